This is an optimization exercise on Yosys and OpenROAD, whose aim is small area, not a production implementation.
At most, simulation tests tie the RTL to the original design; equivalence was not proved.
Order is by start time. A run may have started before the one above it ended, and the first run may already hold edits.
Not every run is shown, and edits may drop behaviour that the tests do not exercise.
For runs 7, 8 and 10, only the layout was checked, not whether the RTL still works.
Power is estimated from default activity; no workload was simulated.

==> flow/design.v <==
package rename_pkg;
  localparam int num_lregs  = 32;   
  localparam int num_pregs  = 64;   
  localparam int rob_depth  = 16;
  localparam int free_depth = 32;   
  localparam int free_idx_w = $clog2(free_depth);
  localparam int free_cnt_w = free_idx_w + 1;
  localparam int rob_cnt_w  = $clog2(rob_depth) + 1;
  typedef logic [$clog2(num_lregs)-1:0] lreg_t;
  typedef logic [$clog2(num_pregs)-1:0] preg_t;
  typedef logic [$clog2(rob_depth)-1:0] rob_idx_t;
  typedef logic [5:0]                   opcode_t;
  localparam opcode_t op_rtype = 6'h00;   
  localparam opcode_t op_beq   = 6'h04;
  localparam opcode_t op_addi  = 6'h08;   
  localparam opcode_t op_lw    = 6'h23;   
  localparam opcode_t op_sw    = 6'h2b;
  typedef struct packed {
    opcode_t    opcode;
    lreg_t      rs;
    lreg_t      rt;
    lreg_t      rd;
    logic [4:0] shamt;
    logic [5:0] funct;
  } r_fields_t;
  typedef struct packed {
    opcode_t     opcode;
    lreg_t       rs;
    lreg_t       rt;    
    logic [15:0] imm;
  } i_fields_t;
  typedef union packed {
    r_fields_t r;
    i_fields_t i;
  } instr_u;
endpackage
module opcode_decoder (
  input  rename_pkg::opcode_t i_opcode,
  output logic                o_valid,
  output logic                o_write_rd,
  output logic                o_reg_dest,
  output logic                o_read_rs,
  output logic                o_read_rt
);
  always_comb begin
    o_valid    = 1'b0;
    o_write_rd = 1'b0;
    o_reg_dest = 1'b0;
    o_read_rs  = 1'b0;
    o_read_rt  = 1'b0;
    case (i_opcode)
      rename_pkg::op_rtype: begin
        o_valid    = 1'b1;
        o_write_rd = 1'b1;   
        o_reg_dest = 1'b1;
        o_read_rs  = 1'b1;
        o_read_rt  = 1'b1;
      end
      rename_pkg::op_addi,
      rename_pkg::op_lw: begin
        o_valid    = 1'b1;
        o_reg_dest = 1'b1;   
        o_read_rs  = 1'b1;
      end
      rename_pkg::op_sw,
      rename_pkg::op_beq: begin
        o_valid   = 1'b1;
        o_read_rs = 1'b1;
        o_read_rt = 1'b1;
      end
      default: begin
        o_valid = 1'b0;
      end
    endcase
  end
endmodule
module map_table (
  input  logic              clk,
  input  logic              rst,
  input  logic              i_accept,
  input  logic              i_reg_dest,
  input  rename_pkg::lreg_t i_lrs,
  input  rename_pkg::lreg_t i_lrt,
  input  rename_pkg::lreg_t i_lrd,
  input  rename_pkg::preg_t i_p_rd_new,
  input  logic              i_compl_set,
  input  rename_pkg::preg_t i_compl_preg,
  input  logic              i_restore,
  input  rename_pkg::lreg_t i_restore_lrd,
  input  rename_pkg::preg_t i_restore_preg,
  output rename_pkg::preg_t o_p_rs,
  output rename_pkg::preg_t o_p_rt,
  output rename_pkg::preg_t o_p_rd_old,
  output logic              o_rs_ready,
  output logic              o_rt_ready
);
  rename_pkg::preg_t                  map [rename_pkg::num_lregs];
  logic [rename_pkg::num_pregs-1:0]   ready;
  logic rename_en;
  assign rename_en = i_accept && i_reg_dest;
  assign o_p_rs     = map[i_lrs];
  assign o_p_rt     = map[i_lrt];
  assign o_p_rd_old = map[i_lrd];   
  assign o_rs_ready = ready[o_p_rs];
  assign o_rt_ready = ready[o_p_rt];
  always_ff @(posedge clk or negedge rst) begin
    if (!rst) begin
      for (int i = 0; i < rename_pkg::num_lregs; i++) begin
        map[i] <= rename_pkg::preg_t'(i);   
      end
    end else begin
      if (rename_en) begin
        map[i_lrd] <= i_p_rd_new;
      end
      if (i_restore) begin
        map[i_restore_lrd] <= i_restore_preg;
      end
    end
  end
  always_ff @(posedge clk or negedge rst) begin
    if (!rst) begin
      ready <= '1;
    end else begin
      if (rename_en) begin
        ready[i_p_rd_new] <= 1'b0;   
      end
      if (i_compl_set) begin
        ready[i_compl_preg] <= 1'b1;
      end
    end
  end
endmodule
module free_list (
  input  logic              clk,
  input  logic              rst,
  input  logic              i_pop,
  input  logic              i_push,
  input  rename_pkg::preg_t i_push_preg,
  output rename_pkg::preg_t o_head,
  output logic              o_empty
);
  rename_pkg::preg_t                    fifo [rename_pkg::free_depth];
  logic [rename_pkg::free_idx_w-1:0]    head;
  logic [rename_pkg::free_idx_w-1:0]    tail;
  logic [rename_pkg::free_cnt_w-1:0]    count;
  logic do_pop;
  assign do_pop  = i_pop && !o_empty;
  assign o_head  = fifo[head];
  assign o_empty = (count == '0);
  always_ff @(posedge clk or negedge rst) begin
    if (!rst) begin
      for (int i = 0; i < rename_pkg::free_depth; i++) begin
        fifo[i] <= rename_pkg::preg_t'(rename_pkg::num_lregs + i);
      end
    end else if (i_push) begin
      fifo[tail] <= i_push_preg;
    end
  end
  always_ff @(posedge clk or negedge rst) begin
    if (!rst) begin
      head <= '0;
      tail <= '0;   
    end else begin
      if (do_pop) begin
        head <= head + 1'b1;
      end
      if (i_push) begin
        tail <= tail + 1'b1;
      end
    end
  end
  always_ff @(posedge clk or negedge rst) begin
    if (!rst) begin
      count <= rename_pkg::free_cnt_w'(rename_pkg::free_depth);
    end else begin
      case ({do_pop, i_push})
        2'b10:   count <= count - 1'b1;
        2'b01:   count <= count + 1'b1;
        default: count <= count;   
      endcase
    end
  end
endmodule
module reorder_buffer (
  input  logic                 clk,
  input  logic                 rst,
  input  logic                 i_dispatch,
  input  logic                 i_valid_op,
  input  logic                 i_reg_dest,
  input  logic                 i_free_empty,
  input  rename_pkg::lreg_t    i_lrd,
  input  rename_pkg::preg_t    i_p_rd_new,
  input  rename_pkg::preg_t    i_p_rd_old,
  input  logic                 i_complete,
  input  logic                 i_mispredict,
  input  rename_pkg::rob_idx_t i_compl_rob,
  output logic                 o_accept,
  output logic                 o_stall,
  output rename_pkg::rob_idx_t o_rob_num,
  output logic                 o_compl_set,
  output rename_pkg::preg_t    o_compl_preg,
  output logic                 o_retire,
  output rename_pkg::lreg_t    o_retire_lrd,
  output rename_pkg::preg_t    o_retire_p_rd,
  output logic                 o_free_push,
  output rename_pkg::preg_t    o_free_preg,
  output logic                 o_restore,
  output rename_pkg::lreg_t    o_restore_lrd,
  output rename_pkg::preg_t    o_restore_preg
);
  logic [rename_pkg::rob_depth-1:0] dest;
  logic [rename_pkg::rob_depth-1:0] done;
  rename_pkg::lreg_t                lrd   [rename_pkg::rob_depth];
  rename_pkg::preg_t                p_old [rename_pkg::rob_depth];
  rename_pkg::preg_t                p_new [rename_pkg::rob_depth];
  rename_pkg::rob_idx_t             head;
  rename_pkg::rob_idx_t             tail;
  rename_pkg::rob_idx_t             tail_m1;   
  logic [rename_pkg::rob_cnt_w-1:0] count;
  logic [rename_pkg::rob_cnt_w-1:0] count_nxt;
  logic                 rec_active;
  rename_pkg::rob_idx_t rec_target;   
  logic                 walk;
  logic                 full;
  assign tail_m1 = tail - 1'b1;
  assign full    = (count == rename_pkg::rob_cnt_w'(rename_pkg::rob_depth));
  assign walk    = rec_active && (tail != rec_target);
  assign o_stall   = full || walk || (i_reg_dest && i_free_empty);
  assign o_accept  = i_dispatch && i_valid_op && !o_stall;
  assign o_rob_num = tail;
  assign o_compl_set  = i_complete && dest[i_compl_rob];
  assign o_compl_preg = p_new[i_compl_rob];
  assign o_retire      = (count != '0) && done[head] && !rec_active;
  assign o_retire_lrd  = lrd[head];
  assign o_retire_p_rd = p_new[head];
  assign o_restore      = walk && dest[tail_m1];
  assign o_restore_lrd  = lrd[tail_m1];
  assign o_restore_preg = p_old[tail_m1];
  assign o_free_push = walk ? dest[tail_m1] : (o_retire && dest[head]);
  assign o_free_preg = walk ? p_new[tail_m1] : p_old[head];
  always_comb begin
    count_nxt = count;
    if (o_accept) count_nxt = count_nxt + 1'b1;
    if (o_retire) count_nxt = count_nxt - 1'b1;
    if (walk)     count_nxt = count_nxt - 1'b1;
  end
  always_ff @(posedge clk or negedge rst) begin
    if (!rst) begin
      head  <= '0;
      tail  <= '0;
      count <= '0;
    end else begin
      count <= count_nxt;
      if (o_accept) tail <= tail + 1'b1;
      if (walk)     tail <= tail_m1;
      if (o_retire) head <= head + 1'b1;
    end
  end
  always_ff @(posedge clk or negedge rst) begin
    if (!rst) begin
      rec_active <= 1'b0;
      rec_target <= '0;
    end else if (i_complete && i_mispredict && !rec_active) begin
      rec_active <= 1'b1;
      rec_target <= i_compl_rob + 1'b1;   
    end else if (rec_active && (!walk || tail_m1 == rec_target)) begin
      rec_active <= 1'b0;   
    end
  end
  always_ff @(posedge clk or negedge rst) begin
    if (!rst) begin
      dest <= '0;
      done <= '0;
    end else begin
      if (o_accept) begin
        dest[tail] <= i_reg_dest;
        done[tail] <= 1'b0;
      end
      if (i_complete) begin
        done[i_compl_rob] <= 1'b1;
      end
    end
  end
  always_ff @(posedge clk) begin
    if (o_accept) begin
      lrd[tail]   <= i_lrd;
      p_old[tail] <= i_p_rd_old;
      p_new[tail] <= i_p_rd_new;
    end
  end
endmodule
module rename_core (
  input  logic                 clk,
  input  logic                 rst,
  input  logic                 i_dispatch,
  input  rename_pkg::instr_u   i_instr,
  input  logic                 i_complete,
  input  logic                 i_compl_mispredict,
  input  rename_pkg::rob_idx_t i_compl_rob,
  output logic                 o_stall,
  output rename_pkg::rob_idx_t o_rob_num,
  output rename_pkg::preg_t    o_p_rs,
  output rename_pkg::preg_t    o_p_rt,
  output rename_pkg::preg_t    o_p_rd_new,
  output logic                 o_rs_ready,
  output logic                 o_rt_ready,
  output logic                 o_retire,
  output rename_pkg::lreg_t    o_retire_lrd,
  output rename_pkg::preg_t    o_retire_p_rd
);
  logic valid_op, write_rd, reg_dest, read_rs, read_rt;
  rename_pkg::lreg_t l_rd;
  logic              rs_ready_map, rt_ready_map;
  rename_pkg::preg_t p_rd_old;
  rename_pkg::preg_t free_head;
  logic              free_empty;
  logic              accept;
  logic              compl_set, free_push, restore;
  rename_pkg::preg_t compl_preg, free_preg, restore_preg;
  rename_pkg::lreg_t restore_lrd;
  opcode_decoder i_opcode_decoder (
    .i_opcode   (i_instr.r.opcode),
    .o_valid    (valid_op),
    .o_write_rd (write_rd),
    .o_reg_dest (reg_dest),
    .o_read_rs  (read_rs),
    .o_read_rt  (read_rt)
  );
  assign l_rd = write_rd ? i_instr.r.rd : i_instr.i.rt;
  assign o_p_rd_new = free_head;
  assign o_rs_ready = rs_ready_map || !read_rs;
  assign o_rt_ready = rt_ready_map || !read_rt;
  map_table i_map_table (
    .clk            (clk),
    .rst            (rst),
    .i_accept       (accept),
    .i_reg_dest     (reg_dest),
    .i_lrs          (i_instr.r.rs),
    .i_lrt          (i_instr.r.rt),
    .i_lrd          (l_rd),
    .i_p_rd_new     (free_head),
    .i_compl_set    (compl_set),
    .i_compl_preg   (compl_preg),
    .i_restore      (restore),
    .i_restore_lrd  (restore_lrd),
    .i_restore_preg (restore_preg),
    .o_p_rs         (o_p_rs),
    .o_p_rt         (o_p_rt),
    .o_p_rd_old     (p_rd_old),
    .o_rs_ready     (rs_ready_map),
    .o_rt_ready     (rt_ready_map)
  );
  free_list i_free_list (
    .clk         (clk),
    .rst         (rst),
    .i_pop       (accept && reg_dest),
    .i_push      (free_push),
    .i_push_preg (free_preg),
    .o_head      (free_head),
    .o_empty     (free_empty)
  );
  reorder_buffer i_reorder_buffer (
    .clk            (clk),
    .rst            (rst),
    .i_dispatch     (i_dispatch),
    .i_valid_op     (valid_op),
    .i_reg_dest     (reg_dest),
    .i_free_empty   (free_empty),
    .i_lrd          (l_rd),
    .i_p_rd_new     (free_head),
    .i_p_rd_old     (p_rd_old),
    .i_complete     (i_complete),
    .i_mispredict   (i_compl_mispredict),
    .i_compl_rob    (i_compl_rob),
    .o_accept       (accept),
    .o_stall        (o_stall),
    .o_rob_num      (o_rob_num),
    .o_compl_set    (compl_set),
    .o_compl_preg   (compl_preg),
    .o_retire       (o_retire),
    .o_retire_lrd   (o_retire_lrd),
    .o_retire_p_rd  (o_retire_p_rd),
    .o_free_push    (free_push),
    .o_free_preg    (free_preg),
    .o_restore      (restore),
    .o_restore_lrd  (restore_lrd),
    .o_restore_preg (restore_preg)
  );
endmodule
==> flow/run.sh <==
#!/bin/bash
# synth_recipe.tcl (not shown) runs the flow's synth.tcl, then flattens the netlist and writes it again
# the make line also repeats each setting of config.mk as NAME=value (left out here)
make -C /OpenROAD-flow-scripts/flow DESIGN_CONFIG=/design/flow/config.mk WORK_HOME=/design/flow/orfs CLKGATE_MAP_FILE= SYNTH_SCRIPT=/design/flow/synth_recipe.tcl finish
==> flow/config.mk <==
export PLATFORM = sky130hd
export DESIGN_NAME = rename_core
export DESIGN_NICKNAME = rename_core
export VERILOG_FILES = /design/flow/design.v
export SDC_FILE = /design/flow/constraint.sdc
export NUM_CORES = 4
export LEC_CHECK = 0
export CAP_MARGIN = 20
export CORE_MARGIN = 2
export CORE_UTILIZATION = 40
export PLACE_DENSITY = 0.6
export SETUP_SLACK_MARGIN = 0.2
export SLEW_MARGIN = 20
==> flow/constraint.sdc <==
create_clock -name core_clock -period 7.0 [get_ports {clk}]
set_input_delay 1.4000 -clock core_clock [delete_from_list [all_inputs] [get_ports {clk}]]
set_output_delay 1.4000 -clock core_clock [all_outputs]
set_load 0.01 [all_outputs]
==> reports/qor.csv, run 1 <==
stage;metric;value;unit
synth;synthTopCellsByArea;edfxtp_1 18%, dfstp_2 15%, dfrtp_1 14%;
timing;timing.final.crit_share;95.7;%
worst_hold_path;hp-start;i_reorder_buffer.done[0]$_DFF_PN0_;
cts;clock_latency;0.71;ns
die;chipWidth;343;um
synth;synthMuxAreaShare;15.2;%
die;core;0.114;mm2
synth;syn_nets;4315;
power_and_ir_drop;power_density;351;mW/mm2
setup_path;worstPathMaxFanout;31;
setup_path;slowest_delay;0.54;ns
routing;drc;0;
synth;synth_comb_area_leader;compound AO/OA/AOI/OAI gates;
cts;cts_tree;done;
synth;synth_warnings;6;
place;dpl_worst_slack;-0.0620;ns
setup_path;path_class;primary input to output port;
die;dieArea;0.117;mm2
synth;yosys.area_share.adder;1.08;%
cts;htreeDepth;3;
setup_path;crit_path_top_delay_cell;mux2i_1;
synth;synth-xor-area-share;0.952;%
grt;grt_use_total;37.4;%
setup_path;r2r-start;i_reorder_buffer.tail[0]$_DFFE_PN0P_;
synth;syn-cell-area;0.0458;mm2
timing;fmax;149;MHz
cts;cts_sinks;786;
timing;final.min_clock_period;6.70;ns
grt;antenna_found_initial;17;
setup_path;critPathTopFamily;compound AO/OA/AOI/OAI gates;
cts;cts.clk_slew.worst_paths;0.06;ns
cts;max-clock-path-buffers;3;
cells_and_area;nets;4430;
routing;drt-total-wl;222000;um
setup_path;path_buf_inv;3;
routing;drtAntennaViolNets;0;
timing;finalHoldViolCount;0;
routing;drt-initial-drc-count;5332;
cts;numCtsBuffers;90;
synth;synth_ff_type;edfxtp_1;
synth;synth_edf_count;272;
place;hpwl;161000;um
grt;grt_pass1_vias;37600;
synth;synthCells;4235;
grt;grt_pass1_wl;308000;um
place;place_congestion;1.09;
setup_path;critPathLaunch;i_instr[22];
synth;synth_cell_types;116;
setup_path;crit_chain;buf_2 -> buf_12 -> mux2i_1 -> o21ai_0 -> nand3_1 -> o221ai_1 -> o32ai_4 -> mux2i_1 -> a211oi_1 -> a311oi_2 -> nor2_1 -> or3_1 -> a211o_1 -> clkdlybuf4s50_1;
timing;rsz0062_at_grt;no;
synth;avgSynthCellArea;10.8;um2
place;numPortBuffers;66;
synth;yosys_register_bits;786;
worst_hold_path;worstHoldPathType;register to register;
power_and_ir_drop;cellLeakagePower;20.2;nW
synth;synth-seq-area-share;46.6;%
die;rows;124;
place;dpl_cell_area;0.0496;mm2
cells_and_area;instances_no_fill;5947;
cells_and_area;layout_commonest_cell;nor2_1;
flow_run;max_cap_viol_count;0;
die;start_util;40.2;%
power_and_ir_drop;ir_worst_vdd;0.409;mV
timing;fin_skew;0.0443;ns
setup_path;cp.required;5.60;ns
timing;max_slew_margin;25.7;%
cells_and_area;mostFrequentLayoutCells;368 x nor2_1, 328 x nand2_1, 296 x buf_4;
cells_and_area;seq_area;0.0214;mm2
routing;firstDrtPassIters;8;
setup_path;cp-end-kind;output port;
grt;grt.overflow.total;0;
grt;grt_start_max_net_pins;144;
timing;setup_viol;0;
synth;synthArstFlopShare;65.4;%
routing;vias_per_cell;6.67;
synth;synth_top_area_share;17.8;%
cells_and_area;postLayoutCellArea;0.0529;mm2
timing;holdWs;0.497;ns
setup_path;arrival;5.30;ns
synth;synth-simple-area-share;13.6;%
setup_path;cpMostUsedCell;mux2i_1;
timing;worst_pin_slew;1.11;ns
setup_path;startpoint_type;primary input;
routing;detail_route.wl_per_cell;37.3;um
cts;root_buffer;clkbuf_16;
status;status;finished clean;
timing;layout_setup_ws;0.302;ns
die;die_h;343;um
cells_and_area;multi_input_area;0.0231;mm2
synth;synth_compound_area_share;18.8;%
cells_and_area;drive_gt1_share;25.9;%
cells_and_area;syn_to_final_growth;15.4;%
timing;slew_viol_final;0;
die;num_io_pins;78;
cells_and_area;fillers;10600;
cts;post-cts-setup-buffers;0;
place;dp_cells;5768;
routing;vias;39700;
synth;yosys.area.top_type;edfxtp_1;
-- state kept, by name (all words and copies together) (netlist names) --
register and cells:
i_free_list.fifo 192, i_reorder_buffer.p_new 96, i_reorder_buffer.p_old 96, i_reorder_buffer.lrd 80
i_free_list.head 5, i_reorder_buffer.head 4, i_map_table.ready 64, i_free_list.count 6
i_reorder_buffer.dest 16, i_free_list.tail 5, i_map_table.map 192, i_reorder_buffer.rec_target 4
i_reorder_buffer.count 5, i_reorder_buffer.rec_active 1, i_reorder_buffer.done 16, i_reorder_buffer.tail 4
-- Yosys cell counts (28+ instances only) --
library cell	instances
ha_1	38
nor2_1	380
nor2b_1	113
a22o_1	153
clkbuf_1	222
buf_2	83
inv_1	50
a221oi_1	83
edfxtp_1	272
dfstp_2	257
a211oi_1	172
nand4_1	49
dfrtp_1	257
mux2i_1	172
nand2_1	328
o21ai_0	114
buf_1	33
xnor2_1	28
a21oi_1	225
and3_1	66
nand3_1	101
mux2_2	128
nor3_1	54
a22oi_1	92
and2_1	28
a31oi_1	176
a32oi_1	29
mux4_2	167
-- final timing paths --
check                      cells past startpoint  slack [ns]                                 end
max in group asynchronous                      2        4.88    i_map_table.map[31][5]$_DFF_PN0_
max reg2reg                                   10        1.32     i_map_table.map[9][2]$_DFF_PN0_
min in group asynchronous                      1        0.71    i_free_list.count[4]$_DFFE_PN0P_
min                                            1        0.50  i_reorder_buffer.done[0]$_DFF_PN0_
max                                           14        0.30                          o_rs_ready
min reg2reg                                    1        0.50  i_reorder_buffer.done[0]$_DFF_PN0_
-- metal layers --
metal	vias up	share of wire [%]	global-route usage, %
met5	-	0.035	0
li1	16600	-	-
met3	448	8.5	6.60
met4	12	5.7	18.1
met2	2176	43	55.4
met1	20400	42	53.0
-- stage by stage --
| stage | total power, W | util, % | setup TNS, ns |
|---|---|---|---|
| 2_1_floorplan | 0.00973 | - | 0 |
| 3_3_place_gp | 0.0134 | 43.5 | -0.177 |
| 3_5_place_dp | 0.0135 | 43.5 | -0.0966 |
| 4_1_cts | 0.0184 | 46.3 | 0 |
| 5_1_grt | 0.0190 | 46.4 | 0 |
| 6_report | 0.0186 | 46.4 | 0 |
-- where the power goes --
group	leakage [nW]	switching [W]	internal, W
registers	8.50	0.000374	0.00503
logic	10.2	0.00571	0.00247
clock network	1.51	0.00208	0.00290
total	20.2	0.00817	0.0104
-- final cells by class --
class | count | share of cell area (%)
Multi-Input combinational cell | 3032 | 43.6
Sequential cell | 786 | 40.4
Timing Repair Buffer | 381 | 6.12
Clock buffer | 124 | 4.81
Tap cell | 1512 | 3.58
Clock inverter | 45 | 1.02
Inverter | 59 | 0.419
Antenna cell | 8 | 0.0379
-- repair_timing --
item / 4_1_cts / 5_1_grt
resized for setup: 16 / 16
pin swaps: 0 / 3
setup endpoints to repair: 2 / 2
hold buffers: 0 / 0
cloned: 1 / 0
-- cell families after synthesis --
group,Yosys count
adder cells (fa/ha/maj),39
flip-flops,786
AND/OR/NAND/NOR,1265
AO/OA/AOI/OAI,1213
XOR/XNOR,46
multiplexers,469
buffers and inverters,417
==> run 2: changes to the inputs <==
==> flow/design.v (replaced) <==
package rename_pkg;
  localparam int num_lregs  = 32;   
  localparam int num_pregs  = 64;   
  localparam int rob_depth  = 16;
  localparam int free_depth = 32;   
  localparam int free_idx_w = $clog2(free_depth);
  localparam int free_cnt_w = free_idx_w + 1;
  localparam int rob_cnt_w  = $clog2(rob_depth) + 1;
  typedef logic [$clog2(num_lregs)-1:0] lreg_t;
  typedef logic [$clog2(num_pregs)-1:0] preg_t;
  typedef logic [$clog2(rob_depth)-1:0] rob_idx_t;
  typedef logic [5:0]                   opcode_t;
  localparam opcode_t op_rtype = 6'h00;   
  localparam opcode_t op_beq   = 6'h04;
  localparam opcode_t op_addi  = 6'h08;   
  localparam opcode_t op_lw    = 6'h23;   
  localparam opcode_t op_sw    = 6'h2b;
  typedef struct packed {
    opcode_t    opcode;
    lreg_t      rs;
    lreg_t      rt;
    lreg_t      rd;
    logic [4:0] shamt;
    logic [5:0] funct;
  } r_fields_t;
  typedef struct packed {
    opcode_t     opcode;
    lreg_t       rs;
    lreg_t       rt;    
    logic [15:0] imm;
  } i_fields_t;
  typedef union packed {
    r_fields_t r;
    i_fields_t i;
  } instr_u;
endpackage
module rename_core (
  input  logic                 clk,
  input  logic                 rst,
  input  logic                 i_dispatch,
  input  rename_pkg::instr_u   i_instr,
  input  logic                 i_complete,
  input  logic                 i_compl_mispredict,
  input  rename_pkg::rob_idx_t i_compl_rob,
  output logic                 o_stall,
  output rename_pkg::rob_idx_t o_rob_num,
  output rename_pkg::preg_t    o_p_rs,
  output rename_pkg::preg_t    o_p_rt,
  output rename_pkg::preg_t    o_p_rd_new,
  output logic                 o_rs_ready,
  output logic                 o_rt_ready,
  output logic                 o_retire,
  output rename_pkg::lreg_t    o_retire_lrd,
  output rename_pkg::preg_t    o_retire_p_rd
);
  logic [5:0] opcode;
  logic       valid_op, write_rd, reg_dest, read_rs, read_rt;
  logic [4:0] l_rs, l_rt, l_rd;
  assign opcode = i_instr.r.opcode;
  assign l_rs   = i_instr.r.rs;
  assign l_rt   = i_instr.r.rt;
  always_comb begin
    valid_op = 1'b0; write_rd = 1'b0; reg_dest = 1'b0; read_rs = 1'b0; read_rt = 1'b0;
    case (opcode)
      rename_pkg::op_rtype: begin
        valid_op = 1'b1; write_rd = 1'b1; reg_dest = 1'b1; read_rs = 1'b1; read_rt = 1'b1;
      end
      rename_pkg::op_addi, rename_pkg::op_lw: begin
        valid_op = 1'b1; reg_dest = 1'b1; read_rs = 1'b1;
      end
      rename_pkg::op_sw, rename_pkg::op_beq: begin
        valid_op = 1'b1; read_rs = 1'b1; read_rt = 1'b1;
      end
      default: ;
    endcase
  end
  assign l_rd = write_rd ? i_instr.r.rd : i_instr.i.rt;
  logic [15:0] dest, done;
  logic [4:0]  lrd   [16];
  logic [5:0]  p_new [16];
  logic [3:0]  head, tail, tail_m1;
  logic [4:0]  count;
  logic        rec_active;
  logic [3:0]  rec_target;
  logic [5:0]  ring [32];
  logic [4:0]  m;
  logic [5:0]  map [32];
  logic full, walk, accept, pop, retire, retire_dest, walk_dest;
  logic [4:0] lrd_w, idx3;
  logic [5:0] p3;
  assign tail_m1 = tail - 1'b1;
  assign full    = count[4];
  assign walk    = rec_active && (tail != rec_target);
  assign o_stall = full || walk;
  assign accept  = i_dispatch && valid_op && !o_stall;
  assign pop     = accept && reg_dest;
  assign retire      = (count != '0) && done[head] && !rec_active;
  assign retire_dest = retire && dest[head];
  assign walk_dest   = walk && dest[tail_m1];
  assign lrd_w       = lrd[tail_m1];
  assign o_retire      = retire;
  assign o_retire_lrd  = lrd[head];
  assign o_retire_p_rd = p_new[head];
  assign o_rob_num     = tail;
  assign o_p_rd_new    = ring[0];
  assign idx3   = walk ? lrd_w : l_rd;
  assign p3     = map[idx3];
  assign o_p_rs = map[l_rs];
  assign o_p_rt = map[l_rt];
  logic [15:0] live, ge_head, lt_tail, lt_head, m_rs, m_rt;
  logic        wrap;
  always_comb begin
    for (int e = 0; e < 16; e++) begin
      ge_head[e] = (4'(e) >= head);
      lt_head[e] = (4'(e) < head);
      lt_tail[e] = (4'(e) < tail);
    end
  end
  assign wrap = (tail < head) || (tail == head && full);
  assign live = full ? 16'hffff : (wrap ? (ge_head | lt_tail) : (ge_head & lt_tail));
  always_comb begin
    for (int e = 0; e < 16; e++) begin
      m_rs[e] = live[e] && dest[e] && (lrd[e] == l_rs);
      m_rt[e] = live[e] && dest[e] && (lrd[e] == l_rt);
    end
  end
  logic [15:0] lo_rs, lo_rt, sel_rs, sel_rt;
  logic        busy_rs, busy_rt;
  assign lo_rs  = m_rs & lt_head;
  assign lo_rt  = m_rt & lt_head;
  assign sel_rs = (lo_rs != '0) ? lo_rs : m_rs;
  assign sel_rt = (lo_rt != '0) ? lo_rt : m_rt;
  always_comb begin
    busy_rs = 1'b0;
    busy_rt = 1'b0;
    for (int e = 0; e < 16; e++) begin
      if (sel_rs[e]) busy_rs = !done[e];
      if (sel_rt[e]) busy_rt = !done[e];
    end
  end
  assign o_rs_ready = !read_rs || !busy_rs;
  assign o_rt_ready = !read_rt || !busy_rt;
  always_ff @(posedge clk or negedge rst) begin
    if (!rst) begin
      head  <= '0;
      tail  <= '0;
      count <= '0;
    end else begin
      count <= count + 5'(accept) - 5'(retire) - 5'(walk);
      if (accept) tail <= tail + 1'b1;
      if (walk)   tail <= tail_m1;
      if (retire) head <= head + 1'b1;
    end
  end
  always_ff @(posedge clk or negedge rst) begin
    if (!rst) begin
      rec_active <= 1'b0;
      rec_target <= '0;
    end else if (i_complete && i_compl_mispredict && !rec_active) begin
      rec_active <= 1'b1;
      rec_target <= i_compl_rob + 1'b1;
    end else if (rec_active && (!walk || tail_m1 == rec_target)) begin
      rec_active <= 1'b0;
    end
  end
  always_ff @(posedge clk) begin
    if (accept) begin
      dest[tail]  <= reg_dest;
      done[tail]  <= 1'b0;
      lrd[tail]   <= l_rd;
      p_new[tail] <= ring[0];
    end
    if (i_complete) begin
      done[i_compl_rob] <= 1'b1;
    end
  end
  always_ff @(posedge clk or negedge rst) begin
    if (!rst) begin
      m <= '0;
    end else begin
      m <= m + 5'(pop) - 5'(retire_dest) - 5'(walk_dest);
    end
  end
  always_ff @(posedge clk or negedge rst) begin
    if (!rst) begin
      for (int i = 0; i < 32; i++) ring[i] <= 6'(32 + i);
    end else if (pop) begin
      for (int i = 0; i < 31; i++) ring[i] <= ring[i+1];
      ring[31] <= p3;
    end else if (walk_dest) begin
      for (int i = 16; i < 32; i++) begin
        if (6'(i) == 6'd32 - 6'(m))      ring[i] <= p3;
        else if (6'(i) > 6'd32 - 6'(m))  ring[i] <= ring[i-1];
      end
    end
  end
  always_ff @(posedge clk or negedge rst) begin
    if (!rst) begin
      for (int i = 0; i < 32; i++) map[i] <= 6'(i);
    end else if (pop || walk_dest) begin
      map[idx3] <= walk ? ring[31] : ring[0];
    end
  end
endmodule
==> reports/qor.csv, run 2 <==
stage;metric;value;unit
setup_path;r2r-start;tail[0]$_DFFE_PN0P_;
place;dp_cells;4913;
synth;yosys.area.top_type;edfxtp_1;
routing;drt-total-wl;144000;um
flow_run;max_cap_viol_count;0;
routing;drt-initial-drc-count;4039;
synth;synth_ff_type;dfrtp_1;
grt;grt_start_max_net_pins;146;
cts;root_buffer;clkbuf_16;
cts;clock_latency;0.67;ns
cells_and_area;mostFrequentLayoutCells;667 x nand2_1, 316 x o21ai_0, 240 x nor2_1;
status;status;finished clean;
setup_path;path_class;register to output port;
synth;synth-seq-area-share;46.3;%
cells_and_area;reg_top3;map: 192 flops, ring: 192 flops, p_new: 96 flops;
power_and_ir_drop;ir_worst_vdd;0.299;mV
synth;synth_top_area_share;16.2;%
routing;drtAntennaViolNets;0;
cells_and_area;drive_gt1_share;17.3;%
worst_hold_path;hp-start;ring[7][2]$_DFFE_PN1P_;
routing;firstDrtPassIters;9;
timing;finalSetupTns;0;ns
timing;final.min_clock_period;6.69;ns
setup_path;r2r_cells;17;
cells_and_area;fillers;8452;
synth;synth_edf_count;192;
place;place_congestion;1.05;
setup_path;reg2reg_slack;0.80;ns
power_and_ir_drop;cellLeakagePower;15.7;nW
die;num_io_pins;78;
setup_path;cp-end-kind;output port;
worst_hold_path;worst_hold_path.num_cells;2;
cts;cts_tree;done;
setup_path;arrival;5.29;ns
synth;synthTopCellsByArea;edfxtp_1 16%, dfrtp_1 15%, dfstp_2 14%;
grt;grt_pass1_vias;30700;
cells_and_area;postLayoutCellArea;0.0410;mm2
synth;synth.most_common_cell;nand2_1;
cells_and_area;syn_to_final_growth;14.8;%
routing;vias;32000;
timing;fmax;149;MHz
timing;max_slew_margin;24.1;%
synth;syn-cell-area;0.0357;mm2
die;rows;109;
worst_hold_path;worstHoldPathType;register to register;
timing;slew_viol_final;0;
cts;numCtsBuffers;71;
cts;max-clock-path-buffers;3;
timing;rsz0062_at_grt;no;
synth;synthCells;3783;
place;dpl_cell_area;0.0383;mm2
die;start_util;40.4;%
timing;worst_pin_slew;1.13;ns
synth;synth_warnings;3;
timing;fin_skew;0.0716;ns
routing;drc;0;
timing;finalHoldViolCount;0;
cts;cts.clk_slew.worst_paths;0.06;ns
routing;vias_per_cell;6.33;
grt;grt_use_total;30.9;%
synth;synth_cell_types;96;
setup_path;r2r-end;ring[18][0]$_DFFE_PN0P_;
timing;timing.final.crit_share;95.6;%
place;numPortBuffers;66;
grt;grt.overflow.total;0;
power_and_ir_drop;power_density;480;mW/mm2
worst_hold_path;worstHoldEndpoint;ring[6][2]$_DFFE_PN1P_;
cts;cts_sinks;615;
die;dieArea;0.0916;mm2
synth;syn_nets;3867;
cells_and_area;instances_no_fill;5057;
die;core;0.0884;mm2
setup_path;startpoint_type;register;
die;chipWidth;303;um
cells_and_area;nets;3915;
timing;setup_viol;0;
place;hpwl;102000;um
cts;htreeDepth;3;
synth;synthArstFlopShare;66.2;%
die;die_h;303;um
routing;detail_route.wl_per_cell;28.4;um
cells_and_area;layout_commonest_cell;nand2_1;
synth;avgSynthCellArea;9.43;um2
grt;antenna_found_initial;7;
setup_path;cp.required;5.60;ns
synth;yosys_register_bits;615;
synth;yosys-top-cells-count;667 x nand2_1, 320 x o21ai_0, 250 x nor2_1;
setup_path;worstPathMaxFanout;5;
grt;grt_pass1_wl;209000;um
run 2: changes by cell type after synthesis, moves of 57 or more:
cell,delta
nand2_1,+339
o21ai_0,+206
a31oi_1,-139
nor2_1,-130
a211oi_1,-119
a22o_1,-117
mux4_2,-115
xor2_1,+103
mux2_2,-98
nor2b_1,-93
edfxtp_1,-80
buf_2,-70
dfstp_2,-65
mux2i_1,-57
run 2: repair_timing:
item / 4_1_cts / 5_1_grt
setup endpoints to repair: 2 / 2
gates cloned: 0 / 1
endpoints found under the hold margin: 0 / 0
pin swaps: 1 / 4
hold buffers: 0 / 0
gates resized for setup: 15 / 25
setup buffers: 2 / 2
run 2: cell families after synthesis:
family	share of synthesized area, %
XOR/XNOR	4.71
AO/OA/AOI/OAI	19.8
AND/OR/NAND/NOR	16.3
flip-flops	46.3
adder cells (fa/ha/maj)	1.71
buffers and inverters	3.68
multiplexers	7.53
run 2: per-layer routing:
metal,vias up,wire length [um],GRT usage [%]
met1,15900,60400,42.7
met3,387,14700,8.23
li1,14100,-,-
met2,1666,61600,45.8
met4,10,6850,13.2
met5,-,90,0
run 2: worst max-delay path by stage:
stage                        start    endpoint  slack, ns
2_1_floorplan  head[0]$_DFFE_PN0P_  o_rs_ready       0.66
3_3_place_gp           i_instr[17]  o_rt_ready       0.25
3_5_place_dp           i_instr[22]  o_rs_ready       0.25
4_1_cts        head[1]$_DFFE_PN0P_  o_rs_ready       0.18
5_1_grt                i_instr[23]  o_rs_ready       0.16
6_report       head[1]$_DFFE_PN0P_  o_rt_ready       0.31
run 2: layout make-up:
cell class / instances / area (um2) / area share, %
clock inverter: 40 / 444 / 1.08
clock buffer: 92 / 2000 / 4.88
sequential: 615 / 16500 / 40.3
antenna: 2 / 5.00 / 0.0122
tap: 1165 / 1460 / 3.56
timing repair buffer: 240 / 2050 / 5.01
inverter: 66 / 258 / 0.629
multi-input combinational: 2837 / 18300 / 44.5
run 2: per-stage QoR:
step	hold slack, ns	setup WS, ns	util (%)	total power [W]
floorplan	0.435	0.660	-	0.0110
detailed placement	0.443	0.253	43.3	0.0154
CTS	0.442	0.183	46.2	0.0193
global placement	0.440	0.253	43.3	0.0153
global route	0.467	0.162	46.4	0.0204
finish	0.441	0.309	46.4	0.0197
run 2: worst max-delay path, cell delays in order, from the launching register on:
cell and delay, ns:
dfrtp_2 0.44, clkinvlp_4 0.19, ha_1 0.33, nor2b_4 0.16
o21ba_2 0.23, o41ai_2 0.32, buf_4 0.20, and4_2 0.29
a2111oi_2 0.09, buf_4 0.16, and4_1 0.20, o41a_1 0.31
a211o_1 0.30, a211oi_1 0.24, o21ai_1 0.16, a32oi_1 0.32
buf_4 0.17, clkdlybuf4s50_1 0.52
run 2: report_power, final:
part	switching [W]	internal (W)	leakage [nW]
clock	0.00159	0.00227	1.20
sequential	0.00114	0.00471	6.72
combinational	0.00664	0.00335	7.78
total	0.00937	0.0103	15.7
==> run 3: changes to the inputs <==
--- a/flow/config.mk
+++ b/flow/config.mk
@@ -7,2 +7,3 @@
 export LEC_CHECK = 0
+export ABC_AREA = 1
 export CAP_MARGIN = 20
==> reports/qor.csv, run 3 <==
stage;metric;value;unit
status;status;finished clean;
grt;grt_pass1_vias;31400;
setup_path;cp.required;5.60;ns
synth;synth_compound_area_share;19.4;%
place;hpwl;90200;um
synth;syn_nets;4677;
synth;synthTopCellsByArea;edfxtp_1 16%, dfrtp_1 15%, dfstp_2 14%;
place;dpl_cell_area;0.0382;mm2
setup_path;worstPathMaxFanout;17;
cts;root_buffer;clkbuf_16;
die;start_util;40.5;%
die;die_h;304;um
cts;holdBufCountCts;0;
routing;detail_route.wl_per_cell;21.7;um
timing;holdWs;0.461;ns
power_and_ir_drop;power_frac_seq;27.4;%
synth;synth.most_common_cell;nand2_1;
synth;synth_cell_types;64;
power_and_ir_drop;swShare;49.3;%
cts;cts.clk_slew.worst_paths;0.06;ns
timing;finalSetupTns;0;ns
grt;use_met1;38.3;%
timing;finalHoldViolCount;0;
cells_and_area;postLayoutCellArea;0.0406;mm2
timing;fin_skew;0.0355;ns
synth;yosys_register_bits;615;
synth;syn-cell-area;0.0360;mm2
cells_and_area;reg_top3;map: 192 flops, ring: 192 flops, p_new: 96 flops;
setup_path;reg2reg_slack;1.65;ns
die;core;0.0888;mm2
synth;synth-seq-area-share;45.9;%
synth;yosys.area_share.adder;1.56;%
die;dieArea;0.0924;mm2
setup_path;startpoint_type;primary input;
routing;drt-initial-drc-count;3586;
synth;synthCells;4593;
synth;synth_comb_area_leader;simple AND/OR/NAND/NOR gates;
die;chipWidth;304;um
routing;vias;32900;
power_and_ir_drop;cellLeakagePower;17.6;nW
cts;cts_sinks;615;
cells_and_area;drive_gt1_share;11.6;%
grt;grt.overflow.total;0;
synth;yosys-top-cells-count;1033 x nand2_1, 591 x inv_1, 590 x o21ai_0;
timing;slew_viol_final;0;
timing;max_slew_margin;24.3;%
cts;numCtsBuffers;73;
synth;avgSynthCellArea;7.83;um2
setup_path;arrival;5.27;ns
routing;firstDrtPassIters;5;
synth;yosys.area.top_type;edfxtp_1;
cts;cts_tree;done;
grt;met2_usage;41.9;%
power_and_ir_drop;power_switching;0.00963;W
grt;grt_start_max_net_pins;150;
synth;synthMuxAreaShare;0.376;%
timing;worst_pin_slew;1.13;ns
setup_path;path_class;primary input to output port;
synth;synth-xor-area-share;3.48;%
synth;synth_edf_count;192;
cells_and_area;mostFrequentLayoutCells;1033 x nand2_1, 589 x inv_1, 582 x o21ai_0;
routing;drt-total-wl;127000;um
grt;antenna_found_initial;0;
timing;timing.final.crit_share;95.3;%
synth;synth-simple-area-share;20.3;%
synth;synth_ff_type;dfrtp_1;
grt;grt_use_total;27.0;%
cells_and_area;nets;4731;
flow_run;max_cap_viol_count;0;
power_and_ir_drop;power_frac_clock;19.4;%
routing;vias_per_cell;5.61;
synth;synthArstFlopShare;66.2;%
grt;grt_pass1_wl;194000;um
power_and_ir_drop;pwr-share-comb;53.2;%
cells_and_area;fillers;8817;
grt;globalRoute.busiestLayer;met2;
die;num_io_pins;78;
place;place_congestion;0.983;
timing;rsz0062_at_grt;yes;
grt;met3_usage;3.28;%
power_and_ir_drop;power_density;480;mW/mm2
cells_and_area;layout_commonest_cell;nand2_1;
cells_and_area;syn_to_final_growth;12.9;%
worst_hold_path;worstHoldPathType;register to register;
timing;setup_viol;0;
place;numPortBuffers;66;
cts;clock_latency;0.66;ns
cells_and_area;num_antenna_cells;0;
cts;max-clock-path-buffers;3;
synth;synth_top_area_share;16.0;%
die;rows;109;
power_and_ir_drop;p_int;0.00989;W
routing;drc;0;
synth;synth_warnings;3;
cts;htreeDepth;3;
setup_path;cp-end-kind;output port;
timing;fmax;150;MHz
timing;final.min_clock_period;6.67;ns
power_and_ir_drop;ir_worst_vdd;0.426;mV
routing;drtAntennaViolNets;0;
run 3: changes by cell type after synthesis, sizes merged, moves of 62 or more:
cell,delta
a22oi,-64
clkbuf,-62
inv,+554
mux2i,-116
nand2,+401
nor2,+142
o21ai,+323
o22ai,+117
xor2,-98
run 3: stage by stage:
step	setup slack (ns)	power (W)	cells	utilization, %
after global placement	0.00403	0.0155	5735	43.0
after detailed placement	0.0424	0.0156	5735	43.0
final	0.329	0.0195	5872	45.8
after CTS	0.100	0.0194	5870	45.7
after global routing	0.142	0.0207	5872	45.8
after floorplan	1.90	0.0117	4593	-
run 3: timing repair:
action | 4_1_cts | 5_1_grt
pin swaps | 0 | 1
setup buffers | 0 | 2
setup endpoints to repair | 2 | 4
gates cloned | 0 | 0
gates resized for setup | 2 | 17
run 3: layout make-up:
| type | count | area (um2) | area share, % |
|---|---|---|---|
| Timing Repair Buffer | 182 | 1630 | 4.02 |
| Multi-Input combinational cell | 3155 | 16300 | 40.2 |
| Sequential cell | 615 | 16500 | 40.6 |
| Inverter | 620 | 2340 | 5.76 |
| Clock inverter | 32 | 324 | 0.798 |
| Tap cell | 1165 | 1460 | 3.59 |
| Clock buffer | 103 | 2030 | 5.00 |
run 3: cells by family (layout without fill, tap and decap cells):
logic type	after synthesis	in the layout
simple gates	1752	1752
fa+ha+maj	43	43
xor+xnor	140	140
buf+inv	823	937
mux	12	12
flops	615	615
compound gates	1208	1208
run 3: power by group through the flow:
| stage | combinational (W) | clock, W | sequential (W) |
|---|---|---|---|
| final | 0.0104 | 0.00379 | 0.00535 |
| after global routing | 0.0112 | 0.00399 | 0.00544 |
| after CTS | 0.0102 | 0.00386 | 0.00535 |
| after detailed placement | 0.0102 | 0 | 0.00540 |
| after global placement | 0.0101 | 0 | 0.00540 |
| after floorplan | 0.00646 | 0 | 0.00521 |
run 3: path summary, 6_finish.rpt:
path,from,to,cells past startpoint
worst max-delay path,i_instr[20],o_p_rt[1],13
worst min-delay path,ring[9][5]$_DFFE_PN1P_,ring[9][5]$_DFFE_PN1P_,2
worst max register to register,tail[1]$_DFFE_PN0P_,ring[18][3]$_DFFE_PN0P_,24
worst min register to register,ring[9][5]$_DFFE_PN1P_,ring[9][5]$_DFFE_PN1P_,2
max in group asynchronous,rst,map[14][0]$_DFFE_PN0P_,2
min in group asynchronous,rst,ring[23][3]$_DFFE_PN0P_,1
run 3: per-layer routing:
layer	vias to the layer above	wire (um)
met1	15800	56500
met3	291	8850
met5	-	0
li1	15500	-
met2	1341	56800
met4	0	5210
run 3: critical path: stages:
cell	delay, ns
buf_2	0.49
buf_4	0.33
inv_1	0.20
buf_4	0.21
nand2_1	0.28
o22ai_1	0.15
a2111oi_1	0.55
buf_4	0.21
nand3_1	0.08
a2111oi_2	0.36
buf_4	0.19
nand4_1	0.22
clkdlybuf4s50_1	0.57
==> run 4: changes to the inputs <==
--- a/flow/config.mk
+++ b/flow/config.mk
@@ -11,2 +11,3 @@
 export CORE_UTILIZATION = 40
+export CTS_BUF_LIST = sky130_fd_sc_hd__clkbuf_4 sky130_fd_sc_hd__clkbuf_8
 export PLACE_DENSITY = 0.6
==> reports/qor.csv, run 4 <==
stage;metric;value;unit
setup_path;critPathLaunch;i_instr[17];
setup_path;cp-end-kind;output port;
synth;synth_ff_type;dfrtp_1;
worst_hold_path;worstHoldPathType;register to register;
cells_and_area;nets;4766;
routing;vias;33200;
cells_and_area;drive_gt1_share;13.4;%
cts;cts_tree;done;
place;dp_cells;5735;
synth;synth_top_area_share;16.0;%
timing;finalSetupTns;0;ns
synth;yosys.area.top_type;edfxtp_1;
power_and_ir_drop;power_density;477;mW/mm2
setup_path;critPathTopFamily;buffers and inverters;
synth;synth_cell_types;64;
routing;firstDrtPassIters;9;
flow_run;max_cap_viol_count;0;
cts;cts_sinks;615;
status;status;finished clean;
routing;vias_per_cell;5.59;
die;die_h;304;um
setup_path;path_class;primary input to output port;
timing;fmax;150;MHz
power_and_ir_drop;ir_worst_vdd;0.376;mV
worst_hold_path;hp-start;ring[13][2]$_DFFE_PN1P_;
place;place_congestion;0.983;
timing;worst_pin_slew;1.14;ns
cts;htreeDepth;3;
routing;drc;0;
cells_and_area;fillers;8838;
grt;grt.overflow.total;0;
grt;grt_use_total;27.1;%
synth;synthArstFlopShare;66.2;%
routing;drt-initial-drc-count;3716;
timing;setup_viol;0;
power_and_ir_drop;cellLeakagePower;17.7;nW
synth;synth_warnings;3;
die;num_io_pins;78;
timing;fin_skew;0.0560;ns
synth;syn-cell-area;0.0360;mm2
grt;grt_start_max_net_pins;150;
setup_path;startpoint_type;primary input;
power_and_ir_drop;power;0.0194;W
synth;yosys_register_bits;615;
cts;numCtsBuffers;108;
setup_path;cp.required;5.60;ns
grt;antenna_found_initial;1;
timing;max_slew_margin;23.8;%
setup_path;path_buf_inv;7;
synth;synth_edf_count;192;
synth;syn_nets;4677;
cells_and_area;reg_top3;map: 192 flops, ring: 192 flops, p_new: 96 flops;
cts;max-clock-path-buffers;3;
setup_path;crit_chain;clkdlybuf4s50_1 -> inv_1 -> buf_4 -> nor2_1 -> inv_1 -> nor2_1 -> nand2_1 -> o22ai_1 -> a2111oi_1 -> buf_4 -> nand3_1 -> a2111oi_2 -> buf_4 -> nand4_1 -> clkdlybuf4s50_1;
die;core;0.0888;mm2
synth;yosys-top-cells-count;1033 x nand2_1, 591 x inv_1, 590 x o21ai_0;
cts;root_buffer;clkbuf_8;
timing;finalHoldViolCount;0;
setup_path;cpMostUsedCell;buf_4;
timing;rsz0062_at_grt;yes;
routing;detail_route.wl_per_cell;21.5;um
routing;drtAntennaViolNets;0;
setup_path;reg2reg_slack;1.57;ns
synth;synthCells;4593;
setup_path;arrival;5.26;ns
cells_and_area;mostFrequentLayoutCells;1032 x nand2_1, 589 x inv_1, 582 x o21ai_0;
cells_and_area;layout_commonest_cell;nand2_1;
setup_path;slowest_delay;0.57;ns
cells_and_area;syn_to_final_growth;13.2;%
setup_path;crit_path_top_delay_cell;clkdlybuf4s50_1;
place;numPortBuffers;66;
die;dieArea;0.0924;mm2
setup_path;r2r-start;tail[1]$_DFFE_PN0P_;
cts;clock_latency;0.79;ns
die;chipWidth;304;um
synth;synthTopCellsByArea;edfxtp_1 16%, dfrtp_1 15%, dfstp_2 14%;
cts;cts.clk_slew.worst_paths;0.06;ns
synth;synth.most_common_cell;nand2_1;
setup_path;worstPathMaxFanout;7;
grt;grt_pass1_wl;195000;um
place;hpwl;90200;um
timing;final.min_clock_period;6.66;ns
timing;slew_viol_final;0;
timing;timing.final.crit_share;95.1;%
grt;grt_pass1_vias;31900;
die;start_util;40.5;%
routing;drt-total-wl;128000;um
cells_and_area;instances_no_fill;5942;
synth;synth-seq-area-share;45.9;%
synth;avgSynthCellArea;7.83;um2
die;rows;109;
-- run 4: worst min-delay path: cells and delay by family, from the launching register on --
family / cells / cell delay, ns
DFF: 1 / 0.36
and+or+nand+nor: 2 / 0.09
-- run 4: logic make-up after synthesis --
group           after synthesis  synth area share [%]
compound gates             1208                  19.4
buf+inv                     823                  8.95
simple gates               1752                  20.3
fa+ha+maj                    43                  1.56
flops                       615                  45.9
xor+xnor                    140                  3.48
mux                          12                 0.376
-- run 4: per-layer routing --
| layer | GRT usage (%) | up-vias | routed length, um |
|---|---|---|---|
| li1 | - | 15600 | - |
| met1 | 37.9 | 15900 | 56300 |
| met2 | 42.2 | 1379 | 57000 |
| met3 | 3.89 | 292 | 9380 |
| met4 | 11.3 | 0 | 5090 |
| met5 | 0 | - | 0 |
-- run 4: stage by stage --
step / setup WS (ns) / cell area [um2] / util, % / hold WS (ns)
after global placement: 0.00403 / 38200 / 43.0 / 0.451
after detailed placement: 0.0424 / 38200 / 43.0 / 0.455
after CTS: 0.214 / 40600 / 45.8 / 0.463
after floorplan: 1.90 / 36000 / - / 0.442
after global routing: 0.107 / 40700 / 45.9 / 0.476
final: 0.343 / 40700 / 45.9 / 0.462
-- run 4: path summary, 6_finish.rpt --
| kind | endpoint | depth (start not counted) |
|---|---|---|
| setup / recovery | o_p_rt[1] | 15 |
| hold / removal | ring[13][2]$_DFFE_PN1P_ | 2 |
| setup reg to reg | ring[18][3]$_DFFE_PN0P_ | 24 |
| hold reg to reg | ring[13][2]$_DFFE_PN1P_ | 2 |
| max in group asynchronous | map[13][1]$_DFFE_PN0P_ | 2 |
| min in group asynchronous | ring[23][3]$_DFFE_PN0P_ | 1 |
-- run 4: area by class of cell --
type / instances / area (um2) / share of cell area [%]
inverter: 620 / 2340 / 5.74
timing repair buffer: 182 / 1630 / 4.01
sequential: 615 / 16500 / 40.6
antenna: 2 / 5.00 / 0.0123
multi-input combinational: 3155 / 16300 / 40.1
clock inverter: 44 / 373 / 0.916
tap: 1165 / 1460 / 3.58
clock buffer: 159 / 2050 / 5.04
-- run 4: power by group --
part	total (W)	leakage (nW)	switching (W)	internal, W
combinational	0.0104	10.1	0.00749	0.00290
clock	0.00368	1.29	0.00163	0.00205
sequential	0.00535	6.36	0.000520	0.00483
total	0.0194	17.7	0.00964	0.00978
-- run 4: what timing repair did --
action / in CTS / in global routing
endpoints found under the setup margin: 3 / 4
resized for setup: 4 / 17
setup buffers: 1 / 1
pin swaps: 0 / 1
hold buffers: 0 / 0
==> run 5: changes to the inputs <==
==> flow/flow/run.sh (new file) <==
#!/bin/bash
# Layout flow: the standard ORFS flow, with an area-oriented ABC mapping
# script in synthesis (registers and their names are unchanged).
set -euo pipefail
HERE=$(pwd)

# synthesis script: the standard flow's, with abc run on flow/area.abc
sed 's|log_cmd abc {\*}\$abc_args|log_cmd abc {*}[lreplace $abc_args 1 1 '"$HERE"'/flow/area.abc]|' \
  "$FLOW_HOME/scripts/synth.tcl" > "$HERE/area_synth_body.tcl"
grep -q "flow/area.abc" "$HERE/area_synth_body.tcl"
sed 's|source \$::env(SCRIPTS_DIR)/synth.tcl|source '"$HERE"'/area_synth_body.tcl|' \
  synth_recipe.tcl > "$HERE/area_synth.tcl"
grep -q "area_synth_body.tcl" "$HERE/area_synth.tcl"

EXTRA=()
if [[ -f flow/extra.txt ]]; then mapfile -t EXTRA < <(grep -v '^#' flow/extra.txt | grep .); fi

bash standard.sh SYNTH_SCRIPT="$HERE/area_synth.tcl" "${EXTRA[@]}" finish > "$HERE/orfs_flow.log" 2>&1
==> flow/flow/area.abc (new file) <==
strash
&get -n
&fraig -x
&put
scorr
dc2
strash
&get -n
&dch -f
&nf -R 1000
&put
strash
&get -n
&dch -f
&nf -R 1000
&put
==> flow/flow/extra.txt (new file) <==
==> flow/standard.sh (new file) <==
#!/bin/bash
# synth_recipe.tcl (not shown) runs the flow's synth.tcl, then flattens the netlist and writes it again
# the make line also repeats each setting of config.mk as NAME=value (left out here)
make -C /OpenROAD-flow-scripts/flow DESIGN_CONFIG=/design/flow/config.mk WORK_HOME=/design/flow/orfs CLKGATE_MAP_FILE= SYNTH_SCRIPT=/design/flow/synth_recipe.tcl "${@:-finish}"
--- a/flow/config.mk
+++ b/flow/config.mk
@@ -7,3 +7,2 @@
 export LEC_CHECK = 0
-export ABC_AREA = 1
 export CAP_MARGIN = 20
@@ -11,3 +10,2 @@
 export CORE_UTILIZATION = 40
-export CTS_BUF_LIST = sky130_fd_sc_hd__clkbuf_4 sky130_fd_sc_hd__clkbuf_8
 export PLACE_DENSITY = 0.6
removed: flow/run.sh
==> reports/qor.csv, run 5 <==
stage;metric;value;unit
setup_path;arrival;5.66;ns
grt;grt_use_total;35.1;%
setup_path;critPathTopFamily;compound AO/OA/AOI/OAI gates;
timing;final.min_clock_period;7.06;ns
status;status;complete, but fails checks;
timing;setup_viol;2;
power_and_ir_drop;power_frac_seq;32.8;%
cells_and_area;mostFrequentLayoutCells;587 x nor2_1, 525 x nand2_1, 314 x o21ai_0;
cts;numCtsBuffers;69;
timing;finalSetupTns;-0.118;ns
cts;root_buffer;clkbuf_16;
power_and_ir_drop;pwr-share-comb;46.8;%
power_and_ir_drop;power;0.0185;W
synth;synth_top_area_share;17.7;%
setup_path;crit_path_top_delay_cell;dfrtp_4;
grt;grt.overflow.total;0;
power_and_ir_drop;swShare;46.4;%
die;rows;104;
die;core;0.0805;mm2
grt;antenna_found_initial;1;
routing;detail_route.wl_per_cell;29.9;um
timing;fmax;142;MHz
grt;grt_pass1_vias;29200;
setup_path;cp.required;5.60;ns
flow_run;max_cap_viol_count;0;
synth;synthCells;3388;
timing;rsz0062_at_grt;yes;
setup_path;cp-end-kind;output port;
die;chipWidth;289;um
die;die_h;289;um
place;place_congestion;1.08;
status;failed_checks;setup timing;
die;num_io_pins;78;
worst_hold_path;worstHoldPathType;register to register;
routing;drc;0;
cells_and_area;nets;3915;
routing;drt-initial-drc-count;4051;
cts;holdBufCountCts;0;
cells_and_area;layout_commonest_cell;nor2_1;
cells_and_area;syn_to_final_growth;23.1;%
setup_path;cpMostUsedCell;buf_4;
routing;drtAntennaViolNets;0;
cells_and_area;drive_gt1_share;19.5;%
routing;drt-total-wl;148000;um
setup_path;worstPathMaxFanout;5;
cells_and_area;fillers;7489;
power_and_ir_drop;power_frac_clock;20.4;%
synth;syn_nets;3472;
routing;vias;30500;
synth;synth_warnings;3;
timing;fin_skew;0.0550;ns
place;hpwl;111000;um
die;dieArea;0.0837;mm2
synth;synth_edf_count;192;
synth;yosys_register_bits;615;
cts;clock_latency;0.66;ns
timing;max_slew_margin;27.0;%
setup_path;path_class;register to output port;
setup_path;startpoint_type;register;
routing;vias_per_cell;6.17;
power_and_ir_drop;power_switching;0.00858;W
timing;timing.final.crit_share;101;%
synth;synth_ff_type;dfrtp_1;
synth;synthTopCellsByArea;edfxtp_1 18%, dfrtp_1 17%, dfstp_2 15%;
power_and_ir_drop;cellLeakagePower;15.7;nW
setup_path;path_buf_inv;8;
place;numPortBuffers;66;
grt;grt_pass1_wl;211000;um
power_and_ir_drop;p_int;0.00989;W
cts;cts_sinks;615;
synth;synth.most_common_cell;nor2_1;
cells_and_area;reg_top3;map: 192 flops, ring: 192 flops, p_new: 96 flops;
setup_path;slowest_delay;0.49;ns
synth;syn-cell-area;0.0326;mm2
routing;firstDrtPassIters;9;
timing;worst_pin_slew;1.09;ns
die;start_util;40.4;%
power_and_ir_drop;ir_worst_vdd;0.254;mV
timing;layout_setup_ws;-0.0620;ns
synth;synthArstFlopShare;66.2;%
power_and_ir_drop;power_density;461;mW/mm2
cts;htreeDepth;3;
grt;grt_start_max_net_pins;165;
synth;synth-seq-area-share;50.7;%
cts;max-clock-path-buffers;3;
cts;cts.clk_slew.worst_paths;0.06;ns
synth;avgSynthCellArea;9.62;um2
timing;slew_viol_final;0;
synth;yosys.area.top_type;edfxtp_1;
timing;finalHoldViolCount;0;
cts;cts_tree;done;
synth;synth_cell_types;62;
synth;yosys-top-cells-count;595 x nor2_1, 530 x nand2_1, 331 x o21ai_0;
cells_and_area;num_antenna_cells;0;
run 5: cell count changes after synthesis, sizes merged, moves of 144 or more:
cell	before	now
clkbuf	144	0
nand2	1068	530
inv	618	0
o22ai	177	17
nor2	392	595
o21ai	648	331
run 5: logic make-up (layout without fill, tap and decap cells):
family,count (synthesis),in the layout,synth area share (%)
AND/OR/NAND/NOR,1408,1408,18.0
flip-flops,615,615,50.7
XOR/XNOR,184,184,4.95
multiplexers,92,92,5.08
buffers and inverters,54,547,0.622
AO/OA/AOI/OAI,991,992,18.9
adder cells (fa/ha/maj),44,44,1.75
run 5: worst paths after layout:
kind / start / end / slack (ns) / depth (start not counted)
setup / recovery: head[1]$_DFFE_PN0P_ / o_rt_ready / -0.06 / 33
hold reg to reg: ring[26][4]$_DFFE_PN1P_ / ring[26][4]$_DFFE_PN1P_ / 0.46 / 2
setup reg to reg: tail[0]$_DFFE_PN0P_ / ring[19][0]$_DFFE_PN1P_ / 0.35 / 18
max in group asynchronous: rst / ring[5][4]$_DFFE_PN0P_ / 4.98 / 2
hold / removal: ring[26][4]$_DFFE_PN1P_ / ring[26][4]$_DFFE_PN1P_ / 0.46 / 2
min in group asynchronous: rst / ring[18][3]$_DFFE_PN0P_ / 0.74 / 1
run 5: cell type report:
class                           count  area, um2  share of cell area (%)
Clock buffer                       83       1810                    4.51
Clock inverter                     39        557                    1.39
Inverter                           54        219                   0.546
Multi-Input combinational cell   2720      16500                    41.1
Sequential cell                   615      16500                    41.2
Tap cell                         1060       1330                    3.31
Timing Repair Buffer              371       3170                    7.89
run 5: metrics by stage:
step                instances  area, um2  util (%)  hold WS [ns]  setup WS, ns
global route             4942      40100      49.8         0.485        -0.363
detailed placement       4803      37100      46.1         0.457        -0.570
CTS                      4937      39900      49.5         0.467       -0.0538
global placement         4802      37100      46.1         0.450        -0.522
floorplan                3388      32600         -         0.438         0.247
finish                   4942      40100      49.8         0.465       -0.0620
run 5: worst reg2reg max path: cells and delay by family (launching register included):
| family | cells | cell delay (ns) |
|---|---|---|
| buffers and inverters | 3 | 0.72 |
| xor gates and xnor gates | 1 | 0.33 |
| AOI/OAI and AO/OA | 5 | 1.73 |
| DFF | 1 | 0.35 |
| muxes | 1 | 0.08 |
| and+or+nand+nor | 8 | 3.37 |
run 5: metal layers:
layer  global-route usage [%]  share of wire, %  vias up
met3                     7.35               8.7      334
met5                        0                 0        -
met4                     13.0               4.3        0
li1                         -                 -    13400
met1                     50.8                44    15200
met2                     51.7                43     1529
run 5: timing repair:
item | CTS | global route
setup endpoints to repair | 2 | 2
cloned | 1 | 0
setup buffers | 11 | 4
resized for setup | 90 | 27
pin swaps | 53 | 32
run 5: power groups by stage:
stage / logic [W] / clock network (W) / registers (W)
6_report: 0.00865 / 0.00377 / 0.00606
5_1_grt: 0.00922 / 0.00399 / 0.00606
4_1_cts: 0.00837 / 0.00386 / 0.00595
3_5_place_dp: 0.00813 / 0 / 0.00600
3_3_place_gp: 0.00805 / 0 / 0.00602
2_1_floorplan: 0.00427 / 0 / 0.00543
==> run 6: changes to the inputs <==
==> flow/run.sh (new file) <==
#!/bin/bash
# synth_recipe.tcl (not shown) runs the flow's synth.tcl, then flattens the netlist and writes it again
# the make line also repeats each setting of config.mk as NAME=value (left out here)
make -C /OpenROAD-flow-scripts/flow DESIGN_CONFIG=/design/flow/config.mk WORK_HOME=/design/flow/orfs CLKGATE_MAP_FILE= SYNTH_SCRIPT=/design/flow/synth_recipe.tcl finish
--- a/flow/config.mk
+++ b/flow/config.mk
@@ -10,2 +10,4 @@
 export CORE_UTILIZATION = 40
+export CTS_CLUSTER_DIAMETER = 100
+export CTS_CLUSTER_SIZE = 30
 export PLACE_DENSITY = 0.6
removed: flow/flow/run.sh
removed: flow/flow/area.abc
removed: flow/flow/extra.txt
removed: flow/standard.sh
==> reports/qor.csv, run 6 <==
stage;metric;value;unit
die;core;0.0884;mm2
worst_hold_path;worstHoldPathType;register to register;
synth;synth_ff_type;dfrtp_1;
cells_and_area;syn_to_final_growth;10.8;%
routing;vias_per_cell;6.36;
power_and_ir_drop;cellLeakagePower;15.0;nW
power_and_ir_drop;power_density;454;mW/mm2
routing;drtAntennaViolNets;0;
die;start_util;40.4;%
grt;grt_use_total;30.5;%
cts;max-clock-path-buffers;3;
setup_path;path_class;primary input to output port;
routing;dr_wl_met3;14200;um
cts;cts_tree;done;
cells_and_area;reg_top3;map: 192 flops, ring: 192 flops, p_new: 96 flops;
cts;clock_latency;0.70;ns
timing;fmax;149;MHz
setup_path;arrival;5.30;ns
cells_and_area;fillers;8592;
die;chipWidth;303;um
grt;grt.overflow.total;0;
setup_path;startpoint_type;primary input;
synth;synth-seq-area-share;46.3;%
place;hpwl;102000;um
die;rows;109;
timing;final.min_clock_period;6.70;ns
place;numPortBuffers;66;
synth;avgSynthCellArea;9.43;um2
routing;drt-initial-drc-count;4115;
cells_and_area;postLayoutCellArea;0.0395;mm2
synth;syn_nets;3867;
synth;synth_edf_count;192;
routing;drc;0;
cells_and_area;mostFrequentLayoutCells;667 x nand2_1, 316 x o21ai_0, 239 x nor2_1;
cells_and_area;multi_input_area;0.0182;mm2
routing;vias;31600;
setup_path;worstPathMaxFanout;15;
timing;worst_pin_slew;1.14;ns
routing;wl_met2;61100;um
cells_and_area;num_antenna_cells;0;
cts;cts.clk_slew.worst_paths;0.11;ns
die;die_h;303;um
cells_and_area;layout_commonest_cell;nand2_1;
synth;synth_cell_types;96;
cells_and_area;seq_area;0.0165;mm2
die;dieArea;0.0916;mm2
timing;timing.final.crit_share;95.7;%
routing;top_layer_used;met5;
timing;rsz0062_at_grt;no;
synth;synthCells;3783;
timing;slew_viol_final;0;
status;status;finished clean;
cts;htreeDepth;1;
routing;firstDrtPassIters;11;
place;place_congestion;1.05;
synth;synthTopCellsByArea;edfxtp_1 16%, dfrtp_1 15%, dfstp_2 14%;
synth;synthArstFlopShare;66.2;%
cts;root_buffer;clkbuf_16;
routing;drt-total-wl;142000;um
synth;yosys.area.top_type;edfxtp_1;
die;num_io_pins;78;
grt;grt_pass1_wl;207000;um
place;dp_cells;4913;
timing;finalHoldViolCount;0;
place;dpl_worst_slack;0.253;ns
timing;setup_viol;0;
timing;holdWs;0.456;ns
place;dpl_cell_area;0.0383;mm2
synth;syn-cell-area;0.0357;mm2
cts;numCtsBuffers;29;
setup_path;cp.required;5.60;ns
synth;yosys-top-cells-count;667 x nand2_1, 320 x o21ai_0, 250 x nor2_1;
flow_run;max_cap_viol_count;0;
synth;yosys_register_bits;615;
timing;finalSetupTns;0;ns
timing;max_slew_margin;23.6;%
timing;fin_skew;0.0545;ns
synth;synth_top_area_share;16.2;%
cts;cts_sinks;615;
synth;synth_warnings;3;
grt;grt_pass1_vias;30200;
cells_and_area;instances_no_fill;4975;
routing;detail_route.wl_per_cell;28.5;um
cells_and_area;drive_gt1_share;15.9;%
cells_and_area;nets;3871;
timing;layout_setup_ws;0.302;ns
routing;wl_met1;60000;um
synth;synth.most_common_cell;nand2_1;
grt;grt_start_max_net_pins;146;
grt;antenna_found_initial;3;
power_and_ir_drop;ir_worst_vdd;0.367;mV
setup_path;cp-end-kind;output port;
[run 6: cell types whose count changed after synthesis, moves of 40 or more]
cell,previous run,this run
buf_1,0,40
inv_1,0,62
clkinv_1,54,2
nor2_1,595,250
nand3_1,79,146
o22ai_1,17,60
a22oi_1,134,83
clkbuf_1,0,206
o221ai_1,2,42
a21oi_1,293,181
a211oi_1,8,53
nand2_1,530,667
mux2i_1,27,115
[run 6: final timing paths]
path                       slack, ns                       to  depth (start not counted)                   start
hold / removal                  0.46   ring[5][2]$_DFFE_PN1P_                          2  ring[6][2]$_DFFE_PN1P_
setup reg to reg                0.81  ring[18][0]$_DFFE_PN0P_                         17     tail[0]$_DFFE_PN0P_
max in group asynchronous       4.95   ring[0][1]$_DFFE_PN0P_                          2                     rst
hold reg to reg                 0.46   ring[5][2]$_DFFE_PN1P_                          2  ring[6][2]$_DFFE_PN1P_
min in group asynchronous       0.66   map[11][5]$_DFFE_PN0P_                          1                     rst
setup / recovery                0.30               o_rt_ready                         15             i_instr[18]
[run 6: area by class of cell]
| class | instances | area share [%] |
|---|---|---|
| multi-input combinational | 2836 | 46.2 |
| sequential | 615 | 41.8 |
| timing repair buffer | 239 | 5.17 |
| tap | 1165 | 3.69 |
| clock buffer | 39 | 1.98 |
| inverter | 66 | 0.652 |
| clock inverter | 15 | 0.554 |
[run 6: critical path: stages]
cell and delay [ns]:
buf_2 0.42, buf_4 0.22, xor2_1 0.07, nor4_1 0.29, nand3_1 0.23, nor3_1 0.36, nor2_1 0.11, and4_1 0.21
o41a_1 0.31, a211o_1 0.30, a211oi_1 0.23, o21ai_1 0.17, a32oi_2 0.29, buf_4 0.16, clkdlybuf4s50_1 0.52
[run 6: kinds of logic (layout without fill, tap and decap cells)]
kind of cell             count (synthesis)  count (layout)  share of synthesized area, %
AO/OA/AOI/OAI                         1066            1066                          19.8
AND/OR/NAND/NOR                       1332            1332                          16.3
multiplexers                           199             199                          7.53
buffers and inverters                  332             359                          3.68
XOR/XNOR                               191             191                          4.71
flip-flops                             615             615                          46.3
adder cells (fa/ha/maj)                 48              48                          1.71
[run 6: repair_timing]
action                     CTS  global route
resized for setup           19            16
setup buffers                2             3
hold buffers                 0             0
pin swaps                    2             3
setup endpoints to repair    2             2
[run 6: per-stage QoR]
step | total power (W) | util, %
final | 0.0179 | 44.7
after global routing | 0.0187 | 44.7
after CTS | 0.0176 | 44.6
after detailed placement | 0.0154 | 43.3
after global placement | 0.0153 | 43.3
after floorplan | 0.0110 | -
[run 6: per-layer routing]
| metal | vias to the layer above | global-route usage (%) |
|---|---|---|
| met3 | 365 | 7.40 |
| met1 | 15700 | 42.6 |
| li1 | 13900 | - |
| met5 | - | 0.311 |
| met4 | 8 | 11.6 |
| met2 | 1657 | 45.7 |
[run 6: power by group]
part	switching, W	internal, W
logic	0.00661	0.00334
registers	0.00113	0.00470
clock network	0.00131	0.000854
total	0.00905	0.00889
==> run 7: changes to the inputs <==
--- a/flow/design.v
+++ b/flow/design.v
@@ -86,2 +86,5 @@
   logic [4:0]  m;
+  logic [5:0]  fresh_cnt;   
+  logic        fresh;
+  logic [5:0]  free_head;
   logic [5:0]  map [32];
@@ -104,3 +107,5 @@
   assign o_rob_num     = tail;
-  assign o_p_rd_new    = ring[0];
+  assign fresh         = !fresh_cnt[5];
+  assign free_head     = fresh ? {1'b1, fresh_cnt[4:0]} : ring[0];
+  assign o_p_rd_new    = free_head;
   assign idx3   = walk ? lrd_w : l_rd;
@@ -170,3 +175,3 @@
       lrd[tail]   <= l_rd;
-      p_new[tail] <= ring[0];
+      p_new[tail] <= free_head;
     end
@@ -185,4 +190,9 @@
     if (!rst) begin
-      for (int i = 0; i < 32; i++) ring[i] <= 6'(32 + i);
-    end else if (pop) begin
+      fresh_cnt <= '0;
+    end else if (pop && fresh) begin
+      fresh_cnt <= fresh_cnt + 1'b1;
+    end
+  end
+  always_ff @(posedge clk) begin
+    if (pop) begin
       for (int i = 0; i < 31; i++) ring[i] <= ring[i+1];
@@ -196,7 +206,15 @@
   end
-  always_ff @(posedge clk or negedge rst) begin
-    if (!rst) begin
-      for (int i = 0; i < 32; i++) map[i] <= 6'(i);
-    end else if (pop || walk_dest) begin
-      map[idx3] <= walk ? ring[31] : ring[0];
+  logic [5:0]  map_wd, map_wd_hi, map_wd_lo;
+  logic [31:0] map_we;
+  assign map_wd    = walk ? ring[31] : free_head;
+  assign map_wd_hi = map_wd | {6{!rst}};
+  assign map_wd_lo = map_wd & {6{rst}};
+  always_comb begin
+    for (int i = 0; i < 32; i++) map_we[i] = !rst || ((pop || walk_dest) && idx3 == 5'(i));
+  end
+  always_ff @(posedge clk) begin
+    for (int i = 0; i < 32; i++) begin
+      if (map_we[i]) begin
+        for (int b = 0; b < 6; b++) map[i][b] <= ((i >> b) & 1) ? map_wd_hi[b] : map_wd_lo[b];
+      end
     end
==> reports/qor.csv, run 7 <==
stage;metric;value;unit
grt;grt_start_max_net_pins;83;
timing;rsz0062_at_grt;no;
synth;synthCells;3167;
timing;max_slew_margin;25.5;%
grt;grt_pass1_vias;27600;
routing;vias;28700;
synth;yosys-top-cells-count;576 x edfxtp_1, 306 x nand2_1, 275 x a21oi_1;
cells_and_area;reg_top3;map: 192 flops, ring: 192 flops, p_new: 96 flops;
die;core;0.0866;mm2
setup_path;r2r_cells;15;
timing;setup_viol;0;
timing;final.min_clock_period;6.68;ns
routing;firstDrtPassIters;7;
setup_path;cpMostUsedCell;buf_4;
cells_and_area;mostFrequentLayoutCells;576 x edfxtp_1, 305 x nand2_1, 275 x a21oi_1;
grt;grt_pass1_wl;198000;um
synth;synthTopCellsByArea;edfxtp_1 50%, mux4_2 4.2%, a21oi_1 3.9%;
synth;synth-seq-area-share;52.5;%
timing;finalHoldViolCount;0;
cts;max-clock-path-buffers;3;
die;chipWidth;299;um
setup_path;cp.required;5.60;ns
routing;vias_per_cell;6.50;
power_and_ir_drop;cellLeakagePower;13.2;nW
worst_hold_path;hp-start;ring[9][1]$_DFFE_PP_;
synth;syn-cell-area;0.0349;mm2
cts;root_buffer;clkbuf_16;
setup_path;r2r-start;tail[1]$_DFFE_PN0P_;
synth;synth_edf_count;576;
status;status;finished clean;
cells_and_area;syn_to_final_growth;11.3;%
setup_path;arrival;5.28;ns
grt;antenna_found_initial;1;
setup_path;worst-path-stages;17;
power_and_ir_drop;ir_worst_vdd;0.378;mV
timing;slew_viol_final;0;
die;num_io_pins;78;
timing;fmax;150;MHz
die;start_util;40.3;%
timing;finalSetupTns;0;ns
routing;drtAntennaViolNets;0;
cells_and_area;drive_gt1_share;13.5;%
cts;clock_latency;0.69;ns
routing;drt-total-wl;138000;um
synth;synth_cell_types;99;
setup_path;worstPathMaxFanout;10;
place;place_congestion;1.07;
setup_path;path_buf_inv;6;
place;hpwl;101000;um
synth;synth.most_common_cell;edfxtp_1;
place;numPortBuffers;66;
cells_and_area;layout_commonest_cell;edfxtp_1;
worst_hold_path;worst_hold_path.num_cells;0;
setup_path;r2r-end;ring[20][5]$_DFFE_PP_;
cells_and_area;fillers;8136;
setup_path;reg2reg_slack;1.28;ns
grt;grt.overflow.total;0;
power_and_ir_drop;power;0.0172;W
synth;synthArstFlopShare;4.67;%
setup_path;slowest_delay;0.53;ns
cts;numCtsBuffers;31;
setup_path;crit_path_top_delay_cell;clkdlybuf4s50_1;
setup_path;critPathTopFamily;buffers and inverters;
power_and_ir_drop;power_density;443;mW/mm2
synth;synth_warnings;3;
die;rows;108;
flow_run;max_cap_viol_count;0;
worst_hold_path;worstHoldPathType;register to register;
synth;synth_top_area_share;49.5;%
synth;avgSynthCellArea;11.0;um2
synth;yosys_register_bits;621;
grt;grt_use_total;30.1;%
cts;cts_sinks;621;
die;die_h;299;um
setup_path;path_class;primary input to output port;
routing;drc;0;
cts;cts.clk_slew.worst_paths;0.11;ns
synth;synth_ff_type;edfxtp_1;
timing;worst_pin_slew;1.11;ns
routing;detail_route.wl_per_cell;31.3;um
place;dpl_cell_area;0.0375;mm2
cts;holdBufCountCts;0;
setup_path;startpoint_type;primary input;
setup_path;cp-end-kind;output port;
cells_and_area;nets;3312;
die;dieArea;0.0897;mm2
cts;htreeDepth;1;
setup_path;crit_chain;buf_2 -> buf_12 -> xor2_1 -> nor4_1 -> buf_4 -> and3_1 -> a22oi_1 -> o2111ai_1 -> nor2_1 -> and2_1 -> buf_4 -> o2111a_1 -> o22ai_1 -> o2111ai_1 -> o31ai_1 -> buf_4 -> clkdlybuf4s50_1;
worst_hold_path;worstHoldEndpoint;ring[8][1]$_DFFE_PP_;
routing;drt-initial-drc-count;3990;
timing;timing.final.crit_share;95.4;%
synth;yosys.area.top_type;edfxtp_1;
timing;fin_skew;0.0611;ns
synth;syn_nets;3251;
cells_and_area;fin_util;44.9;%
cells_and_area;postLayoutCellArea;0.0389;mm2
cts;cts_tree;done;
==> run 7: cell types whose count changed in the layout (fill, tap and decap cells not counted), moves of 37 or more <==
cell	delta
edfxtp_1	+384
o22ai_1	-39
nand2_1	-362
dfrtp_1	-190
a21oi_1	+95
o21ai_0	-205
a211oi_1	-37
dfstp_2	-192
==> run 7: layout make-up <==
| cell class | count | area [um2] | share of cell area [%] |
|---|---|---|---|
| antenna | 3 | 7.51 | 0.0193 |
| clock buffer | 44 | 845 | 2.17 |
| clock inverter | 14 | 249 | 0.640 |
| inverter | 61 | 241 | 0.621 |
| multi-input combinational | 2271 | 15700 | 40.4 |
| sequential | 621 | 18400 | 47.2 |
| tap | 1155 | 1450 | 3.72 |
| timing repair buffer | 242 | 2020 | 5.20 |
==> run 7: per-layer routing <==
layer / track usage, % / vias to the layer above / share of wire (%)
met4: 17.2 / 0 / 6.8
met2: 47.0 / 1725 / 45
met1: 39.9 / 14300 / 40
met5: 0 / - / 0
li1: - / 12200 / -
met3: 4.87 / 443 / 8.7
==> run 7: kinds of logic after synthesis <==
kind of cell / synth area share [%]
xor+xnor: 4.94
simple gates: 13.6
fa+ha+maj: 1.69
flops: 52.5
mux: 7.74
buf+inv: 3.27
compound gates: 16.2
==> run 7: where the power goes <==
| group | switching, W | internal, W | total (W) |
|---|---|---|---|
| Clock | 0.00131 | 0.000973 | 0.00228 |
| Sequential | 0.000794 | 0.00521 | 0.00600 |
| Combinational | 0.00590 | 0.00306 | 0.00895 |
==> run 7: worst max-delay path by stage <==
stage                             start    endpoint
floorplan           head[0]$_DFFE_PN0P_  o_rs_ready
global placement            i_instr[20]  o_rt_ready
detailed placement          i_instr[20]  o_rt_ready
CTS                 head[1]$_DFFE_PN0P_  o_rs_ready
global route                i_instr[18]  o_rt_ready
finish                      i_instr[19]  o_rt_ready
==> run 7: repair_timing <==
action / in CTS / in global routing
endpoints found under the setup margin: 2 / 2
pin swaps: 1 / 5
gates cloned: 0 / 0
resized for setup: 6 / 41
setup buffers: 0 / 6
==> run 7: stage by stage <==
step / worst slack, ns / hold WS (ns) / std cells
floorplan: 0.823 / 0.400 / 3167
global placement: 0.206 / 0.401 / 4342
detailed placement: 0.173 / 0.405 / 4342
CTS: 0.159 / 0.411 / 4400
global route: 0.204 / 0.426 / 4408
finish: 0.324 / 0.405 / 4411
==> run 8: changes to the inputs <==
==> flow/flow/run.sh (new file) <==
#!/bin/bash
# Layout flow: the standard ORFS flow, with an area-oriented ABC mapping
# script in synthesis (registers and their names are unchanged).
set -euo pipefail
HERE=$(pwd)

# synthesis script: the standard flow's, with abc run on flow/area.abc
sed 's|log_cmd abc {\*}\$abc_args|log_cmd abc {*}[lreplace $abc_args 1 1 '"$HERE"'/flow/area.abc]|' \
  "$FLOW_HOME/scripts/synth.tcl" > "$HERE/area_synth_body.tcl"
grep -q "flow/area.abc" "$HERE/area_synth_body.tcl"
sed 's|source \$::env(SCRIPTS_DIR)/synth.tcl|source '"$HERE"'/area_synth_body.tcl|' \
  synth_recipe.tcl > "$HERE/area_synth.tcl"
grep -q "area_synth_body.tcl" "$HERE/area_synth.tcl"

EXTRA=()
if [[ -f flow/extra.txt ]]; then mapfile -t EXTRA < <(grep -v '^#' flow/extra.txt | grep .); fi

bash standard.sh SYNTH_SCRIPT="$HERE/area_synth.tcl" "${EXTRA[@]}" finish > "$HERE/orfs_flow.log" 2>&1
==> flow/flow/area.abc (new file) <==
strash
&get -n
&fraig -x
&put
scorr
dc2
strash
&get -n
&dch -f
&nf -R 1000
&put
strash
&get -n
&dch -f
&nf -R 1000
&put
==> flow/flow/extra.txt (new file) <==
==> flow/standard.sh (new file) <==
#!/bin/bash
# synth_recipe.tcl (not shown) runs the flow's synth.tcl, then flattens the netlist and writes it again
# the make line also repeats each setting of config.mk as NAME=value (left out here)
make -C /OpenROAD-flow-scripts/flow DESIGN_CONFIG=/design/flow/config.mk WORK_HOME=/design/flow/orfs CLKGATE_MAP_FILE= SYNTH_SCRIPT=/design/flow/synth_recipe.tcl "${@:-finish}"
--- a/flow/config.mk
+++ b/flow/config.mk
@@ -13,3 +13,3 @@
 export PLACE_DENSITY = 0.6
-export SETUP_SLACK_MARGIN = 0.2
+export SETUP_SLACK_MARGIN = 0.5
 export SLEW_MARGIN = 20
removed: flow/run.sh
==> reports/qor.csv, run 8 <==
stage;metric;value;unit
status;status;complete, but fails checks;
status;failed_checks;setup timing;
synth;yosys.area.top_type;edfxtp_1;
routing;drt-total-wl;141000;um
cells_and_area;layout_commonest_cell;edfxtp_1;
setup_path;cp-end-kind;output port;
timing;final.min_clock_period;7.52;ns
cells_and_area;syn_to_final_growth;20.8;%
cells_and_area;fin_util;49.1;%
cells_and_area;instances_no_fill;4102;
cts;root_buffer;clkbuf_16;
setup_path;slowest_delay;0.46;ns
setup_path;arrival;6.12;ns
synth;synthArstFlopShare;4.67;%
cts;cts_tree;done;
routing;drtAntennaViolNets;0;
routing;detail_route.wl_per_cell;34.4;um
synth;synth_cell_types;58;
place;place_congestion;1.08;
grt;grt_pass1_wl;197000;um
timing;rsz0062_at_grt;yes;
setup_path;worstPathMaxFanout;3;
synth;yosys-top-cells-count;576 x edfxtp_1, 268 x o21ai_0, 266 x nand2_1;
die;start_util;40.6;%
routing;drt-initial-drc-count;4073;
timing;finalSetupTns;-0.978;ns
routing;vias_per_cell;6.55;
synth;synth_top_area_share;55.9;%
setup_path;crit_path_top_delay_cell;dfrtp_4;
timing;layout_setup_ws;-0.520;ns
power_and_ir_drop;power_density;453;mW/mm2
cts;clock_latency;0.68;ns
cells_and_area;reg_top3;map: 192 flops, ring: 192 flops, p_new: 96 flops;
place;dpl_worst_slack;-0.602;ns
timing;max_slew_margin;17.0;%
grt;grt_start_max_net_pins;105;
cells_and_area;postLayoutCellArea;0.0374;mm2
timing;fmax;133;MHz
setup_path;cp.required;5.60;ns
power_and_ir_drop;ir_worst_vdd;0.416;mV
die;rows;101;
timing;timing.final.crit_share;107;%
synth;yosys_register_bits;621;
grt;grt_pass1_vias;25900;
synth;synth_ff_type;edfxtp_1;
cells_and_area;drive_gt1_share;17.9;%
setup_path;cpMostUsedCell;a211oi_1;
synth;synth_warnings;3;
grt;antenna_found_initial;2;
setup_path;critPathTopFamily;compound AO/OA/AOI/OAI gates;
cells_and_area;fillers;6859;
cells_and_area;mostFrequentLayoutCells;576 x edfxtp_1, 361 x buf_4, 262 x nand2_1;
setup_path;path_class;register to output port;
cts;cts.clk_slew.worst_paths;0.12;ns
timing;setup_viol;2;
synth;syn_nets;2649;
cts;cts_sinks;621;
die;num_io_pins;78;
power_and_ir_drop;cellLeakagePower;12.8;nW
die;dieArea;0.0796;mm2
timing;slew_viol_final;0;
routing;firstDrtPassIters;9;
grt;grt_use_total;35.1;%
worst_hold_path;worstHoldPathType;register to register;
cts;htreeDepth;1;
die;chipWidth;282;um
cells_and_area;nets;3131;
routing;vias;26900;
synth;synth_edf_count;576;
routing;drc;0;
synth;synthTopCellsByArea;edfxtp_1 56%, o21ai_0 4.3%, mux4_2 3.6%;
grt;grt.overflow.total;0;
place;dpl_cell_area;0.0360;mm2
synth;syn-cell-area;0.0309;mm2
timing;fin_skew;0.0608;ns
place;dp_cells;4022;
flow_run;max_cap_viol_count;0;
timing;worst_pin_slew;1.24;ns
synth;avgSynthCellArea;12.1;um2
timing;finalHoldViolCount;0;
die;core;0.0762;mm2
setup_path;startpoint_type;register;
synth;synth-seq-area-share;59.3;%
synth;synthCells;2565;
setup_path;path_buf_inv;5;
place;numPortBuffers;66;
cts;max-clock-path-buffers;3;
place;hpwl;106000;um
die;die_h;282;um
synth;synth.most_common_cell;edfxtp_1;
cts;numCtsBuffers;30;
-- run 8: changes by cell type after synthesis, sizes merged, moves of 24 or more --
cell    change
o21ai     +149
nand2      -40
and3       -24
nand4      +28
a21oi     -195
clkinv     +80
inv        -59
mux2i      -65
buf        -56
clkbuf    -158
nand3      -97
a222oi     +65
a22oi      +33
-- run 8: final cells by class --
type | instances | area, um2 | share of cell area (%)
sequential | 621 | 18400 | 49.1
multi-input combinational | 1862 | 12600 | 33.7
timing repair buffer | 450 | 3760 | 10.1
tap | 1030 | 1290 | 3.45
clock buffer | 41 | 802 | 2.15
inverter | 82 | 327 | 0.874
clock inverter | 15 | 256 | 0.686
antenna | 1 | 2.50 | 0.00670
-- run 8: power by group --
group | total (W) | internal, W | switching, W
Sequential | 0.00591 | 0.00518 | 0.000730
Clock | 0.00220 | 0.000884 | 0.00132
Combinational | 0.00880 | 0.00319 | 0.00561
-- run 8: path summary, 6_finish.rpt --
kind                                 startpoint               endpoint  slack [ns]  cells after the start
hold reg to reg            ring[5][3]$_DFFE_PP_   ring[4][3]$_DFFE_PP_        0.42                      0
setup reg to reg            tail[1]$_DFFE_PN0P_  ring[21][1]$_DFFE_PP_        0.89                     21
setup / recovery            head[1]$_DFFE_PN0P_             o_rs_ready       -0.52                     35
min in group asynchronous                   rst         m[3]$_DFF_PN0_        0.78                      1
hold / removal             ring[5][3]$_DFFE_PP_   ring[4][3]$_DFFE_PP_        0.42                      0
max in group asynchronous                   rst    head[1]$_DFFE_PN0P_        5.48                      2
-- run 8: what timing repair did --
item	4_1_cts	5_1_grt
setup buffers	13	6
endpoints found under the hold margin	0	0
setup endpoints to repair	4	7
pin swaps	19	10
hold buffers	0	0
gates resized for setup	38	16
-- run 8: logic make-up (layout without fill, tap and decap cells) --
| logic type | Yosys count | after routing | share of synthesized area [%] |
|---|---|---|---|
| AOI/OAI and AO/OA | 769 | 769 | 16.7 |
| xor gates and xnor gates | 164 | 164 | 4.64 |
| adders and majority gates | 48 | 48 | 1.97 |
| buffers and inverters | 82 | 588 | 0.995 |
| DFF | 621 | 621 | 59.3 |
| muxes | 86 | 86 | 4.88 |
| other | 0 | 1 | 0 |
| and+or+nand+nor | 795 | 795 | 11.5 |
-- run 8: per-layer routing --
layer / vias to the layer above / track usage, % / wire [um]
li1: 11200 / - / -
met1: 13400 / 44.4 / 52800
met2: 1742 / 56.9 / 64700
met3: 472 / 5.53 / 12400
met4: 2 / 21.5 / 11100
met5: - / 0 / 13
-- run 8: through the flow --
| stage | total power, W | hold slack, ns |
|---|---|---|
| 6_report | 0.0169 | 0.424 |
| 5_1_grt | 0.0176 | 0.429 |
| 4_1_cts | 0.0167 | 0.427 |
| 3_5_place_dp | 0.0144 | 0.405 |
| 3_3_place_gp | 0.0142 | 0.401 |
| 2_1_floorplan | 0.00956 | 0.400 |
==> run 9: changes to the inputs <==
--- a/flow/design.v
+++ b/flow/design.v
@@ -131,16 +131,10 @@
   end
-  logic [15:0] lo_rs, lo_rt, sel_rs, sel_rt;
-  logic        busy_rs, busy_rt;
-  assign lo_rs  = m_rs & lt_head;
-  assign lo_rt  = m_rt & lt_head;
-  assign sel_rs = (lo_rs != '0) ? lo_rs : m_rs;
-  assign sel_rt = (lo_rt != '0) ? lo_rt : m_rt;
-  always_comb begin
-    busy_rs = 1'b0;
-    busy_rt = 1'b0;
-    for (int e = 0; e < 16; e++) begin
-      if (sel_rs[e]) busy_rs = !done[e];
-      if (sel_rt[e]) busy_rt = !done[e];
-    end
-  end
+  logic [1:0] yb_rs_lo, yb_rs_all, yb_rt_lo, yb_rt_all;
+  logic       busy_rs, busy_rt;
+  youngest_busy i_yb_rs_lo  (.i_match(m_rs & lt_head), .i_done(done), .o_any(yb_rs_lo[1]),  .o_busy(yb_rs_lo[0]));
+  youngest_busy i_yb_rs_all (.i_match(m_rs),           .i_done(done), .o_any(yb_rs_all[1]), .o_busy(yb_rs_all[0]));
+  youngest_busy i_yb_rt_lo  (.i_match(m_rt & lt_head), .i_done(done), .o_any(yb_rt_lo[1]),  .o_busy(yb_rt_lo[0]));
+  youngest_busy i_yb_rt_all (.i_match(m_rt),           .i_done(done), .o_any(yb_rt_all[1]), .o_busy(yb_rt_all[0]));
+  assign busy_rs   = yb_rs_lo[1] ? yb_rs_lo[0] : (yb_rs_all[1] && yb_rs_all[0]);
+  assign busy_rt   = yb_rt_lo[1] ? yb_rt_lo[0] : (yb_rt_all[1] && yb_rt_all[0]);
   assign o_rs_ready = !read_rs || !busy_rs;
@@ -222 +216,27 @@
 endmodule
+module youngest_busy (
+  input  logic [15:0] i_match,
+  input  logic [15:0] i_done,
+  output logic        o_any,
+  output logic        o_busy
+);
+  logic [7:0] a1, b1;
+  logic [3:0] a2, b2;
+  logic [1:0] a3, b3;
+  always_comb begin
+    for (int k = 0; k < 8; k++) begin
+      a1[k] = i_match[2*k+1] | i_match[2*k];
+      b1[k] = i_match[2*k+1] ? !i_done[2*k+1] : !i_done[2*k];
+    end
+    for (int k = 0; k < 4; k++) begin
+      a2[k] = a1[2*k+1] | a1[2*k];
+      b2[k] = a1[2*k+1] ? b1[2*k+1] : b1[2*k];
+    end
+    for (int k = 0; k < 2; k++) begin
+      a3[k] = a2[2*k+1] | a2[2*k];
+      b3[k] = a2[2*k+1] ? b2[2*k+1] : b2[2*k];
+    end
+  end
+  assign o_any  = a3[1] | a3[0];
+  assign o_busy = a3[1] ? b3[1] : b3[0];
+endmodule
==> flow/run.sh (new file) <==
#!/bin/bash
# synth_recipe.tcl (not shown) runs the flow's synth.tcl, then flattens the netlist and writes it again
# the make line also repeats each setting of config.mk as NAME=value (left out here)
make -C /OpenROAD-flow-scripts/flow DESIGN_CONFIG=/design/flow/config.mk WORK_HOME=/design/flow/orfs CLKGATE_MAP_FILE= SYNTH_SCRIPT=/design/flow/synth_recipe.tcl finish
--- a/flow/config.mk
+++ b/flow/config.mk
@@ -13,3 +13,3 @@
 export PLACE_DENSITY = 0.6
-export SETUP_SLACK_MARGIN = 0.5
+export SETUP_SLACK_MARGIN = 0.2
 export SLEW_MARGIN = 20
removed: flow/flow/run.sh
removed: flow/flow/area.abc
removed: flow/flow/extra.txt
removed: flow/standard.sh
==> reports/qor.csv, run 9 <==
stage;metric;value;unit
status;status;finished clean;
synth;synth_edf_count;576;
cells_and_area;mostFrequentLayoutCells;576 x edfxtp_1, 229 x nand2_1, 216 x a21oi_1;
routing;firstDrtPassIters;7;
power_and_ir_drop;cellLeakagePower;13.2;nW
timing;timing.final.crit_share;93.6;%
routing;detail_route.wl_per_cell;33.2;um
cts;cts.clk_slew.worst_paths;0.11;ns
synth;synth_cell_types;104;
timing;holdWs;0.422;ns
timing;rsz0062_at_grt;no;
worst_hold_path;worstHoldEndpoint;ring[4][1]$_DFFE_PP_;
synth;syn_nets;3157;
setup_path;r2r-end;ring[23][2]$_DFFE_PP_;
setup_path;reg2reg_slack;0.78;ns
timing;setup_viol;0;
cts;clock_latency;0.68;ns
place;place_congestion;1.06;
synth;synth.most_common_cell;edfxtp_1;
synth;synth-seq-area-share;52.3;%
synth;synthCells;3074;
synth;yosys-top-cells-count;576 x edfxtp_1, 230 x nand2_1, 216 x a21oi_1;
worst_hold_path;worstHoldPathType;register to register;
grt;grt_pass1_wl;205000;um
setup_path;r2r-start;tail[0]$_DFFE_PN0P_;
place;hpwl;102000;um
synth;yosys.area.top_type;edfxtp_1;
routing;drt-initial-drc-count;4147;
cts;max-clock-path-buffers;3;
synth;synth_top_area_share;49.3;%
place;numPortBuffers;66;
synth;avgSynthCellArea;11.4;um2
synth;synthArstFlopShare;4.67;%
cells_and_area;reg_top3;map: 192 flops, ring: 192 flops, p_new: 96 flops;
grt;grt.overflow.total;0;
cells_and_area;layout_commonest_cell;edfxtp_1;
routing;drc;0;
cts;cts_tree;done;
timing;fmax;153;MHz
setup_path;startpoint_type;register;
grt;grt_start_max_net_pins;253;
setup_path;worstPathMaxFanout;10;
die;num_io_pins;78;
die;rows;108;
timing;max_slew_margin;20.2;%
timing;worst_pin_slew;1.19;ns
cts;htreeDepth;1;
die;chipWidth;300;um
routing;vias;29200;
power_and_ir_drop;ir_worst_vdd;0.301;mV
setup_path;cp-end-kind;output port;
cts;holdBufCountCts;0;
setup_path;path_class;register to output port;
timing;final.min_clock_period;6.56;ns
synth;syn-cell-area;0.0351;mm2
worst_hold_path;worst_hold_path.num_cells;0;
worst_hold_path;hp-start;ring[5][1]$_DFFE_PP_;
die;dieArea;0.0901;mm2
synth;synth_ff_type;edfxtp_1;
setup_path;r2r_cells;14;
setup_path;cp.required;5.60;ns
cts;root_buffer;clkbuf_16;
flow_run;max_cap_viol_count;0;
die;core;0.0869;mm2
timing;finalSetupTns;0;ns
cells_and_area;syn_to_final_growth;11.1;%
timing;slew_viol_final;0;
die;start_util;40.4;%
setup_path;arrival;5.16;ns
synth;yosys_register_bits;621;
routing;drt-total-wl;144000;um
synth;synthTopCellsByArea;edfxtp_1 49%, mux4_2 3.3%, mux2i_1 3.3%;
cts;numCtsBuffers;30;
die;die_h;300;um
grt;grt_pass1_vias;27900;
cells_and_area;nets;3238;
power_and_ir_drop;power_density;466;mW/mm2
timing;finalHoldViolCount;0;
routing;drtAntennaViolNets;0;
timing;fin_skew;0.0442;ns
grt;grt_use_total;31.3;%
cts;cts_sinks;621;
routing;vias_per_cell;6.73;
cells_and_area;drive_gt1_share;13.5;%
grt;antenna_found_initial;5;
synth;synth_warnings;4;
## run 9: through the flow
step	std cells	power (W)	cell area, um2	setup WS (ns)	utilization, %
floorplan	3074	0.0115	35100	0.962	-
global placement	4272	0.0155	37900	0.586	43.6
detailed placement	4273	0.0156	37900	0.566	43.6
CTS	4329	0.0178	38900	0.261	44.8
global route	4335	0.0188	39000	0.191	44.9
finish	4336	0.0182	39000	0.445	44.9
## run 9: metal layers
metal | wire [um] | vias up | GRT usage, %
met4 | 10600 | 6 | 19.0
met1 | 55400 | 14600 | 40.8
li1 | - | 12200 | -
met3 | 14800 | 481 | 6.97
met2 | 63100 | 1972 | 47.8
met5 | 39 | - | 0
## run 9: how the worst max path moves through the flow
stage / from / end / depth (start not counted)
CTS: head[0]$_DFFE_PN0P_ / o_rs_ready / 13
global placement: i_instr[21] / o_rs_ready / 12
global route: head[3]$_DFFE_PN0P_ / o_rs_ready / 14
finish: head[3]$_DFFE_PN0P_ / o_rs_ready / 13
detailed placement: i_instr[21] / o_rs_ready / 12
floorplan: head[0]$_DFFE_PN0P_ / o_rs_ready / 15
## run 9: cells by family after synthesis
kind of cell | after synthesis | share of synthesized area [%]
mux | 220 | 8.35
simple gates | 873 | 12.7
buf+inv | 274 | 3.30
compound gates | 845 | 16.8
flops | 621 | 52.3
fa+ha+maj | 46 | 1.68
xor+xnor | 195 | 4.94
## run 9: final cells by class
class / instances / area (um2)
fillers: 7972 / 47900
flip-flops and latches: 621 / 18300
multi-input cells: 2179 / 15700
repair buffers: 268 / 2250
well taps: 1155 / 1450
clock buffers: 42 / 806
clock inverters: 14 / 253
inverters: 55 / 216
diodes: 2 / 5.00
## run 9: repair_timing
| item | in CTS | in global routing |
|---|---|---|
| gates resized for setup | 0 | 6 |
| setup buffers | 0 | 5 |
| hold endpoints to repair | 0 | 0 |
| endpoints found under the setup margin | 0 | 2 |
## run 9: power by group
part / internal (W) / switching (W) / leakage [nW]
Clock: 0.000914 / 0.00132 / 0.501
Combinational: 0.00326 / 0.00684 / 6.87
Sequential: 0.00514 / 0.000722 / 5.85
Total: 0.00931 / 0.00887 / 13.2
## run 9: worst max-delay path, cell delays in order (launching register included)
cell and delay (ns):
dfrtp_1 0.62, inv_1 0.12, ha_1 0.33, a21oi_1 0.67, a21boi_1 0.15, buf_4 0.22
a21oi_1 0.31, nand4_1 0.32, mux2_2 0.37, a221oi_1 0.35, nor3_1 0.11, o211ai_1 0.21
o311ai_0 0.17, clkdlybuf4s50_1 0.54
==> run 10: changes to the inputs <==
--- a/flow/design.v
+++ b/flow/design.v
@@ -83,2 +83,5 @@
   logic        rec_active;
+  logic        y_dest;
+  logic [4:0]  y_lrd;
+  logic [3:0]  tail_m2;
   logic [3:0]  rec_target;
@@ -101,4 +104,4 @@
   assign retire_dest = retire && dest[head];
-  assign walk_dest   = walk && dest[tail_m1];
-  assign lrd_w       = lrd[tail_m1];
+  assign walk_dest   = walk && y_dest;
+  assign lrd_w       = y_lrd;
   assign o_retire      = retire;
@@ -164,2 +167,12 @@
   end
+  assign tail_m2 = tail - 2'd2;
+  always_ff @(posedge clk) begin
+    if (accept) begin
+      y_dest <= reg_dest;
+      y_lrd  <= l_rd;
+    end else if (walk) begin
+      y_dest <= dest[tail_m2];
+      y_lrd  <= lrd[tail_m2];
+    end
+  end
   always_ff @(posedge clk) begin
==> flow/flow/run.sh (new file) <==
#!/bin/bash
# Layout flow: the standard ORFS flow, with an area-oriented ABC mapping
# script in synthesis (registers and their names are unchanged).
set -euo pipefail
HERE=$(pwd)

# synthesis script: the standard flow's, with abc run on flow/area.abc
sed 's|log_cmd abc {\*}\$abc_args|log_cmd abc {*}[lreplace $abc_args 1 1 '"$HERE"'/flow/area.abc]|' \
  "$FLOW_HOME/scripts/synth.tcl" > "$HERE/area_synth_body.tcl"
grep -q "flow/area.abc" "$HERE/area_synth_body.tcl"
sed 's|source \$::env(SCRIPTS_DIR)/synth.tcl|source '"$HERE"'/area_synth_body.tcl|' \
  synth_recipe.tcl > "$HERE/area_synth.tcl"
grep -q "area_synth_body.tcl" "$HERE/area_synth.tcl"

EXTRA=()
if [[ -f flow/extra.txt ]]; then mapfile -t EXTRA < <(grep -v '^#' flow/extra.txt | grep .); fi

bash standard.sh SYNTH_SCRIPT="$HERE/area_synth.tcl" "${EXTRA[@]}" finish > "$HERE/orfs_flow.log" 2>&1
==> flow/flow/area.abc (new file) <==
strash
&get -n
&fraig -x
&put
scorr
dc2
strash
&get -n
&dch -f
&nf -R 1000
&put
strash
&get -n
&dch -f
&nf -R 1000
&put
==> flow/flow/extra.txt (new file) <==
==> flow/standard.sh (new file) <==
#!/bin/bash
# synth_recipe.tcl (not shown) runs the flow's synth.tcl, then flattens the netlist and writes it again
# the make line also repeats each setting of config.mk as NAME=value (left out here)
make -C /OpenROAD-flow-scripts/flow DESIGN_CONFIG=/design/flow/config.mk WORK_HOME=/design/flow/orfs CLKGATE_MAP_FILE= SYNTH_SCRIPT=/design/flow/synth_recipe.tcl "${@:-finish}"
removed: flow/run.sh
==> reports/qor.csv, run 10 <==
stage;metric;value;unit
cells_and_area;nets;2990;
routing;vias_per_cell;6.44;
cells_and_area;syn_to_final_growth;15.9;%
synth;yosys-top-cells-count;582 x edfxtp_1, 331 x nand2_1, 256 x nor2_1;
synth;synthTopCellsByArea;edfxtp_1 56%, mux4_2 5.4%, nand2_1 4.0%;
timing;rsz0062_at_grt;no;
synth;synth_cell_types;59;
synth;synth_warnings;4;
timing;finalHoldViolCount;0;
timing;setup_viol;0;
synth;yosys_register_bits;627;
cts;cts.clk_slew.worst_paths;0.11;ns
synth;synth_edf_count;582;
grt;grt_use_total;32.6;%
cts;max-clock-path-buffers;3;
power_and_ir_drop;cellLeakagePower;12.4;nW
timing;max_slew_margin;19.5;%
routing;drt-total-wl;134000;um
cells_and_area;layout_commonest_cell;edfxtp_1;
grt;grt.overflow.total;0;
setup_path;cp-end-kind;output port;
routing;firstDrtPassIters;9;
synth;synth_ff_type;edfxtp_1;
timing;final.min_clock_period;6.71;ns
cts;htreeDepth;1;
cells_and_area;drive_gt1_share;13.5;%
power_and_ir_drop;power;0.0145;W
routing;drc;0;
routing;drtAntennaViolNets;0;
flow_run;max_cap_viol_count;0;
cts;clock_latency;0.66;ns
cts;numCtsBuffers;29;
worst_hold_path;hp-start;ring[14][1]$_DFFE_PP_;
setup_path;startpoint_type;primary input;
place;numPortBuffers;66;
setup_path;worstPathMaxFanout;17;
place;place_congestion;0.999;
status;status;finished clean;
cells_and_area;postLayoutCellArea;0.0364;mm2
setup_path;cp.required;5.60;ns
routing;drt-initial-drc-count;3632;
synth;synthArstFlopShare;4.63;%
die;core;0.0776;mm2
grt;grt_pass1_vias;24900;
synth;avgSynthCellArea;12.2;um2
die;chipWidth;284;um
timing;finalSetupTns;0;ns
routing;vias;25500;
cells_and_area;reg_top3;map: 192 flops, ring: 192 flops, p_new: 96 flops;
grt;grt_pass1_wl;189000;um
cts;root_buffer;clkbuf_16;
power_and_ir_drop;ir_worst_vdd;0.338;mV
cts;cts_tree;done;
grt;antenna_found_initial;3;
synth;synth_top_area_share;55.6;%
synth;synthCells;2570;
setup_path;path_class;primary input to output port;
setup_path;critPathLaunch;i_instr[16];
cells_and_area;fillers;7106;
die;start_util;40.5;%
die;die_h;284;um
timing;timing.final.crit_share;95.9;%
timing;worst_pin_slew;1.20;ns
timing;fin_skew;0.0306;ns
die;dieArea;0.0809;mm2
synth;syn-cell-area;0.0315;mm2
die;num_io_pins;78;
routing;detail_route.wl_per_cell;33.8;um
grt;grt_start_max_net_pins;76;
place;dpl_cell_area;0.0354;mm2
place;hpwl;103000;um
setup_path;r2r-start;tail[0]$_DFFE_PN0P_;
setup_path;reg2reg_slack;1.75;ns
power_and_ir_drop;power_density;399;mW/mm2
cells_and_area;mostFrequentLayoutCells;582 x edfxtp_1, 331 x nand2_1, 252 x nor2_1;
synth;yosys.area.top_type;edfxtp_1;
timing;fmax;149;MHz
die;rows;102;
cts;cts_sinks;627;
timing;slew_viol_final;0;
synth;synth-seq-area-share;58.9;%
synth;syn_nets;2658;
setup_path;arrival;5.31;ns
worst_hold_path;worstHoldPathType;register to register;
synth;synth.most_common_cell;edfxtp_1;
run 10: changes by cell type after synthesis, sizes merged, moves of 72 or more:
cell    delta
nor2      +87
nand2    +101
mux2i     -96
and3      -86
o21ai     +72
clkinv    +79
a21oi    -126
clkbuf   -150
run 10: path summary, 6_finish.rpt:
check | end | cells past startpoint
worst min-delay path | ring[13][1]$_DFFE_PP_ | 0
worst max-delay path | o_p_rt[2] | 13
worst max register to register | ring[25][5]$_DFFE_PP_ | 16
max in group asynchronous | head[0]$_DFFE_PN0P_ | 2
min in group asynchronous | rec_target[0]$_DFFE_PN0P_ | 2
worst min register to register | ring[13][1]$_DFFE_PP_ | 0
run 10: through the flow:
step           util (%)  cells  hold slack, ns  setup slack, ns
5_1_grt            47.0   3965           0.422            0.174
3_3_place_gp       45.6   3908           0.400            0.202
4_1_cts            46.9   3964           0.416            0.218
6_report           47.0   3966           0.416            0.290
2_1_floorplan         -   2570           0.400            0.597
3_5_place_dp       45.6   3909           0.405            0.240
run 10: repair_timing:
action	4_1_cts	5_1_grt
hold buffers	0	0
setup buffers	1	1
pin swaps	3	11
gates resized for setup	7	19
setup endpoints to repair	2	2
run 10: final cells by class:
| type | instances | area [um2] | share of cell area (%) |
|---|---|---|---|
| Antenna cell | 1 | 2.50 | 0.00687 |
| Inverter | 82 | 324 | 0.889 |
| Tap cell | 1040 | 1300 | 3.57 |
| Clock buffer | 42 | 774 | 2.13 |
| Multi-Input combinational cell | 1861 | 12800 | 35.1 |
| Clock inverter | 12 | 169 | 0.463 |
| Sequential cell | 627 | 18500 | 50.8 |
| Timing Repair Buffer | 301 | 2540 | 6.98 |
run 10: worst max-delay path, cell delays in order:
cell and delay (ns):
clkdlybuf4s50_1 0.52, buf_4 0.18, buf_4 0.32, clkinv_1 0.23
nand3_1 0.23, nor2_1 0.14, buf_4 0.21, a22oi_1 0.27
nand4_1 0.24, a2111oi_0 0.69, buf_4 0.22, nand4_1 0.09
clkdlybuf4s50_1 0.55
run 10: power by group:
group	switching, W	total, W	internal [W]
Combinational	0.00431	0.00662	0.00231
Sequential	0.000709	0.00583	0.00512
Clock	0.00124	0.00210	0.000858
run 10: kinds of logic after synthesis:
kind of cell / Yosys count / share of synthesized area [%]
and+or+nand+nor: 854 / 11.9
AOI/OAI and AO/OA: 680 / 14.9
DFF: 627 / 58.9
xor gates and xnor gates: 159 / 4.43
muxes: 116 / 6.79
buffers and inverters: 82 / 0.979
adders and majority gates: 52 / 2.10
run 10: per-layer routing:
metal / vias up / routed length [um] / share of wire [%] / track usage, %
met5: - / 11 / 0.0082 / 0
met4: 2 / 8810 / 6.6 / 16.9
met3: 347 / 10800 / 8.0 / 4.73
met2: 1485 / 62100 / 46 / 52.6
met1: 12800 / 52500 / 39 / 42.9
li1: 10900 / - / - / -
==> run 11: changes to the inputs <==
--- a/flow/design.v
+++ b/flow/design.v
@@ -83,5 +83,2 @@
   logic        rec_active;
-  logic        y_dest;
-  logic [4:0]  y_lrd;
-  logic [3:0]  tail_m2;
   logic [3:0]  rec_target;
@@ -104,4 +101,4 @@
   assign retire_dest = retire && dest[head];
-  assign walk_dest   = walk && y_dest;
-  assign lrd_w       = y_lrd;
+  assign walk_dest   = walk && dest[tail_m1];
+  assign lrd_w       = lrd[tail_m1];
   assign o_retire      = retire;
@@ -167,12 +164,2 @@
   end
-  assign tail_m2 = tail - 2'd2;
-  always_ff @(posedge clk) begin
-    if (accept) begin
-      y_dest <= reg_dest;
-      y_lrd  <= l_rd;
-    end else if (walk) begin
-      y_dest <= dest[tail_m2];
-      y_lrd  <= lrd[tail_m2];
-    end
-  end
   always_ff @(posedge clk) begin
--- a/flow/config.mk
+++ b/flow/config.mk
@@ -13,3 +13,3 @@
 export PLACE_DENSITY = 0.6
-export SETUP_SLACK_MARGIN = 0.2
+export SETUP_SLACK_MARGIN = 0.5
 export SLEW_MARGIN = 20
==> reports/qor.csv, run 11 <==
stage;metric;value;unit
status;status;finished clean;
setup_path;path_class;primary input to output port;
routing;drc;0;
cells_and_area;multi_input_area;0.0128;mm2
synth;synth_cell_types;56;
routing;drt-initial-drc-count;4193;
die;chipWidth;283;um
setup_path;r2r-start;tail[0]$_DFFE_PN0P_;
cts;numCtsBuffers;28;
worst_hold_path;worstHoldEndpoint;ring[10][0]$_DFFE_PP_;
place;dpl_cell_area;0.0351;mm2
grt;grt.overflow.total;0;
cells_and_area;layout_commonest_cell;edfxtp_1;
grt;grt_pass1_wl;190000;um
timing;fin_skew;0.0304;ns
worst_hold_path;worstHoldPathType;register to register;
setup_path;arrival;5.14;ns
setup_path;worstPathMaxFanout;13;
cts;cts.clk_slew.worst_paths;0.11;ns
cells_and_area;postLayoutCellArea;0.0362;mm2
synth;synth-seq-area-share;59.0;%
cts;cts_sinks;621;
place;hpwl;103000;um
die;start_util;40.3;%
routing;firstDrtPassIters;9;
cts;clock_latency;0.64;ns
synth;synth.most_common_cell;edfxtp_1;
grt;grt_start_max_net_pins;86;
timing;max_slew_margin;18.6;%
grt;grt_pass1_vias;25100;
synth;syn-cell-area;0.0311;mm2
synth;synth_edf_count;576;
routing;vias_per_cell;6.60;
power_and_ir_drop;ir_worst_vdd;0.369;mV
setup_path;r2r-end;ring[21][5]$_DFFE_PP_;
die;rows;102;
synth;yosys_register_bits;621;
synth;syn_nets;2640;
place;numPortBuffers;66;
routing;detail_route.wl_per_cell;34.0;um
cts;cts_tree;done;
cts;max-clock-path-buffers;3;
cells_and_area;drive_gt1_share;13.7;%
flow_run;max_cap_viol_count;0;
worst_hold_path;worst_hold_path.num_cells;0;
grt;grt_use_total;33.5;%
routing;drtAntennaViolNets;0;
routing;vias;26100;
synth;synth_top_area_share;55.6;%
die;num_io_pins;78;
worst_hold_path;hp-start;ring[11][0]$_DFFE_PP_;
setup_path;cp-end-kind;output port;
setup_path;startpoint_type;primary input;
cells_and_area;seq_area;0.0183;mm2
timing;rsz0062_at_grt;yes;
synth;avgSynthCellArea;12.2;um2
timing;setup_viol;0;
timing;finalHoldViolCount;0;
setup_path;cp.required;5.60;ns
cells_and_area;instances_no_fill;3961;
synth;yosys.area.top_type;edfxtp_1;
timing;worst_pin_slew;1.22;ns
synth;synthTopCellsByArea;edfxtp_1 56%, mux4_2 4.0%, o21ai_0 3.7%;
power_and_ir_drop;power_density;463;mW/mm2
die;core;0.0772;mm2
routing;drt-total-wl;135000;um
cells_and_area;fillers;7055;
synth;yosys-top-cells-count;576 x edfxtp_1, 255 x nand2_1, 227 x o21ai_0;
cts;htreeDepth;1;
timing;timing.final.crit_share;93.4;%
cells_and_area;syn_to_final_growth;16.5;%
die;die_h;283;um
synth;synth_ff_type;edfxtp_1;
cells_and_area;nets;2982;
synth;synthArstFlopShare;4.67;%
place;place_congestion;1.04;
power_and_ir_drop;cellLeakagePower;12.3;nW
setup_path;r2r_cells;20;
place;dp_cells;3903;
timing;fmax;153;MHz
cells_and_area;fin_util;46.9;%
grt;antenna_found_initial;3;
setup_path;reg2reg_slack;0.62;ns
cts;holdBufCountCts;0;
cts;root_buffer;clkbuf_16;
timing;slew_viol_final;0;
cells_and_area;mostFrequentLayoutCells;576 x edfxtp_1, 249 x nand2_1, 236 x buf_4;
cells_and_area;reg_top3;map: 192 flops, ring: 192 flops, p_new: 96 flops;
synth;synthCells;2557;
die;dieArea;0.0800;mm2
synth;synth_warnings;4;
timing;final.min_clock_period;6.54;ns
==> run 11: changes by cell type in the layout (fill, tap and decap cells not counted), sizes merged, moves of 18 or more <==
cell and delta:
mux4 -21, o31ai +25, a21o +18, nand2 -76, o21ai +19, a21oi +21, nor2 -32
==> run 11: layout make-up <==
type / count / area share (%)
inverters: 70 / 0.780
clock inverters: 11 / 0.432
diodes: 1 / 0.00691
repair buffers: 312 / 7.20
clock buffers: 40 / 2.12
well taps: 1040 / 3.59
multi-input cells: 1866 / 35.2
flip-flops and latches: 621 / 50.6
==> run 11: cells by family after synthesis <==
group                      Yosys count  synth area share (%)
adders and majority gates           45                  1.86
xor gates and xnor gates           163                  4.59
buffers and inverters               70                 0.845
DFF                                621                  59.0
AOI/OAI and AO/OA                  782                  17.2
and+or+nand+nor                    789                  11.5
muxes                               87                  5.07
==> run 11: report_power, final <==
part	switching [W]	leakage [nW]	internal [W]
Sequential	0.000736	5.90	0.00521
Combinational	0.00585	5.96	0.00292
Clock	0.00124	0.435	0.000816
==> run 11: per-layer routing <==
| layer | wire length, um | vias to the layer above | share of wire, % | GRT usage (%) |
|---|---|---|---|---|
| li1 | - | 11000 | - | - |
| met3 | 11900 | 375 | 8.9 | 5.94 |
| met4 | 8430 | 4 | 6.3 | 16.6 |
| met2 | 60100 | 1636 | 45 | 52.4 |
| met1 | 54300 | 13200 | 40 | 45.1 |
| met5 | 66 | - | 0.049 | 0 |
==> run 11: worst max-delay path, stage by stage <==
cell and delay, ns:
clkdlybuf4s50_1 0.57, buf_4 0.16, buf_4 0.27, nand2_1 0.34, nor2_1 0.87, a22oi_1 0.22
nand4_1 0.24, a2111oi_0 0.12, buf_4 0.18, nand3_1 0.12, clkdlybuf4s50_1 0.63
==> run 11: what timing repair did <==
action / in CTS / in global routing
pin swaps: 5 / 8
setup buffers: 2 / 2
gates resized for setup: 22 / 37
setup endpoints to repair: 10 / 40
==> run 11: stage by stage <==
stage                     setup WS (ns)  setup TNS, ns  hold WS, ns  power, W
final                             0.461              0        0.422    0.0168
after global routing              0.423              0        0.438    0.0175
after CTS                         0.460              0        0.428    0.0166
after detailed placement         0.0536              0        0.405    0.0145
after global placement          -0.0311        -0.0311        0.404    0.0144
after floorplan                   0.627              0        0.400   0.00978
==> run 11: worst max path at each step <==
stage                                 end  cells past startpoint  slack (ns)                start
detailed placement  ring[21][5]$_DFFE_PP_                     16        0.05          i_instr[27]
global route                   o_rt_ready                     25        0.42  head[1]$_DFFE_PN0P_
floorplan           ring[25][0]$_DFFE_PP_                      9        0.63  tail[3]$_DFFE_PN0P_
CTS                            o_rt_ready                     25        0.46  head[1]$_DFFE_PN0P_
finish                          o_p_rt[0]                     11        0.46          i_instr[17]
global placement                o_p_rt[4]                     13       -0.03          i_instr[18]
==> run 12: changes to the inputs <==
==> flow/flow/extra.txt (replaced) <==
# extra make variables for standard.sh, one per line
CTS_ARGS=-sink_clustering_enable -repair_clock_nets -sink_clustering_size 30 -sink_clustering_max_diameter 100 -dont_use_dummy_load
BUFFER_PORTS_ARGS=-buffer_cell sky130_fd_sc_hd__buf_1
==> reports/qor.csv, run 12 <==
stage;metric;value;unit
timing;worst_pin_slew;1.35;ns
place;numPortBuffers;66;
power_and_ir_drop;power_switching;0.00756;W
timing;setup_viol;0;
cts;holdBufCountCts;0;
cts;numCtsBuffers;34;
grt;grt_use_total;32.8;%
power_and_ir_drop;cellLeakagePower;11.7;nW
cts;cts.clk_slew.worst_paths;0.11;ns
timing;max_slew_margin;9.39;%
cells_and_area;reg_top3;map: 192 flops, ring: 192 flops, p_new: 96 flops;
routing;vias_per_cell;6.68;
cells_and_area;nets;2924;
synth;synth_top_area_share;55.6;%
timing;fin_skew;0.0731;ns
grt;grt.overflow.total;0;
grt;grt_start_max_net_pins;78;
synth;yosys.area_share.adder;1.86;%
cells_and_area;syn_to_final_growth;13.2;%
routing;vias;25900;
die;core;0.0772;mm2
worst_hold_path;worstHoldEndpoint;ring[7][4]$_DFFE_PP_;
die;die_h;283;um
die;num_io_pins;78;
synth;syn_nets;2640;
timing;rsz0062_at_grt;yes;
grt;antenna_found_initial;3;
synth;yosys-top-cells-count;576 x edfxtp_1, 255 x nand2_1, 227 x o21ai_0;
synth;synth_cell_types;56;
synth;synth-seq-area-share;59.0;%
power_and_ir_drop;pwr-share-comb;50.2;%
cts;clock_latency;0.61;ns
cts;cts_sinks;621;
die;start_util;40.3;%
synth;synth_warnings;4;
setup_path;r2r-start;tail[0]$_DFFE_PN0P_;
cts;cts_tree;done;
routing;drt-total-wl;133000;um
place;hpwl;98300;um
synth;yosys_register_bits;621;
synth;yosys.area.top_type;edfxtp_1;
timing;fmax;153;MHz
routing;firstDrtPassIters;10;
timing;final.min_clock_period;6.55;ns
setup_path;reg2reg_slack;0.78;ns
synth;synth_edf_count;576;
routing;drt-initial-drc-count;4277;
synth;synth.most_common_cell;edfxtp_1;
place;place_congestion;1.05;
synth;synthArstFlopShare;4.67;%
synth;synth_compound_area_share;17.2;%
synth;synthMuxAreaShare;5.07;%
setup_path;startpoint_type;primary input;
setup_path;cp.required;5.60;ns
timing;finalHoldViolCount;0;
power_and_ir_drop;power_density;457;mW/mm2
die;rows;102;
power_and_ir_drop;p_int;0.00852;W
timing;finalSetupTns;0;ns
worst_hold_path;worst_hold_path.num_cells;0;
cells_and_area;layout_commonest_cell;edfxtp_1;
routing;drc;0;
cts;htreeDepth;2;
setup_path;path_class;primary input to output port;
setup_path;cp-end-kind;output port;
worst_hold_path;hp-start;ring[8][4]$_DFFE_PP_;
setup_path;arrival;5.15;ns
power_and_ir_drop;power_frac_seq;37.0;%
cts;root_buffer;clkbuf_16;
synth;synthTopCellsByArea;edfxtp_1 56%, mux4_2 4.0%, o21ai_0 3.7%;
cts;max-clock-path-buffers;3;
power_and_ir_drop;swShare;47.0;%
timing;timing.final.crit_share;93.6;%
synth;synthCells;2557;
synth;synth-xor-area-share;4.59;%
die;chipWidth;283;um
status;status;finished clean;
cells_and_area;drive_gt1_share;11.7;%
setup_path;r2r_cells;20;
die;dieArea;0.0800;mm2
power_and_ir_drop;power_frac_clock;12.8;%
place;dpl_worst_slack;0.453;ns
routing;drtAntennaViolNets;0;
power_and_ir_drop;ir_worst_vdd;0.481;mV
setup_path;worstPathMaxFanout;8;
synth;syn-cell-area;0.0311;mm2
timing;slew_viol_final;0;
flow_run;max_cap_viol_count;0;
timing;layout_setup_ws;0.446;ns
grt;grt_pass1_vias;24400;
routing;detail_route.wl_per_cell;34.2;um
synth;avgSynthCellArea;12.2;um2
setup_path;r2r-end;ring[28][5]$_DFFE_PP_;
worst_hold_path;worstHoldPathType;register to register;
synth;synth-simple-area-share;11.5;%
cells_and_area;mostFrequentLayoutCells;576 x edfxtp_1, 254 x nand2_1, 221 x o21ai_0;
synth;synth_ff_type;edfxtp_1;
synth;synth_comb_area_leader;compound AO/OA/AOI/OAI gates;
grt;grt_pass1_wl;185000;um
## run 12: cell types whose count changed in the layout (fill, tap and decap cells not counted), sizes merged
cell and delta:
clkdlybuf4s50 -59, buf -4, clkinv -4, inv -4, clkbuf -3, clkinvlp -3, dlygate4sd2 -2, dlymetal6s2s -2
diode +1
## run 12: per-layer routing
layer | global-route usage [%] | share of wire [%]
met3 | 7.24 | 10
met2 | 50.6 | 44
met1 | 43.9 | 40
met4 | 16.2 | 5.8
met5 | 0 | 0.025
## run 12: cell type report
type	count	area, um2
antenna	2	5.00
clock buffer	34	851
fill	7099	42000
inverter	70	275
multi-input combinational	1866	12800
sequential	621	18300
tap	1040	1300
timing repair buffer	248	1650
## run 12: critical path, cell delays in order
cell	delay [ns]
buf_1	0.54
clkinv_1	0.60
nand2_1	0.51
nor2_1	0.31
a222oi_1	0.53
nand4_1	0.15
a2111oi_0	0.63
nand4_1	0.27
buf_1	0.21
## run 12: cell families (layout without fill, tap and decap cells)
group | after synthesis | in the layout
buffers and inverters | 70 | 352
xor gates and xnor gates | 163 | 163
adders and majority gates | 45 | 45
other | 0 | 2
DFF | 621 | 621
AOI/OAI and AO/OA | 782 | 782
muxes | 87 | 87
and+or+nand+nor | 789 | 789
## run 12: repair_timing
item | in CTS | in global routing
endpoints found under the setup margin | 3 | 73
setup buffers | 0 | 8
pin swaps | 0 | 8
gates resized for setup | 8 | 19
endpoints found under the hold margin | 0 | 0
## run 12: how the worst max path moves through the flow
stage	from	to	cells past startpoint
after CTS	tail[1]$_DFFE_PN0P_	o_rt_ready	23
after global routing	head[1]$_DFFE_PN0P_	o_rt_ready	24
after global placement	i_instr[18]	o_p_rt[0]	9
final	i_instr[23]	o_p_rs[4]	9
after floorplan	tail[3]$_DFFE_PN0P_	ring[25][0]$_DFFE_PP_	9
after detailed placement	i_instr[18]	o_p_rt[0]	9
## run 12: power by group through the flow
| stage | Sequential (W) | Combinational, W | Clock, W |
|---|---|---|---|
| 4_1_cts | 0.00591 | 0.00776 | 0.00210 |
| 3_3_place_gp | 0.00599 | 0.00764 | 0 |
| 6_report | 0.00595 | 0.00807 | 0.00206 |
| 2_1_floorplan | 0.00578 | 0.00400 | 0 |
| 3_5_place_dp | 0.00598 | 0.00772 | 0 |
| 5_1_grt | 0.00599 | 0.00854 | 0.00220 |
## run 12: metrics by stage
| stage | total power (W) | hold WS [ns] | cells | utilization (%) | area (um2) |
|---|---|---|---|---|---|
| global route | 0.0167 | 0.433 | 3879 | 45.6 | 35200 |
| finish | 0.0161 | 0.409 | 3881 | 45.6 | 35200 |
| global placement | 0.0136 | 0.402 | 3837 | 44.3 | 34200 |
| detailed placement | 0.0137 | 0.405 | 3837 | 44.3 | 34200 |
| floorplan | 0.00978 | 0.400 | 2557 | - | 31100 |
| CTS | 0.0158 | 0.427 | 3871 | 45.4 | 35100 |
==> run 13: changes to the inputs <==
--- a/flow/design.v
+++ b/flow/design.v
@@ -81,3 +81,3 @@
   logic [3:0]  head, tail, tail_m1;
-  logic [4:0]  count;
+  logic        full_q;   
   logic        rec_active;
@@ -94,3 +94,3 @@
   assign tail_m1 = tail - 1'b1;
-  assign full    = count[4];
+  assign full    = full_q;
   assign walk    = rec_active && (tail != rec_target);
@@ -99,3 +99,3 @@
   assign pop     = accept && reg_dest;
-  assign retire      = (count != '0) && done[head] && !rec_active;
+  assign retire      = (full_q || head != tail) && done[head] && !rec_active;
   assign retire_dest = retire && dest[head];
@@ -145,5 +145,6 @@
       tail  <= '0;
-      count <= '0;
+      full_q <= 1'b0;
     end else begin
-      count <= count + 5'(accept) - 5'(retire) - 5'(walk);
+      if (retire || walk)                     full_q <= 1'b0;
+      else if (accept && tail + 1'b1 == head) full_q <= 1'b1;
       if (accept) tail <= tail + 1'b1;
==> flow/flow/extra.txt (replaced) <==
# extra make variables for standard.sh, one per line
CTS_ARGS=-sink_clustering_enable -repair_clock_nets -sink_clustering_size 24 -sink_clustering_max_diameter 80 -dont_use_dummy_load
BUFFER_PORTS_ARGS=-buffer_cell sky130_fd_sc_hd__buf_1
--- a/flow/config.mk
+++ b/flow/config.mk
@@ -9,6 +9,4 @@
 export CORE_MARGIN = 2
-export CORE_UTILIZATION = 40
-export CTS_CLUSTER_DIAMETER = 100
-export CTS_CLUSTER_SIZE = 30
-export PLACE_DENSITY = 0.6
+export CORE_UTILIZATION = 55
+export PLACE_DENSITY = 0.72
 export SETUP_SLACK_MARGIN = 0.5
==> reports/qor.csv, run 13 <==
stage;metric;value;unit
status;status;finished clean;
setup_path;r2r_cells;20;
power_and_ir_drop;power_frac_seq;35.9;%
die;chipWidth;241;um
cts;max-clock-path-buffers;3;
setup_path;reg2reg_slack;0.68;ns
die;rows;86;
flow_run;max_cap_viol_count;0;
setup_path;crit_path_top_delay_cell;a32oi_1;
power_and_ir_drop;power_switching;0.00756;W
timing;finalSetupTns;0;ns
cells_and_area;nets;2968;
cts;cts_sinks;617;
synth;syn-cell-area;0.0309;mm2
routing;drt-total-wl;132000;um
synth;synth_warnings;4;
power_and_ir_drop;power_frac_clock;12.7;%
grt;grt_start_max_net_pins;147;
setup_path;r2r-start;tail[0]$_DFFE_PN0P_;
timing;final.min_clock_period;6.44;ns
cells_and_area;reg_top3;map: 192 flops, ring: 192 flops, p_new: 96 flops;
power_and_ir_drop;power_density;461;mW/mm2
synth;synthTopCellsByArea;edfxtp_1 56%, mux4_2 3.8%, nand2_1 3.8%;
synth;synthArstFlopShare;4.05;%
worst_hold_path;worstHoldEndpoint;ring[12][3]$_DFFE_PP_;
setup_path;worstPathMaxFanout;13;
setup_path;slowest_delay;0.58;ns
synth;yosys-top-cells-count;576 x edfxtp_1, 311 x nand2_1, 271 x nor2_1;
timing;rsz0062_at_grt;no;
setup_path;arrival;6.74;ns
setup_path;startpoint_type;primary input;
die;num_io_pins;78;
worst_hold_path;hp-start;ring[13][3]$_DFFE_PP_;
synth;avgSynthCellArea;12.0;um2
synth;synth_edf_count;576;
die;dieArea;0.0581;mm2
timing;finalHoldViolCount;0;
cells_and_area;layout_commonest_cell;edfxtp_1;
synth;syn_nets;2653;
synth;synthCells;2578;
timing;slew_viol_final;0;
routing;vias_per_cell;7.53;
timing;fmax;155;MHz
place;place_congestion;1.18;
routing;vias;27400;
routing;drt-initial-drc-count;5798;
place;numPortBuffers;66;
setup_path;path_class;primary input to register;
die;die_h;241;um
synth;yosys_register_bits;617;
cts;root_buffer;clkbuf_16;
setup_path;cpMostUsedCell;nand2_1;
cells_and_area;syn_to_final_growth;12.8;%
power_and_ir_drop;power;0.0161;W
power_and_ir_drop;p_int;0.00853;W
grt;grt_use_total;45.5;%
setup_path;crit_chain;buf_1 -> or4_1 -> or3_1 -> mux2_1 -> a32oi_1 -> nand2_1 -> and2_0 -> nand2_1 -> nor2_1 -> nand2_1 -> nand4_1 -> a221oi_1 -> nand4_1 -> a221oi_1 -> nand3_1 -> buf_12 -> a222oi_1 -> clkinv_1;
power_and_ir_drop;cellLeakagePower;11.6;nW
synth;synth-seq-area-share;59.0;%
cells_and_area;mostFrequentLayoutCells;576 x edfxtp_1, 309 x nand2_1, 252 x nor2_1;
grt;grt_pass1_wl;185000;um
power_and_ir_drop;ir_worst_vdd;0.548;mV
grt;antenna_found_initial;2;
place;hpwl;93100;um
die;core;0.0553;mm2
worst_hold_path;worst_hold_path.num_cells;0;
timing;fin_skew;0.0640;ns
synth;synth.most_common_cell;edfxtp_1;
routing;drc;0;
timing;timing.final.crit_share;92.0;%
synth;synth_top_area_share;55.9;%
synth;yosys.area.top_type;edfxtp_1;
grt;grt.overflow.total;0;
routing;firstDrtPassIters;10;
power_and_ir_drop;pwr-share-comb;51.4;%
cts;cts.clk_slew.worst_paths;0.09;ns
synth;synth_ff_type;edfxtp_1;
synth;synth_cell_types;58;
cts;numCtsBuffers;35;
timing;setup_viol;0;
cts;htreeDepth;2;
cts;cts_tree;done;
setup_path;cp.required;7.30;ns
cells_and_area;drive_gt1_share;12.4;%
die;start_util;55.9;%
routing;drtAntennaViolNets;0;
timing;max_slew_margin;7.18;%
timing;worst_pin_slew;1.39;ns
grt;grt_pass1_vias;25500;
worst_hold_path;worstHoldPathType;register to register;
setup_path;cp-end-kind;register;
power_and_ir_drop;swShare;47.0;%
routing;detail_route.wl_per_cell;36.3;um
cts;clock_latency;0.60;ns
setup_path;r2r-end;ring[21][5]$_DFFE_PP_;
## run 13: changes by cell type after synthesis, sizes merged, moves of 20 or more
cell / change
nor2: +47
a21oi: -28
clkinv: -20
nand2: +56
xnor2: +23
a21o: -23
## run 13: logic make-up (layout without fill, tap and decap cells)
logic type | Yosys count | after routing | share of synthesized area, %
flops | 617 | 617 | 59.0
simple gates | 871 | 871 | 12.5
other cells | 0 | 4 | 0
buf+inv | 50 | 363 | 0.607
mux | 83 | 83 | 4.88
xor+xnor | 186 | 186 | 5.27
fa+ha+maj | 42 | 42 | 1.68
compound gates | 729 | 729 | 16.0
## run 13: layout make-up
type,count,area [um2]
fillers,4271,20400
well taps,748,936
inverters,50,208
clock buffers,35,876
flip-flops and latches,617,18200
multi-input cells,1911,12700
repair buffers,278,1880
diodes,4,10.0
## run 13: routing by layer
| metal | vias to the layer above | share of wire (%) | track usage (%) |
|---|---|---|---|
| li1 | 10800 | - | - |
| met1 | 13100 | 34 | 56.8 |
| met2 | 2750 | 41 | 64.8 |
| met3 | 733 | 16 | 19.0 |
| met4 | 2 | 9.0 | 30.4 |
| met5 | - | 0.0060 | 0.337 |
## run 13: worst max path at each step
stage                                  endpoint  slack, ns           startpoint
final                     ring[21][5]$_DFFE_PP_       0.56          i_instr[27]
after global routing                 o_rs_ready       0.42  head[1]$_DFFE_PN0P_
after CTS                            o_rs_ready       0.52  tail[0]$_DFFE_PN0P_
after detailed placement  ring[21][5]$_DFFE_PP_       0.38          i_instr[27]
after global placement    ring[21][1]$_DFFE_PP_       0.44          i_instr[27]
after floorplan                      o_rs_ready       0.53  head[0]$_DFFE_PN0P_
## run 13: repair_timing
| action | in CTS | in global routing |
|---|---|---|
| setup buffers | 0 | 7 |
| pin swaps | 0 | 8 |
| endpoints found under the hold margin | 0 | 0 |
| hold buffers | 0 | 0 |
| endpoints found under the setup margin | 1 | 8 |
| resized for setup | 1 | 24 |
## run 13: worst max-delay path: cells and delay by family
kind                   cells  cell delay [ns]
buffers and inverters      3             0.43
muxes                      1             0.43
AOI/OAI and AO/OA          4             1.66
and+or+nand+nor           10             2.80
## run 13: power by group through the flow
stage | sequential (W) | clock [W] | combinational, W
floorplan | 0.00566 | 0 | 0.00388
global placement | 0.00580 | 0 | 0.00745
detailed placement | 0.00581 | 0 | 0.00765
CTS | 0.00573 | 0.00204 | 0.00770
global route | 0.00582 | 0.00215 | 0.00850
finish | 0.00578 | 0.00204 | 0.00827
## run 13: stage by stage
stage,std cells,util [%],cell area (um2),setup WS [ns],hold slack (ns)
after floorplan,2578,-,31000,0.528,0.400
after global placement,3591,61.1,33800,0.435,0.400
after detailed placement,3593,61.1,33800,0.376,0.405
after CTS,3628,62.7,34700,0.519,0.378
after global routing,3639,63.1,34900,0.416,0.397
final,3643,63.1,34900,0.561,0.381
==> run 14: changes to the inputs <==
--- a/flow/flow/area.abc
+++ b/flow/flow/area.abc
@@ -8,2 +8,3 @@
 &get -n
+&deepsyn -T 60
 &dch -f
--- a/flow/config.mk
+++ b/flow/config.mk
@@ -7,3 +7,3 @@
 export LEC_CHECK = 0
-export CAP_MARGIN = 20
+export CAP_MARGIN = 5
 export CORE_MARGIN = 2
@@ -12,2 +12,2 @@
 export SETUP_SLACK_MARGIN = 0.5
-export SLEW_MARGIN = 20
+export SLEW_MARGIN = 5
==> reports/qor.csv, run 14 <==
stage;metric;value;unit
cts;clock_latency;0.62;ns
worst_hold_path;worst_hold_path.num_cells;0;
synth;synthArstFlopShare;4.05;%
cts;cts_tree;done;
synth;syn_nets;2655;
timing;finalHoldViolCount;0;
die;dieArea;0.0570;mm2
timing;timing.final.crit_share;95.6;%
die;core;0.0548;mm2
cells_and_area;nets;2959;
cts;cts_sinks;617;
synth;synthTopCellsByArea;edfxtp_1 57%, a22oi_1 5.2%, nor2_1 4.2%;
timing;max_slew_margin;-0.816;%
power_and_ir_drop;power;0.0172;W
power_and_ir_drop;cellLeakagePower;11.5;nW
die;num_io_pins;78;
routing;vias;28100;
grt;antenna_found_initial;2;
routing;firstDrtPassIters;14;
status;status;complete, but fails checks;
cells_and_area;mostFrequentLayoutCells;576 x edfxtp_1, 328 x nor2_1, 250 x nand2_1;
synth;synthCells;2580;
cells_and_area;drive_gt1_share;9.37;%
setup_path;r2r_cells;19;
routing;drt-total-wl;139000;um
timing;rsz0062_at_grt;yes;
worst_hold_path;hp-start;ring[3][2]$_DFFE_PP_;
setup_path;cp-end-kind;output port;
timing;fin_skew;0.0954;ns
routing;detail_route.wl_per_cell;38.8;um
setup_path;startpoint_type;register;
grt;grt.overflow.total;0;
die;chipWidth;239;um
status;failed_checks;capacitance limit, slew limit;
setup_path;crit_chain;buf_4 -> nor2_2 -> nand2_1 -> a21oi_1 -> o31ai_1 -> buf_4 -> nor3_1 -> nand4_1 -> o31ai_2 -> a21oi_1 -> a211o_1 -> nand3_1 -> o211ai_1 -> a211oi_2 -> o211ai_1 -> o21ai_0 -> o21ai_0 -> nand2_1 -> nand4_1 -> nor4_1 -> nor4_1 -> a2111oi_1 -> o21ai_1 -> buf_1;
place;numPortBuffers;66;
die;rows;86;
cts;max-clock-path-buffers;3;
synth;yosys-top-cells-count;576 x edfxtp_1, 340 x nor2_1, 251 x nand2_1;
timing;setup_viol;0;
grt;grt_use_total;48.4;%
setup_path;r2r-start;tail[1]$_DFFE_PN0P_;
routing;drtAntennaViolNets;0;
synth;avgSynthCellArea;11.7;um2
synth;synth_warnings;4;
cells_and_area;reg_top3;map: 192 flops, ring: 192 flops, p_new: 96 flops;
synth;synth_ff_type;edfxtp_1;
die;start_util;55.3;%
setup_path;reg2reg_slack;0.39;ns
place;hpwl;97800;um
flow_run;max_cap_viol_count;2;
timing;final.min_clock_period;6.70;ns
place;place_congestion;1.20;
grt;grt_pass1_vias;25900;
routing;drc;0;
setup_path;path_class;register to output port;
synth;synth.most_common_cell;edfxtp_1;
timing;fmax;149;MHz
power_and_ir_drop;power_density;504;mW/mm2
cells_and_area;syn_to_final_growth;12.2;%
synth;synth_top_area_share;57.1;%
grt;grt_start_max_net_pins;86;
synth;yosys.area.top_type;edfxtp_1;
setup_path;r2r-end;ring[22][5]$_DFFE_PP_;
synth;synth_edf_count;576;
setup_path;crit_path_top_delay_cell;nor2_2;
cts;cts.clk_slew.worst_paths;0.10;ns
routing;vias_per_cell;7.82;
cells_and_area;layout_commonest_cell;edfxtp_1;
timing;worst_pin_slew;1.51;ns
routing;drt-initial-drc-count;5862;
setup_path;cp.required;5.60;ns
synth;yosys_register_bits;617;
synth;synth-seq-area-share;60.2;%
grt;grt_pass1_wl;193000;um
setup_path;slowest_delay;0.42;ns
die;die_h;239;um
cts;holdBufCountCts;0;
setup_path;arrival;5.30;ns
setup_path;worstPathMaxFanout;16;
worst_hold_path;worstHoldPathType;register to register;
cts;root_buffer;clkbuf_16;
worst_hold_path;worstHoldEndpoint;ring[2][2]$_DFFE_PP_;
synth;syn-cell-area;0.0303;mm2
timing;finalSetupTns;0;ns
timing;slew_viol_final;7;
power_and_ir_drop;ir_worst_vdd;0.382;mV
synth;synth_cell_types;57;
cts;numCtsBuffers;38;
cts;htreeDepth;2;
run 14: cell count changes after synthesis, sizes merged, moves of 52 or more:
cell | previous run | this run
o22ai | 19 | 79
mux4 | 52 | 0
nor2 | 271 | 340
o21ai | 233 | 104
nand2 | 311 | 251
a22oi | 151 | 210
run 14: critical path: cells and delay by family (launching register included):
family | cells | cell delay, ns
and+or+nand+nor | 9 | 1.58
buffers and inverters | 3 | 0.56
DFF | 1 | 0.41
AOI/OAI and AO/OA | 12 | 2.16
run 14: metal layers:
metal,track usage [%],vias up,wire [um]
met3,20.4,817,22600
met5,0.693,-,60
li1,-,10900,-
met2,69.5,3001,57700
met1,58.0,13300,44900
met4,36.3,2,14100
run 14: cells by family (layout without fill, tap and decap cells):
family	count (synthesis)	after routing	synth area share, %
AND/OR/NAND/NOR	907	907	13.3
AO/OA/AOI/OAI	764	764	18.3
flip-flops	617	617	60.2
XOR/XNOR	179	179	5.17
buffers and inverters	57	359	0.706
adder cells (fa/ha/maj)	37	37	1.55
multiplexers	19	19	0.694
other	0	4	0
run 14: power breakdown:
group	leakage [nW]	total, W	switching, W	internal [W]
clock network	0.468	0.00214	0.00117	0.000966
logic	5.26	0.00884	0.00640	0.00244
registers	5.77	0.00617	0.000800	0.00537
run 14: cell type report:
class / count / area, um2
fill: 4184 / 20800
clock buffer: 38 / 951
antenna: 4 / 10.0
inverter: 57 / 219
timing repair buffer: 264 / 1740
tap: 704 / 881
multi-input combinational: 1906 / 12000
sequential: 617 / 18200
run 14: worst max-delay path by stage:
| stage | start | end | slack, ns |
|---|---|---|---|
| floorplan | head[1]$_DFFE_PN0P_ | o_rs_ready | 0.79 |
| global placement | i_instr[27] | ring[31][0]$_DFFE_PP_ | 0.46 |
| detailed placement | i_instr[27] | ring[31][0]$_DFFE_PP_ | 0.38 |
| CTS | tail[1]$_DFFE_PN0P_ | o_rs_ready | 0.35 |
| global route | head[3]$_DFFE_PN0P_ | o_rs_ready | 0.04 |
| finish | head[3]$_DFFE_PN0P_ | o_rs_ready | 0.30 |
run 14: what timing repair did:
item | 4_1_cts | 5_1_grt
setup buffers | 0 | 9
pin swaps | 1 | 7
resized for setup | 4 | 23
endpoints found under the setup margin | 2 | 57
run 14: per-stage QoR:
stage          std cells  util [%]  hold WS, ns  area, um2  worst slack (ns)
5_1_grt             3587      62.1        0.435      34000            0.0426
3_5_place_dp        3539      60.1        0.405      32900             0.383
6_report            3590      62.1        0.421      34000             0.305
4_1_cts             3577      61.8        0.422      33900             0.348
3_3_place_gp        3539      60.1        0.400      32900             0.464
2_1_floorplan       2580         -        0.400      30300             0.793
==> run 15: changes to the inputs <==
--- a/flow/config.mk
+++ b/flow/config.mk
@@ -7,7 +7,7 @@
 export LEC_CHECK = 0
-export CAP_MARGIN = 5
+export CAP_MARGIN = 20
 export CORE_MARGIN = 2
-export CORE_UTILIZATION = 55
-export PLACE_DENSITY = 0.72
+export CORE_UTILIZATION = 45
+export PLACE_DENSITY = 0.65
 export SETUP_SLACK_MARGIN = 0.5
-export SLEW_MARGIN = 5
+export SLEW_MARGIN = 20
==> reports/qor.csv, run 15 <==
stage;metric;value;unit
routing;vias;27100;
die;dieArea;0.0694;mm2
timing;fin_skew;0.0929;ns
routing;dr_wl_met3;17500;um
timing;rsz0062_at_grt;yes;
setup_path;path_class;register to output port;
setup_path;cp-end-kind;output port;
die;die_h;263;um
synth;yosys_register_bits;617;
timing;timing.final.crit_share;90.8;%
grt;grt_use_total;40.7;%
synth;synth_ff_type;edfxtp_1;
synth;avgSynthCellArea;11.7;um2
synth;yosys.area.top_type;edfxtp_1;
cells_and_area;mostFrequentLayoutCells;576 x edfxtp_1, 327 x nor2_1, 249 x nand2_1;
die;core;0.0669;mm2
grt;grt_pass1_wl;199000;um
cts;cts_tree;done;
cts;cts.clk_slew.worst_paths;0.09;ns
timing;finalSetupTns;0;ns
timing;setup_viol;0;
setup_path;cp.required;5.60;ns
setup_path;startpoint_type;register;
place;place_congestion;1.16;
grt;grt_start_max_net_pins;85;
routing;detail_route.wl_per_cell;37.9;um
setup_path;r2r_cells;20;
grt;grt.overflow.total;0;
cells_and_area;syn_to_final_growth;14.4;%
routing;top_layer_used;met5;
synth;synth_warnings;4;
timing;final.min_clock_period;6.36;ns
synth;syn_nets;2655;
worst_hold_path;worstHoldPathType;register to register;
setup_path;path_buf_inv;3;
die;chipWidth;263;um
setup_path;crit_chain;clkinv_1 -> ha_1 -> nand2_1 -> o21ai_1 -> a21oi_1 -> buf_4 -> a21oi_1 -> a21oi_1 -> o21ai_1 -> nor4_1 -> o21ai_0 -> nand3_1 -> o211ai_1 -> a22oi_1 -> o211ai_1 -> o21ai_0 -> o21ai_0 -> and4_1 -> nor4_1 -> o21ai_0 -> nand2_1 -> nand3_1 -> buf_1;
setup_path;worst-path-stages;23;
place;hpwl;104000;um
timing;max_slew_margin;20.7;%
cells_and_area;layout_commonest_cell;edfxtp_1;
synth;synthTopCellsByArea;edfxtp_1 57%, a22oi_1 5.2%, nor2_1 4.2%;
die;rows;95;
power_and_ir_drop;power;0.0174;W
setup_path;slowest_delay;0.73;ns
setup_path;arrival;4.96;ns
routing;wl_met2;62300;um
grt;grt_pass1_vias;25900;
routing;firstDrtPassIters;12;
cells_and_area;fillers;5854;
cells_and_area;nets;3001;
synth;yosys-top-cells-count;576 x edfxtp_1, 340 x nor2_1, 251 x nand2_1;
timing;slew_viol_final;0;
worst_hold_path;worst_hold_path.num_cells;0;
synth;synth.most_common_cell;edfxtp_1;
status;status;finished clean;
flow_run;max_cap_viol_count;0;
cells_and_area;drive_gt1_share;11.2;%
power_and_ir_drop;cellLeakagePower;11.7;nW
synth;syn-cell-area;0.0303;mm2
routing;drc;0;
synth;synth-seq-area-share;60.2;%
cts;holdBufCountCts;0;
synth;synth_top_area_share;57.1;%
cts;cts_sinks;617;
setup_path;crit_path_top_delay_cell;nor4_1;
cells_and_area;reg_top3;map: 192 flops, ring: 192 flops, p_new: 96 flops;
cts;clock_latency;0.63;ns
routing;drt-total-wl;144000;um
synth;synth_cell_types;57;
place;numPortBuffers;66;
routing;vias_per_cell;7.14;
grt;antenna_found_initial;6;
timing;worst_pin_slew;1.19;ns
die;num_io_pins;78;
timing;fmax;157;MHz
synth;synth_edf_count;576;
synth;synthArstFlopShare;4.05;%
setup_path;cpMostUsedCell;o21ai_0;
cts;htreeDepth;2;
setup_path;critPathTopFamily;compound AO/OA/AOI/OAI gates;
setup_path;worstPathMaxFanout;3;
cts;max-clock-path-buffers;3;
routing;drt-initial-drc-count;4922;
timing;finalHoldViolCount;0;
routing;wl_met1;51600;um
cts;root_buffer;clkbuf_16;
synth;synthCells;2580;
cts;numCtsBuffers;37;
power_and_ir_drop;ir_worst_vdd;0.451;mV
die;start_util;45.3;%
power_and_ir_drop;power_density;502;mW/mm2
routing;drtAntennaViolNets;0;
run 15: changes by cell type in the layout (fill, tap and decap cells not counted), moves of 3 or more:
cell and delta:
ha_4 +3, clkinv_2 +3, ha_1 -5, o21ai_0 -3, buf_4 +37, nor4_1 -3, clkinv_1 -4
run 15: logic make-up after synthesis:
logic type	synth area share, %
compound gates	18.3
fa+ha+maj	1.55
flops	60.2
mux	0.694
buf+inv	0.706
xor+xnor	5.17
simple gates	13.3
run 15: cell type report:
type / instances / area, um2 / share of cell area [%]
multi-input combinational: 1906 / 12100 / 34.8
antenna: 3 / 7.51 / 0.0217
sequential: 617 / 18200 / 52.6
timing repair buffer: 307 / 2110 / 6.09
tap: 873 / 1090 / 3.15
clock buffer: 37 / 926 / 2.67
inverter: 57 / 226 / 0.653
run 15: metrics by stage:
stage / hold slack (ns) / cell area, um2 / util, % / setup WS [ns] / std cells
5_1_grt: 0.415 / 34700 / 51.8 / 0.370 / 3797
6_report: 0.403 / 34700 / 51.8 / 0.644 / 3800
3_5_place_dp: 0.405 / 33500 / 50.0 / 0.450 / 3748
2_1_floorplan: 0.400 / 30300 / - / 0.793 / 2580
4_1_cts: 0.403 / 34500 / 51.6 / 0.502 / 3792
3_3_place_gp: 0.400 / 33400 / 50.0 / 0.602 / 3747
run 15: final timing paths:
kind	start	to	slack, ns
setup reg to reg	tail[0]$_DFFE_PN0P_	ring[31][0]$_DFFE_PP_	1.15
min in group asynchronous	rst	fresh_cnt[5]$_DFFE_PN0P_	0.83
setup / recovery	head[1]$_DFFE_PN0P_	o_rt_ready	0.64
max in group asynchronous	rst	m[3]$_DFF_PN0_	5.28
hold reg to reg	ring[5][2]$_DFFE_PP_	ring[4][2]$_DFFE_PP_	0.40
hold / removal	ring[5][2]$_DFFE_PP_	ring[4][2]$_DFFE_PP_	0.40
run 15: repair_timing:
item / CTS / global route
resized for setup: 22 / 20
endpoints found under the setup margin: 2 / 2
pin swaps: 12 / 16
setup buffers: 7 / 4
run 15: where the power goes:
| group | leakage, nW | internal, W | total, W | switching [W] |
|---|---|---|---|---|
| sequential | 5.76 | 0.00537 | 0.00614 | 0.000775 |
| combinational | 5.51 | 0.00275 | 0.00913 | 0.00638 |
| clock | 0.456 | 0.000942 | 0.00213 | 0.00119 |
run 15: worst reg2reg max path, stage by stage, from the launching register on:
cell	delay, ns
dfrtp_1	0.37
clkinv_2	0.18
ha_1	0.32
xnor2_1	0.21
buf_4	0.24
nor2_1	0.52
nand2_1	0.22
o22ai_1	0.19
nor4_1	0.08
a211oi_1	0.24
buf_4	0.19
nand2b_1	0.15
clkinv_1	0.10
nand2_1	0.19
nor2_1	0.30
buf_4	0.27
buf_4	0.16
a222oi_1	0.86
nand3_1	0.33
buf_4	0.25
mux2_1	0.28
run 15: per-layer routing:
layer	GRT usage, %	vias up
met2	61.1	2140
met5	1.73	-
li1	-	11000
met3	12.8	597
met4	27.8	10
met1	50.1	13400
==> run 16: changes to the inputs <==
--- a/flow/config.mk
+++ b/flow/config.mk
@@ -9,4 +9,4 @@
 export CORE_MARGIN = 2
-export CORE_UTILIZATION = 45
-export PLACE_DENSITY = 0.65
+export CORE_UTILIZATION = 55
+export PLACE_DENSITY = 0.72
 export SETUP_SLACK_MARGIN = 0.5
==> reports/qor.csv, run 16 <==
stage;metric;value;unit
routing;firstDrtPassIters;21;
power_and_ir_drop;p_int;0.00872;W
place;hpwl;98100;um
timing;fmax;152;MHz
setup_path;crit_path_top_delay_cell;nor2b_1;
grt;use_met1;58.4;%
power_and_ir_drop;cellLeakagePower;11.5;nW
cts;clock_latency;0.62;ns
die;die_h;239;um
setup_path;critPathTopFamily;simple AND/OR/NAND/NOR gates;
timing;final.min_clock_period;6.58;ns
setup_path;critPathLaunch;tail[1]$_DFFE_PN0P_;
routing;drt-initial-drc-count;5879;
timing;timing.final.crit_share;94.0;%
timing;worst_pin_slew;1.34;ns
synth;yosys.area.top_type;edfxtp_1;
die;start_util;55.3;%
routing;drtAntennaViolNets;0;
timing;rsz0062_at_grt;no;
setup_path;cp-end-kind;register;
synth;synth_cell_types;57;
grt;grt_use_total;48.5;%
grt;grt.overflow.total;0;
synth;synth-seq-area-share;60.2;%
flow_run;max_cap_viol_count;0;
setup_path;reg2reg_slack;0.42;ns
power_and_ir_drop;power;0.0171;W
routing;drt-total-wl;140000;um
routing;detail_route.wl_per_cell;38.9;um
synth;synth.most_common_cell;edfxtp_1;
setup_path;cp.required;7.45;ns
synth;avgSynthCellArea;11.7;um2
worst_hold_path;worstHoldPathType;register to register;
setup_path;arrival;7.03;ns
synth;syn-cell-area;0.0303;mm2
cts;cts.clk_slew.worst_paths;0.09;ns
cts;htreeDepth;2;
power_and_ir_drop;power_frac_seq;36.0;%
routing;vias_per_cell;7.81;
cells_and_area;syn_to_final_growth;12.7;%
synth;synthArstFlopShare;4.05;%
timing;max_slew_margin;10.2;%
setup_path;startpoint_type;register;
cells_and_area;drive_gt1_share;10.1;%
timing;slew_viol_final;0;
power_and_ir_drop;power_density;501;mW/mm2
synth;synth_warnings;4;
power_and_ir_drop;pwr-share-comb;51.5;%
die;chipWidth;239;um
grt;globalRoute.busiestLayer;met2;
cells_and_area;reg_top3;map: 192 flops, ring: 192 flops, p_new: 96 flops;
grt;met3_usage;20.5;%
setup_path;path_buf_inv;2;
power_and_ir_drop;ir_worst_vdd;0.485;mV
cells_and_area;mostFrequentLayoutCells;576 x edfxtp_1, 324 x nor2_1, 247 x nand2_1;
power_and_ir_drop;power_frac_clock;12.5;%
place;place_congestion;1.20;
worst_hold_path;hp-start;ring[4][0]$_DFFE_PP_;
setup_path;cpMostUsedCell;nor2_1;
synth;synth_ff_type;edfxtp_1;
timing;finalHoldViolCount;0;
routing;vias;28100;
cts;numCtsBuffers;38;
setup_path;slowest_delay;0.62;ns
timing;finalSetupTns;0;ns
grt;grt_pass1_vias;26000;
cts;holdBufCountCts;0;
setup_path;worstPathMaxFanout;12;
cts;cts_tree;done;
grt;grt_start_max_net_pins;86;
grt;grt_pass1_wl;194000;um
cts;max-clock-path-buffers;3;
synth;synth_top_area_share;57.1;%
cells_and_area;fillers;4183;
die;core;0.0548;mm2
cts;cts_sinks;617;
power_and_ir_drop;power_switching;0.00840;W
synth;yosys_register_bits;617;
die;num_io_pins;78;
synth;synth_edf_count;576;
cells_and_area;layout_commonest_cell;edfxtp_1;
synth;syn_nets;2655;
setup_path;r2r-start;tail[1]$_DFFE_PN0P_;
die;rows;86;
place;numPortBuffers;66;
grt;antenna_found_initial;2;
die;dieArea;0.0570;mm2
power_and_ir_drop;swShare;49.1;%
cts;root_buffer;clkbuf_16;
timing;setup_viol;0;
setup_path;path_class;register to register;
synth;synthTopCellsByArea;edfxtp_1 57%, a22oi_1 5.2%, nor2_1 4.2%;
synth;yosys-top-cells-count;576 x edfxtp_1, 340 x nor2_1, 251 x nand2_1;
timing;fin_skew;0.101;ns
cells_and_area;nets;2964;
routing;drc;0;
status;status;finished clean;
synth;synthCells;2580;
grt;met2_usage;70.3;%
setup_path;crit_chain;clkinv_1 -> ha_1 -> nand2_1 -> nor2_1 -> a22o_1 -> a221oi_1 -> nand3_1 -> o22ai_1 -> nor2_1 -> nor3b_1 -> nor2b_1 -> buf_4 -> a22oi_1 -> and3_1 -> nand3_1 -> or3_1 -> nand2b_1 -> o22ai_1 -> nor2_1;
==> run 16: worst paths after layout <==
check                                      endpoint  cells past startpoint
setup reg to reg              ring[22][5]$_DFFE_PP_                     19
setup / recovery              ring[22][5]$_DFFE_PP_                     19
hold / removal                 ring[3][0]$_DFFE_PP_                      0
max in group asynchronous       tail[1]$_DFFE_PN0P_                      2
min in group asynchronous  fresh_cnt[5]$_DFFE_PN0P_                      1
hold reg to reg                ring[3][0]$_DFFE_PP_                      0
==> run 16: cell type report <==
| type | count | area (um2) | area share, % |
|---|---|---|---|
| Multi-Input combinational cell | 1906 | 12000 | 35.3 |
| Clock buffer | 38 | 951 | 2.79 |
| Tap cell | 704 | 881 | 2.58 |
| Timing Repair Buffer | 269 | 1780 | 5.21 |
| Antenna cell | 6 | 15.0 | 0.0440 |
| Sequential cell | 617 | 18200 | 53.4 |
| Inverter | 57 | 223 | 0.652 |
==> run 16: power groups by stage <==
stage                     Sequential, W  Combinational, W  Clock (W)
after floorplan                 0.00589           0.00429          0
after global placement          0.00615           0.00769          0
after detailed placement        0.00617           0.00793          0
after CTS                       0.00610           0.00799    0.00212
after global routing            0.00619           0.00899    0.00223
final                           0.00616           0.00881    0.00214
==> run 16: cell families after synthesis <==
group / Yosys count / share of synthesized area (%)
simple gates: 907 / 13.3
compound gates: 764 / 18.3
flops: 617 / 60.2
xor+xnor: 179 / 5.17
buf+inv: 57 / 0.706
fa+ha+maj: 37 / 1.55
mux: 19 / 0.694
==> run 16: routing by layer <==
metal | vias to the layer above | routed length (um)
met4 | 8 | 13200
met5 | - | 182
met3 | 826 | 22700
met1 | 13300 | 45500
li1 | 10900 | -
met2 | 3047 | 58400
==> run 16: timing repair <==
item,in CTS,in global routing
setup endpoints to repair,2,46
pin swaps,0,18
hold endpoints to repair,0,0
setup buffers,0,11
gates resized for setup,3,38
==> run 16: metrics by stage <==
step / instance area, um2 / setup WS, ns / utilization, % / hold slack (ns) / std cells
2_1_floorplan: 30300 / 0.793 / - / 0.400 / 2580
3_3_place_gp: 32900 / 0.464 / 60.1 / 0.400 / 3539
3_5_place_dp: 32900 / 0.349 / 60.1 / 0.405 / 3540
4_1_cts: 33900 / 0.310 / 61.9 / 0.421 / 3578
5_1_grt: 34100 / 0.475 / 62.3 / 0.432 / 3591
6_report: 34100 / 0.423 / 62.3 / 0.417 / 3597
==> run 17: changes to the inputs <==
--- a/flow/config.mk
+++ b/flow/config.mk
@@ -9,4 +9,4 @@
 export CORE_MARGIN = 2
-export CORE_UTILIZATION = 55
-export PLACE_DENSITY = 0.72
+export CORE_UTILIZATION = 50
+export PLACE_DENSITY = 0.68
 export SETUP_SLACK_MARGIN = 0.5
==> reports/qor.csv, run 17 <==
stage;metric;value;unit
setup_path;startpoint_type;register;
synth;synthMuxAreaShare;0.694;%
timing;setup_viol;0;
synth;syn_nets;2655;
synth;avgSynthCellArea;11.7;um2
cells_and_area;seq_area;0.0182;mm2
cts;root_buffer;clkbuf_16;
setup_path;crit_path_top_delay_cell;o211ai_1;
synth;yosys_register_bits;617;
cts;cts_tree;done;
timing;worst_pin_slew;1.31;ns
timing;max_slew_margin;12.4;%
routing;vias_per_cell;7.49;
synth;synth_comb_area_leader;compound AO/OA/AOI/OAI gates;
setup_path;path_class;register to output port;
synth;yosys.area_share.adder;1.55;%
die;start_util;50.4;%
synth;synth_ff_type;edfxtp_1;
die;rows;90;
timing;fin_skew;0.0785;ns
routing;drt-initial-drc-count;5538;
setup_path;worstPathMaxFanout;4;
cts;numCtsBuffers;36;
die;core;0.0601;mm2
synth;yosys-top-cells-count;576 x edfxtp_1, 340 x nor2_1, 251 x nand2_1;
cells_and_area;reg_top3;map: 192 flops, ring: 192 flops, p_new: 96 flops;
power_and_ir_drop;ir_worst_vdd;0.558;mV
cells_and_area;fillers;4951;
status;status;finished clean;
synth;synthArstFlopShare;4.05;%
timing;holdWs;0.402;ns
synth;synth_warnings;4;
setup_path;cp-end-kind;output port;
die;chipWidth;250;um
place;place_congestion;1.19;
timing;timing.final.crit_share;94.0;%
grt;grt_pass1_vias;25300;
timing;final.min_clock_period;6.58;ns
place;dpl_cell_area;0.0331;mm2
synth;synthTopCellsByArea;edfxtp_1 57%, a22oi_1 5.2%, nor2_1 4.2%;
place;dpl_worst_slack;0.159;ns
cells_and_area;layout_commonest_cell;edfxtp_1;
cells_and_area;drive_gt1_share;11.3;%
cells_and_area;syn_to_final_growth;13.5;%
die;die_h;250;um
synth;synth_cell_types;57;
cells_and_area;multi_input_area;0.0122;mm2
synth;syn-cell-area;0.0303;mm2
cells_and_area;postLayoutCellArea;0.0344;mm2
cts;cts_sinks;617;
timing;finalSetupTns;0;ns
routing;drtAntennaViolNets;0;
die;num_io_pins;78;
power_and_ir_drop;power;0.0170;W
cts;cts.clk_slew.worst_paths;0.09;ns
synth;synth_top_area_share;57.1;%
timing;rsz0062_at_grt;yes;
timing;layout_setup_ws;0.420;ns
synth;synth.most_common_cell;edfxtp_1;
setup_path;crit_chain;ha_4 -> nand2_1 -> o21ai_2 -> a21o_1 -> nand2b_4 -> o211ai_1 -> nor3_2 -> nand2_1 -> a21oi_1 -> a211o_1 -> nand3_2 -> o211ai_1 -> a211oi_2 -> o211ai_1 -> o21ai_1 -> o21ai_1 -> nand2_1 -> nand4_1 -> nor4_2 -> nor4_2 -> a2111oi_2 -> o21ai_2 -> buf_2;
cells_and_area;nets;2968;
place;hpwl;97800;um
timing;fmax;152;MHz
synth;synth-xor-area-share;5.17;%
synth;synth-seq-area-share;60.2;%
routing;drt-total-wl;139000;um
timing;finalHoldViolCount;0;
setup_path;arrival;5.18;ns
power_and_ir_drop;power_density;494;mW/mm2
routing;vias;27500;
synth;synth-simple-area-share;13.3;%
setup_path;slowest_delay;0.48;ns
synth;synthCells;2580;
setup_path;critPathTopFamily;compound AO/OA/AOI/OAI gates;
power_and_ir_drop;cellLeakagePower;11.6;nW
setup_path;path_buf_inv;1;
die;dieArea;0.0626;mm2
routing;drc;0;
timing;slew_viol_final;0;
grt;grt_use_total;43.3;%
grt;grt_start_max_net_pins;86;
cts;clock_latency;0.61;ns
cells_and_area;mostFrequentLayoutCells;576 x edfxtp_1, 317 x nor2_1, 248 x nand2_1;
cts;holdBufCountCts;0;
synth;synth_compound_area_share;18.3;%
synth;synth_edf_count;576;
synth;yosys.area.top_type;edfxtp_1;
worst_hold_path;worstHoldPathType;register to register;
place;numPortBuffers;66;
setup_path;cp.required;5.60;ns
cts;htreeDepth;2;
grt;grt.overflow.total;0;
flow_run;max_cap_viol_count;0;
routing;detail_route.wl_per_cell;37.7;um
routing;firstDrtPassIters;10;
grt;grt_pass1_wl;191000;um
grt;antenna_found_initial;3;
cts;max-clock-path-buffers;3;
run 17: cell counts after synthesis:
Identical to the previous run, type by type.
run 17: worst reg2reg max path, cell delays in order (launching register included):
cell and delay, ns:
dfrtp_2 0.44, clkinv_1 0.17, ha_1 0.30, xor2_1 0.27
nor2_1 0.58, nand2_1 0.22, o22ai_1 0.17, nor4_1 0.08
a211oi_1 0.93, nor2b_1 0.27, nand2_1 0.23, nor2_1 0.97
a222oi_1 0.30, nand2_1 0.17, a221oi_1 0.07, nand4_1 0.29
nand2b_1 0.49, o22ai_1 0.22, nor2_1 0.15
run 17: final timing paths:
path	from	endpoint	slack (ns)	cells past startpoint
max reg2reg	tail[1]$_DFFE_PN0P_	ring[18][1]$_DFFE_PP_	0.55	18
min in group asynchronous	rst	fresh_cnt[1]$_DFFE_PN0P_	0.72	1
min	ring[6][0]$_DFFE_PP_	ring[5][0]$_DFFE_PP_	0.40	0
max	tail[1]$_DFFE_PN0P_	o_rs_ready	0.42	23
max in group asynchronous	rst	tail[3]$_DFFE_PN0P_	5.02	2
min reg2reg	ring[6][0]$_DFFE_PP_	ring[5][0]$_DFFE_PP_	0.40	0
run 17: area by class of cell:
cell class	count	area share, %
repair buffers	275	5.34
flip-flops and latches	617	53.1
inverters	57	0.655
diodes	3	0.0218
multi-input cells	1906	35.5
well taps	782	2.84
clock buffers	36	2.62
run 17: power by group:
| part | switching (W) | internal [W] |
|---|---|---|
| Sequential | 0.000802 | 0.00537 |
| Clock | 0.00115 | 0.000918 |
| Combinational | 0.00628 | 0.00245 |
| Total | 0.00824 | 0.00874 |
run 17: cell families after synthesis:
kind of cell,Yosys count
adders and majority gates,37
AOI/OAI and AO/OA,764
and+or+nand+nor,907
muxes,19
buffers and inverters,57
xor gates and xnor gates,179
DFF,617
run 17: layer usage:
layer | GRT usage (%) | routed length [um]
met1 | 54.2 | 47300
met2 | 63.9 | 58900
met3 | 15.7 | 20700
met4 | 26.7 | 11700
met5 | 0.232 | 0
run 17: what timing repair did:
action                                  4_1_cts  5_1_grt
setup buffers                                 1       14
resized for setup                            14       60
pin swaps                                     3       22
endpoints found under the setup margin        2       46
run 17: metrics by stage:
stage	utilization (%)	instances
2_1_floorplan	-	2580
6_report	57.2	3676
5_1_grt	57.2	3673
3_5_place_dp	55.0	3621
4_1_cts	56.6	3658
3_3_place_gp	54.9	3621
==> run 18: changes to the inputs <==
==> flow/flow/extra.txt (replaced) <==
# extra make variables for standard.sh, one per line
CTS_ARGS=-sink_clustering_enable -repair_clock_nets -sink_clustering_size 27 -sink_clustering_max_diameter 90 -dont_use_dummy_load
BUFFER_PORTS_ARGS=-buffer_cell sky130_fd_sc_hd__buf_1
--- a/flow/config.mk
+++ b/flow/config.mk
@@ -11,3 +11,3 @@
 export PLACE_DENSITY = 0.68
-export SETUP_SLACK_MARGIN = 0.5
+export SETUP_SLACK_MARGIN = 0.3
 export SLEW_MARGIN = 20
==> reports/qor.csv, run 18 <==
stage;metric;value;unit
status;status;finished clean;
cts;cts.clk_slew.worst_paths;0.10;ns
cells_and_area;reg_top3;map: 192 flops, ring: 192 flops, p_new: 96 flops;
timing;worst_pin_slew;1.37;ns
routing;drtAntennaViolNets;0;
timing;slew_viol_final;0;
timing;finalSetupTns;0;ns
setup_path;cp.required;5.60;ns
cells_and_area;layout_commonest_cell;edfxtp_1;
cts;holdBufCountCts;0;
power_and_ir_drop;ir_worst_vdd;0.525;mV
timing;timing.final.crit_share;95.5;%
die;core;0.0601;mm2
synth;synth.most_common_cell;edfxtp_1;
cts;htreeDepth;1;
setup_path;worstPathMaxFanout;10;
grt;grt_pass1_vias;25200;
routing;firstDrtPassIters;10;
cells_and_area;drive_gt1_share;10.4;%
timing;rsz0062_at_grt;yes;
timing;fin_skew;0.0664;ns
synth;synth_ff_type;edfxtp_1;
synth;synth_edf_count;576;
synth;synth_top_area_share;57.1;%
synth;yosys_register_bits;617;
synth;synth_cell_types;57;
setup_path;path_buf_inv;1;
setup_path;slowest_delay;0.50;ns
timing;max_slew_margin;8.05;%
cells_and_area;syn_to_final_growth;12.6;%
timing;final.min_clock_period;6.69;ns
setup_path;crit_path_top_delay_cell;dfrtp_1;
setup_path;path_class;register to output port;
synth;synthCells;2580;
grt;grt.overflow.total;0;
cts;numCtsBuffers;29;
setup_path;critPathTopFamily;compound AO/OA/AOI/OAI gates;
setup_path;arrival;5.29;ns
synth;syn-cell-area;0.0303;mm2
synth;synth-seq-area-share;60.2;%
setup_path;crit_chain;ha_1 -> nor2b_2 -> nor3_1 -> o211ai_1 -> nor3_2 -> nand2_1 -> a21oi_1 -> a211o_1 -> nand3_1 -> o211ai_1 -> a211oi_2 -> o211ai_1 -> o21ai_1 -> o21ai_1 -> nand2_1 -> nand4_1 -> nor4_2 -> nor4_2 -> a2111oi_2 -> o21ai_2 -> buf_2;
timing;holdWs;0.416;ns
grt;grt_pass1_wl;191000;um
cts;cts_sinks;617;
cells_and_area;mostFrequentLayoutCells;576 x edfxtp_1, 320 x nor2_1, 249 x nand2_1;
die;rows;90;
timing;fmax;150;MHz
place;dp_cells;3621;
routing;drt-initial-drc-count;5428;
synth;yosys.area.top_type;edfxtp_1;
die;dieArea;0.0626;mm2
die;chipWidth;250;um
place;place_congestion;1.19;
timing;layout_setup_ws;0.314;ns
die;start_util;50.4;%
cts;clock_latency;0.65;ns
die;num_io_pins;78;
cells_and_area;nets;2955;
place;dpl_worst_slack;0.159;ns
cells_and_area;instances_no_fill;3666;
grt;grt_start_max_net_pins;86;
flow_run;max_cap_viol_count;0;
synth;synthTopCellsByArea;edfxtp_1 57%, a22oi_1 5.2%, nor2_1 4.2%;
synth;synthArstFlopShare;4.05;%
routing;vias_per_cell;7.50;
cts;max-clock-path-buffers;3;
routing;vias;27500;
cts;cts_tree;done;
setup_path;cpMostUsedCell;o211ai_1;
synth;yosys-top-cells-count;576 x edfxtp_1, 340 x nor2_1, 251 x nand2_1;
place;numPortBuffers;66;
timing;finalHoldViolCount;0;
die;die_h;250;um
synth;syn_nets;2655;
setup_path;cp-end-kind;output port;
place;hpwl;97800;um
routing;detail_route.wl_per_cell;37.6;um
grt;antenna_found_initial;5;
grt;grt_use_total;43.0;%
cts;root_buffer;clkbuf_16;
timing;setup_viol;0;
power_and_ir_drop;power_density;487;mW/mm2
setup_path;startpoint_type;register;
routing;drc;0;
power_and_ir_drop;cellLeakagePower;11.4;nW
routing;drt-total-wl;138000;um
synth;synth_warnings;4;
synth;avgSynthCellArea;11.7;um2
worst_hold_path;worstHoldPathType;register to register;
run 18: changes by cell type in the layout (fill, tap and decap cells not counted), moves of 2 or more:
cell       change
a21oi_1        +2
a21oi_2        -2
buf_1          +3
buf_4          -3
buf_6          -3
clkbuf_16      -7
clkbuf_2       -3
diode_2        +3
nand3_1        +3
nand3_2        -3
nor2_1         +3
nor2_2         -3
run 18: power by group:
part	total (W)	switching, W	internal (W)
Clock	0.00186	0.00112	0.000736
Combinational	0.00860	0.00623	0.00237
Sequential	0.00617	0.000800	0.00537
Total	0.0166	0.00815	0.00847
run 18: worst paths after layout:
kind | startpoint | end | slack [ns] | depth (start not counted)
worst min-delay path | ring[12][5]$_DFFE_PP_ | ring[11][5]$_DFFE_PP_ | 0.42 | 0
worst max-delay path | head[0]$_DFFE_PN0P_ | o_rs_ready | 0.31 | 21
worst max register to register | tail[1]$_DFFE_PN0P_ | ring[18][1]$_DFFE_PP_ | 0.33 | 17
min in group asynchronous | rst | fresh_cnt[2]$_DFFE_PN0P_ | 0.67 | 1
worst min register to register | ring[12][5]$_DFFE_PP_ | ring[11][5]$_DFFE_PP_ | 0.42 | 0
max in group asynchronous | rst | head[1]$_DFFE_PN0P_ | 5.13 | 2
run 18: layout make-up:
type | count | area, um2
diodes | 6 | 15.0
clock buffers | 29 | 726
fillers | 4976 | 26000
inverters | 57 | 225
multi-input cells | 1906 | 12100
flip-flops and latches | 617 | 18200
well taps | 782 | 978
repair buffers | 269 | 1780
run 18: cells by family (layout without fill, tap and decap cells):
family | after synthesis | after routing | synth area share, %
flip-flops | 617 | 617 | 60.2
buffers and inverters | 57 | 355 | 0.706
AO/OA/AOI/OAI | 764 | 764 | 18.3
multiplexers | 19 | 19 | 0.694
other | 0 | 6 | 0
AND/OR/NAND/NOR | 907 | 907 | 13.3
XOR/XNOR | 179 | 179 | 5.17
adder cells (fa/ha/maj) | 37 | 37 | 1.55
run 18: worst register-to-register path, delay by kind of cell (launching register included):
| kind | cells | cell delay [ns] |
|---|---|---|
| buf+inv | 1 | 0.17 |
| xor+xnor | 1 | 0.27 |
| fa+ha+maj | 1 | 0.30 |
| flops | 1 | 0.46 |
| compound gates | 4 | 1.67 |
| simple gates | 10 | 3.69 |
run 18: through the flow:
step / cell area [um2] / total power [W] / util [%]
after floorplan: 30300 / 0.0102 / -
after global placement: 33000 / 0.0140 / 54.9
after detailed placement: 33100 / 0.0141 / 55.0
after CTS: 33800 / 0.0160 / 56.3
after global routing: 34100 / 0.0171 / 56.7
final: 34100 / 0.0166 / 56.7
run 18: metal layers:
| metal | up-vias | track usage [%] | part of all wire (%) |
|---|---|---|---|
| li1 | 10900 | - | - |
| met1 | 13300 | 53.5 | 34 |
| met2 | 2636 | 63.8 | 43 |
| met3 | 658 | 15.8 | 15 |
| met4 | 2 | 26.8 | 8.4 |
| met5 | - | 0.0772 | 0.014 |
run 18: timing repair:
action,CTS,global route
pin swaps,2,14
setup buffers,1,8
cloned,0,0
gates resized for setup,13,40
setup endpoints to repair,2,13
==> run 19: changes to the inputs <==
==> flow/flow/extra.txt (replaced) <==
# extra make variables for standard.sh, one per line
CTS_ARGS=-sink_clustering_enable -repair_clock_nets -sink_clustering_size 24 -sink_clustering_max_diameter 80 -dont_use_dummy_load
BUFFER_PORTS_ARGS=-buffer_cell sky130_fd_sc_hd__buf_1
RECOVER_POWER=100
--- a/flow/config.mk
+++ b/flow/config.mk
@@ -11,3 +11,3 @@
 export PLACE_DENSITY = 0.68
-export SETUP_SLACK_MARGIN = 0.3
+export SETUP_SLACK_MARGIN = 0.5
 export SLEW_MARGIN = 20
==> reports/qor.csv, run 19 <==
stage;metric;value;unit
synth;syn-cell-area;0.0303;mm2
cells_and_area;mostFrequentLayoutCells;576 x edfxtp_1, 328 x nor2_1, 249 x nand2_1;
routing;vias_per_cell;7.52;
setup_path;arrival;6.60;ns
setup_path;worstPathMaxFanout;57;
status;failed_checks;capacitance limit, slew limit;
grt;grt_use_total;43.3;%
timing;final.min_clock_period;6.76;ns
synth;syn_nets;2655;
grt;grt_pass1_wl;191000;um
setup_path;crit_path_top_delay_cell;clkbuf_1;
routing;drt-total-wl;138000;um
setup_path;cp.required;6.84;ns
power_and_ir_drop;ir_worst_vdd;0.506;mV
routing;firstDrtPassIters;10;
synth;synth_ff_type;edfxtp_1;
setup_path;cpMostUsedCell;clkbuf_1;
grt;grt_start_max_net_pins;86;
cells_and_area;multi_input_area;0.0121;mm2
die;core;0.0601;mm2
cts;clock_latency;0.61;ns
power_and_ir_drop;power_density;492;mW/mm2
setup_path;cp-end-kind;register;
synth;synth_cell_types;57;
timing;slew_viol_final;210;
timing;max_slew_margin;-130;%
timing;holdWs;0.398;ns
synth;yosys_register_bits;617;
cts;htreeDepth;2;
grt;antenna_found_initial;3;
die;num_io_pins;78;
synth;synthCells;2580;
cells_and_area;reg_top3;map: 192 flops, ring: 192 flops, p_new: 96 flops;
routing;drtAntennaViolNets;0;
cells_and_area;seq_area;0.0182;mm2
worst_hold_path;worstHoldPathType;register to register;
grt;grt_pass1_vias;25300;
synth;avgSynthCellArea;11.7;um2
synth;synth_edf_count;576;
die;chipWidth;250;um
die;dieArea;0.0626;mm2
timing;finalHoldViolCount;0;
cts;cts.clk_slew.worst_paths;0.09;ns
routing;vias;27600;
timing;fmax;148;MHz
routing;drt-initial-drc-count;5309;
timing;setup_viol;0;
power_and_ir_drop;cellLeakagePower;11.3;nW
die;rows;90;
synth;yosys-top-cells-count;576 x edfxtp_1, 340 x nor2_1, 251 x nand2_1;
cells_and_area;fin_util;56.7;%
cells_and_area;nets;2968;
cells_and_area;drive_gt1_share;8.44;%
synth;synth_top_area_share;57.1;%
setup_path;slowest_delay;2.48;ns
cts;cts_sinks;617;
synth;synthTopCellsByArea;edfxtp_1 57%, a22oi_1 5.2%, nor2_1 4.2%;
place;hpwl;97800;um
timing;fin_skew;0.0778;ns
synth;synth-seq-area-share;60.2;%
synth;synthArstFlopShare;4.05;%
cts;cts_tree;done;
routing;drc;0;
cts;root_buffer;clkbuf_16;
cells_and_area;syn_to_final_growth;12.5;%
routing;detail_route.wl_per_cell;37.6;um
synth;synth_warnings;4;
place;place_congestion;1.19;
setup_path;crit_chain;clkbuf_1 -> clkbuf_1 -> o21ai_0;
die;start_util;50.4;%
cts;numCtsBuffers;36;
cells_and_area;fillers;5035;
setup_path;startpoint_type;primary input;
synth;yosys.area.top_type;edfxtp_1;
timing;rsz0062_at_grt;yes;
timing;worst_pin_slew;3.45;ns
status;status;complete, but fails checks;
setup_path;path_class;primary input to register;
die;die_h;250;um
flow_run;max_cap_viol_count;9;
cts;holdBufCountCts;0;
grt;grt.overflow.total;0;
timing;timing.final.crit_share;96.6;%
cells_and_area;layout_commonest_cell;edfxtp_1;
cts;max-clock-path-buffers;3;
timing;finalSetupTns;0;ns
place;numPortBuffers;66;
synth;synth.most_common_cell;edfxtp_1;
-- run 19: cell count changes in the layout (fill, tap and decap cells not counted), sizes merged --
cell	change
diode	-4
clkinv	-1
inv	+1
buf	-64
clkbuf	+77
-- run 19: logic make-up after synthesis --
kind of cell	synth area share [%]
AND/OR/NAND/NOR	13.3
AO/OA/AOI/OAI	18.3
flip-flops	60.2
XOR/XNOR	5.17
buffers and inverters	0.706
adder cells (fa/ha/maj)	1.55
multiplexers	0.694
-- run 19: routing by layer --
layer / vias to the layer above / part of all wire, % / GRT usage (%)
met2: 2731 / 42 / 63.9
met3: 669 / 15 / 15.7
met1: 13300 / 34 / 54.2
li1: 11000 / - / -
met4: 0 / 9.0 / 26.7
met5: - / 0 / 0.232
-- run 19: final timing paths --
kind	slack (ns)	depth (start not counted)	from	to
max	0.24	3	rst	map[26][5]$_DFFE_PP_
min	0.40	0	ring[6][0]$_DFFE_PP_	ring[5][0]$_DFFE_PP_
max reg2reg	0.32	22	tail[1]$_DFFE_PN0P_	ring[24][3]$_DFFE_PP_
min reg2reg	0.40	0	ring[6][0]$_DFFE_PP_	ring[5][0]$_DFFE_PP_
max in group asynchronous	2.11	2	rst	head[1]$_DFFE_PN0P_
min in group asynchronous	0.89	1	rst	fresh_cnt[2]$_DFFE_PN0P_
-- run 19: critical path, delay by kind of cell --
kind                   cells  cell delay, ns
buffers and inverters      2            3.13
AO/OA/AOI/OAI              1            2.01
-- run 19: where the power goes --
part / total [W] / internal (W) / switching, W
combinational: 0.00852 / 0.00226 / 0.00626
sequential: 0.00618 / 0.00538 / 0.000801
clock: 0.00207 / 0.000918 / 0.00115
-- run 19: what timing repair did --
item / in CTS / in global routing
setup endpoints to repair: 2 / 46
setup buffers: 1 / 14
cloned: 0 / 0
endpoints found under the hold margin: 0 / 0
resized for setup: 14 / 60
pin swaps: 3 / 22
-- run 19: cell type report --
cell class,count,area share (%)
inverter,57,0.661
antenna,2,0.0147
sequential,617,53.5
tap,782,2.87
clock buffer,36,2.64
timing repair buffer,275,4.68
multi-input combinational,1906,35.6
-- run 19: through the flow --
step | std cells | worst slack [ns] | instance area [um2] | power, W
3_3_place_gp | 3621 | 0.267 | 33000 | 0.0140
6_report | 3675 | 0.238 | 34100 | 0.0168
2_1_floorplan | 2580 | 0.793 | 30300 | 0.0102
4_1_cts | 3658 | 0.490 | 34000 | 0.0162
5_1_grt | 3673 | 0.116 | 34100 | 0.0173
3_5_place_dp | 3621 | 0.159 | 33100 | 0.0141
==> run 20: changes to the inputs <==
--- a/flow/design.v
+++ b/flow/design.v
@@ -114,3 +114,3 @@
   assign o_p_rt = map[l_rt];
-  logic [15:0] live, ge_head, lt_tail, lt_head, m_rs, m_rt;
+  logic [15:0] live, ge_head, lt_tail, m_rs, m_rt;
   logic        wrap;
@@ -119,3 +119,2 @@
       ge_head[e] = (4'(e) >= head);
-      lt_head[e] = (4'(e) < head);
       lt_tail[e] = (4'(e) < tail);
@@ -133,5 +132,5 @@
   logic       busy_rs, busy_rt;
-  youngest_busy i_yb_rs_lo  (.i_match(m_rs & lt_head), .i_done(done), .o_any(yb_rs_lo[1]),  .o_busy(yb_rs_lo[0]));
+  youngest_busy i_yb_rs_lo  (.i_match(m_rs & lt_tail), .i_done(done), .o_any(yb_rs_lo[1]),  .o_busy(yb_rs_lo[0]));
   youngest_busy i_yb_rs_all (.i_match(m_rs),           .i_done(done), .o_any(yb_rs_all[1]), .o_busy(yb_rs_all[0]));
-  youngest_busy i_yb_rt_lo  (.i_match(m_rt & lt_head), .i_done(done), .o_any(yb_rt_lo[1]),  .o_busy(yb_rt_lo[0]));
+  youngest_busy i_yb_rt_lo  (.i_match(m_rt & lt_tail), .i_done(done), .o_any(yb_rt_lo[1]),  .o_busy(yb_rt_lo[0]));
   youngest_busy i_yb_rt_all (.i_match(m_rt),           .i_done(done), .o_any(yb_rt_all[1]), .o_busy(yb_rt_all[0]));
==> flow/flow/extra.txt (replaced) <==
# extra make variables for standard.sh, one per line
CTS_ARGS=-sink_clustering_enable -repair_clock_nets -sink_clustering_size 27 -sink_clustering_max_diameter 90 -dont_use_dummy_load
BUFFER_PORTS_ARGS=-buffer_cell sky130_fd_sc_hd__buf_1
--- a/flow/config.mk
+++ b/flow/config.mk
@@ -11,3 +11,3 @@
 export PLACE_DENSITY = 0.68
-export SETUP_SLACK_MARGIN = 0.5
+export SETUP_SLACK_MARGIN = 0.3
 export SLEW_MARGIN = 20
==> reports/qor.csv, run 20 <==
stage;metric;value;unit
routing;drtAntennaViolNets;0;
power_and_ir_drop;ir_worst_vdd;0.323;mV
place;numPortBuffers;66;
routing;vias;27400;
routing;firstDrtPassIters;13;
synth;yosys-top-cells-count;576 x edfxtp_1, 238 x nand2_1, 213 x a22oi_1;
timing;layout_setup_ws;0.449;ns
synth;synth_warnings;4;
synth;synth.most_common_cell;edfxtp_1;
setup_path;slowest_delay;0.45;ns
timing;timing.final.crit_share;93.6;%
synth;synth_top_area_share;57.4;%
die;rows;90;
timing;final.min_clock_period;6.55;ns
cells_and_area;syn_to_final_growth;13.0;%
power_and_ir_drop;power_density;464;mW/mm2
grt;grt_start_max_net_pins;195;
setup_path;cpMostUsedCell;buf_4;
synth;synth_cell_types;62;
cells_and_area;reg_top3;map: 192 flops, ring: 192 flops, p_new: 96 flops;
grt;antenna_found_initial;10;
timing;setup_viol;0;
timing;fmax;153;MHz
cts;numCtsBuffers;30;
timing;finalSetupTns;0;ns
synth;syn-cell-area;0.0301;mm2
die;die_h;250;um
synth;syn_nets;2572;
setup_path;startpoint_type;register;
routing;detail_route.wl_per_cell;38.8;um
place;hpwl;99100;um
cells_and_area;mostFrequentLayoutCells;576 x edfxtp_1, 237 x nand2_1, 212 x a22oi_1;
cts;htreeDepth;1;
setup_path;critPathLaunch;tail[1]$_DFFE_PN0P_;
timing;max_slew_margin;12.3;%
grt;grt_pass1_vias;25300;
cts;clock_latency;0.65;ns
flow_run;max_cap_viol_count;0;
setup_path;cp-end-kind;output port;
setup_path;arrival;5.15;ns
cts;root_buffer;clkbuf_16;
cts;max-clock-path-buffers;3;
cells_and_area;nets;2888;
synth;synth_edf_count;576;
worst_hold_path;worstHoldPathType;register to register;
setup_path;worstPathMaxFanout;6;
setup_path;critPathTopFamily;compound AO/OA/AOI/OAI gates;
routing;vias_per_cell;7.62;
synth;yosys_register_bits;617;
setup_path;crit_path_top_delay_cell;dfrtp_2;
timing;fin_skew;0.0639;ns
worst_hold_path;worst_hold_path.num_cells;0;
place;place_congestion;1.17;
synth;yosys.area.top_type;edfxtp_1;
cts;cts_sinks;617;
timing;finalHoldViolCount;0;
synth;synthArstFlopShare;4.05;%
setup_path;path_buf_inv;4;
die;chipWidth;250;um
status;status;finished clean;
cts;cts_tree;done;
grt;grt.overflow.total;0;
routing;drc;0;
cells_and_area;multi_input_area;0.0119;mm2
setup_path;r2r-start;tail[1]$_DFFE_PN0P_;
setup_path;worst-path-stages;25;
worst_hold_path;hp-start;ring[13][2]$_DFFE_PP_;
timing;worst_pin_slew;1.31;ns
routing;drt-total-wl;139000;um
cells_and_area;drive_gt1_share;10.9;%
power_and_ir_drop;cellLeakagePower;11.3;nW
cells_and_area;layout_commonest_cell;edfxtp_1;
setup_path;path_class;register to output port;
timing;holdWs;0.420;ns
synth;synth_ff_type;edfxtp_1;
synth;synthTopCellsByArea;edfxtp_1 57%, a22oi_1 5.3%, a222oi_1 3.3%;
grt;grt_pass1_wl;193000;um
die;start_util;50.2;%
die;core;0.0600;mm2
timing;rsz0062_at_grt;yes;
synth;synthCells;2497;
cells_and_area;fillers;4899;
die;num_io_pins;78;
synth;avgSynthCellArea;12.1;um2
cells_and_area;seq_area;0.0182;mm2
setup_path;r2r_cells;16;
die;dieArea;0.0623;mm2
setup_path;cp.required;5.60;ns
grt;grt_use_total;43.9;%
timing;slew_viol_final;0;
place;dpl_worst_slack;0.278;ns
routing;drt-initial-drc-count;5262;
synth;synth-seq-area-share;60.5;%
cts;cts.clk_slew.worst_paths;0.10;ns
## run 20: cell count changes in the layout (fill, tap and decap cells not counted), sizes merged, moves of 12 or more
cell    change
o21ai      +37
nor2      -129
clkinv     +23
buf        +81
a221o      +13
a21oi      +16
a221oi     +14
xnor2      -57
o22ai      -21
nand2      -13
nand3      -12
a222oi     +15
clkbuf     -78
## run 20: final cells by class
type                       instances  area share [%]
timing repair buffer             284            5.63
clock buffer                      30            2.20
tap                              782            2.87
antenna                            4          0.0294
sequential                       617            53.5
multi-input combinational       1801            34.8
inverter                          79           0.907
## run 20: worst paths after layout
kind / endpoint / slack, ns
max in group asynchronous: tail[1]$_DFFE_PN0P_ / 5.18
worst min register to register: ring[12][2]$_DFFE_PP_ / 0.42
worst max-delay path: o_rs_ready / 0.45
worst max register to register: ring[16][0]$_DFFE_PP_ / 0.48
min in group asynchronous: rec_target[1]$_DFFE_PN0P_ / 1.04
worst min-delay path: ring[12][2]$_DFFE_PP_ / 0.42
## run 20: kinds of logic (layout without fill, tap and decap cells)
| logic type | Yosys count | in the layout | share of synthesized area (%) |
|---|---|---|---|
| other | 0 | 4 | 0 |
| multiplexers | 24 | 24 | 0.938 |
| buffers and inverters | 79 | 393 | 0.984 |
| AO/OA/AOI/OAI | 878 | 878 | 21.3 |
| adder cells (fa/ha/maj) | 38 | 38 | 1.59 |
| flip-flops | 617 | 617 | 60.5 |
| AND/OR/NAND/NOR | 743 | 743 | 11.2 |
| XOR/XNOR | 118 | 118 | 3.43 |
## run 20: what timing repair did
| action | in CTS | in global routing |
|---|---|---|
| endpoints found under the setup margin | 2 | 27 |
| setup buffers | 2 | 10 |
| pin swaps | 2 | 12 |
| resized for setup | 14 | 27 |
| hold buffers | 0 | 0 |
## run 20: metrics by stage
step	util, %	total power, W	cells	cell area, um2
floorplan	-	0.00965	2497	30200
global placement	54.9	0.0131	3544	33000
detailed placement	55.0	0.0133	3547	33000
CTS	56.3	0.0151	3579	33800
global route	56.8	0.0162	3593	34100
finish	56.8	0.0158	3597	34100
## run 20: per-layer routing
metal  up-vias  global-route usage [%]  part of all wire [%]
met2      2656                    65.0                    42
met1     13100                    53.8                    33
met4        16                    32.1                    10
met5         -                       0                  0.14
li1      10900                       -                     -
met3       705                    14.8                    15
## run 20: power by group
group	total [W]	switching (W)	internal, W	leakage, nW
sequential	0.00592	0.000734	0.00519	5.75
clock	0.00188	0.00112	0.000760	0.370
combinational	0.00800	0.00580	0.00220	5.21
==> run 21: changes to the inputs <==
--- a/flow/flow/area.abc
+++ b/flow/flow/area.abc
@@ -8,3 +8,3 @@
 &get -n
-&deepsyn -T 60
+&deepsyn -T 150
 &dch -f
==> reports/qor.csv, run 21 <==
stage;metric;value;unit
place;place_congestion;1.17;
setup_path;slowest_delay;0.45;ns
synth;yosys-top-cells-count;576 x edfxtp_1, 238 x nand2_1, 213 x a22oi_1;
setup_path;worstPathMaxFanout;6;
synth;synth-seq-area-share;60.5;%
timing;rsz0062_at_grt;yes;
routing;drt-initial-drc-count;5262;
synth;synth_warnings;4;
routing;drtAntennaViolNets;0;
setup_path;critPathTopFamily;compound AO/OA/AOI/OAI gates;
place;hpwl;99100;um
power_and_ir_drop;power;0.0158;W
worst_hold_path;worstHoldPathType;register to register;
grt;grt_pass1_vias;25300;
cts;root_buffer;clkbuf_16;
place;numPortBuffers;66;
timing;holdWs;0.420;ns
setup_path;arrival;5.15;ns
routing;vias;27400;
timing;timing.final.crit_share;93.6;%
die;die_h;250;um
grt;grt_use_total;43.9;%
routing;vias_per_cell;7.62;
grt;grt_start_max_net_pins;195;
cells_and_area;layout_commonest_cell;edfxtp_1;
timing;worst_pin_slew;1.31;ns
timing;fmax;153;MHz
cells_and_area;fin_util;56.8;%
die;chipWidth;250;um
power_and_ir_drop;ir_worst_vdd;0.323;mV
cts;cts_sinks;617;
status;status;finished clean;
cells_and_area;drive_gt1_share;10.9;%
timing;slew_viol_final;0;
setup_path;cpMostUsedCell;buf_4;
synth;yosys.area.top_type;edfxtp_1;
die;start_util;50.2;%
synth;synth_edf_count;576;
power_and_ir_drop;power_density;464;mW/mm2
synth;synthTopCellsByArea;edfxtp_1 57%, a22oi_1 5.3%, a222oi_1 3.3%;
synth;syn_nets;2572;
place;dpl_worst_slack;0.278;ns
routing;detail_route.wl_per_cell;38.8;um
synth;synth_top_area_share;57.4;%
routing;firstDrtPassIters;13;
grt;grt.overflow.total;0;
setup_path;path_class;register to output port;
synth;synth_cell_types;62;
cts;cts.clk_slew.worst_paths;0.10;ns
cts;holdBufCountCts;0;
cts;clock_latency;0.65;ns
synth;yosys_register_bits;617;
cells_and_area;mostFrequentLayoutCells;576 x edfxtp_1, 237 x nand2_1, 212 x a22oi_1;
cells_and_area;nets;2888;
synth;synth.most_common_cell;edfxtp_1;
timing;finalHoldViolCount;0;
cells_and_area;fillers;4899;
setup_path;startpoint_type;register;
die;dieArea;0.0623;mm2
cts;cts_tree;done;
timing;setup_viol;0;
routing;drc;0;
timing;fin_skew;0.0639;ns
synth;avgSynthCellArea;12.1;um2
cts;htreeDepth;1;
timing;layout_setup_ws;0.449;ns
setup_path;cp-end-kind;output port;
timing;final.min_clock_period;6.55;ns
die;rows;90;
cts;max-clock-path-buffers;3;
synth;synthCells;2497;
cells_and_area;reg_top3;map: 192 flops, ring: 192 flops, p_new: 96 flops;
timing;max_slew_margin;12.3;%
synth;synthArstFlopShare;4.05;%
cts;numCtsBuffers;30;
setup_path;cp.required;5.60;ns
cells_and_area;syn_to_final_growth;13.0;%
setup_path;crit_path_top_delay_cell;dfrtp_2;
die;num_io_pins;78;
grt;grt_pass1_wl;193000;um
flow_run;max_cap_viol_count;0;
synth;synth_ff_type;edfxtp_1;
setup_path;path_buf_inv;4;
power_and_ir_drop;cellLeakagePower;11.3;nW
grt;antenna_found_initial;10;
die;core;0.0600;mm2
timing;finalSetupTns;0;ns
routing;drt-total-wl;139000;um
setup_path;reg2reg_slack;0.48;ns
synth;syn-cell-area;0.0301;mm2
==> run 21: cell counts after synthesis <==
No cell type changed its count.
==> run 21: worst paths after layout <==
kind | cells after the start | to | startpoint
setup / recovery | 25 | o_rs_ready | tail[1]$_DFFE_PN0P_
hold / removal | 0 | ring[12][2]$_DFFE_PP_ | ring[13][2]$_DFFE_PP_
setup reg to reg | 16 | ring[16][0]$_DFFE_PP_ | tail[1]$_DFFE_PN0P_
hold reg to reg | 0 | ring[12][2]$_DFFE_PP_ | ring[13][2]$_DFFE_PP_
max in group asynchronous | 3 | tail[1]$_DFFE_PN0P_ | rst
min in group asynchronous | 2 | rec_target[1]$_DFFE_PN0P_ | rst
==> run 21: final cells by class <==
class | instances | area, um2 | share of cell area (%)
diodes | 4 | 10.0 | 0.0294
clock buffers | 30 | 751 | 2.20
inverters | 79 | 309 | 0.907
multi-input cells | 1801 | 11900 | 34.8
flip-flops and latches | 617 | 18200 | 53.5
well taps | 782 | 978 | 2.87
repair buffers | 284 | 1920 | 5.63
==> run 21: repair_timing <==
item,in CTS,in global routing
setup buffers,2,10
endpoints found under the setup margin,2,27
pin swaps,2,12
gates resized for setup,14,27
==> run 21: metal layers <==
layer	part of all wire [%]	global-route usage, %	up-vias
met5	0.14	0	-
met4	10	32.1	16
met3	15	14.8	705
met2	42	65.0	2656
met1	33	53.8	13100
li1	-	-	10900
==> run 21: power by group <==
part           switching (W)  internal (W)
registers           0.000734       0.00519
clock network        0.00112      0.000760
logic                0.00580       0.00220
total                0.00765       0.00815
==> run 21: worst reg2reg max path: stages (launching register included) <==
cell      delay [ns]
dfrtp_2         0.42
buf_4           0.22
clkinv_1        0.17
ha_1            0.61
nand2b_1        0.53
o22ai_1         0.18
nor3_1          0.25
o21ai_0         0.28
and3_1          0.30
nor2_1          0.35
nand2_1         0.29
nor2_1          1.04
a222oi_1        0.25
nand3_1         0.37
or4_1           0.46
nand2_1         0.35
o21ai_0         0.30
==> run 21: cells by family after synthesis <==
logic type	after synthesis	synth area share (%)
flip-flops	617	60.5
adder cells (fa/ha/maj)	38	1.59
buffers and inverters	79	0.984
AO/OA/AOI/OAI	878	21.3
multiplexers	24	0.938
AND/OR/NAND/NOR	743	11.2
XOR/XNOR	118	3.43
==> run 21: metrics by stage <==
stage | instance area (um2) | cells
2_1_floorplan | 30200 | 2497
3_3_place_gp | 33000 | 3544
3_5_place_dp | 33000 | 3547
4_1_cts | 33800 | 3579
5_1_grt | 34100 | 3593
6_report | 34100 | 3597
==> run 22: changes to the inputs <==
--- a/flow/flow/area.abc
+++ b/flow/flow/area.abc
@@ -8,3 +8,3 @@
 &get -n
-&deepsyn -T 150
+&deepsyn -T 60
 &dch -f
--- a/flow/flow/extra.txt
+++ b/flow/flow/extra.txt
@@ -3 +3,2 @@
 BUFFER_PORTS_ARGS=-buffer_cell sky130_fd_sc_hd__buf_1
+DONT_USE_CELLS=sky130_fd_sc_hd__probe_p_8 sky130_fd_sc_hd__probec_p_8 sky130_fd_sc_hd__lpflow_bleeder_1 sky130_fd_sc_hd__lpflow_clkbufkapwr_1 sky130_fd_sc_hd__lpflow_clkbufkapwr_16 sky130_fd_sc_hd__lpflow_clkbufkapwr_2 sky130_fd_sc_hd__lpflow_clkbufkapwr_4 sky130_fd_sc_hd__lpflow_clkbufkapwr_8 sky130_fd_sc_hd__lpflow_clkinvkapwr_1 sky130_fd_sc_hd__lpflow_clkinvkapwr_16 sky130_fd_sc_hd__lpflow_clkinvkapwr_2 sky130_fd_sc_hd__lpflow_clkinvkapwr_4 sky130_fd_sc_hd__lpflow_clkinvkapwr_8 sky130_fd_sc_hd__lpflow_decapkapwr_12 sky130_fd_sc_hd__lpflow_decapkapwr_3 sky130_fd_sc_hd__lpflow_decapkapwr_4 sky130_fd_sc_hd__lpflow_decapkapwr_6 sky130_fd_sc_hd__lpflow_decapkapwr_8 sky130_fd_sc_hd__lpflow_inputiso0n_1 sky130_fd_sc_hd__lpflow_inputiso0p_1 sky130_fd_sc_hd__lpflow_inputiso1n_1 sky130_fd_sc_hd__lpflow_inputiso1p_1 sky130_fd_sc_hd__lpflow_inputisolatch_1 sky130_fd_sc_hd__lpflow_isobufsrc_1 sky130_fd_sc_hd__lpflow_isobufsrc_16 sky130_fd_sc_hd__lpflow_isobufsrc_2 sky130_fd_sc_hd__lpflow_isobufsrc_4 sky130_fd_sc_hd__lpflow_isobufsrc_8 sky130_fd_sc_hd__lpflow_isobufsrckapwr_16 sky130_fd_sc_hd__lpflow_lsbuf_lh_hl_isowell_tap_1 sky130_fd_sc_hd__lpflow_lsbuf_lh_hl_isowell_tap_2 sky130_fd_sc_hd__lpflow_lsbuf_lh_hl_isowell_tap_4 sky130_fd_sc_hd__lpflow_lsbuf_lh_isowell_4 sky130_fd_sc_hd__lpflow_lsbuf_lh_isowell_tap_1 sky130_fd_sc_hd__lpflow_lsbuf_lh_isowell_tap_2 sky130_fd_sc_hd__lpflow_lsbuf_lh_isowell_tap_4  sky130_fd_sc_hd__buf_4 sky130_fd_sc_hd__buf_6 sky130_fd_sc_hd__buf_8 sky130_fd_sc_hd__buf_12 sky130_fd_sc_hd__buf_16
==> reports/qor.csv, run 22 <==
stage;metric;value;unit
cts;cts_sinks;617;
grt;antenna_found_initial;7;
timing;max_slew_margin;7.18;%
synth;synth-simple-area-share;11.2;%
setup_path;cp-end-kind;output port;
place;dpl_cell_area;0.0341;mm2
power_and_ir_drop;cellLeakagePower;12.0;nW
timing;timing.final.crit_share;97.5;%
synth;synthTopCellsByArea;edfxtp_1 57%, a22oi_1 5.3%, a222oi_1 3.3%;
synth;synth_comb_area_leader;compound AO/OA/AOI/OAI gates;
routing;drt-initial-drc-count;5789;
worst_hold_path;worst_hold_path.num_cells;0;
place;hpwl;101000;um
timing;slew_viol_final;0;
timing;holdWs;0.375;ns
synth;synth_compound_area_share;21.3;%
grt;grt_pass1_vias;26200;
cells_and_area;layout_commonest_cell;edfxtp_1;
timing;finalSetupTns;0;ns
setup_path;worstPathMaxFanout;6;
cells_and_area;reg_top3;map: 192 flops, ring: 192 flops, p_new: 96 flops;
die;chipWidth;250;um
status;status;finished clean;
routing;drtAntennaViolNets;0;
routing;vias;27900;
cells_and_area;drive_gt1_share;6.21;%
synth;synth_edf_count;576;
cts;clock_latency;0.66;ns
worst_hold_path;worstHoldEndpoint;ring[12][4]$_DFFE_PP_;
synth;yosys_register_bits;617;
routing;drt-total-wl;141000;um
cts;holdBufCountCts;0;
synth;synth-seq-area-share;60.5;%
die;core;0.0600;mm2
cts;root_buffer;clkbuf_16;
worst_hold_path;hp-start;ring[13][4]$_DFFE_PP_;
timing;fmax;147;MHz
cells_and_area;syn_to_final_growth;16.4;%
synth;synth_top_area_share;57.4;%
synth;synthCells;2497;
grt;grt_start_max_net_pins;146;
cells_and_area;mostFrequentLayoutCells;576 x edfxtp_1, 237 x nand2_1, 212 x a22oi_1;
synth;synth-xor-area-share;3.43;%
synth;yosys.area_share.adder;1.59;%
synth;yosys-top-cells-count;576 x edfxtp_1, 238 x nand2_1, 213 x a22oi_1;
place;dp_cells;3608;
setup_path;cp.required;5.60;ns
setup_path;arrival;5.42;ns
setup_path;path_buf_inv;4;
setup_path;r2r-start;tail[2]$_DFFE_PN0P_;
grt;globalRoute.busiestLayer;met2;
cts;cts_tree;done;
synth;yosys.area.top_type;edfxtp_1;
routing;drc;0;
synth;synth.most_common_cell;edfxtp_1;
setup_path;crit_path_top_delay_cell;nor4_1;
grt;use_met1;54.7;%
synth;synthArstFlopShare;4.05;%
cells_and_area;fillers;4830;
timing;setup_viol;0;
place;numPortBuffers;66;
cts;htreeDepth;1;
timing;fin_skew;0.0859;ns
synth;synth_ff_type;edfxtp_1;
grt;grt_use_total;44.2;%
setup_path;r2r_cells;15;
die;rows;90;
flow_run;max_cap_viol_count;0;
setup_path;startpoint_type;register;
setup_path;r2r-end;ring[26][0]$_DFFE_PP_;
setup_path;critPathLaunch;tail[1]$_DFFE_PN0P_;
grt;met2_usage;66.1;%
place;place_congestion;1.17;
setup_path;slowest_delay;0.83;ns
die;dieArea;0.0623;mm2
synth;synth_warnings;4;
setup_path;critPathTopFamily;simple AND/OR/NAND/NOR gates;
cts;cts.clk_slew.worst_paths;0.10;ns
timing;worst_pin_slew;1.39;ns
cts;max-clock-path-buffers;3;
die;num_io_pins;78;
routing;firstDrtPassIters;12;
timing;finalHoldViolCount;0;
setup_path;crit_chain;clkdlybuf4s18_2 -> dlygate4sd1_1 -> ha_1 -> dlygate4sd1_1 -> and3_1 -> maj3_1 -> nand2_1 -> nor4_1 -> nor3b_1 -> nor4_1 -> o2111ai_1 -> nor4_4 -> o21ai_1 -> nand3_1 -> buf_2;
synth;syn_nets;2572;
timing;rsz0062_at_grt;yes;
power_and_ir_drop;ir_worst_vdd;0.532;mV
synth;avgSynthCellArea;12.1;um2
cts;numCtsBuffers;29;
power_and_ir_drop;power_density;470;mW/mm2
routing;vias_per_cell;7.63;
grt;met3_usage;15.5;%
synth;synth_cell_types;62;
die;start_util;50.2;%
grt;grt.overflow.total;0;
cells_and_area;instances_no_fill;3648;
cells_and_area;nets;2942;
grt;grt_pass1_wl;195000;um
synth;syn-cell-area;0.0301;mm2
worst_hold_path;worstHoldPathType;register to register;
synth;synthMuxAreaShare;0.938;%
setup_path;path_class;register to output port;
cells_and_area;postLayoutCellArea;0.0351;mm2
die;die_h;250;um
setup_path;reg2reg_slack;0.41;ns
routing;detail_route.wl_per_cell;38.6;um
timing;final.min_clock_period;6.82;ns
run 22: what timing repair did:
item	CTS	global route
pin swaps	28	10
gates cloned	0	0
setup buffers	5	2
setup endpoints to repair	2	40
resized for setup	43	15
run 22: per-stage QoR:
step	worst slack, ns	power [W]	utilization, %
CTS	0.289	0.0158	58.3
detailed placement	0.175	0.0140	56.8
finish	0.177	0.0165	58.5
global placement	0.301	0.0138	56.7
global route	0.0368	0.0168	58.5
floorplan	0.364	0.00965	-
run 22: worst max path at each step:
stage / endpoint / slack (ns) / cells after the start
2_1_floorplan: ring[28][0]$_DFFE_PP_ / 0.36 / 12
5_1_grt: o_rt_ready / 0.04 / 22
6_report: o_rt_ready / 0.18 / 15
3_5_place_dp: o_rt_ready / 0.17 / 22
3_3_place_gp: o_rs_ready / 0.30 / 17
4_1_cts: o_rt_ready / 0.29 / 27
run 22: worst register-to-register path, stage by stage (launching register included):
cell and delay (ns):
dfrtp_1 0.41, clkdlybuf4s18_2 0.69, xor2_1 0.25, o41ai_4 0.99
nor2_1 0.30, o21ai_0 0.39, and3_1 0.29, nor2_1 0.10
nand2_1 0.30, nor2_1 0.20, dlygate4sd1_1 0.52, a222oi_1 0.40
nand3_1 0.12, or4_1 0.76, nand2_1 0.47, o21ai_0 0.20
run 22: cell type report:
| cell class | instances | area (um2) | share of cell area, % |
|---|---|---|---|
| timing repair buffer | 339 | 2890 | 8.24 |
| sequential | 617 | 18200 | 52.0 |
| tap | 782 | 978 | 2.79 |
| antenna | 1 | 2.50 | 0.00713 |
| multi-input combinational | 1801 | 12000 | 34.1 |
| inverter | 79 | 303 | 0.863 |
| clock buffer | 29 | 726 | 2.07 |
run 22: cells by family (layout without fill, tap and decap cells):
group | after synthesis | count (layout)
muxes | 24 | 24
adders and majority gates | 38 | 38
buffers and inverters | 79 | 447
AOI/OAI and AO/OA | 878 | 878
xor gates and xnor gates | 118 | 118
and+or+nand+nor | 743 | 743
DFF | 617 | 617
other | 0 | 1
run 22: power by group:
| part | internal, W | leakage, nW | switching (W) | total, W |
|---|---|---|---|---|
| clock network | 0.000736 | 0.357 | 0.00111 | 0.00184 |
| logic | 0.00271 | 5.93 | 0.00602 | 0.00873 |
| registers | 0.00519 | 5.75 | 0.000720 | 0.00591 |
run 22: routing by layer:
| layer | share of wire (%) | vias up | routed length [um] |
|---|---|---|---|
| met3 | 16 | 693 | 22500 |
| met5 | 0.055 | - | 78 |
| met1 | 33 | 13400 | 46500 |
| met4 | 8.7 | 10 | 12300 |
| li1 | - | 11000 | - |
| met2 | 42 | 2756 | 59500 |

afterwards: timing with drivers on the ports:
The flow's constraints put no driver on any port. The routed layouts listed below were extracted and timed again, unchanged, in two steps. Step 1 (the two cells are an assumption about what drives the block):
set clk [get_ports {clk}]
set_driving_cell -lib_cell sky130_fd_sc_hd__clkbuf_16 $clk
set_driving_cell -lib_cell sky130_fd_sc_hd__buf_2 [delete_from_list [all_inputs] $clk]
Step 2 moves the port delays by t, midway between the first and last clock arrival at a register: inputs arrive t later, outputs are due t later. That takes back most of the time a late clock gives input paths. a / b / c = ideal ports / drivers / drivers and shift; a / b = the first two.
| run | shift t [ns] | setup WS [ns] | hold WS [ns] | clock arrival spread, ns |
|---|---|---|---|---|
| run 1 | 0.770 | 0.302 / 0.282 / 0.282 | 0.497 / 0.497 / 0.497 | 0.044 / 0.044 |
| run 2 | 0.703 | 0.309 / 0.201 / 0.201 | 0.441 / 0.441 / 0.441 | 0.073 / 0.073 |
| run 3 | 0.709 | 0.329 / 0.227 / 0.227 | 0.461 / 0.461 / 0.461 | 0.036 / 0.036 |
| run 4 | 0.827 | 0.343 / 0.246 / 0.246 | 0.462 / 0.462 / 0.462 | 0.056 / 0.056 |
| run 5 | 0.700 | -0.062 / -0.129 / -0.139 | 0.465 / 0.465 / 0.465 | 0.056 / 0.056 |
| run 6 | 0.748 | 0.302 / 0.190 / 0.190 | 0.456 / 0.456 / 0.456 | 0.055 / 0.056 |
| run 7 | 0.735 | 0.324 / 0.293 / 0.300 | 0.405 / 0.405 / 0.405 | 0.061 / 0.062 |
| run 8 | 0.711 | -0.520 / -0.582 / -0.272 | 0.424 / 0.424 / 0.424 | 0.061 / 0.061 |
| run 9 | 0.740 | 0.445 / 0.365 / 0.482 | 0.422 / 0.422 / 0.422 | 0.044 / 0.045 |
| run 10 | 0.716 | 0.290 / 0.259 / 0.259 | 0.416 / 0.416 / 0.416 | 0.031 / 0.031 |
| run 11 | 0.695 | 0.461 / 0.427 / -0.183 | 0.422 / 0.422 / 0.422 | 0.031 / 0.031 |
| run 12 | 0.643 | 0.446 / 0.414 / 0.414 | 0.409 / 0.409 / 0.409 | 0.073 / 0.073 |
| run 13 | 0.633 | 0.561 / 0.596 / -0.024 | 0.381 / 0.381 / 0.381 | 0.066 / 0.066 |
| run 14 | 0.629 | 0.305 / 0.244 / 0.225 | 0.421 / 0.421 / 0.421 | 0.105 / 0.105 |
| run 15 | 0.646 | 0.644 / 0.578 / 0.462 | 0.403 / 0.403 / 0.403 | 0.093 / 0.093 |
| run 16 | 0.627 | 0.423 / 0.423 / 0.160 | 0.417 / 0.417 / 0.417 | 0.101 / 0.101 |
| run 17 | 0.631 | 0.420 / 0.361 / -0.051 | 0.402 / 0.402 / 0.402 | 0.080 / 0.079 |
| run 18 | 0.683 | 0.314 / 0.253 / -0.187 | 0.416 / 0.416 / 0.416 | 0.066 / 0.066 |
| run 19 | 0.635 | 0.238 / 0.188 / -0.447 | 0.398 / 0.398 / 0.398 | 0.078 / 0.078 |
| run 20 | 0.677 | 0.449 / 0.388 / 0.009 | 0.420 / 0.420 / 0.420 | 0.064 / 0.064 |
| run 21 | 0.677 | 0.449 / 0.388 / 0.009 | 0.420 / 0.420 / 0.420 | 0.064 / 0.064 |
| run 22 | 0.682 | 0.177 / 0.114 / -0.039 | 0.375 / 0.375 / 0.375 | 0.086 / 0.087 |
For run 19, which loses most, drivers alone change the setup slack by -0.050 ns; drivers and shift together by -0.685 ns.
